Background: an optimization exercise with open tools, aiming at small area, a short achievable clock period and few clock cycles. Do not read the settings as production practice. Where RTL was checked, it was by simulation tests only, not by an equivalence proof against the original. Order is by start time. A run may have started before the one above it ended, and the first run may already hold edits. Not every run is shown, and edits may drop behaviour that the tests do not exercise. Only the layout flow was run in runs 2 to 7; the RTL was not checked for function there. Power figures rest on the tool's default switching activity, not on a simulated workload.

==> flow/design.v <==
package ptts_pkg;
    localparam int NUM_SLOTS = 16;
    localparam int IDX_W     = (NUM_SLOTS > 1) ? $clog2(NUM_SLOTS) : 1;
    localparam int SLOT_W    = 4;
    localparam logic [2:0] CMD_ADD  = 3'd0;
    localparam logic [2:0] CMD_DEL  = 3'd1;
    localparam logic [2:0] CMD_QRY  = 3'd2;
    localparam logic [2:0] CMD_TICK = 3'd3;
    localparam logic [2:0] CMD_DSP  = 3'd4;
    localparam logic [1:0] ST_RUNNABLE = 2'd0;
    localparam logic [1:0] ST_RUNNING  = 2'd1;
    localparam logic [1:0] ST_STOPPED  = 2'd2;
    localparam logic [1:0] ST_ERROR    = 2'd3;
    localparam logic [1:0] K_ADD  = 2'd0;
    localparam logic [1:0] K_DEL  = 2'd1;
    localparam logic [1:0] K_STAT = 2'd2;
    localparam logic [1:0] K_FIRE = 2'd3;
    localparam logic [15:0] TICK_DIV_RST = 16'd392;
    typedef struct packed {
        logic [2:0]  cmd;
        logic [7:0]  task_key;
        logic [15:0] period;
    } t_item;
    typedef struct packed {
        logic [1:0] resp_kind;
        logic [7:0] out_task;
        logic [3:0] slot_index;
        logic [1:0] task_status;
        logic       ok;
        logic       last;
    } t_result;
    typedef struct packed {
        logic             accept;
        logic             scan;
        logic             flush;
        logic             last_slot;
        logic [IDX_W-1:0] idx;
        logic [2:0]       op;
    } t_dp_ctl;
    typedef struct packed {
        logic hit;
        logic wrap;
    } t_dp_sts;
endpackage
import ptts_pkg::*;
module ptts_ctrl (
    input  logic              i_clk,
    input  logic              i_rst_n,
    input  logic              start,
    input  logic [2:0]        i_cmd,
    input  ptts_pkg::t_dp_sts i_sts,
    output logic              busy,
    output ptts_pkg::t_dp_ctl o_ctl
);
    localparam logic [1:0] S_IDLE  = 2'd0;
    localparam logic [1:0] S_SCAN  = 2'd1;
    localparam logic [1:0] S_FLUSH = 2'd2;
    localparam logic [IDX_W-1:0] LAST_IDX = IDX_W'(NUM_SLOTS - 1);
    logic [1:0]       r_state, n_state;
    logic [IDX_W-1:0] r_idx, n_idx;
    logic [2:0]       r_op, n_op;
    logic             accept;
    logic             last_slot;
    assign accept    = start && (r_state == S_IDLE);
    assign last_slot = (r_idx == LAST_IDX);
    assign busy      = (r_state != S_IDLE);
    always_comb begin
        n_state = r_state;
        n_idx   = r_idx;
        n_op    = r_op;
        unique case (r_state)
            S_IDLE: begin
                n_idx = '0;
                if (accept) begin
                    n_op = i_cmd;
                    case (i_cmd)
                        CMD_ADD, CMD_DEL, CMD_QRY, CMD_DSP: n_state = S_SCAN;
                        CMD_TICK: begin
                            if (i_sts.wrap) begin
                                n_state = S_SCAN;
                            end
                        end
                        default: n_state = S_IDLE;
                    endcase
                end
            end
            S_SCAN: begin
                if (i_sts.hit && (r_op == CMD_ADD || r_op == CMD_DEL || r_op == CMD_QRY)) begin
                    n_state = S_IDLE;
                end else if (last_slot) begin
                    n_state = (r_op == CMD_DSP) ? S_FLUSH : S_IDLE;
                end else begin
                    n_idx = r_idx + 1'b1;
                end
            end
            S_FLUSH: n_state = S_IDLE;
            default: n_state = S_IDLE;
        endcase
    end
    always_ff @(posedge i_clk) begin
        if (!i_rst_n) begin
            r_state <= S_IDLE;
            r_idx   <= '0;
            r_op    <= CMD_ADD;
        end else begin
            r_state <= n_state;
            r_idx   <= n_idx;
            r_op    <= n_op;
        end
    end
    always_comb begin
        o_ctl.accept    = accept;
        o_ctl.scan      = (r_state == S_SCAN);
        o_ctl.flush     = (r_state == S_FLUSH);
        o_ctl.last_slot = last_slot;
        o_ctl.idx       = r_idx;
        o_ctl.op        = r_op;
    end
endmodule
import ptts_pkg::*;
module ptts_dp (
    input  logic              i_clk,
    input  logic              i_rst_n,
    input  ptts_pkg::t_dp_ctl i_ctl,
    input  ptts_pkg::t_item   i_item,
    input  logic              i_cfg_we,
    input  logic [15:0]       i_cfg_data,
    output ptts_pkg::t_dp_sts o_sts,
    output logic              o_result_valid,
    output ptts_pkg::t_result o_result
);
    logic [7:0]  r_slot_key [NUM_SLOTS];
    logic [15:0] r_slot_per [NUM_SLOTS];
    logic [15:0] r_slot_cd  [NUM_SLOTS];
    logic [1:0]  r_slot_st  [NUM_SLOTS];
    logic [15:0] r_tick_div;
    logic [15:0] r_pre;
    logic [7:0]  r_key_q;
    logic [15:0] r_per_q;
    logic        r_out_vld, n_out_vld;
    ptts_pkg::t_result     r_out, n_out;
    logic        r_pend_vld, n_pend_vld;
    ptts_pkg::t_result     r_pend, n_pend;
    logic [7:0]  cur_key;
    logic [15:0] cur_per;
    logic [15:0] cur_cd;
    logic [1:0]  cur_st;
    logic        hit;
    logic        wrap;
    logic [3:0]  slot_no;
    assign cur_key = r_slot_key[i_ctl.idx];
    assign cur_per = r_slot_per[i_ctl.idx];
    assign cur_cd  = r_slot_cd[i_ctl.idx];
    assign cur_st  = r_slot_st[i_ctl.idx];
    assign slot_no = SLOT_W'(i_ctl.idx);
    assign wrap    = ({1'b0, r_pre} + 17'd1) >= {1'b0, r_tick_div};
    always_comb begin
        case (i_ctl.op)
            CMD_ADD:          hit = (cur_st == ST_STOPPED);
            CMD_DEL, CMD_QRY: hit = (cur_key == r_key_q);
            CMD_DSP:          hit = (cur_st == ST_RUNNABLE) && (cur_cd == '0);
            default:          hit = 1'b0;
        endcase
    end
    assign o_sts.hit  = hit;
    assign o_sts.wrap = wrap;
    always_comb begin
        n_out_vld  = 1'b0;
        n_out      = r_out;
        n_pend_vld = r_pend_vld;
        n_pend     = r_pend;
        if (i_ctl.scan) begin
            case (i_ctl.op)
                CMD_ADD, CMD_DEL, CMD_QRY: begin
                    if (hit || i_ctl.last_slot) begin
                        n_out_vld        = 1'b1;
                        n_out.out_task   = r_key_q;
                        n_out.last       = 1'b1;
                        n_out.slot_index = hit ? slot_no : '0;
                        n_out.ok         = hit && (i_ctl.op != CMD_QRY);
                        if (i_ctl.op == CMD_ADD) begin
                            n_out.resp_kind   = K_ADD;
                            n_out.task_status = hit ? ST_RUNNABLE : ST_ERROR;
                        end else if (i_ctl.op == CMD_DEL) begin
                            n_out.resp_kind   = K_DEL;
                            n_out.task_status = hit ? ST_STOPPED : ST_ERROR;
                        end else begin
                            n_out.resp_kind   = K_STAT;
                            n_out.task_status = hit ? cur_st : ST_ERROR;
                        end
                    end
                end
                CMD_DSP: begin
                    if (hit) begin
                        if (r_pend_vld) begin
                            n_out_vld  = 1'b1;
                            n_out      = r_pend;
                            n_out.last = 1'b0;
                        end
                        n_pend_vld         = 1'b1;
                        n_pend.resp_kind   = K_FIRE;
                        n_pend.out_task    = cur_key;
                        n_pend.slot_index  = slot_no;
                        n_pend.task_status = ST_RUNNABLE;
                        n_pend.ok          = 1'b1;
                        n_pend.last        = 1'b1;
                    end
                end
                default: n_out_vld = 1'b0;
            endcase
        end
        if (i_ctl.flush && r_pend_vld) begin
            n_out_vld  = 1'b1;
            n_out      = r_pend;
            n_out.last = 1'b1;
            n_pend_vld = 1'b0;
        end
    end
    always_ff @(posedge i_clk) begin
        if (!i_rst_n) begin
            for (int i = 0; i < NUM_SLOTS; i++) begin
                r_slot_key[i] <= '0;
                r_slot_per[i] <= '0;
                r_slot_cd[i]  <= '0;
                r_slot_st[i]  <= ST_STOPPED;
            end
        end else if (i_ctl.scan) begin
            case (i_ctl.op)
                CMD_ADD: begin
                    if (hit) begin
                        r_slot_key[i_ctl.idx] <= r_key_q;
                        r_slot_per[i_ctl.idx] <= r_per_q;
                        r_slot_cd[i_ctl.idx]  <= r_per_q;
                        r_slot_st[i_ctl.idx]  <= ST_RUNNABLE;
                    end
                end
                CMD_DEL: begin
                    if (hit) begin
                        r_slot_st[i_ctl.idx] <= ST_STOPPED;
                    end
                end
                CMD_TICK: begin
                    if (cur_st == ST_RUNNABLE && cur_cd != '0) begin
                        r_slot_cd[i_ctl.idx] <= cur_cd - 16'd1;
                    end
                end
                CMD_DSP: begin
                    if (hit) begin
                        r_slot_cd[i_ctl.idx] <= cur_per;
                    end
                end
                default: ;
            endcase
        end
    end
    always_ff @(posedge i_clk) begin
        if (!i_rst_n) begin
            r_tick_div <= TICK_DIV_RST;
            r_pre      <= '0;
            r_out_vld  <= 1'b0;
            r_pend_vld <= 1'b0;
        end else begin
            if (i_cfg_we) begin
                r_tick_div <= i_cfg_data;
            end
            if (i_ctl.accept && i_item.cmd == CMD_TICK) begin
                r_pre <= wrap ? 16'd0 : r_pre + 16'd1;
            end
            r_out_vld  <= n_out_vld;
            r_pend_vld <= n_pend_vld;
        end
    end
    always_ff @(posedge i_clk) begin
        if (i_ctl.accept) begin
            r_key_q <= i_item.task_key;
            r_per_q <= i_item.period;
        end
        r_out  <= n_out;
        r_pend <= n_pend;
    end
    assign o_result_valid = r_out_vld;
    assign o_result       = r_out;
endmodule
import ptts_pkg::*;
module periodic_task_table_scheduler (
    input  logic              i_clk,
    input  logic              i_rst_n,
    input  logic              start,
    output logic              busy,
    input  logic [26:0]       i_item,
    output logic              o_result_valid,
    output logic [17:0]       o_result,
    input  logic              i_cfg_valid,
    output logic              o_cfg_ready,
    input  logic [15:0]       i_cfg_data
);
    ptts_pkg::t_dp_ctl ctl;
    ptts_pkg::t_dp_sts sts;
    ptts_pkg::t_item   item;
    ptts_pkg::t_result result;
    assign item     = i_item;
    assign o_result = result;
    assign o_cfg_ready = !busy && !start;
    ptts_ctrl u_ctrl (
        .i_clk   (i_clk),
        .i_rst_n (i_rst_n),
        .start   (start),
        .i_cmd   (item.cmd),
        .i_sts   (sts),
        .busy    (busy),
        .o_ctl   (ctl)
    );
    ptts_dp u_dp (
        .i_clk          (i_clk),
        .i_rst_n        (i_rst_n),
        .i_ctl          (ctl),
        .i_item         (item),
        .i_cfg_we       (i_cfg_valid && o_cfg_ready),
        .i_cfg_data     (i_cfg_data),
        .o_sts          (sts),
        .o_result_valid (o_result_valid),
        .o_result       (result)
    );
endmodule
==> flow/run.sh <==
#!/bin/bash
# synth_recipe.tcl (not shown) runs the flow's synth.tcl, then flattens the netlist and writes it again
# the make line also repeats each setting of config.mk as NAME=value (left out here)
make -C /OpenROAD-flow-scripts/flow DESIGN_CONFIG=/design/flow/config.mk WORK_HOME=/design/flow/orfs CLKGATE_MAP_FILE= SYNTH_SCRIPT=/design/flow/synth_recipe.tcl finish
==> flow/config.mk <==
export PLATFORM = sky130hd
export DESIGN_NAME = periodic_task_table_scheduler
export DESIGN_NICKNAME = periodic_task_table_scheduler
export VERILOG_FILES = /design/flow/design.v
export SDC_FILE = /design/flow/constraint.sdc
export NUM_CORES = 4
export LEC_CHECK = 0
export CAP_MARGIN = 20
export CORE_MARGIN = 2
export CORE_UTILIZATION = 40
export SLEW_MARGIN = 20
==> flow/constraint.sdc <==
create_clock -name core_clock -period 6.0 [get_ports {i_clk}]
set_input_delay 1.2000 -clock core_clock [delete_from_list [all_inputs] [get_ports {i_clk}]]
set_output_delay 1.2000 -clock core_clock [all_outputs]
set_load 0.01 [all_outputs]
==> flow_summary_export.csv, run 1 <==
group,metric,value,unit
synthesis,yosys_register_bits,757,
synthesis,yosysTopAreaCell,"edfxtp_1",
clocking,numClockSinks,757,
clocking,post-cts-setup-buffers,0,
place,placedCellCount,3555,
run_status,outcome,"finished clean",
synthesis,yosysWarnings,2,
floorplanning,start_util,40.19,%
synthesis,syn_nets,2494,
critical_path,path_class,"flip-flop to flip-flop",
routing,drc_errors,0,
synthesis,synthFlopType,"edfxtp_1",
timing,hold_ws,0.4590,ns
run,drv_cap,0,
global_route,grt_usage,21.50,%
routing,ant_nets,0,
synthesis,synth_area,34760,um2
cells_and_area,utilization,45.30,%
synthesis,synth-simple-area-share,14.17,%
place,dp_hpwl,61770,um
cells_and_area,nets,2552,
cells_and_area,fin_area,39180,um2
power_and_ir_drop,p_leak,13.40,nW
routing,wl,95880,um
timing,worst_pin_slew,1.152,ns
clocking,cts-resized-gates,0,
critical_path,cp.required,6.28,ns
synthesis,yosys.area.top_type_share,61.25,%
synthesis,synth-edff-count,709,
timing,setup_ws,0.7983,ns
global_route,overflow,0,
global_route,grt_max_degree,76,
place,numPortBuffers,67,
cells_and_area,antennaDiodeCount,0,
clocking,cts_tree,"done",
synthesis,synth_cell_types,79,
routing,vias,21128,
synthesis,synthTopCellsByArea,"edfxtp_1 61%, mux4_2 11%, and2_1 5.1%",
critical_path,crit_path_max_fanout,75,
routing,detail_route.wl_per_cell,25.91,um
synthesis,synth_most_common_cell,"edfxtp_1",
critical_path,endpoint_kind,"flip-flop",
timing,relSlewSlack,22.90,%
routing,via_per_inst,5.709,
global_route,grt_antenna_before_repair,4,
floorplanning,core,86480,um2
timing,fin_setup_tns,0,ns
routing,drtPass1Iterations,5,
timing,hold_viol_final,0,
timing,fmax,192.2,MHz
clocking,cts_buffer_depth,3,
timing,period_share,86.70,%
clocking,htreeDepth,3,
power_and_ir_drop,p_per_area,295.8,nW/um2
synthesis,synthMuxAreaShare,12.44,%
synthesis,synth_common_cells,"709 x edfxtp_1, 393 x nor2_1, 286 x and2_1",
timing,rsz0062_at_grt,"no",
synthesis,synth_xor_area_share,0.7812,%
floorplanning,dieArea,89270,um2
timing,fin_skew,0.02969,ns
synthesis,synth_compound_area_share,4.496,%
cells_and_area,syn2layout_area_growth,12.71,%
synthesis,yosysSeqAreaShare,64.02,%
clocking,clk_pin_slew_worst_paths,0.06,ns
clocking,ctsHoldBuffers,0,
global_route,grt_pass1_vias,20983,
place,pre_cts_slack,0.8334,ns
timing,fin_crit,5.202,ns
floorplanning,io_pins,68,
cells_and_area,layoutNonFillerInstCount,3701,
timing,maxSlewViolCount,0,
clocking,cts_buffers,81,
critical_path,worstSetupStartpointType,"flip-flop",
power_and_ir_drop,finalPower,11.59,mW
clocking,clockRootBuffer,"clkbuf_16",
floorplanning,rows,108,
synthesis,syn_area_per_cell,14.33,um2
timing,setup_viol,0,
power_and_ir_drop,vdd_drop_max,202.3,uV
synthesis,syn_inst,2425,
floorplanning,fp.dieW,298.8,um
synthesis,synth_comb_area_leader,"simple AND/OR/NAND/NOR gates",
routing,drtIter0Drc,2423,
critical_path,reg2reg_slack,0.80,ns
place,gp_congestion,0.8832,
min_path,min-delay-path-class,"flip-flop to flip-flop",
global_route,grt_pass1_wl,141200,um
clocking,worstSkewPairLatency,0.64,ns
cells_and_area,drive_gt1_share,18.11,%
synthesis,synthArstFlopShare,0,%
synthesis,yosys.area_share.adder,0.7920,%
critical_path,worstPathArrival,5.49,ns
place,place_area,36610,um2
floorplanning,die_h,298.8,um
==> logic make-up (layout without fill, tap and decap cells) <==
kind of cell / after synthesis / in the layout
AOI/OAI and AO/OA: 198 / 198
and+or+nand+nor: 979 / 979
muxes: 217 / 217
buffers and inverters: 221 / 342
adders and majority gates: 22 / 22
DFF: 757 / 757
xor gates and xnor gates: 31 / 31
==> per-layer routing <==
| layer | wire (um) | GRT usage, % | vias up |
|---|---|---|---|
| li1 | - | - | 9068 |
| met3 | 7820 | 4.013 | 170 |
| met5 | 13 | 0 | - |
| met2 | 44140 | 33.48 | 929 |
| met1 | 40740 | 30.35 | 10959 |
| met4 | 3162 | 7.536 | 2 |
==> cells in the final DEF, fill, tap and decap left out, types with 6 or more instances in the layout <==
cell,count
nand4_1,10
o211ai_1,10
mux4_2,171
buf_12,8
a211oi_2,6
a22oi_1,22
inv_1,30
clkdlybuf4s50_1,66
buf_4,67
a22o_1,19
o21ai_0,34
clkinv_2,14
xor2_1,12
a21o_1,6
or3_1,6
clkbuf_16,82
nand3_1,27
edfxtp_1,709
or2_2,8
a21oi_1,32
nor3_1,21
ha_1,22
a211oi_1,7
mux2_2,11
nor2_1,393
nor2_2,28
nand2b_1,9
nand2_1,134
and2_1,285
bufinv_16,6
dfxtp_1,44
clkinv_1,43
nor4_1,6
nand3_4,9
mux2i_1,35
nor2b_1,15
xnor2_1,19
clkbuf_1,10
==> area by class of cell <==
type	count	area, um2
Fill cell	7741	47310
Sequential cell	757	22270
Multi-Input combinational cell	1447	11370
Clock buffer	95	2131
Tap cell	1155	1445
Timing Repair Buffer	142	1329
Clock inverter	51	430.4
Inverter	54	202.7
==> flip-flops by register name, summed over array words and instances (netlist names), 16 cells and up, named ones only <==
signal	flops
u_dp.r_out	18
u_dp.r_per_q	16
u_dp.r_slot_key	128
u_dp.r_tick_div	16
u_dp.r_slot_per	256
u_dp.r_pre	16
u_dp.r_slot_cd	256
u_dp.r_slot_st	16
==> power by group <==
group | leakage (nW) | switching, mW | internal (mW) | total, mW
Clock | 1.26 | 2.10 | 2.80 | 4.91
Sequential | 7.60 | 0.103 | 5.94 | 6.04
Combinational | 4.54 | 0.411 | 0.226 | 0.637
==> final timing paths <==
| path | startpoint | to | depth (start not counted) |
|---|---|---|---|
| setup / recovery | flip-flop | u_dp.r_slot_per[14][15] | 10 |
| hold / removal | u_dp.r_tick_div[13] | u_dp.r_tick_div[13] | 2 |
| setup reg to reg | flip-flop | u_dp.r_slot_per[14][15] | 10 |
| hold reg to reg | u_dp.r_tick_div[13] | u_dp.r_tick_div[13] | 2 |
==> critical path, cell delays in order, from the launching register on <==
cell and delay [ns]:
dfxtp_4 0.92, buf_12 0.44, mux4_2 0.30, mux2i_1 0.07, mux2_2 0.40, or3_1 0.76, nor2_2 0.21, buf_4 0.30
clkinv_1 0.41, nand2_1 0.49, buf_4 0.42
Testbench counts, summed over its fixed seeds: cycles 164,551.
==> inputs of run 2 (changes only) <==
==> flow/design.v (replaced) <==
package ptts_pkg;
    localparam int NUM_SLOTS = 16;
    localparam int IDX_W     = (NUM_SLOTS > 1) ? $clog2(NUM_SLOTS) : 1;
    localparam int SLOT_W    = 4;
    localparam logic [2:0] CMD_ADD  = 3'd0;
    localparam logic [2:0] CMD_DEL  = 3'd1;
    localparam logic [2:0] CMD_QRY  = 3'd2;
    localparam logic [2:0] CMD_TICK = 3'd3;
    localparam logic [2:0] CMD_DSP  = 3'd4;
    localparam logic [1:0] ST_RUNNABLE = 2'd0;
    localparam logic [1:0] ST_RUNNING  = 2'd1;
    localparam logic [1:0] ST_STOPPED  = 2'd2;
    localparam logic [1:0] ST_ERROR    = 2'd3;
    localparam logic [1:0] K_ADD  = 2'd0;
    localparam logic [1:0] K_DEL  = 2'd1;
    localparam logic [1:0] K_STAT = 2'd2;
    localparam logic [1:0] K_FIRE = 2'd3;
    localparam logic [15:0] TICK_DIV_RST = 16'd392;
    typedef struct packed {
        logic [2:0]  cmd;
        logic [7:0]  task_key;
        logic [15:0] period;
    } t_item;
    typedef struct packed {
        logic [1:0] resp_kind;
        logic [7:0] out_task;
        logic [3:0] slot_index;
        logic [1:0] task_status;
        logic       ok;
        logic       last;
    } t_result;
    typedef struct packed {
        logic             accept;
        logic             scan;
        logic             flush;
        logic             last_slot;
        logic [IDX_W-1:0] idx;
        logic [2:0]       op;
    } t_dp_ctl;
    typedef struct packed {
        logic hit;
        logic wrap;
    } t_dp_sts;
endpackage
import ptts_pkg::*;
module periodic_task_table_scheduler (
    input  logic              i_clk,
    input  logic              i_rst_n,
    input  logic              start,
    output logic              busy,
    input  logic [26:0]       i_item,
    output logic              o_result_valid,
    output logic [17:0]       o_result,
    input  logic              i_cfg_valid,
    output logic              o_cfg_ready,
    input  logic [15:0]       i_cfg_data
);
    localparam int N = NUM_SLOTS;
    function automatic logic [N-1:0] first_one(input logic [N-1:0] v);
        logic seen;
        seen = 1'b0;
        for (int i = 0; i < N; i++) begin
            first_one[i] = v[i] && !seen;
            seen = seen | v[i];
        end
    endfunction
    function automatic logic [3:0] first_idx(input logic [N-1:0] v);
        first_idx = '0;
        for (int i = N - 1; i >= 0; i--) begin
            if (v[i]) first_idx = 4'(i);
        end
    endfunction
    function automatic logic many(input logic [N-1:0] v);
        logic seen;
        seen = 1'b0;
        many = 1'b0;
        for (int i = 0; i < N; i++) begin
            many = many | (seen && v[i]);
            seen = seen | v[i];
        end
    endfunction
    logic [7:0]   r_key [N];
    logic [15:0]  r_per [N];
    logic [15:0]  r_el  [N];
    logic [N-1:0] r_run;
    logic [15:0]  r_tick_div;
    logic [15:0]  r_pre;
    logic         r_busy;
    logic         r_vld;
    logic [17:0]  r_out;
    logic [N-1:0] r_pm;
    logic [2:0]  cmd;
    logic [7:0]  key_in;
    logic [15:0] per_in;
    assign cmd    = i_item[26:24];
    assign key_in = i_item[23:16];
    assign per_in = i_item[15:0];
    logic accept;
    assign accept = start && !r_busy;
    assign busy           = r_busy;
    assign o_cfg_ready    = !r_busy && !start;
    assign o_result_valid = r_vld;
    assign o_result       = r_out;
    logic [N-1:0] eq, due, match;
    always_comb begin
        for (int i = 0; i < N; i++) begin
            eq[i]    = (r_el[i] == r_per[i]);
            due[i]   = r_run[i] && eq[i];
            match[i] = (r_key[i] == key_in);
        end
    end
    logic [N-1:0] fire, fire1, free1, match1;
    logic [3:0]   fire_idx, free_idx, match_idx;
    logic         fire_any, fire_many, free_any, match_any;
    logic [7:0]   fire_key;
    logic         match_run;
    assign fire      = r_busy ? r_pm : due;
    assign fire1     = first_one(fire);
    assign fire_idx  = first_idx(fire);
    assign fire_any  = |fire;
    assign fire_many = many(fire);
    assign free1     = first_one(~r_run);
    assign free_idx  = first_idx(~r_run);
    assign free_any  = ~&r_run;
    assign match1    = first_one(match);
    assign match_idx = first_idx(match);
    assign match_any = |match;
    always_comb begin
        fire_key  = '0;
        match_run = 1'b0;
        for (int i = 0; i < N; i++) begin
            fire_key  = fire_key | (fire1[i] ? r_key[i] : 8'd0);
            match_run = match_run | (match1[i] && r_run[i]);
        end
    end
    logic        n_vld, n_busy;
    logic [17:0] n_out;
    always_comb begin
        n_busy = 1'b0;
        n_vld  = 1'b0;
        n_out  = {K_FIRE, fire_key, fire_idx, ST_RUNNABLE, 1'b1, !fire_many};
        if (r_busy) begin
            n_vld  = 1'b1;
            n_busy = fire_many;
        end else if (accept) begin
            case (cmd)
                CMD_ADD: begin
                    n_vld = 1'b1;
                    n_out = free_any ? {K_ADD, key_in, free_idx, ST_RUNNABLE, 1'b1, 1'b1}
                                     : {K_ADD, key_in, 4'd0, ST_ERROR, 1'b0, 1'b1};
                end
                CMD_DEL: begin
                    n_vld = 1'b1;
                    n_out = match_any ? {K_DEL, key_in, match_idx, ST_STOPPED, 1'b1, 1'b1}
                                      : {K_DEL, key_in, 4'd0, ST_ERROR, 1'b0, 1'b1};
                end
                CMD_QRY: begin
                    n_vld = 1'b1;
                    n_out = match_any ? {K_STAT, key_in, match_idx,
                                         (match_run ? ST_RUNNABLE : ST_STOPPED), 1'b0, 1'b1}
                                      : {K_STAT, key_in, 4'd0, ST_ERROR, 1'b0, 1'b1};
                end
                CMD_DSP: begin
                    n_vld  = fire_any;
                    n_busy = fire_many;
                end
                default: ;
            endcase
        end
    end
    logic do_add, do_del, do_tick, do_dsp, wrap;
    assign do_add  = accept && (cmd == CMD_ADD);
    assign do_del  = accept && (cmd == CMD_DEL);
    assign do_tick = accept && (cmd == CMD_TICK);
    assign do_dsp  = accept && (cmd == CMD_DSP);
    assign wrap    = ({1'b0, r_pre} + 17'd1) >= {1'b0, r_tick_div};
    always_ff @(posedge i_clk) begin
        if (!i_rst_n) begin
            r_busy     <= 1'b0;
            r_vld      <= 1'b0;
            r_pm       <= '0;
            r_run      <= '0;
            r_pre      <= '0;
            r_tick_div <= TICK_DIV_RST;
            for (int i = 0; i < N; i++) r_key[i] <= '0;
        end else begin
            r_busy <= n_busy;
            r_vld  <= n_vld;
            if (r_busy || do_dsp) r_pm <= fire & ~fire1;
            if (!r_busy && !start && i_cfg_valid) r_tick_div <= i_cfg_data;
            if (do_tick) r_pre <= wrap ? 16'd0 : r_pre + 16'd1;
            for (int i = 0; i < N; i++) begin
                if (do_add && free1[i]) begin
                    r_key[i] <= key_in;
                    r_run[i] <= 1'b1;
                end
                if (do_del && match1[i]) r_run[i] <= 1'b0;
            end
        end
    end
    always_ff @(posedge i_clk) begin
        r_out <= n_out;
    end
    always_ff @(posedge i_clk) begin
        for (int i = 0; i < N; i++) begin
            if (do_add && free1[i]) begin
                r_per[i] <= per_in;
                r_el[i]  <= '0;
            end else if (do_dsp && due[i]) begin
                r_el[i]  <= '0;
            end else if (do_tick && wrap && r_run[i] && !eq[i]) begin
                r_el[i]  <= r_el[i] + 16'd1;
            end
        end
    end
endmodule
--- a/flow/config.mk
+++ b/flow/config.mk
@@ -7,2 +7,3 @@
 export LEC_CHECK = 0
+export ABC_CLOCK_PERIOD_IN_PS = 2800
 export CAP_MARGIN = 20
@@ -10,2 +11,3 @@
 export CORE_UTILIZATION = 40
+export SETUP_SLACK_MARGIN = 3.2
 export SLEW_MARGIN = 20
==> run 2 against run 1 <==
  * Sequential share of layout area shrank 20 points
  * Register-to-register slack gained 1.3 ns
  * Worst hold slack lost 0.0038 ns
  * Setup slack gained 1.3 ns
  * Via count grew 39%
  * Clock power grew 4.9%
  * First-iteration DRC count grew 12%
  * Global-route usage grew 1.6 points
  * Clock-buffer cell count grew 5
  * Cell count grew 41%
  * Largest power group is now the clock network
==> flow_summary_export.csv, run 2 <==
group,metric,value,unit
global_route,grt_max_degree,107,
place,pre_cts_slack,1.116,ns
power_and_ir_drop,finalPower,10.77,mW
routing,ant_nets,0,
synthesis,yosysWarnings,4,
cells_and_area,nets,4063,
critical_path,worstSetupStartpointType,"flip-flop",
critical_path,endpoint_kind,"flip-flop",
critical_path,path_class,"flip-flop to flip-flop",
clocking,worstSkewPairLatency,0.63,ns
timing,relSlewSlack,45.03,%
routing,detail_route.wl_per_cell,21.29,um
timing,worst_pin_slew,0.8225,ns
min_path,min-delay-start,"r_tick_div[11]",
cells_and_area,syn2layout_area_growth,31.25,%
synthesis,synthArstFlopShare,0,%
clocking,clockRootBuffer,"clkbuf_16",
floorplanning,fp.dieW,300.3,um
synthesis,yosysSeqAreaShare,48.52,%
clocking,numClockSinks,723,
floorplanning,io_pins,68,
synthesis,yosys.area.top_type_share,26.62,%
timing,fin_skew,0.02175,ns
synthesis,synthFlopType,"dfxtp_1",
critical_path,reg2reg_depth,22,
min_path,min-delay-path-class,"flip-flop to flip-flop",
place,gp_congestion,0.8826,
min_path,min_path_cells,2,
routing,wl,110900,um
global_route,grt_usage,23.11,%
critical_path,r2r-end,"r_el[6][13]",
timing,hold_viol_final,0,
synthesis,synthTopCellsByArea,"dfxtp_1 27%, edfxtp_1 22%, xnor2_1 6.8%",
routing,via_per_inst,5.659,
clocking,cts_tree,"done",
timing,fin_crit,3.913,ns
routing,drtPass1Iterations,6,
routing,drc_errors,0,
run,drv_cap,0,
run_status,outcome,"finished clean",
critical_path,r2r-start,"r_pre[1]",
global_route,grt_pass1_vias,27018,
synthesis,yosysTopAreaCell,"dfxtp_1",
timing,hold_ws,0.4552,ns
floorplanning,core,86890,um2
synthesis,syn_inst,3655,
critical_path,crit_start,"r_pre[1]",
synthesis,synth_most_common_cell,"dfxtp_1",
timing,fin_setup_tns,0,ns
cells_and_area,drive_gt1_share,24.25,%
synthesis,synth-edff-count,256,
synthesis,synth_area,35110,um2
timing,fmax,255.6,MHz
floorplanning,die_h,300.3,um
cells_and_area,final_common_cell,"dfxtp_1",
min_path,holdPathEnd,"r_tick_div[11]",
cells_and_area,final_cell_mix,"429 x dfxtp_1, 337 x nand2_1, 272 x nor2_1",
routing,drtIter0Drc,2714,
clocking,cts_buffer_depth,3,
timing,setup_viol,0,
clocking,clk_pin_slew_worst_paths,0.06,ns
synthesis,yosys_register_bits,723,
critical_path,reg2reg_slack,2.09,ns
clocking,ctsHoldBuffers,0,
floorplanning,rows,108,
power_and_ir_drop,vdd_drop_max,238.2,uV
synthesis,synth_common_cells,"467 x dfxtp_1, 368 x nand2_1, 295 x nor2_1",
routing,vias,29469,
cells_and_area,reg_top3,"r_el: 256 flops, r_per: 256 flops, r_key: 128 flops",
floorplanning,dieArea,90170,um2
global_route,grt_pass1_wl,162400,um
place,dp_hpwl,66760,um
timing,setup_ws,2.087,ns
place,numPortBuffers,67,
timing,maxSlewViolCount,0,
timing,rsz0062_at_grt,"yes",
timing,period_share,65.21,%
critical_path,worstPathArrival,4.48,ns
critical_path,crit_path_max_fanout,5,
global_route,overflow,0,
power_and_ir_drop,p_leak,16.69,nW
cells_and_area,nFillCells,7434,
critical_path,cp.required,6.56,ns
synthesis,syn_nets,3735,
clocking,htreeDepth,3,
synthesis,synth_cell_types,85,
global_route,grt_antenna_before_repair,6,
power_and_ir_drop,p_per_area,233.7,nW/um2
floorplanning,start_util,40.41,%
clocking,cts_buffers,80,
synthesis,syn_area_per_cell,9.607,um2
## run 2: metrics by stage
| step | util [%] | instance area (um2) | std cells |
|---|---|---|---|
| floorplan | - | 36500 | 3655 |
| detailed placement | 43.43 | 37730 | 4757 |
| CTS | 50.19 | 43610 | 5085 |
| global route | 53.03 | 46080 | 5204 |
| global placement | 43.42 | 37730 | 4756 |
| finish | 53.04 | 46090 | 5207 |
## run 2: how the worst max path moves through the flow
stage          cells past startpoint            to  slack (ns)
2_1_floorplan                     19  r_el[11][11]        2.35
3_3_place_gp                       7   r_el[7][15]        1.13
3_5_place_dp                       7   r_el[7][14]        1.12
4_1_cts                           19  r_el[11][11]        2.05
5_1_grt                           15    r_el[8][9]        1.94
6_report                          22   r_el[6][13]        2.09
## run 2: cell families after synthesis
family / synth area share, %
buffers and inverters: 3.367
XOR/XNOR: 10.93
AND/OR/NAND/NOR: 20.06
multiplexers: 4.721
flip-flops: 48.52
adder cells (fa/ha/maj): 1.204
AO/OA/AOI/OAI: 11.21
## run 2: per-layer routing
layer / global-route usage [%] / part of all wire (%)
met1: 33.06 / 44
met2: 35.41 / 45
met5: 0 / 0
met4: 7.881 / 3.2
met3: 3.743 / 7.8
## run 2: power by group
group,total (mW),leakage [nW],internal (mW),switching (mW)
logic,0.514,9.25,0.199,0.315
registers,5.10,6.09,5.09,0.0161
clock network,5.15,1.35,3.07,2.08
## run 2: worst max-delay path: stages (launching register included)
cell and delay (ns):
dfxtp_4 0.38, ha_4 0.15, nand3_4 0.08, nor2_4 0.10
and3_4 0.19, and3_4 0.21, nand3_4 0.08, xnor2_2 0.16
ha_1 0.31, nand2_2 0.08, nor2_2 0.10, nand3_2 0.10
o221ai_4 0.22, nor2_1 0.07, a21boi_4 0.18, buf_4 0.14
buf_6 0.11, buf_6 0.11, buf_12 0.13, or3_4 0.36
buf_6 0.14, or3_4 0.32, a21oi_2 0.14
## run 2: cell type report
| cell class | instances | area, um2 | share of cell area, % |
|---|---|---|---|
| antenna | 3 | 7.507 | 0.01629 |
| clock buffer | 100 | 2222 | 4.822 |
| sequential | 723 | 17090 | 37.09 |
| tap | 1155 | 1445 | 3.136 |
| multi-input combinational | 2647 | 19730 | 42.81 |
| timing repair inverter | 3 | 48.80 | 0.1059 |
| timing repair buffer | 421 | 4588 | 9.956 |
| inverter | 107 | 424.2 | 0.9204 |
| clock inverter | 48 | 524.3 | 1.138 |
## run 2: repair_timing
action | in CTS | in global routing
cloned | 19 | 21
setup buffers | 161 | 98
setup endpoints to repair | 680 | 580
resized for setup | 377 | 301
pin swaps | 136 | 174
==> inputs of run 3 (changes only) <==
--- a/flow/config.mk
+++ b/flow/config.mk
@@ -7,3 +7,2 @@
 export LEC_CHECK = 0
-export ABC_CLOCK_PERIOD_IN_PS = 2800
 export CAP_MARGIN = 20
@@ -11,3 +10,2 @@
 export CORE_UTILIZATION = 40
-export SETUP_SLACK_MARGIN = 3.2
 export SLEW_MARGIN = 20
==> run 3 against run 2 <==
  * Area after synthesis unchanged
  * Sequential power about the same
  * Worst hold slack got worse by 0.0032 ns
  * Largest cell class is now registers
  * Die area stayed put
  * Via count fell by 6.3%
  * Sequential cell count unchanged
  * Highest routed layer is now met5
  * Cell count fell by 5.5%
  * Sequential share of layout area up 5.5 points
==> flow_summary_export.csv, run 3 <==
group,metric,value,unit
run_status,outcome,"finished clean",
clocking,cts-resized-gates,0,
timing,hold_viol_final,0,
timing,fin_setup_tns,0,ns
clocking,htreeDepth,3,
cells_and_area,reg_top3,"r_el: 256 flops, r_per: 256 flops, r_key: 128 flops",
place,gp_congestion,0.9239,
synthesis,yosysSeqAreaShare,48.52,%
cells_and_area,nFillCells,8160,
critical_path,path_class,"flip-flop to flip-flop",
critical_path,crit_path_max_fanout,24,
synthesis,yosys_register_bits,723,
cells_and_area,utilization,45.99,%
synthesis,synth_common_cells,"467 x dfxtp_1, 368 x nand2_1, 295 x nor2_1",
global_route,overflow,0,
timing,fin_crit,4.952,ns
clocking,clk_pin_slew_worst_paths,0.06,ns
place,place_area,37110,um2
place,dp_hpwl,67360,um
power_and_ir_drop,combinationalPowerShare,3.3,%
routing,detail_route.wl_per_cell,20.48,um
global_route,grt_max_degree,87,
routing,vias,27623,
synthesis,syn_area_per_cell,9.607,um2
clocking,worstSkewPairLatency,0.64,ns
synthesis,synth_compound_area_share,11.21,%
power_and_ir_drop,p_clk_share,49.1,%
place,numPortBuffers,67,
critical_path,worstPathArrival,5.47,ns
synthesis,yosys.area.top_type_share,26.62,%
routing,drtIter0Drc,2440,
power_and_ir_drop,p_sw,2.331,mW
clocking,numClockSinks,723,
power_and_ir_drop,intPower,8.400,mW
clocking,ctsHoldBuffers,0,
floorplanning,rows,108,
power_and_ir_drop,p_seq_share,47.5,%
cells_and_area,final_cell_mix,"466 x dfxtp_1, 368 x nand2_1, 288 x nor2_1",
clocking,cts_tree,"done",
power_and_ir_drop,vdd_drop_max,248.4,uV
routing,wl,100800,um
critical_path,worstSetupStartpointType,"flip-flop",
cells_and_area,syn2layout_area_growth,13.80,%
synthesis,yosys.area_share.adder,1.204,%
synthesis,synthFlopType,"dfxtp_1",
global_route,grt_pass1_wl,154000,um
power_and_ir_drop,p_per_area,268.5,nW/um2
routing,drc_errors,0,
timing,fin_skew,0.02487,ns
power_and_ir_drop,switching_share,21.72,%
synthesis,synthArstFlopShare,0,%
global_route,grt_pass1_vias,25346,
timing,worst_pin_slew,1.185,ns
synthesis,synth_xor_area_share,10.93,%
timing,relSlewSlack,20.30,%
synthesis,yosysWarnings,4,
clocking,cts_buffers,81,
cells_and_area,nets,3774,
synthesis,synth_comb_area_leader,"simple AND/OR/NAND/NOR gates",
critical_path,endpoint_kind,"flip-flop",
min_path,min-delay-path-class,"flip-flop to flip-flop",
cells_and_area,drive_gt1_share,8.269,%
critical_path,r2r-start,"r_pre[0]",
clocking,post-cts-setup-buffers,0,
clocking,clockRootBuffer,"clkbuf_16",
synthesis,synth_area,35110,um2
timing,setup_viol,0,
floorplanning,start_util,40.41,%
synthesis,yosysTopAreaCell,"dfxtp_1",
synthesis,synthMuxAreaShare,4.721,%
timing,rsz0062_at_grt,"no",
synthesis,syn_nets,3735,
min_path,min-delay-start,"r_tick_div[4]",
global_route,grt_antenna_before_repair,6,
synthesis,synth-simple-area-share,20.06,%
global_route,grt_usage,21.93,%
cells_and_area,final_common_cell,"dfxtp_1",
timing,maxSlewViolCount,0,
synthesis,synth-edff-count,256,
run,drv_cap,0,
timing,period_share,82.54,%
floorplanning,die_h,300.3,um
power_and_ir_drop,p_leak,13.86,nW
synthesis,synth_most_common_cell,"dfxtp_1",
synthesis,syn_inst,3655,
floorplanning,core,86890,um2
floorplanning,fp.dieW,300.3,um
routing,drtPass1Iterations,6,
timing,hold_ws,0.4520,ns
critical_path,crit_start,"r_pre[0]",
synthesis,synth_cell_types,85,
clocking,cts_buffer_depth,3,
floorplanning,io_pins,68,
timing,fmax,201.9,MHz
critical_path,cp.required,6.52,ns
synthesis,synthTopCellsByArea,"dfxtp_1 27%, edfxtp_1 22%, xnor2_1 6.8%",
floorplanning,dieArea,90170,um2
routing,ant_nets,0,
cells_and_area,fin_area,39960,um2
routing,via_per_inst,5.614,
==> run 3: cell counts after synthesis <==
No cell type changed its count.
==> run 3: per-layer routing <==
metal | wire length [um] | global-route usage, %
met1 | 46140 | 31.32
met2 | 44510 | 33.53
met3 | 6226 | 2.869
met4 | 3861 | 8.845
met5 | 11 | 0
==> run 3: final cells by class <==
class	count	area (um2)	area share, %
antenna	4	10.01	0.02505
timing repair buffer	149	1254	3.137
sequential	723	17040	42.64
clock inverter	37	444.2	1.112
clock buffer	113	2384	5.965
tap	1155	1445	3.617
multi-input combinational	2632	16980	42.49
inverter	107	406.6	1.018
==> run 3: path summary, 6_finish.rpt <==
path                   endpoint  depth (start not counted)  slack, ns
hold reg to reg   r_tick_div[4]                          2       0.45
setup / recovery   r_el[11][11]                         18       1.05
setup reg to reg   r_el[11][11]                         18       1.05
hold / removal    r_tick_div[4]                          2       0.45
==> run 3: logic make-up after synthesis <==
family	count (synthesis)
AND/OR/NAND/NOR	1378
adder cells (fa/ha/maj)	34
buffers and inverters	300
XOR/XNOR	438
flip-flops	723
multiplexers	163
AO/OA/AOI/OAI	619
==> run 3: critical path, stage by stage, from the launching register on <==
cell	delay, ns
dfxtp_1	0.39
ha_1	0.26
nand3_2	0.17
nor2_4	0.21
and3_1	0.26
and3_1	0.26
nand3_1	0.11
xnor2_1	0.16
ha_1	0.30
nand2_1	0.07
nor2_1	0.11
nand3_1	0.10
o221ai_1	0.36
nor2_1	0.09
a21boi_2	0.19
buf_4	0.25
or3_1	0.71
nor4_1	0.46
mux2_2	0.37
==> run 3: power by group through the flow <==
| stage | registers (mW) | clock network [mW] | logic, mW |
|---|---|---|---|
| detailed placement | 5.21 | 0 | 0.356 |
| floorplan | 5.21 | 0 | 0.168 |
| CTS | 5.10 | 5.36 | 0.359 |
| finish | 5.10 | 5.27 | 0.359 |
| global route | 5.10 | 5.56 | 0.383 |
| global placement | 5.21 | 0 | 0.357 |
==> run 3: per-stage QoR <==
step / power (mW) / setup slack [ns] / instances
floorplan: 5.373 / 1.877 / 3655
global placement: 5.565 / 0.9399 / 4765
detailed placement: 5.564 / 0.9608 / 4766
CTS: 10.82 / 1.111 / 4916
global route: 11.05 / 0.6695 / 4918
finish: 10.73 / 1.048 / 4920
==> inputs of run 4 (changes only) <==
--- a/flow/design.v
+++ b/flow/design.v
@@ -85,4 +85,6 @@
     logic [N-1:0] r_run;
+    logic [N-1:0] r_due;     
     logic [15:0]  r_tick_div;
     logic [15:0]  r_pre;
+    logic         r_wrap;    
     logic         r_busy;
@@ -103,8 +105,11 @@
     assign o_result       = r_out;
-    logic [N-1:0] eq, due, match;
-    always_comb begin
-        for (int i = 0; i < N; i++) begin
-            eq[i]    = (r_el[i] == r_per[i]);
-            due[i]   = r_run[i] && eq[i];
-            match[i] = (r_key[i] == key_in);
+    logic [N-1:0] due, match, per_zero, eq_inc;
+    logic [15:0]  el_inc [N];
+    always_comb begin
+        for (int i = 0; i < N; i++) begin
+            due[i]      = r_due[i];
+            match[i]    = (r_key[i] == key_in);
+            per_zero[i] = (r_per[i] == '0);
+            el_inc[i]   = r_el[i] + 16'd1;
+            eq_inc[i]   = (el_inc[i] == r_per[i]);
         end
@@ -170,3 +175,3 @@
     end
-    logic do_add, do_del, do_tick, do_dsp, wrap;
+    logic do_add, do_del, do_tick, do_dsp, cfg_we, wrap, n_wrap;
     assign do_add  = accept && (cmd == CMD_ADD);
@@ -175,3 +180,13 @@
     assign do_dsp  = accept && (cmd == CMD_DSP);
-    assign wrap    = ({1'b0, r_pre} + 17'd1) >= {1'b0, r_tick_div};
+    assign cfg_we  = !r_busy && !start && i_cfg_valid;
+    assign wrap    = r_wrap;
+    always_comb begin
+        if (cfg_we)
+            n_wrap = ({1'b0, r_pre} + 17'd1) >= {1'b0, i_cfg_data};
+        else if (do_tick)
+            n_wrap = r_wrap ? (r_tick_div <= 16'd1)
+                            : (({1'b0, r_pre} + 17'd2) >= {1'b0, r_tick_div});
+        else
+            n_wrap = r_wrap;
+    end
     always_ff @(posedge i_clk) begin
@@ -182,4 +197,6 @@
             r_run      <= '0;
+            r_due      <= '0;
             r_pre      <= '0;
             r_tick_div <= TICK_DIV_RST;
+            r_wrap     <= 1'b0;
             for (int i = 0; i < N; i++) r_key[i] <= '0;
@@ -189,3 +206,4 @@
             if (r_busy || do_dsp) r_pm <= fire & ~fire1;
-            if (!r_busy && !start && i_cfg_valid) r_tick_div <= i_cfg_data;
+            r_wrap <= n_wrap;
+            if (cfg_we) r_tick_div <= i_cfg_data;
             if (do_tick) r_pre <= wrap ? 16'd0 : r_pre + 16'd1;
@@ -195,4 +213,12 @@
                     r_run[i] <= 1'b1;
-                end
-                if (do_del && match1[i]) r_run[i] <= 1'b0;
+                    r_due[i] <= (per_in == '0);
+                end else if (do_dsp && due[i]) begin
+                    r_due[i] <= per_zero[i];
+                end else if (do_tick && wrap && r_run[i] && !due[i]) begin
+                    r_due[i] <= eq_inc[i];
+                end
+                if (do_del && match1[i]) begin
+                    r_run[i] <= 1'b0;
+                    r_due[i] <= 1'b0;
+                end
             end
@@ -210,4 +236,4 @@
                 r_el[i]  <= '0;
-            end else if (do_tick && wrap && r_run[i] && !eq[i]) begin
-                r_el[i]  <= r_el[i] + 16'd1;
+            end else if (do_tick && wrap && r_run[i] && !due[i]) begin
+                r_el[i]  <= el_inc[i];
             end
--- a/flow/config.mk
+++ b/flow/config.mk
@@ -7,2 +7,3 @@
 export LEC_CHECK = 0
+export ABC_CLOCK_PERIOD_IN_PS = 3000
 export CAP_MARGIN = 20
@@ -10,2 +11,3 @@
 export CORE_UTILIZATION = 40
+export SETUP_SLACK_MARGIN = 3.0
 export SLEW_MARGIN = 20
==> run 4 against run 3 <==
  * Combinational power increased by 22%
  * Critical endpoint is now o_cfg_ready
  * Worst hold slack better by 0.016 ns
  * Maximum frequency rose by 63%
  * Utilization is 1.1 points higher
  * Cell count is 18% higher
  * Largest power group unchanged
  * Total power up 5.2%
  * First-iteration DRC count up 32%
  * Cell area is 16% higher
  * Synthesized cell count is 20% higher
==> flow_summary_export.csv, run 4 <==
group,metric,value,unit
timing,fin_setup_tns,0,ns
synthesis,syn_inst,4403,
synthesis,synth-simple-area-share,20.72,%
cells_and_area,final_cell_mix,"469 x dfxtp_1, 401 x nor2_1, 391 x nand2_1",
global_route,overflow,0,
critical_path,critical_path.top_delay_family,"buffers and inverters",
global_route,grt_antenna_before_repair,11,
timing,hold_viol_final,0,
place,dp_hpwl,83140,um
critical_path,endpoint_kind,"output port",
synthesis,synth_cell_types,94,
min_path,min-delay-path-class,"flip-flop to flip-flop",
clocking,ctsHoldBuffers,0,
floorplanning,io_pins,68,
critical_path,cpMaxStageDelayCell,"nor2_4",
critical_path,r2r-end,"r_out[0]",
timing,worst_pin_slew,0.9185,ns
clocking,worstSkewPairLatency,0.68,ns
critical_path,crit_buf_inv,2,
critical_path,critPathMaxStageDelay,0.23,ns
critical_path,crit_path_cell_trace,"buf_2 > nor2_4 > dlymetal6s2s_1",
clocking,cts_buffers,83,
critical_path,path_class,"input pin to output port",
synthesis,synthTopCellsByArea,"dfxtp_1 24%, edfxtp_1 19%, xnor2_1 7.8%",
synthesis,yosys.area_share.adder,1.595,%
floorplanning,rows,115,
cells_and_area,final_common_cell,"dfxtp_1",
timing,setup_viol,0,
synthesis,yosys_register_bits,740,
timing,rsz0062_at_grt,"yes",
clocking,clk_pin_slew_worst_paths,0.06,ns
critical_path,reg2reg_slack,3.07,ns
clocking,clockRootBuffer,"clkbuf_16",
clocking,cts_buffer_depth,3,
synthesis,yosysSeqAreaShare,43.61,%
synthesis,syn_area_per_cell,9.049,um2
cells_and_area,syn2layout_area_growth,16.48,%
place,gp_congestion,0.9056,
timing,fin_crit,3.043,ns
cells_and_area,drive_gt1_share,11.01,%
cells_and_area,regArea,17410,um2
min_path,min-delay-start,"r_tick_div[0]",
floorplanning,start_util,40.42,%
synthesis,yosysWarnings,5,
synthesis,synth_comb_area_leader,"simple AND/OR/NAND/NOR gates",
floorplanning,die_h,319.6,um
timing,fin_skew,0.03768,ns
routing,drtIter0Drc,3223,
run,drv_cap,0,
synthesis,synth_compound_area_share,14.05,%
routing,drc_errors,0,
synthesis,syn_nets,4500,
routing,drtPass1Iterations,8,
global_route,grt_pass1_wl,188600,um
cells_and_area,reg_top3,"r_el: 256 flops, r_per: 256 flops, r_key: 128 flops",
clocking,htreeDepth,3,
routing,wl,123500,um
synthesis,synth_common_cells,"484 x dfxtp_1, 424 x nor2_1, 398 x nand2_1",
synthesis,synth_most_common_cell,"dfxtp_1",
critical_path,worstSetupStartpointType,"input pin",
global_route,grt_pass1_vias,31205,
place,pre_cts_slack,1.163,ns
synthesis,yosys.area.top_type_share,24.32,%
timing,maxSlewViolCount,0,
floorplanning,fp.dieW,319.6,um
critical_path,crit_path_max_fanout,7,
clocking,cts_tree,"done",
routing,via_per_inst,5.816,
routing,vias,33822,
cells_and_area,multi_input_area,22150,um2
timing,relSlewSlack,38.76,%
timing,setup_ws,2.957,ns
global_route,grt_max_degree,95,
power_and_ir_drop,vdd_drop_max,215.3,uV
routing,ant_nets,0,
min_path,holdPathEnd,"r_tick_div[0]",
timing,period_share,50.72,%
floorplanning,core,98560,um2
power_and_ir_drop,p_leak,15.72,nW
critical_path,cp.required,4.80,ns
synthesis,synth_xor_area_share,13.42,%
synthesis,yosysTopAreaCell,"dfxtp_1",
min_path,min_path_cells,2,
synthesis,synth-edff-count,256,
synthesis,synthArstFlopShare,0,%
critical_path,r2r-start,"r_busy",
run_status,outcome,"finished clean",
power_and_ir_drop,finalPower,11.28,mW
place,numPortBuffers,67,
power_and_ir_drop,p_per_area,243.2,nW/um2
timing,fmax,328.6,MHz
floorplanning,dieArea,102100,um2
cells_and_area,nFillCells,9290,
routing,detail_route.wl_per_cell,21.24,um
cells_and_area,nets,4550,
synthesis,synthMuxAreaShare,3.222,%
synthesis,synth_area,39840,um2
critical_path,reg2reg_depth,8,
global_route,grt_usage,23.48,%
synthesis,synthFlopType,"dfxtp_1",
critical_path,worstPathArrival,1.84,ns
clocking,numClockSinks,740,
run 4: cell count changes after synthesis, sizes merged, moves of 74 or more:
cell	delta
nor4	+74
o21ai	+195
or4	-77
nor2	+128
xnor2	+83
xor2	+87
run 4: cell families after synthesis:
group / count (synthesis)
mux: 127
buf+inv: 342
xor+xnor: 609
flops: 740
simple gates: 1644
compound gates: 890
fa+ha+maj: 51
run 4: how the worst max path moves through the flow:
stage                     startpoint          end  slack [ns]  depth (start not counted)
after floorplan           i_item[24]    r_due[14]        2.57                          9
after global placement     i_item[9]     r_due[5]        0.67                          9
after detailed placement  i_item[24]     r_due[4]        1.16                          9
after CTS                      start  o_cfg_ready        2.57                          3
after global routing           start    r_due[11]        2.96                          9
final                          start  o_cfg_ready        2.96                          3
run 4: per-layer routing:
layer	vias to the layer above	routed length [um]	track usage, %
li1	16050	-	-
met1	16412	55600	33.21
met2	1162	55960	37.19
met3	196	8331	2.932
met4	2	3618	7.537
met5	-	12	0
run 4: timing repair:
item,4_1_cts,5_1_grt
gates cloned,3,0
resized for setup,147,97
setup endpoints to repair,555,211
setup buffers,30,36
pin swaps,23,31
run 4: final cells by class:
| type | instances | share of cell area, % |
|---|---|---|
| tap | 1287 | 3.470 |
| multi-input combinational | 3323 | 47.73 |
| clock inverter | 54 | 1.704 |
| timing repair buffer | 202 | 3.901 |
| antenna | 5 | 0.02696 |
| sequential | 740 | 37.50 |
| clock buffer | 101 | 4.796 |
| inverter | 103 | 0.8681 |
run 4: worst min-delay path, stage by stage, from the launching register on:
cell and delay (ns):
dfxtp_1 0.31, nand2_1 0.06, a21oi_1 0.05
run 4: through the flow:
| step | hold slack (ns) | cell area [um2] | util, % | cells |
|---|---|---|---|---|
| 2_1_floorplan | 0.4406 | 40310 | - | 4403 |
| 3_3_place_gp | 0.4545 | 41890 | 42.50 | 5585 |
| 3_5_place_dp | 0.4584 | 41900 | 42.51 | 5586 |
| 4_1_cts | 0.4670 | 45660 | 46.32 | 5774 |
| 5_1_grt | 0.4852 | 46400 | 47.08 | 5811 |
| 6_report | 0.4684 | 46410 | 47.09 | 5815 |
run 4: power breakdown:
part | total [mW] | switching [mW] | internal [mW]
sequential | 5.23 | 0.0240 | 5.20
combinational | 0.439 | 0.301 | 0.137
clock | 5.62 | 2.22 | 3.40
total | 11.3 | 2.54 | 8.74
==> inputs of run 5 (changes only) <==
--- a/flow/config.mk
+++ b/flow/config.mk
@@ -7,3 +7,2 @@
 export LEC_CHECK = 0
-export ABC_CLOCK_PERIOD_IN_PS = 3000
 export CAP_MARGIN = 20
==> run 5 against run 4 <==
  * Clock-buffer cell count stayed put
  * Critical path depth stayed put
  * Cell count stayed put
  * Register-to-register slack hardly changed
  * Highest routed layer unchanged
  * Clock skew stayed put
  * Still clean on timing, DRC and antenna
  * Utilization stayed put
  * Sequential power hardly changed
  * Largest cell class unchanged
  * Cell area stayed put
==> flow_summary_export.csv, run 5 <==
group,metric,value,unit
run_status,outcome,"finished clean",
power_and_ir_drop,p_clk_share,49.8,%
timing,maxSlewViolCount,0,
timing,fmax,328.6,MHz
power_and_ir_drop,finalPower,11.28,mW
synthesis,synth_most_common_cell,"dfxtp_1",
global_route,grt_pass1_vias,31205,
cells_and_area,regArea,17410,um2
synthesis,synth_cell_types,94,
synthesis,synthTopCellsByArea,"dfxtp_1 24%, edfxtp_1 19%, xnor2_1 7.8%",
cells_and_area,nFillCells,9290,
timing,fin_crit,3.043,ns
cells_and_area,reg_top3,"r_el: 256 flops, r_per: 256 flops, r_key: 128 flops",
cells_and_area,syn2layout_area_growth,16.48,%
synthesis,yosysWarnings,5,
floorplanning,fp.dieW,319.6,um
critical_path,worstPathArrival,1.84,ns
critical_path,cp.required,4.80,ns
place,gp_congestion,0.9056,
critical_path,reg2reg_slack,3.07,ns
power_and_ir_drop,p_seq_share,46.3,%
power_and_ir_drop,switching_share,22.54,%
clocking,clk_pin_slew_worst_paths,0.06,ns
floorplanning,dieArea,102100,um2
synthesis,synth_common_cells,"484 x dfxtp_1, 424 x nor2_1, 398 x nand2_1",
routing,ant_nets,0,
floorplanning,core,98560,um2
clocking,cts_tree,"done",
clocking,clockRootBuffer,"clkbuf_16",
critical_path,worstSetupStartpointType,"input pin",
floorplanning,start_util,40.42,%
global_route,grt_max_degree,95,
min_path,holdPathEnd,"r_tick_div[0]",
synthesis,yosysSeqAreaShare,43.61,%
clocking,worstSkewPairLatency,0.68,ns
routing,wl,123500,um
synthesis,yosys_register_bits,740,
global_route,grt_pass1_wl,188600,um
floorplanning,die_h,319.6,um
min_path,min-delay-path-class,"flip-flop to flip-flop",
routing,drtIter0Drc,3223,
timing,fin_skew,0.03768,ns
floorplanning,rows,115,
power_and_ir_drop,p_sw,2.544,mW
critical_path,r2r-start,"r_busy",
cells_and_area,utilization,47.09,%
cells_and_area,final_common_cell,"dfxtp_1",
clocking,htreeDepth,3,
global_route,overflow,0,
clocking,cts_buffers,83,
timing,hold_viol_final,0,
critical_path,crit_start,"start",
run,drv_cap,0,
power_and_ir_drop,combinationalPowerShare,3.9,%
timing,setup_viol,0,
synthesis,syn_nets,4500,
cells_and_area,nets,4550,
synthesis,syn_area_per_cell,9.049,um2
timing,worst_pin_slew,0.9185,ns
min_path,min_path_cells,2,
routing,vias,33822,
place,dp_hpwl,83140,um
clocking,ctsHoldBuffers,0,
cells_and_area,multi_input_area,22150,um2
place,numPortBuffers,67,
clocking,cts_buffer_depth,3,
power_and_ir_drop,vdd_drop_max,215.3,uV
floorplanning,io_pins,68,
timing,fin_setup_tns,0,ns
critical_path,crit_path_max_fanout,7,
global_route,grt_antenna_before_repair,11,
routing,drtPass1Iterations,8,
power_and_ir_drop,p_per_area,243.2,nW/um2
critical_path,endpoint_kind,"output port",
cells_and_area,final_cell_mix,"469 x dfxtp_1, 401 x nor2_1, 391 x nand2_1",
critical_path,reg2reg_depth,8,
critical_path,r2r-end,"r_out[0]",
power_and_ir_drop,intPower,8.741,mW
min_path,min-delay-start,"r_tick_div[0]",
cells_and_area,drive_gt1_share,11.01,%
routing,detail_route.wl_per_cell,21.24,um
timing,relSlewSlack,38.76,%
synthesis,synthArstFlopShare,0,%
clocking,numClockSinks,740,
timing,rsz0062_at_grt,"yes",
synthesis,synth-edff-count,256,
routing,via_per_inst,5.816,
synthesis,yosysTopAreaCell,"dfxtp_1",
synthesis,yosys.area.top_type_share,24.32,%
critical_path,path_class,"input pin to output port",
global_route,grt_usage,23.48,%
synthesis,synthFlopType,"dfxtp_1",
timing,period_share,50.72,%
routing,drc_errors,0,
power_and_ir_drop,p_leak,15.72,nW
synthesis,syn_inst,4403,
synthesis,synth_area,39840,um2
-- run 5: cell counts in the layout (fill, tap and decap cells not counted) --
Identical to the previous run, type by type.
-- run 5: cell families after synthesis --
| logic type | Yosys count | synth area share [%] |
|---|---|---|
| AO/OA/AOI/OAI | 890 | 14.05 |
| XOR/XNOR | 609 | 13.42 |
| multiplexers | 127 | 3.222 |
| flip-flops | 740 | 43.61 |
| buffers and inverters | 342 | 3.373 |
| adder cells (fa/ha/maj) | 51 | 1.595 |
| AND/OR/NAND/NOR | 1644 | 20.72 |
-- run 5: what timing repair did --
item	4_1_cts	5_1_grt
setup endpoints to repair	555	211
setup buffers	30	36
cloned	3	0
resized for setup	147	97
pin swaps	23	31
-- run 5: worst max-delay path by stage --
stage	end	cells after the start
finish	o_cfg_ready	3
floorplan	r_due[14]	9
global route	r_due[11]	9
detailed placement	r_due[4]	9
global placement	r_due[5]	9
CTS	o_cfg_ready	3
-- run 5: layout make-up --
type | instances | area share, %
clock inverters | 54 | 1.704
flip-flops and latches | 740 | 37.50
multi-input cells | 3323 | 47.73
inverters | 103 | 0.8681
well taps | 1287 | 3.470
diodes | 5 | 0.02696
clock buffers | 101 | 4.796
repair buffers | 202 | 3.901
-- run 5: layer usage --
metal	track usage (%)	wire, um	vias to the layer above	part of all wire [%]
met3	2.932	8331	196	6.7
li1	-	-	16050	-
met1	33.21	55600	16412	45
met5	0	12	-	0.0097
met2	37.19	55960	1162	45
met4	7.537	3618	2	2.9
-- run 5: worst max-delay path, cell delays in order --
cell and delay, ns:
buf_2 0.20, nor2_4 0.23, dlymetal6s2s_1 0.19
-- run 5: per-stage QoR --
step           hold WS, ns  area, um2  std cells  setup WS, ns
3_5_place_dp        0.4584      41900       5586         1.163
6_report            0.4684      46410       5815         2.957
5_1_grt             0.4852      46400       5811         2.958
2_1_floorplan       0.4406      40310       4403         2.566
4_1_cts             0.4670      45660       5774         2.568
3_3_place_gp        0.4545      41890       5585        0.6659
-- run 5: power by group through the flow --
stage | sequential [mW] | clock (mW) | combinational (mW)
after detailed placement | 5.34 | 0 | 0.402
after CTS | 5.23 | 5.70 | 0.422
after global placement | 5.34 | 0 | 0.401
final | 5.23 | 5.62 | 0.439
after global routing | 5.22 | 5.92 | 0.460
after floorplan | 5.33 | 0 | 0.205
==> inputs of run 6 (changes only) <==
--- a/flow/design.v
+++ b/flow/design.v
@@ -83,8 +83,11 @@
     logic [15:0]  r_per [N];
-    logic [15:0]  r_el  [N];
+    logic [15:0]  r_dl  [N];     
     logic [N-1:0] r_run;
-    logic [N-1:0] r_due;     
+    logic [N-1:0] r_due;         
+    logic [15:0]  r_now;         
     logic [15:0]  r_tick_div;
     logic [15:0]  r_pre;
-    logic         r_wrap;    
+    logic         r_wrap;        
+    logic [N-1:0] r_ld;
+    logic [15:0]  r_ld_per;
     logic         r_busy;
@@ -105,11 +108,10 @@
     assign o_result       = r_out;
-    logic [N-1:0] due, match, per_zero, eq_inc;
-    logic [15:0]  el_inc [N];
-    always_comb begin
-        for (int i = 0; i < N; i++) begin
-            due[i]      = r_due[i];
-            match[i]    = (r_key[i] == key_in);
+    logic [15:0] now_inc;
+    assign now_inc = r_now + 16'd1;
+    logic [N-1:0] match, reach, per_zero;
+    always_comb begin
+        for (int i = 0; i < N; i++) begin
+            match[i] = (r_key[i] == key_in);
             per_zero[i] = (r_per[i] == '0);
-            el_inc[i]   = r_el[i] + 16'd1;
-            eq_inc[i]   = (el_inc[i] == r_per[i]);
+            reach[i] = r_ld[i] ? (r_ld_per == 16'd1) : (r_dl[i] == now_inc);
         end
@@ -120,4 +122,5 @@
     logic [7:0]   fire_key;
+    logic [15:0]  fire_per;
     logic         match_run;
-    assign fire      = r_busy ? r_pm : due;
+    assign fire      = r_busy ? r_pm : r_due;
     assign fire1     = first_one(fire);
@@ -134,2 +137,3 @@
         fire_key  = '0;
+        fire_per  = '0;
         match_run = 1'b0;
@@ -137,2 +141,3 @@
             fire_key  = fire_key | (fire1[i] ? r_key[i] : 8'd0);
+            fire_per  = fire_per | (fire1[i] ? r_per[i] : 16'd0);
             match_run = match_run | (match1[i] && r_run[i]);
@@ -175,3 +180,3 @@
     end
-    logic do_add, do_del, do_tick, do_dsp, cfg_we, wrap, n_wrap;
+    logic do_add, do_del, do_tick, do_dsp, do_fire, cfg_we, n_wrap;
     assign do_add  = accept && (cmd == CMD_ADD);
@@ -180,4 +185,8 @@
     assign do_dsp  = accept && (cmd == CMD_DSP);
+    assign do_fire = r_busy || do_dsp;       
     assign cfg_we  = !r_busy && !start && i_cfg_valid;
-    assign wrap    = r_wrap;
+    logic [N-1:0] load;
+    logic [15:0]  load_per;
+    assign load     = do_add ? free1 : (do_fire ? fire1 : '0);
+    assign load_per = do_add ? per_in : fire_per;
     always_comb begin
@@ -194,2 +203,3 @@
             r_busy     <= 1'b0;
+            r_ld       <= '0;
             r_vld      <= 1'b0;
@@ -198,2 +208,3 @@
             r_due      <= '0;
+            r_now      <= '0;
             r_pre      <= '0;
@@ -204,8 +215,15 @@
             r_busy <= n_busy;
+            r_ld   <= load;
             r_vld  <= n_vld;
-            if (r_busy || do_dsp) r_pm <= fire & ~fire1;
+            if (do_fire) r_pm <= fire & ~fire1;
             r_wrap <= n_wrap;
             if (cfg_we) r_tick_div <= i_cfg_data;
-            if (do_tick) r_pre <= wrap ? 16'd0 : r_pre + 16'd1;
+            if (do_tick) r_pre <= r_wrap ? 16'd0 : r_pre + 16'd1;
+            if (do_tick && r_wrap) r_now <= now_inc;
             for (int i = 0; i < N; i++) begin
+                if (load[i]) begin
+                    r_due[i] <= do_add ? (per_in == '0) : per_zero[i];
+                end else if (do_tick && r_wrap && r_run[i] && !r_due[i]) begin
+                    r_due[i] <= reach[i];
+                end
                 if (do_add && free1[i]) begin
@@ -213,7 +231,2 @@
                     r_run[i] <= 1'b1;
-                    r_due[i] <= (per_in == '0);
-                end else if (do_dsp && due[i]) begin
-                    r_due[i] <= per_zero[i];
-                end else if (do_tick && wrap && r_run[i] && !due[i]) begin
-                    r_due[i] <= eq_inc[i];
                 end
@@ -227,3 +240,4 @@
     always_ff @(posedge i_clk) begin
-        r_out <= n_out;
+        r_out    <= n_out;
+        r_ld_per <= load_per;
     end
@@ -231,10 +245,4 @@
         for (int i = 0; i < N; i++) begin
-            if (do_add && free1[i]) begin
-                r_per[i] <= per_in;
-                r_el[i]  <= '0;
-            end else if (do_dsp && due[i]) begin
-                r_el[i]  <= '0;
-            end else if (do_tick && wrap && r_run[i] && !due[i]) begin
-                r_el[i]  <= el_inc[i];
-            end
+            if (do_add && free1[i]) r_per[i] <= per_in;
+            if (r_ld[i])            r_dl[i]  <= r_now + r_ld_per;
         end
--- a/flow/config.mk
+++ b/flow/config.mk
@@ -9,4 +9,4 @@
 export CORE_MARGIN = 2
-export CORE_UTILIZATION = 40
-export SETUP_SLACK_MARGIN = 3.0
+export CORE_UTILIZATION = 65
+export SETUP_SLACK_MARGIN = 3.2
 export SLEW_MARGIN = 20
==> run 6 against run 5 <==
  * Still clean
  * Non-clock buffer count is 266 higher
  * Combinational power is 32% higher
  * Clock-buffer cell count is 16 higher
  * Sequential power is 11% higher
  * Routed wire length is 1.9% higher
  * Utilization is 37 points higher
  * Total power is 1.0% higher
  * Clock power is 11% lower
  * Sequential share of layout area is 7.4 points higher
  * Setup slack better by 0.042 ns
==> flow_summary_export.csv, run 6 <==
group,metric,value,unit
cells_and_area,nets,3642,
synthesis,yosys.area.top_type_share,42.08,%
synthesis,yosysTopAreaCell,"edfxtp_1",
floorplanning,die_h,241.1,um
cells_and_area,final_common_cell,"edfxtp_1",
critical_path,endpoint_kind,"flip-flop",
floorplanning,io_pins,68,
routing,drtIter0Drc,4595,
power_and_ir_drop,intPower,8.872,mW
synthesis,synth-edff-count,512,
cells_and_area,syn2layout_area_growth,27.98,%
timing,worst_pin_slew,1.075,ns
timing,rsz0062_at_grt,"yes",
routing,ant_nets,0,
global_route,grt_usage,39.80,%
global_route,grt_pass1_wl,171800,um
synthesis,yosysSeqAreaShare,57.20,%
floorplanning,start_util,66.06,%
floorplanning,rows,86,
min_path,holdPathEnd,"r_tick_div[0]",
global_route,grt_max_degree,93,
synthesis,syn_inst,3180,
critical_path,worstPathArrival,3.49,ns
min_path,min-delay-start,"r_tick_div[0]",
clocking,htreeDepth,3,
timing,maxSlewViolCount,0,
synthesis,synth_common_cells,"512 x edfxtp_1, 276 x dfxtp_1, 275 x xor2_1",
cells_and_area,fin_area,46760,um2
critical_path,r2r-end,"r_due[11]",
power_and_ir_drop,p_per_area,243.8,nW/um2
place,gp_congestion,0.9625,
critical_path,path_class,"input pin to flip-flop",
min_path,min-delay-path-class,"flip-flop to flip-flop",
cells_and_area,drive_gt1_share,25.99,%
timing,fin_skew,0.02951,ns
critical_path,r2r-start,"r_now[0]",
power_and_ir_drop,vdd_drop_max,253.0,uV
floorplanning,dieArea,58130,um2
power_and_ir_drop,p_clk_share,44.0,%
synthesis,synthTopCellsByArea,"edfxtp_1 42%, dfxtp_1 15%, xor2_1 6.6%",
synthesis,syn_nets,3278,
cells_and_area,nFillCells,2776,
critical_path,cpMaxStageDelayCell,"o211ai_1",
power_and_ir_drop,finalPower,11.40,mW
routing,vias,30116,
routing,drtPass1Iterations,8,
timing,fmax,333.3,MHz
clocking,numClockSinks,788,
min_path,min_path_cells,2,
critical_path,cp.required,6.49,ns
floorplanning,fp.dieW,241.1,um
synthesis,synth_most_common_cell,"edfxtp_1",
cells_and_area,regArea,20990,um2
synthesis,yosys_register_bits,788,
place,place_area,38760,um2
global_route,grt_antenna_before_repair,3,
floorplanning,core,55310,um2
clocking,clockRootBuffer,"clkbuf_16",
timing,fin_crit,3.000,ns
clocking,clk_pin_slew_worst_paths,0.06,ns
run_status,outcome,"finished clean",
power_and_ir_drop,p_sw,2.529,mW
cells_and_area,reg_top3,"r_dl: 256 flops, r_per: 256 flops, r_key: 128 flops",
timing,fin_setup_tns,0,ns
timing,setup_viol,0,
routing,drc_errors,0,
clocking,cts_buffers,80,
clocking,worstSkewPairLatency,0.65,ns
clocking,cts_buffer_depth,3,
synthesis,yosysWarnings,4,
synthesis,synth_cell_types,94,
power_and_ir_drop,p_leak,16.68,nW
global_route,grt_pass1_vias,28226,
critical_path,worstSetupStartpointType,"input pin",
timing,hold_ws,0.4825,ns
cells_and_area,multi_input_area,17180,um2
critical_path,reg2reg_slack,3.02,ns
synthesis,synth_area,36540,um2
synthesis,synthArstFlopShare,0,%
clocking,ctsHoldBuffers,0,
timing,relSlewSlack,28.21,%
timing,hold_viol_final,0,
critical_path,crit_path_cell_trace,"buf_6 > buf_12 > buf_4 > buf_4 > xnor2_1 > nand4_1 > o211ai_1 > nand3_1 > a211oi_2 > o311ai_2 > a211oi_2 > a21oi_1",
power_and_ir_drop,p_seq_share,50.9,%
place,dp_hpwl,74550,um
critical_path,critPathMaxStageDelay,0.38,ns
routing,wl,125800,um
run,drv_cap,0,
power_and_ir_drop,switching_share,22.18,%
clocking,cts_tree,"done",
synthesis,syn_area_per_cell,11.49,um2
cells_and_area,utilization,84.55,%
critical_path,crit_path_max_fanout,13,
place,numPortBuffers,67,
routing,via_per_inst,6.909,
global_route,overflow,0,
timing,period_share,50.01,%
routing,detail_route.wl_per_cell,28.86,um
synthesis,synthFlopType,"edfxtp_1",
power_and_ir_drop,combinationalPowerShare,5.1,%
cells_and_area,final_cell_mix,"512 x edfxtp_1, 292 x buf_4, 256 x xor2_1",
critical_path,reg2reg_depth,12,
[run 6: changes by cell type in the layout (fill, tap and decap cells not counted), moves of 162 or more]
cell      previous run  this run
nand2_1            391       188
dfxtp_1            469       241
edfxtp_1           256       512
o21ai_0            299        60
buf_4              119       292
xnor2_1            351       134
nor2_1             401       239
[run 6: how the worst max path moves through the flow]
stage	cells past startpoint	endpoint	slack (ns)	start
6_report	12	r_out[4]	3.00	i_item[21]
5_1_grt	12	r_due[11]	2.95	r_now[0]
4_1_cts	9	r_due[15]	3.04	i_item[26]
3_5_place_dp	8	r_key[15][2]	1.14	i_item[25]
3_3_place_gp	8	r_key[15][2]	1.17	i_item[25]
2_1_floorplan	10	r_run[14]	2.56	i_item[26]
[run 6: final cells by class]
cell class	instances	share of cell area, %
tap	748	2.001
clock buffer	117	4.872
clock inverter	30	0.7144
inverter	63	0.5244
sequential	788	44.89
multi-input combinational	2143	36.73
timing repair buffer	468	10.26
antenna	2	0.01070
[run 6: kinds of logic (layout without fill, tap and decap cells)]
group	Yosys count	in the layout	share of synthesized area, %
multiplexers	102	102	2.801
other	0	2	0
AO/OA/AOI/OAI	586	586	11.47
adder cells (fa/ha/maj)	51	51	1.767
AND/OR/NAND/NOR	959	966	13.15
XOR/XNOR	438	438	10.81
buffers and inverters	256	678	2.804
flip-flops	788	788	57.20
[run 6: what timing repair did]
action                                  in CTS  in global routing
setup buffers                              143                142
resized for setup                          372                234
endpoints found under the setup margin     570                336
pin swaps                                  105                138
gates cloned                                12                 10
[run 6: power groups by stage]
stage,Clock [mW],Sequential (mW),Combinational [mW]
after CTS,5.00,5.80,0.490
after global routing,5.22,5.80,0.603
final,5.02,5.80,0.581
after detailed placement,0,5.93,0.427
after floorplan,0,5.92,0.255
after global placement,0,5.93,0.416
[run 6: routing by layer]
| metal | vias up | track usage, % | part of all wire (%) |
|---|---|---|---|
| met5 | - | 0 | 0.029 |
| met4 | 4 | 22.73 | 7.4 |
| met3 | 591 | 8.258 | 11 |
| met2 | 2224 | 63.98 | 46 |
| met1 | 14621 | 50.38 | 35 |
| li1 | 12676 | - | - |
[run 6: critical path, delay by kind of cell]
family                    cells  cell delay (ns)
AOI/OAI and AO/OA             5             1.22
buffers and inverters         4             0.63
xor gates and xnor gates      1             0.14
and+or+nand+nor               2             0.30
[run 6: stage by stage]
stage                     cells  setup WS [ns]
after detailed placement   3903          1.142
after global placement     3903          1.168
after CTS                  4205          3.044
after floorplan            3180          2.557
final                      4359          3.000
after global routing       4357          2.951
==> inputs of run 7 (changes only) <==
--- a/flow/config.mk
+++ b/flow/config.mk
@@ -10,2 +10,3 @@
 export CORE_UTILIZATION = 65
+export CTS_BUF_LIST = sky130_fd_sc_hd__clkbuf_4
 export SETUP_SLACK_MARGIN = 3.2
==> run 7 against run 6 <==
  * Die area is the same
  * Setup slack worse by 0.23 ns
  * Global-route usage decreased by 0.50 points
  * Cell count grew 2.2%
  * Routed wire length shrank 3.8%
  * Total power is 5.5% lower
  * Critical path depth is the same
  * Critical path type is now flip-flop to flip-flop
  * Sequential cell count unchanged
  * Largest power group unchanged
  * Worst hold slack is essentially flat
  * Register-to-register slack got worse by 0.25 ns
  * Clock power down 11%
  * Critical endpoint is now r_due[2]
  * Still clean on timing, DRC and antenna
==> flow_summary_export.csv, run 7 <==
group,metric,value,unit
critical_path,reg2reg_depth,12,
critical_path,worstSetupStartpointType,"flip-flop",
routing,drc_errors,0,
synthesis,yosys.area.top_type_share,42.08,%
timing,setup_viol,0,
critical_path,r2r-end,"r_due[2]",
global_route,overflow,0,
critical_path,path_class,"flip-flop to flip-flop",
synthesis,synth-edff-count,512,
cells_and_area,final_common_cell,"edfxtp_1",
cells_and_area,nets,3644,
timing,maxSlewViolCount,0,
power_and_ir_drop,intPower,8.201,mW
timing,rsz0062_at_grt,"yes",
power_and_ir_drop,p_clk_share,41.5,%
clocking,cts_buffers,194,
critical_path,cp.required,6.94,ns
power_and_ir_drop,p_seq_share,53.9,%
place,gp_congestion,0.9625,
synthesis,synth_cell_types,94,
power_and_ir_drop,p_per_area,240.1,nW/um2
global_route,grt_antenna_before_repair,3,
floorplanning,dieArea,58130,um2
synthesis,synth_area,36540,um2
synthesis,synthFlopType,"edfxtp_1",
cells_and_area,nFillCells,3200,
routing,top_layer,"met5",
place,numPortBuffers,67,
synthesis,syn_inst,3180,
global_route,grt_max_degree,93,
clocking,clk_pin_slew_worst_paths,0.07,ns
timing,fin_setup_tns,0,ns
routing,ant_nets,0,
run,drv_cap,0,
routing,drt-met1-wl,43520,um
floorplanning,io_pins,68,
timing,hold_viol_final,0,
synthesis,yosysSeqAreaShare,57.20,%
min_path,min-delay-start,"r_key[3][4]",
cells_and_area,utilization,81.11,%
routing,vias,29976,
place,placedCellCount,3903,
routing,route.met2.wl,55950,um
clocking,cts_buffer_depth,3,
power_and_ir_drop,finalPower,10.77,mW
timing,relSlewSlack,27.60,%
critical_path,worstPathArrival,4.17,ns
place,place_area,38760,um2
floorplanning,fp.dieW,241.1,um
critical_path,r2r-start,"r_now[9]",
timing,setup_ws,2.770,ns
synthesis,synth_common_cells,"512 x edfxtp_1, 276 x dfxtp_1, 275 x xor2_1",
synthesis,synthTopCellsByArea,"edfxtp_1 42%, dfxtp_1 15%, xor2_1 6.6%",
routing,wl_met3,13140,um
cells_and_area,drive_gt1_share,26.34,%
timing,fin_crit,3.230,ns
power_and_ir_drop,combinationalPowerShare,4.6,%
clocking,worstSkewPairLatency,1.05,ns
routing,drtIter0Drc,3602,
place,pre_cts_slack,1.142,ns
synthesis,yosys_register_bits,788,
clocking,clockRootBuffer,"clkbuf_4",
cells_and_area,final_cell_mix,"512 x edfxtp_1, 292 x clkbuf_4, 272 x xor2_1",
run_status,outcome,"finished clean",
min_path,min_path_cells,2,
routing,wl,121000,um
routing,detail_route.wl_per_cell,27.17,um
floorplanning,core,55310,um2
timing,hold_ws,0.4830,ns
timing,period_share,53.83,%
synthesis,synth_most_common_cell,"edfxtp_1",
clocking,numClockSinks,788,
clocking,cts_tree,"done",
critical_path,crit_path_max_fanout,7,
global_route,grt_pass1_wl,169400,um
synthesis,syn_nets,3278,
critical_path,reg2reg_slack,2.77,ns
cells_and_area,reg_top3,"r_dl: 256 flops, r_per: 256 flops, r_key: 128 flops",
synthesis,yosysTopAreaCell,"edfxtp_1",
timing,fin_skew,0.04452,ns
place,dp_hpwl,74550,um
routing,via_per_inst,6.730,
power_and_ir_drop,switching_share,23.88,%
floorplanning,die_h,241.1,um
floorplanning,rows,86,
global_route,grt_pass1_vias,28500,
timing,worst_pin_slew,1.084,ns
clocking,htreeDepth,4,
cells_and_area,layoutNonFillerInstCount,4454,
cells_and_area,syn2layout_area_growth,22.78,%
global_route,grt_usage,39.30,%
timing,fmax,309.6,MHz
power_and_ir_drop,vdd_drop_max,249.4,uV
routing,drtPass1Iterations,9,
critical_path,endpoint_kind,"flip-flop",
synthesis,yosysWarnings,4,
power_and_ir_drop,p_sw,2.573,mW
cells_and_area,fin_area,44860,um2
power_and_ir_drop,p_leak,16.13,nW
synthesis,syn_area_per_cell,11.49,um2
floorplanning,start_util,66.06,%
min_path,holdPathEnd,"r_key[3][4]",
synthesis,synthArstFlopShare,0,%
min_path,min-delay-path-class,"flip-flop to flip-flop",
-- run 7: cell counts after synthesis --
No cell type changed its count.
-- run 7: routing by layer --
| metal | up-vias | global-route usage, % |
|---|---|---|
| li1 | 12827 | - |
| met1 | 14591 | 49.52 |
| met2 | 2072 | 62.83 |
| met3 | 484 | 8.189 |
| met4 | 2 | 23.68 |
| met5 | - | 0 |
-- run 7: power by group through the flow --
stage / Combinational [mW] / Clock [mW] / Sequential, mW
global route: 0.521 / 4.76 / 5.80
detailed placement: 0.427 / 0 / 5.93
floorplan: 0.255 / 0 / 5.92
CTS: 0.447 / 4.48 / 5.80
finish: 0.498 / 4.47 / 5.80
global placement: 0.416 / 0 / 5.93
-- run 7: worst max path at each step --
stage                     from           end  cells after the start
floorplan           i_item[26]     r_run[14]                     10
global placement    i_item[25]  r_key[15][2]                      8
detailed placement  i_item[25]  r_key[15][2]                      8
CTS                     r_busy   o_cfg_ready                      3
global route          r_now[9]      r_due[2]                     12
finish                r_now[9]      r_due[2]                     12
-- run 7: worst max-delay path, cell delays in order, from the launching register on --
cell and delay [ns]:
dfxtp_2 0.35, buf_12 0.14, nand3_4 0.08, or3_4 0.43
nor4_4 0.49, buf_4 0.25, xnor2_4 0.14, buf_12 0.19
buf_12 0.16, buf_6 0.10, xor2_1 0.17, nand4_1 0.39
a21oi_1 0.25
-- run 7: what timing repair did --
action / CTS / global route
endpoints found under the setup margin: 563 / 284
pin swaps: 74 / 95
setup buffers: 99 / 77
cloned: 13 / 6
resized for setup: 329 / 192
hold buffers: 0 / 0
-- run 7: cells by family (layout without fill, tap and decap cells) --
logic type / Yosys count / after routing / synth area share [%]
mux: 102 / 102 / 2.801
flops: 788 / 788 / 57.20
compound gates: 586 / 586 / 11.47
other cells: 0 / 4 / 0
xor+xnor: 438 / 438 / 10.81
buf+inv: 256 / 771 / 2.804
fa+ha+maj: 51 / 51 / 1.767
simple gates: 959 / 966 / 13.15
-- run 7: area by class of cell --
cell class              instances  area (um2)  share of cell area, %
clock inverters                63       302.8                 0.6749
repair buffers                356        3491                  7.781
flip-flops and latches        788       20990                  46.78
clock buffers                 289        2170                  4.836
diodes                          4       10.01                0.02231
inverters                      63       245.2                 0.5466
well taps                     748       935.9                  2.086
multi-input cells            2143       16720                  37.27
==> inputs of run 8 (changes only) <==
--- a/flow/design.v
+++ b/flow/design.v
@@ -83,6 +83,5 @@
     logic [15:0]  r_per [N];
-    logic [15:0]  r_dl  [N];     
+    logic [15:0]  r_cd  [N];
     logic [N-1:0] r_run;
-    logic [N-1:0] r_due;         
-    logic [15:0]  r_now;         
+    logic [N-1:0] r_zero;        
     logic [15:0]  r_tick_div;
@@ -90,4 +89,2 @@
     logic         r_wrap;        
-    logic [N-1:0] r_ld;
-    logic [15:0]  r_ld_per;
     logic         r_busy;
@@ -108,5 +105,4 @@
     assign o_result       = r_out;
-    logic [15:0] now_inc;
-    assign now_inc = r_now + 16'd1;
-    logic [N-1:0] match, reach, per_zero;
+    logic [N-1:0] match, zero, due, per_zero, cd_one;
+    logic [15:0]  borrow [N];
     always_comb begin
@@ -114,4 +110,7 @@
             match[i] = (r_key[i] == key_in);
+            zero[i]  = r_zero[i];
             per_zero[i] = (r_per[i] == '0);
-            reach[i] = r_ld[i] ? (r_ld_per == 16'd1) : (r_dl[i] == now_inc);
+            cd_one[i]   = (r_cd[i] == 16'd1);
+            due[i]   = r_run[i] && zero[i];
+            for (int b = 0; b < 16; b++) borrow[i][b] = ~|(r_cd[i] & ~(16'hFFFF << b));
         end
@@ -122,5 +121,4 @@
     logic [7:0]   fire_key;
-    logic [15:0]  fire_per;
     logic         match_run;
-    assign fire      = r_busy ? r_pm : r_due;
+    assign fire      = r_busy ? r_pm : due;
     assign fire1     = first_one(fire);
@@ -137,3 +135,2 @@
         fire_key  = '0;
-        fire_per  = '0;
         match_run = 1'b0;
@@ -141,3 +138,2 @@
             fire_key  = fire_key | (fire1[i] ? r_key[i] : 8'd0);
-            fire_per  = fire_per | (fire1[i] ? r_per[i] : 16'd0);
             match_run = match_run | (match1[i] && r_run[i]);
@@ -180,3 +176,3 @@
     end
-    logic do_add, do_del, do_tick, do_dsp, do_fire, cfg_we, n_wrap;
+    logic do_add, do_del, do_tick, do_dsp, cfg_we, n_wrap;
     assign do_add  = accept && (cmd == CMD_ADD);
@@ -185,8 +181,3 @@
     assign do_dsp  = accept && (cmd == CMD_DSP);
-    assign do_fire = r_busy || do_dsp;       
     assign cfg_we  = !r_busy && !start && i_cfg_valid;
-    logic [N-1:0] load;
-    logic [15:0]  load_per;
-    assign load     = do_add ? free1 : (do_fire ? fire1 : '0);
-    assign load_per = do_add ? per_in : fire_per;
     always_comb begin
@@ -203,3 +194,2 @@
             r_busy     <= 1'b0;
-            r_ld       <= '0;
             r_vld      <= 1'b0;
@@ -207,4 +197,2 @@
             r_run      <= '0;
-            r_due      <= '0;
-            r_now      <= '0;
             r_pre      <= '0;
@@ -215,5 +203,4 @@
             r_busy <= n_busy;
-            r_ld   <= load;
             r_vld  <= n_vld;
-            if (do_fire) r_pm <= fire & ~fire1;
+            if (r_busy || do_dsp) r_pm <= fire & ~fire1;
             r_wrap <= n_wrap;
@@ -221,9 +208,3 @@
             if (do_tick) r_pre <= r_wrap ? 16'd0 : r_pre + 16'd1;
-            if (do_tick && r_wrap) r_now <= now_inc;
             for (int i = 0; i < N; i++) begin
-                if (load[i]) begin
-                    r_due[i] <= do_add ? (per_in == '0) : per_zero[i];
-                end else if (do_tick && r_wrap && r_run[i] && !r_due[i]) begin
-                    r_due[i] <= reach[i];
-                end
                 if (do_add && free1[i]) begin
@@ -232,6 +213,3 @@
                 end
-                if (do_del && match1[i]) begin
-                    r_run[i] <= 1'b0;
-                    r_due[i] <= 1'b0;
-                end
+                if (do_del && match1[i]) r_run[i] <= 1'b0;
             end
@@ -240,4 +218,3 @@
     always_ff @(posedge i_clk) begin
-        r_out    <= n_out;
-        r_ld_per <= load_per;
+        r_out <= n_out;
     end
@@ -245,4 +222,14 @@
         for (int i = 0; i < N; i++) begin
-            if (do_add && free1[i]) r_per[i] <= per_in;
-            if (r_ld[i])            r_dl[i]  <= r_now + r_ld_per;
+            if (do_add && free1[i]) begin
+                r_per[i]  <= per_in;
+                r_cd[i]   <= per_in;
+                r_zero[i] <= (per_in == '0);
+            end else begin
+                if (do_dsp && due[i])
+                    r_zero[i] <= per_zero[i];
+                else if (do_tick && r_wrap && r_run[i] && !zero[i])
+                    r_zero[i] <= cd_one[i];
+                r_cd[i]  <= (r_cd[i] ^ (borrow[i] & {16{do_tick && r_wrap && r_run[i] && !zero[i]}}))
+                          | (r_per[i] & {16{do_dsp && due[i]}});
+            end
         end
--- a/flow/config.mk
+++ b/flow/config.mk
@@ -10,3 +10,2 @@
 export CORE_UTILIZATION = 65
-export CTS_BUF_LIST = sky130_fd_sc_hd__clkbuf_4
 export SETUP_SLACK_MARGIN = 3.2
==> run 8 against run 7 <==
  * Non-clock buffer count decreased by 129
  * Register-to-register slack better by 0.41 ns
  * Clock skew shrank 0.024 ns
  * Sequential cell count down 48
  * Area after synthesis down 3.1%
  * Cell area decreased by 8.0%
  * Synthesized cell count increased by 24%
  * Clock power increased by 6.0%
  * Cell count is 7.1% higher
  * First-iteration DRC count up 11%
  * Global-route usage is 1.7 points lower
  * Critical path depth decreased by 1
  * Largest power group unchanged
==> flow_summary_export.csv, run 8 <==
group,metric,value,unit
min_path,min-delay-path-class,"flip-flop to flip-flop",
power_and_ir_drop,intPower,8.171,mW
synthesis,synth_xor_area_share,8.734,%
synthesis,synth_compound_area_share,14.71,%
routing,drtPass1Iterations,8,
synthesis,synth_common_cells,"570 x nand2_1, 508 x a21oi_1, 468 x dfxtp_1",
timing,worst_pin_slew,0.8186,ns
synthesis,synthMuxAreaShare,0.05655,%
routing,drtIter0Drc,4011,
critical_path,cp.required,6.51,ns
clocking,clockRootBuffer,"clkbuf_16",
floorplanning,dieArea,56340,um2
synthesis,synth_cell_types,90,
clocking,worstSkewPairLatency,0.64,ns
timing,setup_ws,3.136,ns
timing,period_share,47.74,%
synthesis,synthTopCellsByArea,"dfxtp_1 26%, edfxtp_1 23%, a21oi_1 7.2%",
power_and_ir_drop,p_sw,2.429,mW
routing,via_per_inst,6.584,
floorplanning,core,53810,um2
timing,setup_viol,0,
synthesis,synth_comb_area_leader,"simple AND/OR/NAND/NOR gates",
critical_path,reg2reg_depth,11,
critical_path,cpMaxStageDelayCell,"and4bb_4",
synthesis,synth-simple-area-share,21.33,%
cells_and_area,final_cell_mix,"559 x nand2_1, 499 x a21oi_1, 448 x dfxtp_1",
power_and_ir_drop,p_leak,15.87,nW
cells_and_area,nFillCells,3619,
global_route,grt_pass1_vias,29334,
cells_and_area,syn2layout_area_growth,16.63,%
global_route,grt_usage,37.60,%
timing,rsz0062_at_grt,"yes",
critical_path,endpoint_kind,"flip-flop",
power_and_ir_drop,switching_share,22.91,%
critical_path,crit_path_max_fanout,7,
global_route,grt_max_degree,100,
floorplanning,fp.dieW,237.4,um
power_and_ir_drop,p_clk_share,44.8,%
cells_and_area,drive_gt1_share,13.84,%
power_and_ir_drop,combinationalPowerShare,5.2,%
cells_and_area,regArea,17590,um2
synthesis,yosysTopAreaCell,"dfxtp_1",
min_path,min_path_cells,2,
cells_and_area,multi_input_area,17730,um2
timing,fin_skew,0.02021,ns
synthesis,syn_area_per_cell,8.951,um2
synthesis,synthFlopType,"dfxtp_1",
floorplanning,rows,85,
synthesis,yosys_register_bits,740,
run_status,outcome,"finished clean",
timing,fmax,349.1,MHz
place,gp_congestion,1.026,
cells_and_area,nets,4110,
synthesis,yosys.area.top_type_share,26.47,%
critical_path,critPathMaxStageDelay,0.41,ns
clocking,htreeDepth,3,
synthesis,yosysWarnings,5,
synthesis,yosysSeqAreaShare,49.54,%
cells_and_area,antennaDiodeCount,0,
timing,hold_viol_final,0,
cells_and_area,fin_area,41290,um2
routing,vias,31418,
routing,detail_route.wl_per_cell,22.98,um
synthesis,syn_nets,4052,
power_and_ir_drop,vdd_drop_max,274.8,uV
synthesis,yosys.area_share.adder,1.795,%
timing,relSlewSlack,45.43,%
timing,maxSlewViolCount,0,
clocking,numClockSinks,740,
synthesis,syn_inst,3955,
timing,fin_crit,2.864,ns
timing,fin_setup_tns,0,ns
cells_and_area,final_common_cell,"nand2_1",
floorplanning,io_pins,68,
power_and_ir_drop,p_per_area,256.7,nW/um2
place,place_area,36710,um2
floorplanning,start_util,65.78,%
place,numPortBuffers,67,
synthesis,synth_most_common_cell,"nand2_1",
routing,wl,109700,um
power_and_ir_drop,p_seq_share,50.1,%
critical_path,worstSetupStartpointType,"input pin",
synthesis,synth_area,35400,um2
cells_and_area,utilization,76.72,%
floorplanning,die_h,237.4,um
critical_path,crit_path_cell_trace,"buf_12 > and4bb_4 > buf_4 > buf_12 > buf_4 > nand4_1 > or3_4 > or3_4 > xnor2_1 > a21oi_1 > a21oi_1",
global_route,grt_antenna_before_repair,4,
timing,hold_ws,0.4563,ns
critical_path,worstPathArrival,3.37,ns
place,dp_hpwl,70090,um
routing,ant_nets,0,
cells_and_area,reg_top3,"r_cd: 256 flops, r_per: 256 flops, r_key: 128 flops",
clocking,cts_tree,"done",
run,drv_cap,0,
routing,drc_errors,0,
synthesis,synth-edff-count,272,
clocking,ctsHoldBuffers,0,
critical_path,crit_cells,11,
clocking,clk_pin_slew_worst_paths,0.06,ns
global_route,overflow,0,
clocking,cts_buffer_depth,3,
global_route,grt_pass1_wl,165300,um
critical_path,crit_buf_inv,4,
critical_path,critical_path.top_delay_family,"simple AND/OR/NAND/NOR gates",
synthesis,synthArstFlopShare,0,%
clocking,cts_buffers,77,
place,pre_cts_slack,1.200,ns
critical_path,path_class,"input pin to flip-flop",
==> run 8: layout make-up <==
type / instances / share of cell area [%]
Timing Repair Buffer: 227 / 5.127
Timing Repair inverter: 6 / 0.1303
Clock buffer: 103 / 5.179
Sequential cell: 740 / 42.60
Clock inverter: 39 / 0.8121
Multi-Input combinational cell: 2873 / 42.93
Tap cell: 696 / 2.109
Inverter: 88 / 1.115
==> run 8: layer usage <==
layer  wire length (um)  vias to the layer above  GRT usage (%)  share of wire, %
met5                 44                        -              0             0.040
met4               4458                        6          15.53               4.1
met3              12160                      309          6.712                11
met2              48640                     1818          57.94                44
met1              44350                    15046          52.66                40
li1                   -                    14239              -                 -
==> run 8: power groups by stage <==
stage	logic (mW)	clock network (mW)	registers [mW]
finish	0.548	4.74	5.31
global route	0.578	4.97	5.31
CTS	0.508	4.76	5.31
detailed placement	0.482	0	5.42
global placement	0.470	0	5.42
floorplan	0.300	0	5.41
==> run 8: final timing paths <==
check	start	end	slack, ns
hold reg to reg	r_pm[11]	r_pm[11]	0.46
setup reg to reg	r_busy	r_cd[5][6]	3.18
hold / removal	r_pm[11]	r_pm[11]	0.46
setup / recovery	i_item[26]	r_cd[5][6]	3.14
==> run 8: worst min-delay path, cell delays in order (launching register included) <==
cell,delay (ns)
dfxtp_1,0.31
nand2_1,0.05
a21oi_1,0.05
==> run 8: kinds of logic after synthesis <==
logic type / after synthesis
simple gates: 1580
compound gates: 886
flops: 740
xor+xnor: 353
buf+inv: 343
fa+ha+maj: 51
mux: 2
==> run 8: through the flow <==
stage               instances  power (mW)
global route             4772       10.86
finish                   4772       10.60
CTS                      4723       10.58
global placement         4510       5.886
floorplan                3955       5.708
detailed placement       4511       5.901
==> run 8: what timing repair did <==
item                       in CTS  in global routing
pin swaps                      39                 55
setup endpoints to repair     732                310
gates cloned                    6                  3
gates resized for setup       194                106
setup buffers                  64                 46
Testbench counts for the RTL of run 8, summed over its fixed seeds: cycles 21,292.
==> inputs of run 9 (changes only) <==
--- a/flow/design.v
+++ b/flow/design.v
@@ -200,3 +200,2 @@
             r_wrap     <= 1'b0;
-            for (int i = 0; i < N; i++) r_key[i] <= '0;
         end else begin
@@ -210,3 +209,2 @@
                 if (do_add && free1[i]) begin
-                    r_key[i] <= key_in;
                     r_run[i] <= 1'b1;
@@ -219,2 +217,9 @@
         r_out <= n_out;
+    end
+    logic [7:0] key_wr;
+    assign key_wr = key_in & {8{i_rst_n}};
+    always_ff @(posedge i_clk) begin
+        for (int i = 0; i < N; i++) begin
+            if (!i_rst_n || (do_add && free1[i])) r_key[i] <= key_wr;
+        end
     end
--- a/flow/config.mk
+++ b/flow/config.mk
@@ -10,2 +10,4 @@
 export CORE_UTILIZATION = 65
+export CTS_CLUSTER_DIAMETER = 80
+export CTS_CLUSTER_SIZE = 20
 export SETUP_SLACK_MARGIN = 3.2
==> run 9 against run 8 <==
  * Maximum frequency is 4.9% lower
  * Still clean on timing, DRC and antenna
  * Combinational power rose by 16%
  * Register-to-register slack lost 0.19 ns
  * First-iteration DRC count fell by 10%
  * Total power down 12%
  * Largest power group unchanged
  * Global-route usage is 1.6 points lower
  * Sequential share of layout area is 4.8 points higher
==> flow_summary_export.csv, run 9 <==
group,metric,value,unit
min_path,min-delay-path-class,"flip-flop to flip-flop",
cells_and_area,layoutNonFillerInstCount,4370,
floorplanning,rows,85,
run_status,outcome,"finished clean",
critical_path,path_class,"flip-flop to flip-flop",
routing,via_per_inst,6.582,
floorplanning,die_h,236.2,um
critical_path,cpMaxStageDelayCell,"or3_4",
power_and_ir_drop,p_per_area,234.7,nW/um2
critical_path,cp.required,6.51,ns
synthesis,synthTopCellsByArea,"edfxtp_1 34%, dfxtp_1 19%, xor2_1 4.6%",
timing,fin_setup_tns,0,ns
critical_path,crit_path_cell_trace,"ha_4 > nand3_4 > nor3_4 > buf_4 > nand4_1 > buf_4 > nor2_2 > xor2_1 > ha_1 > nand4_1 > or3_4 > o211ai_1 > o311ai_2 > a41oi_1",
critical_path,reg2reg_slack,2.99,ns
global_route,grt_pass1_vias,27537,
routing,ant_nets,0,
synthesis,synth-edff-count,400,
floorplanning,start_util,65.40,%
global_route,grt_usage,36.02,%
clocking,numClockSinks,740,
synthesis,syn_nets,3654,
critical_path,crit_start,"r_pre[1]",
routing,detail_route.wl_per_cell,23.56,um
floorplanning,core,53600,um2
critical_path,worstSetupStartpointType,"flip-flop",
synthesis,yosysSeqAreaShare,53.68,%
clocking,clk_pin_slew_worst_paths,0.08,ns
power_and_ir_drop,p_leak,14.81,nW
synthesis,synth_cell_types,82,
global_route,grt_antenna_before_repair,0,
floorplanning,io_pins,68,
cells_and_area,syn2layout_area_growth,13.49,%
critical_path,r2r-end,"r_wrap",
timing,hold_viol_final,0,
synthesis,yosys_register_bits,740,
cells_and_area,final_cell_mix,"400 x edfxtp_1, 374 x nor2_1, 322 x dfxtp_1",
clocking,worstSkewPairLatency,0.62,ns
global_route,grt_max_degree,40,
power_and_ir_drop,vdd_drop_max,292.0,uV
clocking,htreeDepth,2,
routing,drc_errors,0,
synthesis,synthFlopType,"edfxtp_1",
routing,vias,28764,
timing,maxSlewViolCount,0,
synthesis,yosysWarnings,5,
critical_path,worstPathArrival,3.53,ns
routing,drtPass1Iterations,7,
synthesis,synthArstFlopShare,0,%
min_path,min_path_cells,2,
critical_path,r2r-start,"r_pre[1]",
timing,period_share,50.19,%
place,numPortBuffers,67,
floorplanning,dieArea,55810,um2
timing,setup_viol,0,
clocking,cts_buffers,44,
clocking,cts_tree,"done",
routing,drtIter0Drc,3604,
synthesis,synth_most_common_cell,"edfxtp_1",
critical_path,reg2reg_depth,14,
power_and_ir_drop,finalPower,9.337,mW
place,dp_hpwl,65140,um
synthesis,yosysTopAreaCell,"edfxtp_1",
routing,wl,103000,um
clocking,cts_buffer_depth,3,
critical_path,cp-endpoint,"r_wrap",
run,drv_cap,0,
cells_and_area,nets,3736,
synthesis,syn_area_per_cell,9.856,um2
timing,rsz0062_at_grt,"yes",
critical_path,critical_path.top_delay_family,"simple AND/OR/NAND/NOR gates",
critical_path,crit_buf_inv,2,
place,gp_congestion,1.013,
global_route,overflow,0,
place,placedCellCount,4171,
synthesis,synth_common_cells,"400 x edfxtp_1, 397 x nor2_1, 340 x dfxtp_1",
floorplanning,fp.dieW,236.2,um
cells_and_area,final_common_cell,"edfxtp_1",
timing,worst_pin_slew,0.8158,ns
synthesis,syn_inst,3557,
timing,fin_crit,3.012,ns
critical_path,endpoint_kind,"flip-flop",
cells_and_area,antennaDiodeCount,0,
critical_path,crit_cells,14,
cells_and_area,drive_gt1_share,12.74,%
timing,fmax,332.0,MHz
synthesis,yosys.area.top_type_share,34.26,%
synthesis,synth_area,35060,um2
global_route,grt_pass1_wl,156400,um
cells_and_area,reg_top3,"r_cd: 256 flops, r_per: 256 flops, r_key: 128 flops",
critical_path,crit_path_max_fanout,4,
timing,relSlewSlack,45.61,%
timing,fin_skew,0.02723,ns
clocking,clockRootBuffer,"clkbuf_16",
critical_path,critPathMaxStageDelay,0.44,ns
[run 9: changes by cell type after synthesis, moves of 28 or more]
cell	before	now
nand2_1	570	338
a21oi_1	508	315
dfxtp_1	468	340
edfxtp_1	272	400
xnor2_1	130	180
a31oi_1	60	108
clkbuf_1	179	137
xor2_1	223	184
nand3_1	76	48
[run 9: metrics by stage]
step,hold slack (ns),cell area (um2),setup WS [ns],utilization [%]
3_3_place_gp,0.4400,36710,1.198,68.49
4_1_cts,0.4594,39270,3.002,73.26
3_5_place_dp,0.4473,36720,1.034,68.50
6_report,0.4615,39790,2.988,74.23
5_1_grt,0.4778,39790,2.798,74.23
2_1_floorplan,0.4322,36330,2.713,-
[run 9: per-layer routing]
metal / GRT usage, % / routed length, um / vias to the layer above
li1: - / - / 13058
met1: 49.28 / 41270 / 13855
met2: 58.40 / 47460 / 1546
met3: 4.868 / 9721 / 305
met4: 14.65 / 4528 / 0
met5: 0 / 0 / -
[run 9: what timing repair did]
action,CTS,global route
setup buffers,72,36
setup endpoints to repair,731,168
endpoints found under the hold margin,0,0
hold buffers,0,0
gates cloned,10,0
pin swaps,35,34
gates resized for setup,215,60
[run 9: how the worst min path moves through the flow]
| stage | slack [ns] | from | to |
|---|---|---|---|
| 2_1_floorplan | 0.43 | r_pm[12] | r_pm[12] |
| 3_3_place_gp | 0.44 | r_pm[7] | r_pm[7] |
| 3_5_place_dp | 0.45 | r_pm[13] | r_pm[13] |
| 4_1_cts | 0.46 | r_pm[13] | r_pm[13] |
| 5_1_grt | 0.48 | r_pm[14] | r_pm[14] |
| 6_report | 0.46 | r_tick_div[9] | r_tick_div[9] |
[run 9: worst min-delay path, stage by stage (launching register included)]
cell and delay [ns]:
dfxtp_1 0.32, nand2_1 0.05, a21oi_1 0.05
[run 9: cell families (layout without fill, tap and decap cells)]
family,after synthesis,after routing,synth area share (%)
AO/OA/AOI/OAI,769,769,13.34
XOR/XNOR,364,364,9.094
adder cells (fa/ha/maj),50,50,1.785
buffers and inverters,285,398,3.237
flip-flops,740,740,53.68
multiplexers,8,8,0.2284
AND/OR/NAND/NOR,1341,1345,18.64
[run 9: area by class of cell]
class	instances	area (um2)
sequential	740	18850
multi-input combinational	2536	16260
fill	3762	13810
timing repair buffer	227	2052
clock buffer	73	1220
tap	696	870.8
inverter	84	410.4
clock inverter	8	71.32
timing repair inverter	6	46.29
[run 9: power breakdown]
part | total [mW] | switching, mW | leakage [nW] | internal, mW
registers | 5.58 | 0.111 | 6.48 | 5.47
clock network | 3.12 | 1.71 | 0.620 | 1.42
logic | 0.636 | 0.401 | 7.71 | 0.235
total | 9.34 | 2.22 | 14.8 | 7.12
Testbench counts for the RTL of run 9, summed over its fixed seeds: cycles 21,292.
==> inputs of run 10 (changes only) <==
--- a/flow/design.v
+++ b/flow/design.v
@@ -86,3 +86,4 @@
     logic [N-1:0] r_zero;        
-    logic [15:0]  r_tick_div;
+    logic [15:0]  r_div_m2;
+    logic         r_div_le1;
     logic [15:0]  r_pre;
@@ -186,4 +187,3 @@
         else if (do_tick)
-            n_wrap = r_wrap ? (r_tick_div <= 16'd1)
-                            : (({1'b0, r_pre} + 17'd2) >= {1'b0, r_tick_div});
+            n_wrap = r_div_le1 || (!r_wrap && (r_pre >= r_div_m2));
         else
@@ -198,3 +198,4 @@
             r_pre      <= '0;
-            r_tick_div <= TICK_DIV_RST;
+            r_div_m2   <= TICK_DIV_RST - 16'd2;
+            r_div_le1  <= 1'b0;
             r_wrap     <= 1'b0;
@@ -205,3 +206,6 @@
             r_wrap <= n_wrap;
-            if (cfg_we) r_tick_div <= i_cfg_data;
+            if (cfg_we) begin
+                r_div_m2  <= i_cfg_data - 16'd2;
+                r_div_le1 <= (i_cfg_data <= 16'd1);
+            end
             if (do_tick) r_pre <= r_wrap ? 16'd0 : r_pre + 16'd1;
==> run 10 against run 9 <==
  * Sequential power barely moved
  * Die area fell by 0.78%
  * Largest power group unchanged
  * Cell area rose by 4.5%
  * Setup slack got worse by 0.040 ns
  * Register-to-register slack improved by 0.07 ns
  * Utilization rose by 4.6 points
  * Combinational power rose by 4.6%
==> flow_summary_export.csv, run 10 <==
group,metric,value,unit
global_route,grt_pass1_wl,151200,um
clocking,clockRootBuffer,"clkbuf_16",
clocking,ctsHoldBuffers,0,
synthesis,yosysTopAreaCell,"edfxtp_1",
routing,via_per_inst,6.509,
timing,fmax,327.7,MHz
synthesis,synth_most_common_cell,"nor2_1",
power_and_ir_drop,vdd_drop_max,275.7,uV
place,dp_hpwl,61400,um
synthesis,yosysSeqAreaShare,54.16,%
clocking,worstSkewPairLatency,0.62,ns
floorplanning,dieArea,55370,um2
floorplanning,core,52760,um2
synthesis,yosysWarnings,5,
global_route,grt_usage,34.58,%
min_path,min-delay-path-class,"flip-flop to flip-flop",
critical_path,crit_path_max_fanout,4,
critical_path,worstPathArrival,3.53,ns
synthesis,synth_common_cells,"405 x nor2_1, 400 x edfxtp_1, 384 x a21oi_1",
timing,rsz0062_at_grt,"yes",
critical_path,endpoint_kind,"flip-flop",
timing,worst_pin_slew,1.092,ns
clocking,cts_tree,"done",
routing,drc_errors,0,
clocking,cts_buffer_depth,3,
floorplanning,start_util,65.92,%
timing,period_share,50.86,%
critical_path,cp.required,6.48,ns
timing,fin_setup_tns,0,ns
place,pre_cts_slack,1.365,ns
routing,vias,28798,
cells_and_area,syn2layout_area_growth,19.57,%
timing,maxSlewViolCount,0,
timing,setup_ws,2.949,ns
synthesis,synth-edff-count,400,
routing,wl,100300,um
power_and_ir_drop,p_per_area,223.9,nW/um2
critical_path,critPathMaxStageDelay,0.44,ns
timing,relSlewSlack,26.90,%
synthesis,syn_nets,3593,
timing,fin_crit,3.051,ns
timing,setup_viol,0,
place,numPortBuffers,67,
routing,detail_route.wl_per_cell,22.67,um
critical_path,crit_path_cell_trace,"buf_12 > and4bb_4 > buf_6 > nand4b_4 > or3_4 > or4_4 > or3_4 > nor3_4 > xnor2_1 > a31oi_1",
routing,drtIter0Drc,3136,
synthesis,syn_area_per_cell,9.948,um2
synthesis,synthTopCellsByArea,"edfxtp_1 35%, dfxtp_1 20%, a21oi_1 5.5%",
floorplanning,rows,84,
critical_path,path_class,"input pin to flip-flop",
power_and_ir_drop,p_leak,16.32,nW
synthesis,synth_cell_types,81,
clocking,htreeDepth,2,
critical_path,cpMaxStageDelayCell,"or4_4",
timing,fin_skew,0.03067,ns
routing,drtPass1Iterations,6,
clocking,clk_pin_slew_worst_paths,0.10,ns
routing,ant_nets,0,
synthesis,yosys.area.top_type_share,34.54,%
run_status,outcome,"finished clean",
cells_and_area,final_cell_mix,"400 x edfxtp_1, 379 x a21oi_1, 351 x nor2_1",
critical_path,crit_top_cell,"or3_4",
clocking,cts_buffers,43,
cells_and_area,utilization,78.82,%
floorplanning,die_h,235.3,um
clocking,numClockSinks,741,
cells_and_area,final_common_cell,"edfxtp_1",
synthesis,syn_inst,3496,
global_route,overflow,0,
cells_and_area,reg_top3,"r_cd: 256 flops, r_per: 256 flops, r_key: 128 flops",
cells_and_area,antennaDiodeCount,0,
place,place_area,36840,um2
run,drv_cap,0,
global_route,grt_antenna_before_repair,0,
power_and_ir_drop,finalPower,9.312,mW
place,gp_congestion,0.9938,
floorplanning,fp.dieW,235.3,um
synthesis,synth_area,34780,um2
critical_path,worstSetupStartpointType,"input pin",
timing,hold_viol_final,0,
cells_and_area,fin_area,41590,um2
synthesis,yosys_register_bits,741,
global_route,grt_max_degree,47,
global_route,grt_pass1_vias,27206,
synthesis,synthArstFlopShare,0,%
cells_and_area,drive_gt1_share,19.35,%
synthesis,synthFlopType,"edfxtp_1",
cells_and_area,nets,3799,
floorplanning,io_pins,68,
==> run 10: cell types whose count changed in the layout (fill, tap and decap cells not counted), sizes merged, moves of 16 or more <==
| cell | change |
|---|---|
| a31oi | -39 |
| nand2 | -77 |
| buf | +125 |
| a21oi | +69 |
| a221oi | -16 |
| o21ai | -26 |
| xnor2 | -43 |
| xor2 | +31 |
==> run 10: power by group <==
group          switching [mW]  internal (mW)
combinational           0.400          0.265
clock                    1.68           1.38
sequential              0.110           5.47
==> run 10: critical path, delay by kind of cell <==
| family | cells | cell delay [ns] |
|---|---|---|
| AND/OR/NAND/NOR | 6 | 1.85 |
| buffers and inverters | 2 | 0.26 |
| AO/OA/AOI/OAI | 1 | 0.09 |
| XOR/XNOR | 1 | 0.13 |
==> run 10: timing repair <==
action / CTS / global route
hold endpoints to repair: 0 / 0
pin swaps: 70 / 132
gates cloned: 11 / 1
setup buffers: 130 / 92
gates resized for setup: 224 / 181
endpoints found under the setup margin: 729 / 258
==> run 10: path summary, 6_finish.rpt <==
| path | start | endpoint | slack [ns] | cells past startpoint |
|---|---|---|---|---|
| max | i_item[26] | r_cd[3][12] | 2.95 | 10 |
| min reg2reg | r_pm[11] | r_pm[11] | 0.47 | 2 |
| min | r_pm[11] | r_pm[11] | 0.47 | 2 |
| max reg2reg | r_busy | r_cd[3][12] | 3.06 | 10 |
==> run 10: kinds of logic after synthesis <==
kind of cell	count (synthesis)	share of synthesized area (%)
xor gates and xnor gates	352	8.864
adders and majority gates	50	1.799
DFF	741	54.16
and+or+nand+nor	1277	18.15
muxes	8	0.2302
AOI/OAI and AO/OA	787	13.62
buffers and inverters	281	3.177
==> run 10: final cells by class <==
| class | count | area (um2) |
|---|---|---|
| repair buffers | 355 | 3299 |
| repair inverters | 1 | 7.507 |
| clock inverters | 5 | 53.80 |
| well taps | 688 | 860.8 |
| inverters | 82 | 364.1 |
| fillers | 3312 | 11170 |
| clock buffers | 74 | 1202 |
| flip-flops and latches | 741 | 18870 |
| multi-input cells | 2478 | 16930 |
==> run 10: metal layers <==
layer  vias to the layer above  share of wire [%]  routed length (um)  GRT usage [%]
met4                         0                4.1                4131          13.53
met5                         -                  0                   0              0
met2                      1475                 46               46230          55.70
met3                       272                9.4                9443          5.640
li1                      13100                  -                   -              -
met1                     13951                 40               40460          47.29
==> run 10: stage by stage <==
stage | cells | hold slack, ns
5_1_grt | 4424 | 0.4932
6_report | 4424 | 0.4702
3_3_place_gp | 4111 | 0.4503
4_1_cts | 4331 | 0.4725
2_1_floorplan | 3496 | 0.4412
3_5_place_dp | 4111 | 0.4594
Testbench counts for the RTL of run 10, summed over its fixed seeds: cycles 21,292.
==> inputs of run 11 (changes only) <==
--- a/flow/config.mk
+++ b/flow/config.mk
@@ -10,4 +10,2 @@
 export CORE_UTILIZATION = 65
-export CTS_CLUSTER_DIAMETER = 80
-export CTS_CLUSTER_SIZE = 20
 export SETUP_SLACK_MARGIN = 3.2
==> run 11 against run 10 <==
  * Worst hold slack got worse by 0.0032 ns
  * Die area unchanged
  * Non-clock buffer count decreased by 14
  * Sequential cell count unchanged
  * Synthesized cell count unchanged
  * Critical endpoint unchanged
  * Maximum frequency decreased by 0.53%
  * Highest routed layer unchanged
  * Largest power group unchanged
  * Largest cell class unchanged
  * Cell count increased by 1.0%
  * Global-route usage increased by 0.54 points
==> flow_summary_export.csv, run 11 <==
group,metric,value,unit
run_status,outcome,"finished clean",
timing,period_share,51.13,%
cells_and_area,nets,3818,
critical_path,endpoint_kind,"flip-flop",
critical_path,path_class,"input pin to flip-flop",
place,place_area,36840,um2
floorplanning,io_pins,68,
cells_and_area,regArea,18870,um2
clocking,cts_tree,"done",
cells_and_area,antennaDiodeCount,0,
timing,fmax,326.0,MHz
synthesis,synthFlopType,"edfxtp_1",
timing,setup_viol,0,
global_route,grt_max_degree,47,
floorplanning,core,52760,um2
global_route,grt_pass1_wl,152600,um
floorplanning,fp.dieW,235.3,um
clocking,ctsHoldBuffers,0,
clocking,worstSkewPairLatency,0.63,ns
place,gp_congestion,0.9938,
synthesis,yosysWarnings,5,
synthesis,synthArstFlopShare,0,%
timing,hold_viol_final,0,
cells_and_area,final_common_cell,"edfxtp_1",
clocking,cts_buffers,75,
routing,via_per_inst,6.544,
clocking,clockRootBuffer,"clkbuf_16",
routing,drc_errors,0,
synthesis,synth_area,34780,um2
place,numPortBuffers,67,
synthesis,synthTopCellsByArea,"edfxtp_1 35%, dfxtp_1 20%, a21oi_1 5.5%",
cells_and_area,nFillCells,3125,
synthesis,syn_area_per_cell,9.948,um2
power_and_ir_drop,p_leak,16.81,nW
clocking,htreeDepth,3,
min_path,min-delay-start,"r_pm[11]",
global_route,grt_pass1_vias,27309,
cells_and_area,drive_gt1_share,20.50,%
floorplanning,dieArea,55370,um2
cells_and_area,layoutNonFillerInstCount,4469,
power_and_ir_drop,p_per_area,253.9,nW/um2
synthesis,yosysSeqAreaShare,54.16,%
timing,relSlewSlack,22.50,%
power_and_ir_drop,finalPower,10.80,mW
cells_and_area,fin_area,42540,um2
routing,ant_nets,0,
clocking,numClockSinks,741,
critical_path,crit_path_max_fanout,4,
timing,rsz0062_at_grt,"yes",
cells_and_area,syn2layout_area_growth,22.33,%
routing,vias,29247,
cells_and_area,final_cell_mix,"400 x edfxtp_1, 379 x a21oi_1, 350 x nor2_1",
clocking,clk_pin_slew_worst_paths,0.06,ns
global_route,overflow,0,
routing,drtIter0Drc,3249,
timing,fin_skew,0.02369,ns
critical_path,crit_start,"i_item[26]",
clocking,cts_buffer_depth,3,
synthesis,syn_nets,3593,
floorplanning,rows,84,
place,placedCellCount,4111,
floorplanning,die_h,235.3,um
synthesis,synth_cell_types,81,
synthesis,syn_inst,3496,
timing,fin_setup_tns,0,ns
min_path,min-delay-path-class,"flip-flop to flip-flop",
timing,maxSlewViolCount,0,
critical_path,worstPathArrival,3.57,ns
critical_path,r2r-start,"r_busy",
critical_path,cp.required,6.50,ns
cells_and_area,reg_top3,"r_cd: 256 flops, r_per: 256 flops, r_key: 128 flops",
floorplanning,start_util,65.92,%
critical_path,worstSetupStartpointType,"input pin",
synthesis,yosysTopAreaCell,"edfxtp_1",
global_route,grt_antenna_before_repair,1,
synthesis,synth-edff-count,400,
synthesis,yosys.area.top_type_share,34.54,%
power_and_ir_drop,vdd_drop_max,303.6,uV
timing,worst_pin_slew,1.158,ns
cells_and_area,utilization,80.64,%
run,drv_cap,0,
synthesis,yosys_register_bits,741,
routing,wl,102700,um
synthesis,synth_common_cells,"405 x nor2_1, 400 x edfxtp_1, 384 x a21oi_1",
timing,fin_crit,3.068,ns
routing,detail_route.wl_per_cell,22.99,um
cells_and_area,multi_input_area,16970,um2
place,dp_hpwl,61400,um
routing,drtPass1Iterations,8,
synthesis,synth_most_common_cell,"nor2_1",
global_route,grt_usage,35.12,%
-- run 11: changes by cell type in the layout (fill, tap and decap cells not counted), sizes merged --
cell / change
clkinvlp: +2
clkbuf: +24
clkinv: +28
inv: +3
bufinv: +2
buf: -14
-- run 11: final timing paths --
path	endpoint	slack (ns)	cells past startpoint
worst max register to register	r_cd[3][12]	3.08	10
worst min-delay path	r_pm[11]	0.47	2
worst min register to register	r_pm[11]	0.47	2
worst max-delay path	r_cd[3][12]	2.93	10
-- run 11: cells by family after synthesis --
logic type               Yosys count  share of synthesized area, %
flip-flops                       741                         54.16
XOR/XNOR                         352                         8.864
buffers and inverters            281                         3.177
adder cells (fa/ha/maj)           50                         1.799
AND/OR/NAND/NOR                 1277                         18.15
multiplexers                       8                        0.2302
AO/OA/AOI/OAI                    787                         13.62
-- run 11: metal layers --
layer  up-vias  track usage [%]  share of wire (%)  routed length [um]
li1      13183                -                  -                   -
met1     14084            47.67                 39               40170
met2      1678            56.63                 46               47540
met3       302            6.051                 10               10520
met4         0            13.95                4.4                4520
met5         -                0                  0                   0
-- run 11: layout make-up --
class                   count  share of cell area (%)
flip-flops and latches    741                   44.35
multi-input cells        2478                   39.89
repair buffers            341                   7.296
clock buffers              98                   4.905
well taps                 688                   2.023
inverters                  82                  0.8558
clock inverters            39                  0.6470
repair inverters            2                 0.02941
-- run 11: critical path: stages --
cell and delay, ns:
buf_12 0.10, and4bb_4 0.37, buf_6 0.15, nand4b_4 0.11, or3_4 0.35, or4_4 0.44
or3_4 0.41, nor3_4 0.20, xnor2_1 0.13, a31oi_1 0.09
-- run 11: stage by stage --
step	setup slack [ns]	hold WS (ns)
after floorplan	2.613	0.4412
after global placement	1.470	0.4503
after detailed placement	1.365	0.4594
after CTS	2.952	0.4681
after global routing	2.896	0.4887
final	2.932	0.4670
-- run 11: what timing repair did --
item	CTS	global route
pin swaps	65	115
setup buffers	120	89
gates resized for setup	206	204
gates cloned	10	2
endpoints found under the setup margin	728	271
-- run 11: report_power, final --
part	leakage [nW]	switching, mW	internal, mW	total [mW]
combinational	9.13	0.406	0.263	0.669
sequential	6.50	0.111	5.48	5.59
clock	1.18	1.99	2.55	4.54
==> inputs of run 12 (changes only) <==
--- a/flow/design.v
+++ b/flow/design.v
@@ -86,4 +86,3 @@
     logic [N-1:0] r_zero;        
-    logic [15:0]  r_div_m2;
-    logic         r_div_le1;
+    logic [15:0]  r_tick_div;
     logic [15:0]  r_pre;
@@ -187,3 +186,4 @@
         else if (do_tick)
-            n_wrap = r_div_le1 || (!r_wrap && (r_pre >= r_div_m2));
+            n_wrap = r_wrap ? (r_tick_div <= 16'd1)
+                            : (({1'b0, r_pre} + 17'd2) >= {1'b0, r_tick_div});
         else
@@ -198,5 +198,5 @@
             r_pre      <= '0;
-            r_div_m2   <= TICK_DIV_RST - 16'd2;
-            r_div_le1  <= 1'b0;
+            r_tick_div <= TICK_DIV_RST;
             r_wrap     <= 1'b0;
+            for (int i = 0; i < N; i++) r_key[i] <= '0;
         end else begin
@@ -206,6 +206,3 @@
             r_wrap <= n_wrap;
-            if (cfg_we) begin
-                r_div_m2  <= i_cfg_data - 16'd2;
-                r_div_le1 <= (i_cfg_data <= 16'd1);
-            end
+            if (cfg_we) r_tick_div <= i_cfg_data;
             if (do_tick) r_pre <= r_wrap ? 16'd0 : r_pre + 16'd1;
@@ -213,2 +210,3 @@
                 if (do_add && free1[i]) begin
+                    r_key[i] <= key_in;
                     r_run[i] <= 1'b1;
@@ -221,9 +219,2 @@
         r_out <= n_out;
-    end
-    logic [7:0] key_wr;
-    assign key_wr = key_in & {8{i_rst_n}};
-    always_ff @(posedge i_clk) begin
-        for (int i = 0; i < N; i++) begin
-            if (!i_rst_n || (do_add && free1[i])) r_key[i] <= key_wr;
-        end
     end
--- a/flow/config.mk
+++ b/flow/config.mk
@@ -10,2 +10,4 @@
 export CORE_UTILIZATION = 65
+export CTS_CLUSTER_DIAMETER = 80
+export CTS_CLUSTER_SIZE = 20
 export SETUP_SLACK_MARGIN = 3.2
==> run 12 against run 11 <==
  * Die area grew 1.8%
  * Total power shrank 16%
  * Cell area shrank 4.9%
  * Clock skew grew 0.0051 ns
  * Synthesized cell count grew 13%
  * Sequential cell count shrank 1
  * Sequential share of layout area shrank 0.88 points
  * Combinational power shrank 18%
  * Worst hold slack lost 0.0094 ns
  * Via count grew 6.5%
  * Setup slack gained 0.16 ns
  * Maximum frequency grew 5.7%
==> flow_summary_export.csv, run 12 <==
group,metric,value,unit
timing,setup_viol,0,
power_and_ir_drop,vdd_drop_max,294.3,uV
synthesis,synthTopCellsByArea,"dfxtp_1 26%, edfxtp_1 23%, a21oi_1 7.2%",
floorplanning,dieArea,56340,um2
synthesis,yosys_register_bits,740,
synthesis,yosysSeqAreaShare,49.54,%
cells_and_area,final_cell_mix,"554 x nand2_1, 499 x a21oi_1, 449 x dfxtp_1",
routing,drtIter0Drc,3923,
routing,ant_nets,0,
critical_path,crit_start,"i_item[26]",
global_route,grt_usage,37.28,%
place,placedCellCount,4511,
critical_path,worstPathArrival,3.43,ns
timing,period_share,48.39,%
critical_path,endpoint_kind,"flip-flop",
clocking,htreeDepth,2,
synthesis,syn_area_per_cell,8.951,um2
power_and_ir_drop,p_leak,15.44,nW
clocking,numClockSinks,740,
routing,drc_errors,0,
min_path,min-delay-start,"r_pm[11]",
timing,fin_crit,2.903,ns
clocking,clk_pin_slew_worst_paths,0.08,ns
floorplanning,io_pins,68,
synthesis,synth-edff-count,272,
synthesis,synth_most_common_cell,"nand2_1",
power_and_ir_drop,combinationalPowerShare,6.1,%
timing,maxSlewViolCount,0,
timing,hold_viol_final,0,
global_route,grt_pass1_wl,164400,um
global_route,overflow,0,
floorplanning,rows,85,
timing,fin_skew,0.02882,ns
synthesis,yosysTopAreaCell,"dfxtp_1",
place,dp_hpwl,70090,um
cells_and_area,drive_gt1_share,13.24,%
cells_and_area,final_common_cell,"nand2_1",
floorplanning,start_util,65.78,%
place,gp_congestion,1.026,
timing,fmax,344.4,MHz
cells_and_area,syn2layout_area_growth,14.31,%
synthesis,yosysWarnings,5,
routing,drtPass1Iterations,8,
cells_and_area,nFillCells,3771,
global_route,grt_antenna_before_repair,2,
synthesis,synth_cell_types,90,
synthesis,synth_area,35400,um2
floorplanning,core,53810,um2
synthesis,synthFlopType,"dfxtp_1",
clocking,clockRootBuffer,"clkbuf_16",
cells_and_area,layoutNonFillerInstCount,4730,
critical_path,path_class,"input pin to flip-flop",
run,drv_cap,0,
routing,wl,109700,um
routing,via_per_inst,6.586,
cells_and_area,reg_top3,"r_cd: 256 flops, r_per: 256 flops, r_key: 128 flops",
synthesis,syn_inst,3955,
timing,relSlewSlack,37.64,%
floorplanning,fp.dieW,237.4,um
power_and_ir_drop,p_seq_share,58.6,%
critical_path,r2r-start,"r_busy",
synthesis,yosys.area.top_type_share,26.47,%
timing,worst_pin_slew,0.9275,ns
clocking,cts_buffers,44,
power_and_ir_drop,p_clk_share,35.4,%
synthesis,synthArstFlopShare,0,%
min_path,min-delay-path-class,"flip-flop to flip-flop",
power_and_ir_drop,p_per_area,223.7,nW/um2
global_route,grt_max_degree,100,
critical_path,worstSetupStartpointType,"input pin",
place,numPortBuffers,67,
floorplanning,die_h,237.4,um
clocking,cts_tree,"done",
timing,fin_setup_tns,0,ns
cells_and_area,nets,4095,
clocking,ctsHoldBuffers,0,
clocking,cts_buffer_depth,3,
global_route,grt_pass1_vias,28944,
run_status,outcome,"finished clean",
power_and_ir_drop,switching_share,23.52,%
critical_path,crit_path_max_fanout,4,
routing,vias,31151,
timing,rsz0062_at_grt,"yes",
power_and_ir_drop,p_sw,2.129,mW
synthesis,syn_nets,4052,
routing,detail_route.wl_per_cell,23.20,um
clocking,worstSkewPairLatency,0.62,ns
cells_and_area,antennaDiodeCount,0,
critical_path,cp.required,6.52,ns
power_and_ir_drop,intPower,6.923,mW
synthesis,synth_common_cells,"570 x nand2_1, 508 x a21oi_1, 468 x dfxtp_1",
==> run 12: power by group through the flow <==
stage	sequential, mW	clock [mW]	combinational [mW]
global route	5.31	3.38	0.580
CTS	5.30	3.22	0.509
global placement	5.42	0	0.470
finish	5.30	3.20	0.550
detailed placement	5.42	0	0.482
floorplan	5.41	0	0.300
==> run 12: layout make-up <==
class	instances	area (um2)	share of cell area [%]
timing repair inverter	7	66.31	0.1639
timing repair buffer	244	2341	5.785
clock inverter	6	63.81	0.1577
inverter	88	480.5	1.187
multi-input combinational	2873	17770	43.91
clock buffer	76	1285	3.176
sequential	740	17590	43.46
tap	696	870.8	2.152
==> run 12: final timing paths <==
check | end | slack [ns] | cells after the start
worst min-delay path | r_pm[11] | 0.46 | 2
worst min register to register | r_pm[11] | 0.46 | 2
worst max-delay path | r_cd[10][6] | 3.10 | 9
worst max register to register | r_cd[10][6] | 3.14 | 9
==> run 12: kinds of logic after synthesis <==
logic type               Yosys count  share of synthesized area (%)
XOR/XNOR                         353                          8.734
AO/OA/AOI/OAI                    886                          14.71
AND/OR/NAND/NOR                 1580                          21.33
buffers and inverters            343                          3.835
multiplexers                       2                        0.05655
adder cells (fa/ha/maj)           51                          1.795
flip-flops                       740                          49.54
==> run 12: critical path, stage by stage <==
cell	delay, ns
buf_12	0.10
and4bb_4	0.34
buf_12	0.13
nand2_8	0.05
or4_4	0.49
or3_4	0.41
or3_4	0.35
xor2_1	0.15
a31oi_1	0.18
==> run 12: metrics by stage <==
step,power (mW),worst slack [ns],hold WS (ns),instance area (um2),utilization (%)
6_report,9.052,3.097,0.4576,40470,75.19
3_3_place_gp,5.886,1.286,0.4393,36690,68.18
5_1_grt,9.274,3.005,0.4796,40470,75.19
2_1_floorplan,5.708,2.654,0.4321,36700,-
3_5_place_dp,5.901,1.200,0.4450,36710,68.21
4_1_cts,9.028,3.057,0.4544,39290,73.01
==> run 12: repair_timing <==
| action | in CTS | in global routing |
|---|---|---|
| endpoints found under the setup margin | 732 | 408 |
| pin swaps | 44 | 62 |
| gates resized for setup | 201 | 136 |
| setup buffers | 67 | 59 |
| cloned | 6 | 5 |
==> run 12: per-layer routing <==
metal  up-vias  GRT usage (%)  share of wire [%]
met3       291          6.759                 11
met4         2          14.16                4.0
met2      1823          58.00                 45
li1      14137              -                  -
met1     14898          52.17                 40
met5         -              0              0.010
Testbench counts for the RTL of run 12, summed over its fixed seeds: cycles 21,292.
==> inputs of run 13 (changes only) <==
--- a/flow/design.v
+++ b/flow/design.v
@@ -86,3 +86,4 @@
     logic [N-1:0] r_zero;        
-    logic [15:0]  r_tick_div;
+    logic [15:0]  r_div_m2;
+    logic         r_div_le1;
     logic [15:0]  r_pre;
@@ -186,4 +187,3 @@
         else if (do_tick)
-            n_wrap = r_wrap ? (r_tick_div <= 16'd1)
-                            : (({1'b0, r_pre} + 17'd2) >= {1'b0, r_tick_div});
+            n_wrap = r_div_le1 || (!r_wrap && (r_pre >= r_div_m2));
         else
@@ -198,3 +198,4 @@
             r_pre      <= '0;
-            r_tick_div <= TICK_DIV_RST;
+            r_div_m2   <= TICK_DIV_RST - 16'd2;
+            r_div_le1  <= 1'b0;
             r_wrap     <= 1'b0;
@@ -206,3 +207,6 @@
             r_wrap <= n_wrap;
-            if (cfg_we) r_tick_div <= i_cfg_data;
+            if (cfg_we) begin
+                r_div_m2  <= i_cfg_data - 16'd2;
+                r_div_le1 <= (i_cfg_data <= 16'd1);
+            end
             if (do_tick) r_pre <= r_wrap ? 16'd0 : r_pre + 16'd1;
==> run 13 against run 12 <==
  * Cell area increased by 7.2%
  * Total power grew 0.59%
  * Clock power about the same
  * Register-to-register slack lost 0.12 ns
  * Largest power group unchanged
  * Clock-buffer cell count did not move
  * Cell count increased by 2.3%
  * Worst hold slack gained 0.0030 ns
  * Sequential share of layout area decreased by 2.9 points
  * Setup slack lost 0.24 ns
  * Sequential cell count is 1 higher
==> flow_summary_export.csv, run 13 <==
group,metric,value,unit
synthesis,synthFlopType,"dfxtp_1",
synthesis,syn_inst,3889,
floorplanning,fp.dieW,235.8,um
synthesis,synth_compound_area_share,15.41,%
floorplanning,rows,84,
place,numPortBuffers,67,
critical_path,r2r-end,"r_cd[13][14]",
power_and_ir_drop,intPower,6.932,mW
synthesis,synthTopCellsByArea,"dfxtp_1 27%, edfxtp_1 23%, a21oi_1 7.5%",
clocking,clk_pin_slew_worst_paths,0.09,ns
critical_path,crit_top_cell,"nor3_4",
place,dp_hpwl,66970,um
timing,worst_pin_slew,1.125,ns
critical_path,reg2reg_slack,3.02,ns
timing,fmax,318.4,MHz
timing,relSlewSlack,24.71,%
min_path,min-delay-start,"r_pm[15]",
synthesis,synth_cell_types,77,
synthesis,synth_comb_area_leader,"simple AND/OR/NAND/NOR gates",
run_status,outcome,"finished clean",
synthesis,synthArstFlopShare,0,%
synthesis,synth_most_common_cell,"a21oi_1",
cells_and_area,final_cell_mix,"485 x a21oi_1, 454 x dfxtp_1, 446 x nand2_1",
timing,fin_skew,0.03328,ns
place,placedCellCount,4475,
clocking,cts_buffers,44,
power_and_ir_drop,combinationalPowerShare,6.5,%
synthesis,synth_xor_area_share,8.999,%
routing,drc_errors,0,
clocking,cts_buffer_depth,3,
floorplanning,core,52870,um2
clocking,htreeDepth,2,
critical_path,worstSetupStartpointType,"input pin",
critical_path,critical_path.top_delay_family,"simple AND/OR/NAND/NOR gates",
timing,setup_viol,0,
critical_path,crit_path_max_fanout,6,
critical_path,r2r-start,"r_busy",
routing,detail_route.wl_per_cell,24.47,um
floorplanning,die_h,235.8,um
global_route,grt_antenna_before_repair,3,
cells_and_area,reg_top3,"r_cd: 256 flops, r_per: 256 flops, r_key: 128 flops",
timing,maxSlewViolCount,0,
global_route,grt_max_degree,74,
synthesis,synth-simple-area-share,19.83,%
critical_path,path_class,"input pin to flip-flop",
clocking,numClockSinks,741,
synthesis,yosysSeqAreaShare,50.25,%
critical_path,cp.required,6.51,ns
synthesis,yosys_register_bits,741,
routing,drtPass1Iterations,6,
min_path,min-delay-path-class,"flip-flop to flip-flop",
clocking,clockRootBuffer,"clkbuf_16",
routing,drtIter0Drc,4503,
timing,hold_ws,0.4605,ns
global_route,grt_pass1_vias,29265,
power_and_ir_drop,p_sw,2.174,mW
cells_and_area,drive_gt1_share,20.61,%
power_and_ir_drop,p_per_area,210.0,nW/um2
synthesis,syn_nets,3986,
place,gp_congestion,0.9833,
floorplanning,io_pins,68,
synthesis,yosysWarnings,5,
clocking,cts_tree,"done",
synthesis,synthMuxAreaShare,0.05730,%
global_route,overflow,0,
timing,fin_crit,3.140,ns
power_and_ir_drop,p_leak,16.65,nW
critical_path,crit_buf_inv,3,
global_route,grt_pass1_wl,162900,um
clocking,worstSkewPairLatency,0.63,ns
synthesis,yosysTopAreaCell,"dfxtp_1",
floorplanning,dieArea,55620,um2
run,drv_cap,0,
critical_path,worstPathArrival,3.65,ns
cells_and_area,layoutNonFillerInstCount,4837,
synthesis,syn_area_per_cell,8.984,um2
routing,ant_nets,0,
global_route,grt_usage,36.97,%
min_path,holdPathEnd,"r_pm[15]",
power_and_ir_drop,p_clk_share,35.0,%
power_and_ir_drop,p_seq_share,58.5,%
floorplanning,start_util,66.09,%
timing,period_share,52.34,%
synthesis,synth_common_cells,"526 x a21oi_1, 496 x nand2_1, 469 x dfxtp_1",
timing,fin_setup_tns,0,ns
cells_and_area,syn2layout_area_growth,24.11,%
routing,via_per_inst,6.725,
timing,rsz0062_at_grt,"yes",
routing,wl,118400,um
critical_path,critPathMaxStageDelay,0.46,ns
synthesis,synth_area,34940,um2
power_and_ir_drop,switching_share,23.87,%
synthesis,synth-edff-count,272,
critical_path,reg2reg_depth,11,
critical_path,crit_path_cell_trace,"buf_12 > or3b_4 > buf_6 > or4_4 > or3_4 > buf_4 > nor3_4 > nand2_2 > nor3_4 > xnor2_1 > a31oi_1",
cells_and_area,antennaDiodeCount,0,
synthesis,yosys.area.top_type_share,26.87,%
critical_path,cpMaxStageDelayCell,"or3b_4",
critical_path,endpoint_kind,"flip-flop",
cells_and_area,nets,4210,
power_and_ir_drop,vdd_drop_max,265.8,uV
cells_and_area,final_common_cell,"a21oi_1",
synthesis,yosys.area_share.adder,1.819,%
clocking,ctsHoldBuffers,0,
routing,vias,32529,
min_path,min_path_cells,2,
timing,hold_viol_final,0,
==> run 13: power groups by stage <==
stage          sequential [mW]  combinational [mW]  clock [mW]
2_1_floorplan             5.42               0.303           0
3_3_place_gp              5.42               0.481           0
3_5_place_dp              5.43               0.494           0
4_1_cts                   5.31               0.532        3.18
5_1_grt                   5.34               0.622        3.35
6_report                  5.33               0.592        3.19
==> run 13: final cells by class <==
cell class	count	area (um2)
multi-input cells	2834	18610
flip-flops and latches	741	17590
fillers	3133	9504
repair buffers	394	4340
clock buffers	76	1264
well taps	688	860.8
inverters	84	474.2
repair inverters	14	153.9
clock inverters	6	71.32
==> run 13: what timing repair did <==
item                                    CTS  global route
gates resized for setup                 291           416
pin swaps                                73           172
endpoints found under the setup margin  730           491
setup buffers                           100           125
cloned                                   14            41
==> run 13: worst min-delay path: cells and delay by family (launching register included) <==
family / cells / cell delay [ns]
flops: 1 / 0.31
compound gates: 1 / 0.05
simple gates: 1 / 0.05
==> run 13: cells by family (layout without fill, tap and decap cells) <==
kind of cell               after synthesis  after routing
and+or+nand+nor                       1483           1494
AOI/OAI and AO/OA                      928            928
DFF                                    741            741
xor gates and xnor gates               359            359
buffers and inverters                  325            574
adders and majority gates               51             51
muxes                                    2              2
==> run 13: worst max path at each step <==
stage          startpoint             to  slack, ns  cells after the start
6_report       i_item[26]   r_cd[13][14]       2.86                     11
3_5_place_dp        start  r_per[13][12]       0.73                      7
5_1_grt        i_item[26]    r_cd[7][12]       2.76                     13
3_3_place_gp        start   r_per[13][7]       0.87                      7
4_1_cts        i_item[26]    r_cd[5][12]       2.90                     11
2_1_floorplan  i_item[26]   r_cd[13][11]       2.58                      9
==> run 13: per-layer routing <==
metal	share of wire [%]	routed length, um	GRT usage (%)
met5	0.024	29	0
met4	4.9	5749	13.03
met3	11	13020	4.424
met2	46	55010	60.48
met1	38	44570	51.07
==> run 13: through the flow <==
stage | total power, mW | util [%] | instance area (um2) | setup WS, ns
3_5_place_dp | 5.924 | 69.17 | 36570 | 0.7336
3_3_place_gp | 5.905 | 69.17 | 36570 | 0.8724
2_1_floorplan | 5.723 | - | 35900 | 2.581
4_1_cts | 9.026 | 75.80 | 40070 | 2.900
6_report | 9.105 | 82.02 | 43360 | 2.860
5_1_grt | 9.308 | 82.02 | 43360 | 2.756
Testbench counts for the RTL of run 13, summed over its fixed seeds: cycles 21,292.
==> inputs of run 14 (changes only) <==
--- a/flow/design.v
+++ b/flow/design.v
@@ -86,4 +86,3 @@
     logic [N-1:0] r_zero;        
-    logic [15:0]  r_div_m2;
-    logic         r_div_le1;
+    logic [15:0]  r_tick_div;
     logic [15:0]  r_pre;
@@ -187,3 +186,4 @@
         else if (do_tick)
-            n_wrap = r_div_le1 || (!r_wrap && (r_pre >= r_div_m2));
+            n_wrap = r_wrap ? (r_tick_div <= 16'd1)
+                            : (({1'b0, r_pre} + 17'd2) >= {1'b0, r_tick_div});
         else
@@ -198,4 +198,3 @@
             r_pre      <= '0;
-            r_div_m2   <= TICK_DIV_RST - 16'd2;
-            r_div_le1  <= 1'b0;
+            r_tick_div <= TICK_DIV_RST;
             r_wrap     <= 1'b0;
@@ -207,6 +206,3 @@
             r_wrap <= n_wrap;
-            if (cfg_we) begin
-                r_div_m2  <= i_cfg_data - 16'd2;
-                r_div_le1 <= (i_cfg_data <= 16'd1);
-            end
+            if (cfg_we) r_tick_div <= i_cfg_data;
             if (do_tick) r_pre <= r_wrap ? 16'd0 : r_pre + 16'd1;
--- a/flow/config.mk
+++ b/flow/config.mk
@@ -9,5 +9,6 @@
 export CORE_MARGIN = 2
-export CORE_UTILIZATION = 65
+export CORE_UTILIZATION = 70
 export CTS_CLUSTER_DIAMETER = 80
 export CTS_CLUSTER_SIZE = 20
+export PLACE_DENSITY = 0.72
 export SETUP_SLACK_MARGIN = 3.2
==> run 14 against run 13 <==
  * Setup slack better by 0.19 ns
  * Sequential power barely moved
  * Non-clock buffer count is 133 lower
  * Sequential share of layout area up 2.9 points
  * Routed wire length is 5.3% lower
  * Worst hold slack improved by 0.0053 ns
  * Clock skew is 0.0054 ns higher
  * Total power is 0.38% lower
  * Largest cell class unchanged
  * Largest power group unchanged
==> flow_summary_export.csv, run 14 <==
group,metric,value,unit
synthesis,synth_common_cells,"570 x nand2_1, 508 x a21oi_1, 468 x dfxtp_1",
synthesis,synthTopCellsByArea,"dfxtp_1 26%, edfxtp_1 23%, a21oi_1 7.2%",
floorplanning,io_pins,68,
timing,period_share,49.15,%
synthesis,synthFlopType,"dfxtp_1",
routing,vias,32100,
place,place_area,36660,um2
timing,fin_crit,2.949,ns
place,gp_congestion,1.013,
power_and_ir_drop,p_per_area,224.0,nW/um2
timing,hold_viol_final,0,
global_route,grt_antenna_before_repair,1,
critical_path,path_class,"input pin to flip-flop",
routing,ant_nets,0,
timing,worst_pin_slew,0.8025,ns
min_path,min-delay-start,"r_pm[2]",
clocking,numClockSinks,740,
routing,drtPass1Iterations,10,
cells_and_area,utilization,80.87,%
timing,fin_skew,0.03871,ns
clocking,htreeDepth,2,
critical_path,crit_path_max_fanout,13,
routing,drtIter0Drc,4475,
synthesis,synth_most_common_cell,"nand2_1",
synthesis,syn_inst,3955,
timing,setup_viol,0,
global_route,grt_usage,40.52,%
floorplanning,fp.dieW,228.9,um
synthesis,synthArstFlopShare,0,%
floorplanning,core,50070,um2
timing,fmax,339.1,MHz
cells_and_area,fin_area,40490,um2
critical_path,r2r-start,"r_pre[11]",
min_path,min-delay-path-class,"flip-flop to flip-flop",
place,numPortBuffers,67,
cells_and_area,final_cell_mix,"557 x nand2_1, 497 x a21oi_1, 452 x dfxtp_1",
routing,drc_errors,0,
critical_path,worstPathArrival,3.45,ns
floorplanning,start_util,70.70,%
cells_and_area,drive_gt1_share,13.33,%
critical_path,worstSetupStartpointType,"input pin",
floorplanning,die_h,228.9,um
critical_path,r2r-end,"r_wrap",
critical_path,reg2reg_slack,3.12,ns
cells_and_area,layoutNonFillerInstCount,4723,
critical_path,endpoint_kind,"flip-flop",
synthesis,yosysTopAreaCell,"dfxtp_1",
floorplanning,dieArea,52390,um2
synthesis,yosysSeqAreaShare,49.54,%
cells_and_area,multi_input_area,17740,um2
routing,via_per_inst,6.797,
cells_and_area,nets,4113,
synthesis,syn_nets,4052,
cells_and_area,antennaDiodeCount,0,
clocking,cts_tree,"done",
floorplanning,rows,82,
synthesis,synth-edff-count,272,
power_and_ir_drop,finalPower,9.071,mW
synthesis,yosysWarnings,5,
timing,fin_setup_tns,0,ns
routing,detail_route.wl_per_cell,23.73,um
global_route,overflow,0,
place,placedCellCount,4487,
global_route,grt_max_degree,88,
global_route,grt_pass1_vias,29572,
timing,rsz0062_at_grt,"yes",
synthesis,yosys.area.top_type_share,26.47,%
critical_path,crit_start,"i_item[18]",
global_route,grt_pass1_wl,167000,um
cells_and_area,reg_top3,"r_cd: 256 flops, r_per: 256 flops, r_key: 128 flops",
synthesis,syn_area_per_cell,8.951,um2
synthesis,synth_area,35400,um2
cells_and_area,nFillCells,3152,
run,drv_cap,0,
critical_path,cp-endpoint,"r_out[4]",
timing,maxSlewViolCount,0,
clocking,worstSkewPairLatency,0.64,ns
clocking,cts_buffer_depth,3,
synthesis,yosys_register_bits,740,
cells_and_area,final_common_cell,"nand2_1",
clocking,clockRootBuffer,"clkbuf_16",
critical_path,reg2reg_depth,12,
timing,relSlewSlack,46.30,%
place,dp_hpwl,68630,um
power_and_ir_drop,p_leak,15.44,nW
cells_and_area,regArea,17580,um2
run_status,outcome,"finished clean",
cells_and_area,syn2layout_area_growth,14.37,%
critical_path,cp.required,6.50,ns
synthesis,synth_cell_types,90,
clocking,clk_pin_slew_worst_paths,0.09,ns
routing,wl,112100,um
clocking,cts_buffers,44,
power_and_ir_drop,vdd_drop_max,333.9,uV
==> run 14: cell type report <==
type | count | area share (%)
Inverter | 88 | 1.273
Clock buffer | 72 | 2.979
Tap cell | 672 | 2.077
Timing Repair Buffer | 261 | 6.023
Multi-Input combinational cell | 2876 | 43.81
Clock inverter | 9 | 0.3090
Timing Repair inverter | 5 | 0.09889
Sequential cell | 740 | 43.43
==> run 14: worst min path at each step <==
| stage | depth (start not counted) | to |
|---|---|---|
| 5_1_grt | 2 | r_pm[15] |
| 3_3_place_gp | 2 | r_pm[9] |
| 3_5_place_dp | 2 | r_pm[2] |
| 2_1_floorplan | 2 | r_pm[13] |
| 6_report | 2 | r_pm[2] |
| 4_1_cts | 2 | r_pm[2] |
==> run 14: kinds of logic (layout without fill, tap and decap cells) <==
kind of cell               after synthesis  count (layout)  share of synthesized area (%)
buffers and inverters                  343             435                          3.835
and+or+nand+nor                       1580            1584                          21.33
muxes                                    2               2                        0.05655
adders and majority gates               51              51                          1.795
DFF                                    740             740                          49.54
xor gates and xnor gates               353             353                          8.734
AOI/OAI and AO/OA                      886             886                          14.71
==> run 14: metrics by stage <==
stage	hold slack [ns]	worst slack, ns
floorplan	0.4321	2.654
global route	0.4784	2.971
global placement	0.4387	1.258
detailed placement	0.4497	1.176
CTS	0.4597	3.149
finish	0.4659	3.051
==> run 14: repair_timing <==
item                                    CTS  global route
setup buffers                            80            62
resized for setup                       209           115
endpoints found under the setup margin  734           314
hold buffers                              0             0
pin swaps                                44            51
cloned                                    5             8
endpoints found under the hold margin     0             0
==> run 14: report_power, final <==
group,internal [mW],switching [mW]
sequential,5.25,0.0553
clock,1.46,1.74
combinational,0.203,0.369
==> run 14: metal layers <==
metal | vias up | wire [um] | track usage, %
met1 | 15241 | 42440 | 55.74
met3 | 367 | 14320 | 7.448
met4 | 0 | 5127 | 18.38
met5 | - | 0 | 0
li1 | 14183 | - | -
met2 | 2309 | 50190 | 62.77
==> run 14: worst max-delay path: stages <==
cell and delay (ns):
buf_16 0.15, buf_4 0.15, xor2_1 0.16, nor4_2 0.39, and2_1 0.29, nor4_4 0.06, buf_4 0.17, and4bb_4 0.22
o311a_1 0.37, a211oi_2 0.28
Testbench counts for the RTL of run 14, summed over its fixed seeds: cycles 21,292.
==> inputs of run 15 (changes only) <==
--- a/flow/config.mk
+++ b/flow/config.mk
@@ -9,7 +9,6 @@
 export CORE_MARGIN = 2
-export CORE_UTILIZATION = 70
+export CORE_UTILIZATION = 65
 export CTS_CLUSTER_DIAMETER = 80
 export CTS_CLUSTER_SIZE = 20
-export PLACE_DENSITY = 0.72
-export SETUP_SLACK_MARGIN = 3.2
+export SETUP_SLACK_MARGIN = 3.0
 export SLEW_MARGIN = 20
==> run 15 against run 14 <==
  * Sequential share of layout area grew 1.7 points
  * Largest cell class is now registers
  * Worst hold slack got worse by 0.0030 ns
  * Synthesized cell count unchanged
==> flow_summary_export.csv, run 15 <==
group,metric,value,unit
routing,wl,104400,um
floorplanning,core,53810,um2
critical_path,endpoint_kind,"flip-flop",
timing,fin_crit,3.023,ns
global_route,grt_antenna_before_repair,1,
timing,setup_viol,0,
min_path,min-delay-start,"r_pm[2]",
power_and_ir_drop,p_seq_share,58.1,%
critical_path,r2r-start,"r_busy",
synthesis,synthArstFlopShare,0,%
min_path,min-delay-path-class,"flip-flop to flip-flop",
routing,via_per_inst,6.539,
synthesis,syn_area_per_cell,8.951,um2
synthesis,yosysSeqAreaShare,49.54,%
global_route,overflow,0,
clocking,htreeDepth,2,
min_path,min_path_cells,2,
cells_and_area,drive_gt1_share,9.013,%
critical_path,cp.required,6.51,ns
floorplanning,start_util,65.78,%
timing,rsz0062_at_grt,"no",
routing,vias,30457,
routing,top_layer,"met4",
synthesis,yosys_register_bits,740,
cells_and_area,syn2layout_area_growth,9.861,%
timing,worst_pin_slew,1.208,ns
routing,drc_errors,0,
routing,drtIter0Drc,3468,
critical_path,reg2reg_depth,9,
power_and_ir_drop,combinationalPowerShare,5.6,%
timing,setup_ws,2.977,ns
synthesis,synth_cell_types,90,
global_route,grt_pass1_wl,159100,um
routing,drtPass1Iterations,8,
floorplanning,io_pins,68,
synthesis,synth_common_cells,"570 x nand2_1, 508 x a21oi_1, 468 x dfxtp_1",
power_and_ir_drop,vdd_drop_max,329.6,uV
critical_path,reg2reg_slack,2.98,ns
cells_and_area,reg_top3,"r_cd: 256 flops, r_per: 256 flops, r_key: 128 flops",
synthesis,yosysTopAreaCell,"dfxtp_1",
timing,maxSlewViolCount,0,
cells_and_area,final_cell_mix,"566 x nand2_1, 508 x a21oi_1, 452 x dfxtp_1",
synthesis,syn_inst,3955,
clocking,cts_tree,"done",
routing,route.met2.wl,47420,um
power_and_ir_drop,p_per_area,234.7,nW/um2
global_route,grt_max_degree,87,
routing,wl_met3,10150,um
place,numPortBuffers,67,
routing,ant_nets,0,
power_and_ir_drop,intPower,6.967,mW
cells_and_area,final_common_cell,"nand2_1",
cells_and_area,utilization,72.27,%
min_path,holdPathEnd,"r_pm[2]",
place,pre_cts_slack,1.073,ns
cells_and_area,layoutNonFillerInstCount,4658,
critical_path,r2r-end,"r_out[13]",
run,drv_cap,0,
synthesis,synth_area,35400,um2
synthesis,yosys.area.top_type_share,26.47,%
critical_path,worstPathArrival,3.54,ns
cells_and_area,nets,4024,
timing,period_share,50.38,%
place,place_area,36450,um2
routing,detail_route.wl_per_cell,22.42,um
power_and_ir_drop,p_sw,2.160,mW
place,dp_hpwl,67840,um
clocking,cts_buffer_depth,3,
place,placedCellCount,4521,
clocking,ctsHoldBuffers,0,
synthesis,synthTopCellsByArea,"dfxtp_1 26%, edfxtp_1 23%, a21oi_1 7.2%",
clocking,numClockSinks,740,
power_and_ir_drop,p_leak,14.74,nW
floorplanning,dieArea,56340,um2
floorplanning,rows,85,
critical_path,crit_path_max_fanout,13,
floorplanning,fp.dieW,237.4,um
global_route,grt_usage,35.98,%
clocking,worstSkewPairLatency,0.64,ns
critical_path,path_class,"flip-flop to flip-flop",
routing,drt-met1-wl,42810,um
synthesis,synthFlopType,"dfxtp_1",
timing,relSlewSlack,18.78,%
synthesis,yosysWarnings,5,
synthesis,synth_most_common_cell,"nand2_1",
clocking,clk_pin_slew_worst_paths,0.09,ns
timing,fmax,330.8,MHz
timing,fin_skew,0.03476,ns
cells_and_area,nFillCells,4000,
floorplanning,die_h,237.4,um
timing,hold_viol_final,0,
cells_and_area,fin_area,38890,um2
clocking,cts_buffers,46,
run_status,outcome,"finished clean",
synthesis,syn_nets,4052,
clocking,clockRootBuffer,"clkbuf_16",
synthesis,synth-edff-count,272,
global_route,grt_pass1_vias,28534,
place,gp_congestion,0.9891,
power_and_ir_drop,switching_share,23.67,%
timing,fin_setup_tns,0,ns
critical_path,worstSetupStartpointType,"flip-flop",
power_and_ir_drop,p_clk_share,36.3,%
run 15: cell types whose count changed in the layout (fill, tap and decap cells not counted), moves of 10 or more:
cell     change
buf_4       -68
o21ai_0     +30
o21ai_1     -29
nor2_1      +13
nor2_4      -12
a21oi_1     +11
a21oi_2     -11
buf_12      -11
nand3_1     +10
nand3_2     -10
nor4_1      +10
run 15: metal layers:
layer  global-route usage, %  up-vias
li1                        -    14011
met1                   49.11    14657
met2                   57.16     1525
met3                   6.666      264
met4                   14.10        0
met5                       0        -
run 15: worst max-delay path by stage:
stage	startpoint	endpoint
CTS	i_item[26]	r_cd[10][6]
global placement	start	r_zero[6]
finish	r_busy	r_out[13]
global route	r_pre[7]	r_wrap
floorplan	i_item[26]	r_cd[1][12]
detailed placement	start	r_zero[6]
run 15: stage by stage:
stage	hold slack (ns)	total power [mW]
2_1_floorplan	0.4321	5.701
3_3_place_gp	0.4407	5.875
3_5_place_dp	0.4494	5.892
4_1_cts	0.4623	9.131
5_1_grt	0.4840	9.362
6_report	0.4629	9.126
run 15: kinds of logic after synthesis:
logic type / synth area share, %
and+or+nand+nor: 21.33
DFF: 49.54
AOI/OAI and AO/OA: 14.71
muxes: 0.05655
buffers and inverters: 3.835
xor gates and xnor gates: 8.734
adders and majority gates: 1.795
run 15: area by class of cell:
class / instances / area (um2) / area share [%]
tap: 696 / 870.8 / 2.239
clock buffer: 71 / 1265 / 3.253
timing repair inverter: 1 / 5.005 / 0.01287
clock inverter: 11 / 151.4 / 0.3893
multi-input combinational: 2872 / 17060 / 43.86
antenna: 1 / 2.502 / 0.006434
inverter: 88 / 396.6 / 1.020
timing repair buffer: 178 / 1574 / 4.047
sequential: 740 / 17570 / 45.17
run 15: critical path: stages (launching register included):
cell	delay (ns)
dfxtp_4	0.41
buf_4	0.21
nand3b_1	0.24
and4bb_2	0.31
nand4_1	0.17
buf_12	0.19
nor2_2	0.11
a222oi_1	0.65
nand3_1	0.24
o32a_1	0.39
run 15: timing repair:
| item | CTS | global route |
|---|---|---|
| setup buffers | 32 | 19 |
| endpoints found under the setup margin | 717 | 231 |
| gates cloned | 0 | 2 |
| gates resized for setup | 116 | 62 |
| hold endpoints to repair | 0 | 0 |
| pin swaps | 15 | 16 |
run 15: power groups by stage:
stage	Clock (mW)	Combinational (mW)	Sequential, mW
detailed placement	0	0.473	5.42
finish	3.31	0.510	5.30
global placement	0	0.461	5.41
CTS	3.34	0.491	5.30
global route	3.51	0.542	5.31
floorplan	0	0.293	5.41
==> inputs of run 16 (changes only) <==
--- a/flow/config.mk
+++ b/flow/config.mk
@@ -12,3 +12,3 @@
 export CTS_CLUSTER_SIZE = 20
-export SETUP_SLACK_MARGIN = 3.0
+export SETUP_SLACK_MARGIN = 3.3
 export SLEW_MARGIN = 20
==> run 16 against run 15 <==
  * Combinational power up 11%
  * Critical path type is now input pin to flip-flop
  * Area after synthesis is the same
  * Sequential cell count is the same
  * Non-clock buffer count is 96 higher
  * Sequential share of layout area decreased by 2.6 points
  * Worst hold slack worse by 0.0025 ns
  * Largest cell class is now multi-input gates
  * Critical endpoint is now r_cd[13][11]
  * Cell count up 2.2%
==> flow_summary_export.csv, run 16 <==
group,metric,value,unit
min_path,min-delay-path-class,"flip-flop to flip-flop",
cells_and_area,final_common_cell,"nand2_1",
synthesis,synthFlopType,"dfxtp_1",
timing,period_share,48.19,%
critical_path,r2r-end,"r_out[8]",
timing,fmax,345.8,MHz
clocking,cts_buffers,44,
synthesis,synth_common_cells,"570 x nand2_1, 508 x a21oi_1, 468 x dfxtp_1",
critical_path,path_class,"input pin to flip-flop",
synthesis,synth_area,35400,um2
routing,vias,31506,
min_path,min_path_cells,2,
timing,fin_setup_tns,0,ns
power_and_ir_drop,vdd_drop_max,275.7,uV
synthesis,synth_compound_area_share,14.71,%
timing,worst_pin_slew,1.080,ns
synthesis,syn_nets,4052,
global_route,grt_max_degree,88,
critical_path,crit_buf_inv,4,
power_and_ir_drop,combinationalPowerShare,6.2,%
critical_path,cp.required,6.49,ns
run,drv_cap,0,
critical_path,endpoint_kind,"flip-flop",
critical_path,crit_cells,11,
routing,wl,110800,um
synthesis,synthArstFlopShare,0,%
floorplanning,io_pins,68,
critical_path,worstSetupStartpointType,"input pin",
timing,hold_ws,0.4604,ns
global_route,grt_usage,37.76,%
power_and_ir_drop,finalPower,9.031,mW
clocking,cts_buffer_depth,3,
clocking,htreeDepth,2,
critical_path,reg2reg_slack,3.16,ns
critical_path,crit_top_cell,"buf_6",
timing,hold_viol_final,0,
critical_path,worstPathArrival,3.38,ns
synthesis,yosys_register_bits,740,
synthesis,synth_xor_area_share,8.734,%
global_route,grt_antenna_before_repair,0,
clocking,clk_pin_slew_worst_paths,0.09,ns
critical_path,crit_path_max_fanout,5,
clocking,clockRootBuffer,"clkbuf_16",
floorplanning,core,53810,um2
place,gp_congestion,1.034,
run_status,outcome,"finished clean",
power_and_ir_drop,intPower,6.898,mW
clocking,ctsHoldBuffers,0,
power_and_ir_drop,p_sw,2.133,mW
critical_path,crit_path_cell_trace,"buf_12 > and4bb_4 > buf_6 > buf_6 > nand4b_4 > or4_4 > or3_4 > buf_4 > nor2_4 > xnor2_1 > a31oi_1",
synthesis,syn_inst,3955,
synthesis,synth_comb_area_leader,"simple AND/OR/NAND/NOR gates",
critical_path,r2r-start,"r_busy",
cells_and_area,nets,4127,
critical_path,cpMaxStageDelayCell,"or4_4",
power_and_ir_drop,p_clk_share,35.0,%
floorplanning,rows,85,
synthesis,synthTopCellsByArea,"dfxtp_1 26%, edfxtp_1 23%, a21oi_1 7.2%",
timing,fin_crit,2.892,ns
routing,drtPass1Iterations,7,
synthesis,yosys.area_share.adder,1.795,%
timing,fin_skew,0.02721,ns
synthesis,yosysSeqAreaShare,49.54,%
timing,maxSlewViolCount,0,
synthesis,yosysTopAreaCell,"dfxtp_1",
floorplanning,start_util,65.78,%
synthesis,synthMuxAreaShare,0.05655,%
min_path,min-delay-start,"r_pm[13]",
global_route,grt_pass1_vias,29180,
clocking,worstSkewPairLatency,0.62,ns
power_and_ir_drop,p_leak,15.81,nW
clocking,numClockSinks,740,
timing,relSlewSlack,28.00,%
synthesis,synth-simple-area-share,21.33,%
routing,detail_route.wl_per_cell,23.27,um
cells_and_area,drive_gt1_share,15.94,%
timing,rsz0062_at_grt,"yes",
critical_path,critical_path.top_delay_family,"simple AND/OR/NAND/NOR gates",
power_and_ir_drop,p_seq_share,58.8,%
cells_and_area,antennaDiodeCount,0,
critical_path,reg2reg_depth,11,
power_and_ir_drop,switching_share,23.61,%
place,numPortBuffers,67,
floorplanning,die_h,237.4,um
floorplanning,fp.dieW,237.4,um
routing,drtIter0Drc,3518,
synthesis,synth_most_common_cell,"nand2_1",
place,dp_hpwl,69540,um
synthesis,syn_area_per_cell,8.951,um2
synthesis,yosys.area.top_type_share,26.47,%
routing,via_per_inst,6.619,
timing,setup_viol,0,
routing,ant_nets,0,
synthesis,synth-edff-count,272,
synthesis,synth_cell_types,90,
min_path,holdPathEnd,"r_pm[13]",
cells_and_area,syn2layout_area_growth,16.66,%
routing,drc_errors,0,
clocking,cts_tree,"done",
synthesis,yosysWarnings,5,
cells_and_area,final_cell_mix,"528 x nand2_1, 492 x a21oi_1, 448 x dfxtp_1",
floorplanning,dieArea,56340,um2
global_route,overflow,0,
cells_and_area,reg_top3,"r_cd: 256 flops, r_per: 256 flops, r_key: 128 flops",
global_route,grt_pass1_wl,166500,um
power_and_ir_drop,p_per_area,218.7,nW/um2
critical_path,critPathMaxStageDelay,0.52,ns
## run 16: changes by cell type in the layout (fill, tap and decap cells not counted), sizes merged, moves of 2 or more
cell           delta
clkinvlp          -4
clkbuf            +4
dlygate4sd2       +4
or3               +2
clkdlybuf4s50     -9
inv               +3
dlymetal6s2s      +5
buf              +96
## run 16: stage by stage
| stage | cells | area [um2] | setup WS [ns] | util [%] |
|---|---|---|---|---|
| finish | 4760 | 41300 | 3.108 | 76.74 |
| global route | 4760 | 41300 | 2.964 | 76.74 |
| CTS | 4710 | 40240 | 3.125 | 74.78 |
| detailed placement | 4515 | 36950 | 1.307 | 68.67 |
| global placement | 4515 | 36950 | 1.466 | 68.67 |
| floorplan | 3955 | 37210 | 2.658 | - |
## run 16: layout make-up
class                   count  area, um2
well taps                 696      870.8
flip-flops and latches    740      17590
repair inverters            6      52.55
multi-input cells        2876      18200
repair buffers            274       2768
clock buffers              75       1249
clock inverters             5      63.81
fillers                  3658      12510
inverters                  88      504.2
## run 16: layer usage
metal / vias up / global-route usage [%] / part of all wire (%)
li1: 14233 / - / -
met1: 15186 / 54.25 / 41
met4: 0 / 13.09 / 3.7
met2: 1817 / 57.65 / 44
met5: - / 0 / 0
met3: 270 / 6.956 / 12
## run 16: power groups by stage
stage | sequential (mW) | combinational (mW) | clock [mW]
after floorplan | 5.41 | 0.308 | 0
after global placement | 5.42 | 0.472 | 0
after detailed placement | 5.42 | 0.483 | 0
after CTS | 5.30 | 0.519 | 3.18
after global routing | 5.31 | 0.592 | 3.36
final | 5.31 | 0.564 | 3.16
## run 16: repair_timing
action                                  in CTS  in global routing
gates resized for setup                    266                143
setup buffers                              103                 47
pin swaps                                   52                 79
hold endpoints to repair                     0                  0
endpoints found under the setup margin     757                338
gates cloned                                12                  3
## run 16: worst max path at each step
stage          startpoint       endpoint
6_report       i_item[26]   r_cd[13][11]
3_5_place_dp   i_item[24]   r_key[14][6]
4_1_cts        i_item[26]    r_cd[10][6]
5_1_grt          r_pre[1]         r_wrap
2_1_floorplan  i_item[26]    r_cd[1][12]
3_3_place_gp   i_item[24]  r_per[14][14]
## run 16: worst reg2reg max path: stages, from the launching register on
cell	delay (ns)
dfxtp_4	0.37
buf_12	0.13
buf_12	0.13
nand3b_1	0.29
buf_4	0.23
nand4_1	0.22
nor3_4	0.13
buf_4	0.16
a221o_1	0.33
a211oi_2	0.17
nand3_1	0.12
o32a_1	0.43
## run 16: kinds of logic (layout without fill, tap and decap cells)
family          count (synthesis)  after routing
simple gates                 1580           1584
buf+inv                       343            448
compound gates                886            886
flops                         740            740
mux                             2              2
fa+ha+maj                      51             51
xor+xnor                      353            353

## afterwards: timing with drivers on the ports
No port has a modelled driver above. Below, the same layouts with a new extraction and two added sets of constraints.
Step 1 sets driving cells, clkbuf_16 on the clock port and buf_2 on the other inputs (assumed; they add their load-dependent delay and slew).
Step 2, shift: input delay + t, output delay - t, t = (earliest + latest rising clock arrival at the registers) / 2. This alone moves slack from input paths to output paths.
Slacks: ideal / step 1 / step 2; pairs: ideal / step 1.
| run | shift t [ns] | slack for setup (ns) | clock arrival spread, ns | worst data-port slew with drivers (ns) |
|---|---|---|---|---|
| run 1 | 0.690 | 0.798 / 0.798 / 0.798 | 0.030 / 0.029 | 0.05 |
| run 2 | 0.685 | 2.087 / 2.087 / 1.682 | 0.022 / 0.022 | 0.15 |
| run 3 | 0.693 | 1.048 / 1.048 / 0.793 | 0.026 / 0.026 | 0.11 |
| run 4 | 0.728 | 2.957 / 2.936 / 2.264 | 0.038 / 0.038 | 0.12 |
| run 5 | 0.728 | 2.957 / 2.936 / 2.264 | 0.038 / 0.038 | 0.12 |
| run 6 | 0.700 | 3.000 / 3.015 / 2.323 | 0.031 / 0.030 | 0.08 |
| run 7 | 1.083 | 2.770 / 2.770 / 2.041 | 0.052 / 0.051 | 0.04 |
| run 8 | 0.688 | 3.136 / 3.054 / 2.367 | 0.026 / 0.025 | 0.24 |
| run 9 | 0.667 | 2.988 / 2.988 / 2.355 | 0.028 / 0.028 | 0.07 |
| run 10 | 0.671 | 2.949 / 2.954 / 2.284 | 0.031 / 0.031 | 0.07 |
| run 11 | 0.678 | 2.932 / 2.937 / 2.259 | 0.024 / 0.024 | 0.07 |
| run 12 | 0.667 | 3.097 / 3.047 / 2.379 | 0.033 / 0.033 | 0.25 |
| run 13 | 0.675 | 2.860 / 2.851 / 2.176 | 0.034 / 0.034 | 0.10 |
| run 14 | 0.683 | 3.051 / 2.971 / 2.287 | 0.040 / 0.041 | 0.23 |
| run 15 | 0.682 | 2.977 / 2.977 / 2.374 | 0.034 / 0.035 | 0.05 |
| run 16 | 0.669 | 3.108 / 3.077 / 2.407 | 0.027 / 0.027 | 0.21 |
After both steps setup and hold are still met in every run listed. For run 8, which loses most, drivers alone change the setup slack by -0.082 ns; drivers and shift together by -0.769 ns.
